Source: an optimization exercise on an open RTL-to-GDS flow (aim: small area, a short achievable clock period and few clock cycles). Production flows keep margins and buffers that such runs may drop. RTL that was checked went through simulation tests only; none was proved equivalent to the original. Runs are listed by start time; runs that overlapped did not see each other's results, and the first one shown may already differ from the original design. Some runs may be left out. An edit can pass the tests and still lose a function that they never use. No functional check of the RTL was part of runs 3 to 6. Power figures rest on the tool's default switching activity, not on a simulated workload.

--- design.v ---
`default_nettype none
package cpu_pkg;
    typedef logic [15:0] word_t;
    typedef logic [3:0] operand_t;
    typedef enum logic [3:0] {
        op_copy = 4'd0,
        op_add  = 4'd1,
        op_sub  = 4'd2,
        op_and  = 4'd3,
        op_or   = 4'd4,
        op_xor  = 4'd5,
        op_shl  = 4'd6,
        op_shr  = 4'd7
    } alu_op_t;
    typedef enum logic [2:0] {
        eff_always    = 3'd0,
        eff_zero      = 3'd1,
        eff_not_zero  = 3'd2,
        eff_carry     = 3'd3,
        eff_not_carry = 3'd4,
        eff_negative  = 3'd5,
        eff_overflow  = 3'd6,
        eff_never     = 3'd7
    } effect_t;
    typedef enum logic [5:0] {
        step_fetch_low  = 6'b000001,
        step_fetch_high = 6'b000010,
        step_operand    = 6'b000100,
        step_source     = 6'b001000,
        step_execute    = 6'b010000,
        step_writeback  = 6'b100000
    } step_t;
    localparam operand_t operand_pc = 4'd0;
    localparam operand_t operand_imm = 4'd7;
    localparam operand_t operand_flags = 4'd8;
    localparam operand_t operand_mem_abs = 4'd15;
    localparam int flag_zero = 0;
    localparam int flag_negative = 1;
    localparam int flag_carry = 2;
    localparam int flag_overflow = 3;
    localparam word_t reset_pc = 16'h0000;
    localparam word_t reset_flags = 16'h0000;
    localparam word_t pc_step = 16'd2;
endpackage
`default_nettype wire
`timescale 1ns/1ns
`default_nettype none
module step_sequencer (
    input wire cpu_clock,
    input wire reset,
    input wire copy_op,
    output cpu_pkg::step_t step
);
    cpu_pkg::step_t step_next;
    always_comb begin
        case (step)
            cpu_pkg::step_fetch_low: step_next = cpu_pkg::step_fetch_high;
            cpu_pkg::step_fetch_high: step_next = cpu_pkg::step_operand;
            cpu_pkg::step_operand: step_next = cpu_pkg::step_source;
            cpu_pkg::step_source: begin
                step_next = copy_op ? cpu_pkg::step_writeback : cpu_pkg::step_execute;
            end
            cpu_pkg::step_execute: step_next = cpu_pkg::step_writeback;
            cpu_pkg::step_writeback: step_next = cpu_pkg::step_fetch_low;
            default: step_next = cpu_pkg::step_fetch_low;
        endcase
    end
    always_ff @(posedge cpu_clock) begin
        if (reset) begin
            step <= cpu_pkg::step_fetch_low;
        end else begin
            step <= step_next;
        end
    end
endmodule
`default_nettype wire
`timescale 1ns/1ns
`default_nettype none
module instruction_decoder (
    input wire cpu_clock,
    input wire reset,
    input wire cpu_pkg::step_t step,
    input wire cpu_pkg::word_t mem_read_data,
    input wire cpu_pkg::word_t flags,
    output cpu_pkg::operand_t src,
    output cpu_pkg::operand_t dst,
    output cpu_pkg::alu_op_t op,
    output cpu_pkg::word_t imm,
    output logic src_mem,
    output logic dst_mem,
    output logic copy_op,
    output logic store_en
);
    cpu_pkg::word_t imm_q;
    function automatic logic effect_taken(
        input cpu_pkg::effect_t effect,
        input cpu_pkg::word_t f
    );
        logic taken;
        case (effect)
            cpu_pkg::eff_always: taken = 1'b1;
            cpu_pkg::eff_zero: taken = f[cpu_pkg::flag_zero];
            cpu_pkg::eff_not_zero: taken = ~f[cpu_pkg::flag_zero];
            cpu_pkg::eff_carry: taken = f[cpu_pkg::flag_carry];
            cpu_pkg::eff_not_carry: taken = ~f[cpu_pkg::flag_carry];
            cpu_pkg::eff_negative: taken = f[cpu_pkg::flag_negative];
            cpu_pkg::eff_overflow: taken = f[cpu_pkg::flag_overflow];
            cpu_pkg::eff_never: taken = 1'b0;
            default: taken = 1'b0;
        endcase
        effect_taken = taken;
    endfunction
    always_ff @(posedge cpu_clock) begin
        if (reset) begin
            src <= cpu_pkg::operand_pc;
            dst <= cpu_pkg::operand_pc;
            op <= cpu_pkg::op_copy;
            store_en <= 1'b0;
        end else if (step == cpu_pkg::step_fetch_high) begin
            src <= mem_read_data[15:12];
            dst <= mem_read_data[11:8];
            op <= cpu_pkg::alu_op_t'(mem_read_data[3:0]);
            store_en <= effect_taken(cpu_pkg::effect_t'(mem_read_data[6:4]), flags);
        end
    end
    always_ff @(posedge cpu_clock) begin
        if (step == cpu_pkg::step_operand) begin
            imm_q <= mem_read_data;
        end
    end
    assign imm = (step == cpu_pkg::step_operand) ? mem_read_data : imm_q;
    assign src_mem = src > cpu_pkg::operand_flags;
    assign dst_mem = dst > cpu_pkg::operand_flags;
    assign copy_op = (op == cpu_pkg::op_copy) | op[3];
endmodule
`default_nettype wire
`timescale 1ns/1ns
`default_nettype none
module register_file (
    input wire cpu_clock,
    input wire reset,
    input wire cpu_pkg::step_t step,
    input wire cpu_pkg::operand_t src,
    input wire cpu_pkg::operand_t dst,
    input wire cpu_pkg::word_t imm,
    input wire store_en,
    input wire cpu_pkg::word_t result,
    input wire cpu_pkg::word_t alu_flags,
    input wire copy_op,
    output cpu_pkg::word_t pc,
    output cpu_pkg::word_t flags,
    output cpu_pkg::word_t src_base,
    output cpu_pkg::word_t dst_base
);
    cpu_pkg::word_t gpr [1:6];
    function automatic cpu_pkg::word_t operand_value(input cpu_pkg::operand_t code);
        cpu_pkg::word_t value;
        case (code)
            cpu_pkg::operand_pc: value = pc;
            cpu_pkg::operand_imm: value = imm;
            cpu_pkg::operand_flags: value = flags;
            cpu_pkg::operand_mem_abs: value = imm;
            default: value = gpr[code[2:0]];
        endcase
        operand_value = value;
    endfunction
    always_comb begin
        src_base = operand_value(src);
        if (src > cpu_pkg::operand_flags && src != cpu_pkg::operand_mem_abs) begin
            src_base = src_base + imm;
        end
    end
    always_comb begin
        dst_base = operand_value(dst);
    end
    always_ff @(posedge cpu_clock) begin
        if (reset) begin
            pc <= cpu_pkg::reset_pc;
            flags <= cpu_pkg::reset_flags;
            for (int i = 1; i <= 6; i++) begin
                gpr[i] <= '0;
            end
        end else begin
            if (step == cpu_pkg::step_fetch_low || step == cpu_pkg::step_fetch_high) begin
                pc <= pc + cpu_pkg::pc_step;
            end
            if (step == cpu_pkg::step_writeback) begin
                if (store_en) begin
                    case (dst)
                        cpu_pkg::operand_pc: pc <= result;
                        cpu_pkg::operand_flags: flags <= result;
                        default: begin
                            if (dst >= 4'd1 && dst <= 4'd6) begin
                                gpr[dst[2:0]] <= result;
                            end
                        end
                    endcase
                end
                if (!copy_op) begin
                    flags <= alu_flags;
                end
            end
        end
    end
endmodule
`default_nettype wire
`timescale 1ns/1ns
`default_nettype none
module execute_unit (
    input wire cpu_clock,
    input wire reset,
    input wire cpu_pkg::step_t step,
    input wire cpu_pkg::alu_op_t op,
    input wire copy_op,
    input wire cpu_pkg::word_t src_val,
    input wire cpu_pkg::word_t dst_val,
    input wire cpu_pkg::word_t flags,
    output cpu_pkg::word_t result,
    output cpu_pkg::word_t alu_flags
);
    logic [16:0] sum;
    logic [16:0] diff;
    cpu_pkg::word_t alu_out;
    logic carry_next;
    logic overflow_next;
    logic carry_q;
    logic overflow_q;
    assign sum = {1'b0, dst_val} + {1'b0, src_val};
    assign diff = {1'b0, dst_val} - {1'b0, src_val};
    always_comb begin
        alu_out = src_val;
        carry_next = 1'b0;
        overflow_next = 1'b0;
        case (op)
            cpu_pkg::op_add: begin
                alu_out = sum[15:0];
                carry_next = sum[16];
                overflow_next = (dst_val[15] == src_val[15]) && (sum[15] != dst_val[15]);
            end
            cpu_pkg::op_sub: begin
                alu_out = diff[15:0];
                carry_next = diff[16];
                overflow_next = (dst_val[15] != src_val[15]) && (diff[15] != dst_val[15]);
            end
            cpu_pkg::op_and: alu_out = dst_val & src_val;
            cpu_pkg::op_or: alu_out = dst_val | src_val;
            cpu_pkg::op_xor: alu_out = dst_val ^ src_val;
            cpu_pkg::op_shl: alu_out = dst_val << src_val[3:0];
            cpu_pkg::op_shr: alu_out = dst_val >> src_val[3:0];
            default: alu_out = src_val;
        endcase
    end
    always_ff @(posedge cpu_clock) begin
        if (step == cpu_pkg::step_execute) begin
            result <= alu_out;
        end else if (step == cpu_pkg::step_source && copy_op) begin
            result <= src_val;
        end
    end
    always_ff @(posedge cpu_clock) begin
        if (reset) begin
            carry_q <= 1'b0;
            overflow_q <= 1'b0;
        end else if (step == cpu_pkg::step_execute) begin
            carry_q <= carry_next;
            overflow_q <= overflow_next;
        end
    end
    always_comb begin
        alu_flags = flags;
        alu_flags[cpu_pkg::flag_zero] = (result == '0);
        alu_flags[cpu_pkg::flag_negative] = result[15];
        alu_flags[cpu_pkg::flag_carry] = carry_q;
        alu_flags[cpu_pkg::flag_overflow] = overflow_q;
    end
endmodule
`default_nettype wire
`timescale 1ns/1ns
`default_nettype none
module bus_interface (
    input wire cpu_clock,
    input wire reset,
    input wire cpu_pkg::step_t step,
    input wire cpu_pkg::word_t pc,
    input wire cpu_pkg::word_t src_base,
    input wire cpu_pkg::word_t dst_base,
    input wire src_mem,
    input wire dst_mem,
    input wire copy_op,
    input wire store_en,
    input wire cpu_pkg::word_t result,
    input wire cpu_pkg::word_t mem_read_data,
    output cpu_pkg::word_t mem_address,
    output logic mem_read,
    output logic mem_write,
    output cpu_pkg::word_t mem_write_data,
    output cpu_pkg::word_t src_val,
    output cpu_pkg::word_t dst_val
);
    cpu_pkg::word_t src_in;
    cpu_pkg::word_t dst_in;
    cpu_pkg::word_t src_q;
    cpu_pkg::word_t dst_q;
    always_comb begin
        case (step)
            cpu_pkg::step_operand: mem_address = src_base;
            cpu_pkg::step_source: mem_address = dst_base;
            cpu_pkg::step_writeback: mem_address = dst_base;
            default: mem_address = pc;
        endcase
    end
    assign mem_read = (step == cpu_pkg::step_fetch_low)
                    | (step == cpu_pkg::step_fetch_high)
                    | ((step == cpu_pkg::step_operand) & src_mem)
                    | ((step == cpu_pkg::step_source) & dst_mem & ~copy_op);
    assign mem_write = (step == cpu_pkg::step_writeback) & store_en & dst_mem;
    assign mem_write_data = result;
    assign src_in = src_mem ? mem_read_data : src_base;
    assign dst_in = dst_mem ? mem_read_data : dst_base;
    always_ff @(posedge cpu_clock) begin
        if (reset) begin
            src_q <= '0;
            dst_q <= '0;
        end else begin
            if (step == cpu_pkg::step_source) begin
                src_q <= src_in;
            end
            if (step == cpu_pkg::step_execute) begin
                dst_q <= dst_in;
            end
        end
    end
    assign src_val = (step == cpu_pkg::step_source) ? src_in : src_q;
    assign dst_val = (step == cpu_pkg::step_execute) ? dst_in : dst_q;
endmodule
`default_nettype wire
`timescale 1ns/1ns
`default_nettype none
module cpu (
    input wire cpu_clock,
    input wire reset,
    output cpu_pkg::word_t mem_address,
    output logic mem_read,
    output logic mem_write,
    output cpu_pkg::word_t mem_write_data,
    input wire cpu_pkg::word_t mem_read_data
);
    cpu_pkg::step_t step;
    cpu_pkg::operand_t src;
    cpu_pkg::operand_t dst;
    cpu_pkg::alu_op_t op;
    cpu_pkg::word_t imm;
    logic src_mem;
    logic dst_mem;
    logic copy_op;
    logic store_en;
    cpu_pkg::word_t pc;
    cpu_pkg::word_t flags;
    cpu_pkg::word_t src_base;
    cpu_pkg::word_t dst_base;
    cpu_pkg::word_t src_val;
    cpu_pkg::word_t dst_val;
    cpu_pkg::word_t result;
    cpu_pkg::word_t alu_flags;
    step_sequencer i_step_sequencer (
        .cpu_clock(cpu_clock), .reset(reset), .copy_op(copy_op), .step(step)
    );
    instruction_decoder i_instruction_decoder (
        .cpu_clock(cpu_clock), .reset(reset), .step(step),
        .mem_read_data(mem_read_data), .flags(flags),
        .src(src), .dst(dst), .op(op), .imm(imm),
        .src_mem(src_mem), .dst_mem(dst_mem), .copy_op(copy_op), .store_en(store_en)
    );
    register_file i_register_file (
        .cpu_clock(cpu_clock), .reset(reset), .step(step),
        .src(src), .dst(dst), .imm(imm), .store_en(store_en),
        .result(result), .alu_flags(alu_flags), .copy_op(copy_op),
        .pc(pc), .flags(flags), .src_base(src_base), .dst_base(dst_base)
    );
    execute_unit i_execute_unit (
        .cpu_clock(cpu_clock), .reset(reset), .step(step),
        .op(op), .copy_op(copy_op), .src_val(src_val), .dst_val(dst_val),
        .flags(flags), .result(result), .alu_flags(alu_flags)
    );
    bus_interface i_bus_interface (
        .cpu_clock(cpu_clock), .reset(reset), .step(step),
        .pc(pc), .src_base(src_base), .dst_base(dst_base),
        .src_mem(src_mem), .dst_mem(dst_mem), .copy_op(copy_op), .store_en(store_en),
        .result(result), .mem_read_data(mem_read_data),
        .mem_address(mem_address), .mem_read(mem_read), .mem_write(mem_write),
        .mem_write_data(mem_write_data), .src_val(src_val), .dst_val(dst_val)
    );
endmodule
`default_nettype wire
--- run.sh ---
#!/bin/bash
# synth_recipe.tcl (not shown) runs the flow's synth.tcl, then flattens the netlist and writes it again
# the make line also repeats each setting of config.mk as NAME=value (left out here)
make -C /OpenROAD-flow-scripts/flow DESIGN_CONFIG=/design/flow/config.mk WORK_HOME=/design/flow/orfs CLKGATE_MAP_FILE= SYNTH_SCRIPT=/design/flow/synth_recipe.tcl finish
--- config.mk ---
export PLATFORM = sky130hd
export DESIGN_NAME = cpu
export DESIGN_NICKNAME = cpu
export VERILOG_FILES = /design/flow/design.v
export SDC_FILE = /design/flow/constraint.sdc
export NUM_CORES = 4
export LEC_CHECK = 0
export CAP_MARGIN = 20
export CORE_MARGIN = 2
export CORE_UTILIZATION = 40
export SLEW_MARGIN = 20
--- constraint.sdc ---
create_clock -name core_clock -period 6.5 [get_ports {cpu_clock}]
set_input_delay 1.3000 -clock core_clock [delete_from_list [all_inputs] [get_ports {cpu_clock}]]
set_output_delay 1.3000 -clock core_clock [all_outputs]
set_load 0.01 [all_outputs]
==> results of run 1 <==
-- flip-flops by register name, summed over array words and instances (netlist names), 4 cells and up, named ones only --
register / count
i_step_sequencer.step: 6
i_register_file.gpr: 128
i_instruction_decoder.imm_q: 16
i_bus_interface.dst_q: 16
i_register_file.flags: 16
i_register_file.pc: 16
i_instruction_decoder.src: 4
i_execute_unit.result: 16
i_bus_interface.src_q: 16
i_instruction_decoder.op: 4
i_instruction_decoder.dst: 4
-- power by group --
part / leakage (uW) / switching (uW) / internal, uW / total (uW)
Clock: 0.000475 / 695 / 956 / 1650
Sequential: 0.00234 / 53.1 / 1750 / 1800
Combinational: 0.00532 / 473 / 329 / 802
-- area by class of cell --
class,count,share of cell area [%]
clock buffers,37,3.98
clock inverters,17,0.761
inverters,78,1.51
multi-input cells,1437,51.1
flip-flops and latches,251,32.0
well taps,585,3.62
repair buffers,170,7.04
-- worst register-to-register path, cell delays in order (launching register included) --
cell	delay [ps]
dfxtp_1	360
and2_1	780
a22oi_1	270
a21oi_1	500
o31ai_1	200
mux2i_2	230
inv_1	100
ha_1	310
nand2b_1	150
a21oi_1	250
or4_1	240
nand2_1	140
o311ai_0	860
a311oi_1	260
o21bai_1	340
xor2_1	130
a22oi_1	230
a22oi_1	90
-- synth_stat cells (14+ instances only) --
master / instances / area, um2
nor2b_1: 14 / 87.6
mux2i_1: 188 / 1880
a211oi_1: 58 / 435
nor2_1: 191 / 717
nand2_1: 172 / 646
ha_1: 68 / 851
clkbuf_1: 83 / 312
xor2_1: 14 / 123
a21o_1: 15 / 113
buf_2: 23 / 115
dfxtp_1: 107 / 2140
o22ai_1: 25 / 156
a21oi_1: 103 / 515
mux4_2: 32 / 721
inv_1: 73 / 274
o21ai_0: 51 / 255
and2_1: 102 / 638
a22oi_1: 49 / 368
xnor2_1: 23 / 201
nor3_1: 26 / 130
edfxtp_1: 144 / 4320
nand3_1: 29 / 145
-- kinds of logic (layout without fill, tap and decap cells) --
logic type               after synthesis  after routing  synth area share [%]
AO/OA/AOI/OAI                        443            443                  18.0
XOR/XNOR                              37             37                  1.86
adder cells (fa/ha/maj)               71             71                  5.22
buffers and inverters                199            302                  4.83
flip-flops                           251            251                  37.1
multiplexers                         233            233                  16.0
other                                  1             32                0.0215
AND/OR/NAND/NOR                      621            621                  17.1
-- repair_timing --
action | CTS | global route
setup endpoints to repair | 7 | 9
pin swaps | 0 | 6
hold buffers | 0 | 0
setup buffers | 1 | 7
resized for setup | 9 | 10
-- how the worst min path moves through the flow --
stage / from / endpoint / slack (ps) / cells after the start
6_report: i_register_file.pc[0] / i_register_file.pc[0] / 510 / 2
5_1_grt: i_register_file.pc[0] / i_register_file.pc[0] / 540 / 2
4_1_cts: i_register_file.pc[0] / i_register_file.pc[0] / 510 / 2
3_5_place_dp: i_register_file.pc[0] / i_register_file.pc[0] / 500 / 2
3_3_place_gp: i_register_file.pc[0] / i_register_file.pc[0] / 490 / 2
2_1_floorplan: i_register_file.pc[0] / i_register_file.pc[0] / 460 / 2
-- routing by layer --
metal	GRT usage (%)	wire, um	part of all wire (%)	vias up
met5	0	0	0	-
met4	8.32	1670	2.6	0
li1	-	-	-	7051
met2	42.7	28200	44	677
met3	3.10	4600	7.2	87
met1	41.9	29800	46	7715
-- metrics by stage --
stage                     std cells  utilization (%)  hold slack (ps)  power (uW)
after floorplan                1887                -              457        2310
after global placement         2512             44.4              491        2590
after detailed placement       2512             44.4              503        2600
after CTS                      2567             46.7              513        4250
after global routing           2575             47.0              538        4400
final                          2575             47.0              515        4250
==> flow_metrics.env, run 1 <==
export IMPL_grt_overflow_total=0
export IMPL_drive_above_1_share_pct=14.2
export IMPL_syn_to_final_growth_pct=15.9
export IMPL_cts_root_buf="clkbuf_16"
export IMPL_power_density_nw_per_um2=210
export IMPL_cp_startpoint="mem_read_data[1]"
export IMPL_wl_per_cell_um=25.0
export IMPL_reg2reg_to="i_execute_unit.result[15]"
export IMPL_grt_max_degree=84
export IMPL_crit_buf_inv=3
export IMPL_numCtsBuffers=29
export IMPL_tightest_slew_ps=1090
export IMPL_die_area_um2=45300
export IMPL_place_ws_ps=-182
export IMPL_slew_violations=0
export IMPL_worst_slack_ps=175
export IMPL_wirelength_mm=64.3
export IMPL_clockBufferDepth=3
export IMPL_async_flop_share_pct=0
export IMPL_fin_area_um2=20200
export IMPL_drc=0
export IMPL_cap_violations=0
export IMPL_fin_nets=2056
export IMPL_p_leak_uw=0.00814
export IMPL_synthCells=1856
export IMPL_htreeDepth=1
export IMPL_cpMostUsedCell="a21o_1"
export IMPL_cts_reportedPaths_clkPinSlew_ps=60
export IMPL_synth_distinct_cells=92
export IMPL_final_common_cell="nor2_1"
export IMPL_critPathTopFamily="compound AO/OA/AOI/OAI gates"
export IMPL_drt_pass1_iter_count=5
export IMPL_ir_drop_mv=0.202
export IMPL_die_w_um=213
export IMPL_yosysSeqAreaShare_pct=37.1
export IMPL_via_per_inst=6.03
export IMPL_yosysWarnings=5
export IMPL_synth_edf_count=144
export IMPL_final_setup_viol_count=0
export IMPL_io_pins=52
export IMPL_slowest_stage="clkdlybuf4s50_1"
export IMPL_ys_flop_type="edfxtp_1"
export IMPL_rrSetupSlack_ps=760
export IMPL_port_buffers=51
export IMPL_antenna_found_initial=0
export IMPL_place_gp_congestion=0.950
export IMPL_fmaxAchievable_mhz=158
export IMPL_worstPathRequired_ps=5200
export IMPL_fillers=4060
export IMPL_final_setup_tns_ps=0
export IMPL_detail_route_antenna_nets=0
export IMPL_r2r_cells=17
export IMPL_cts_sinks=251
export IMPL_start_util_pct=40.5
export IMPL_relSlewSlack_pct=26.9
export IMPL_crit_cells=15
export IMPL_cp_start_kind="primary input"
export IMPL_rows=76
export IMPL_max_stage_delay_ps=480
export IMPL_worstSkewPairLatency_ps=590
export IMPL_grt_pass1_vias=14700
export IMPL_vias=15500
export IMPL_synth_seq_cells=251
export IMPL_multi_input_area_um2=10300
export IMPL_end_kind="output port"
export IMPL_crit_chain="clkdlybuf4s50_1 > and3_1 > o31ai_4 > nor2_2 > ha_1 > a21o_1 > a21o_1 > a2111o_1 > a31o_2 > a21o_1 > a21oi_1 > xor2_1 > o221ai_2 > buf_4 > clkdlybuf4s50_1"
export IMPL_core_area_um2=43100
export IMPL_finalHoldViolations=0
export IMPL_seq_area_um2=6470
export IMPL_hpwl_mm=47.0
export IMPL_cp_arrival_ps=5030
export IMPL_finalClockSkew_ps=22.0
export IMPL_cts_tree="done"
export IMPL_cp_endpoint="mem_address[9]"
export IMPL_status="no timing/DRC/antenna violations"
export IMPL_mappedNetlistArea_um2=17500
export IMPL_grt_pass1_wl_mm=94.7
export IMPL_fin_crit_ps=6330
export IMPL_first_iter_violations=1625
export IMPL_mostFrequentLayoutCells="190 x nor2_1, 188 x mux2i_1, 172 x nand2_1"
export IMPL_cp_max_fo=3
export IMPL_finalCritPeriodShare_pct=97.3
export IMPL_diodes=0
export IMPL_dpl_instance_area_um2=19100
export IMPL_rsz0062_at_grt="no"
export IMPL_hp_class="flip-flop to flip-flop"
export IMPL_synth_area_per_cell_um2=9.40
export IMPL_grt_usage_pct=28.1
export IMPL_fp_dieH_um=213
export IMPL_critical_path_class="primary input to output port"
Testbench counts, summed over its fixed seeds: cycles 40,546.
==> run 2: changes to the inputs <==
==> design.v (replaced) <==
`default_nettype none
package cpu_pkg;
    typedef logic [15:0] word_t;
endpackage
`default_nettype wire
`timescale 1ns/1ns
`default_nettype none
module cpu (
    input wire cpu_clock,
    input wire reset,
    output cpu_pkg::word_t mem_address,
    output logic mem_read,
    output logic mem_write,
    output cpu_pkg::word_t mem_write_data,
    input wire cpu_pkg::word_t mem_read_data
);
    localparam int ST_A = 0;
    localparam int ST_B = 1;
    localparam int ST_C = 2;
    localparam int ST_D = 3;
    localparam int ST_E = 4;
    localparam int ST_W = 5;
    logic [5:0] st;
    logic [5:0] st_next;
    cpu_pkg::word_t pc;
    cpu_pkg::word_t flags;
    cpu_pkg::word_t gpr [1:6];
    cpu_pkg::word_t imm_q;
    cpu_pkg::word_t opnd;
    logic [3:0] src;
    logic [3:0] dst;
    logic [2:0] opr;         
    logic taken;
    logic copy_op;
    logic src_mem;
    logic dst_mem;
    logic dst_rd;
    logic need_src;
    logic store_now;
    logic jump;
    assign copy_op = (opr == 3'd0);
    assign src_mem = src[3] & (src[2:0] != 3'd0);
    assign dst_mem = dst[3] & (dst[2:0] != 3'd0);
    assign dst_rd = dst_mem & ~copy_op;
    assign need_src = src_mem & (~copy_op | (taken & (dst != 4'd7)));
    assign store_now = copy_op & dst_mem & taken;
    assign jump = taken & (dst == 4'd0);
    function automatic logic effect_holds(input logic [2:0] e, input cpu_pkg::word_t f);
        logic t;
        case (e)
            3'd0: t = 1'b1;
            3'd1: t = f[0];
            3'd2: t = ~f[0];
            3'd3: t = f[2];
            3'd4: t = ~f[2];
            3'd5: t = f[1];
            3'd6: t = f[3];
            default: t = 1'b0;
        endcase
        effect_holds = t;
    endfunction
    cpu_pkg::word_t imm_v;
    cpu_pkg::word_t base_s;
    cpu_pkg::word_t base_d;
    cpu_pkg::word_t s_val;
    cpu_pkg::word_t d_val;
    cpu_pkg::word_t src_addr;
    assign imm_v = st[ST_C] ? mem_read_data : imm_q;
    function automatic cpu_pkg::word_t base_of(input logic [3:0] code, input cpu_pkg::word_t iv);
        cpu_pkg::word_t v;
        case (code)
            4'd0: v = pc;
            4'd7: v = iv;
            4'd8: v = flags;
            4'd15: v = iv;
            default: v = gpr[code[2:0]];
        endcase
        base_of = v;
    endfunction
    assign base_s = base_of(src, imm_v);
    assign base_d = base_of(dst, imm_v);
    assign src_addr = base_s + ((src == 4'd15) ? 16'd0 : imm_v);
    assign s_val = (st[ST_E] | st[ST_W]) ? opnd : (src_mem ? mem_read_data : base_s);
    assign d_val = dst_mem ? mem_read_data : base_d;
    cpu_pkg::word_t res;
    logic [16:0] sum;
    logic alu_c;
    logic alu_v;
    logic is_sub;
    assign is_sub = (opr == 3'd2);
    assign sum = {1'b0, d_val} + {1'b0, s_val ^ {16{is_sub}}} + {16'd0, is_sub};
    always_comb begin
        res = s_val;
        alu_c = 1'b0;
        alu_v = 1'b0;
        case (opr)
            3'd1: begin
                res = sum[15:0];
                alu_c = sum[16];
                alu_v = (d_val[15] == s_val[15]) && (sum[15] != d_val[15]);
            end
            3'd2: begin
                res = sum[15:0];
                alu_c = ~sum[16];
                alu_v = (d_val[15] != s_val[15]) && (sum[15] != d_val[15]);
            end
            3'd3: res = d_val & s_val;
            3'd4: res = d_val | s_val;
            3'd5: res = d_val ^ s_val;
            3'd6: res = d_val << s_val[3:0];
            3'd7: res = d_val >> s_val[3:0];
            default: res = s_val;
        endcase
    end
    logic fetch;        
    logic finish;       
    logic use_src_addr;
    always_comb begin
        st_next = '0;
        fetch = 1'b0;
        finish = 1'b0;
        use_src_addr = 1'b0;
        mem_read = 1'b0;
        mem_write = 1'b0;
        if (st[ST_A]) begin
            fetch = 1'b1;
            st_next[ST_B] = 1'b1;
        end
        if (st[ST_B]) begin
            fetch = 1'b1;
            st_next[ST_C] = 1'b1;
        end
        if (st[ST_C]) begin
            if (need_src) begin
                mem_read = 1'b1;
                use_src_addr = 1'b1;
                st_next[ST_D] = 1'b1;
            end else if (dst_rd) begin
                mem_read = 1'b1;
                st_next[ST_E] = 1'b1;
            end else if (store_now) begin
                mem_write = 1'b1;
                st_next[ST_A] = 1'b1;
            end else begin
                finish = 1'b1;
            end
        end
        if (st[ST_D]) begin
            if (dst_rd) begin
                mem_read = 1'b1;
                st_next[ST_E] = 1'b1;
            end else if (store_now) begin
                mem_write = 1'b1;
                st_next[ST_A] = 1'b1;
            end else begin
                finish = 1'b1;
            end
        end
        if (st[ST_E]) begin
            finish = 1'b1;
        end
        if (st[ST_W]) begin
            mem_write = 1'b1;
            st_next[ST_A] = 1'b1;
        end
        if (finish) begin
            if (st[ST_E] & taken) begin
                st_next[ST_W] = 1'b1;
            end else if (jump) begin
                st_next[ST_A] = 1'b1;
            end else begin
                fetch = 1'b1;
                st_next[ST_B] = 1'b1;
            end
        end
        if (fetch) begin
            mem_read = 1'b1;
        end
    end
    assign mem_address = fetch ? pc : (use_src_addr ? src_addr : base_d);
    assign mem_write_data = s_val;
    always_ff @(posedge cpu_clock) begin
        if (reset) begin
            st <= 6'b000001;
        end else begin
            st <= st_next;
        end
    end
    always_ff @(posedge cpu_clock) begin
        if (st[ST_B]) begin
            src <= mem_read_data[15:12];
            dst <= mem_read_data[11:8];
            opr <= mem_read_data[3] ? 3'd0 : mem_read_data[2:0];
            taken <= effect_holds(mem_read_data[6:4], flags);
        end
        if (st[ST_C]) begin
            imm_q <= mem_read_data;
        end
        if (st[ST_C] | st[ST_D] | st[ST_E]) begin
            opnd <= st[ST_E] ? res : s_val;
        end
    end
    always_ff @(posedge cpu_clock) begin
        if (reset) begin
            pc <= '0;
            flags <= '0;
            for (int i = 1; i <= 6; i++) begin
                gpr[i] <= '0;
            end
        end else begin
            if (fetch) begin
                pc <= pc + 16'd2;
            end
            if (finish) begin
                if (taken) begin
                    if (dst == 4'd0) begin
                        pc <= res;
                    end
                    if (dst == 4'd8 && copy_op) begin
                        flags <= res;
                    end
                    if (dst >= 4'd1 && dst <= 4'd6) begin
                        gpr[dst[2:0]] <= res;
                    end
                end
                if (!copy_op) begin
                    flags[3:0] <= {alu_v, alu_c, res[15], (res == 16'd0)};
                end
            end
        end
    end
endmodule
`default_nettype wire
==> flow_metrics.env, run 2 <==
export IMPL_relSlewSlack_pct=18.4
export IMPL_tightest_slew_ps=1220
export IMPL_crit_chain="clkdlybuf4s50_1 > mux2i_4 > o221ai_1 > buf_4 > ha_1 > a21o_1 > a21o_1 > a21oi_1 > o21bai_1 > a21oi_2 > o21ai_1 > o211ai_1 > buf_4 > buf_4 > xor2_1 > nand2_1 > o21ai_0 > o21ai_0 > clkdlybuf4s50_1"
export IMPL_ys_flop_type="edfxtp_1"
export IMPL_drc=0
export IMPL_cts_sinks=216
export IMPL_status="no timing/DRC/antenna violations"
export IMPL_final_setup_viol_count=0
export IMPL_die_w_um=204
export IMPL_port_buffers=51
export IMPL_yosysWarnings=1
export IMPL_clockBufferDepth=3
export IMPL_cp_max_fo=3
export IMPL_grt_pass1_vias=13700
export IMPL_fp_dieH_um=204
export IMPL_switching_share_pct=37.5
export IMPL_io_pins=52
export IMPL_min_from="st[0]"
export IMPL_synthCells=1669
export IMPL_rows=73
export IMPL_p_leak_uw=0.00732
export IMPL_synth_area_leader_cell="edfxtp_1"
export IMPL_synth_area_per_cell_um2=9.57
export IMPL_synth_distinct_cells=91
export IMPL_critical_path_class="primary input to output port"
export IMPL_mappedNetlistArea_um2=16000
export IMPL_netlist_area_leader_share_pct=29.3
export IMPL_p_comb_share_pct=40.4
export IMPL_hp_class="flip-flop to flip-flop"
export IMPL_cp_start_kind="primary input"
export IMPL_yosysSeqAreaShare_pct=36.8
export IMPL_detail_route_antenna_nets=0
export IMPL_mostFrequentLayoutCells="241 x nor2_1, 156 x edfxtp_1, 135 x nand2_1"
export IMPL_ir_drop_mv=0.217
export IMPL_p_int_uw=3160
export IMPL_slew_violations=0
export IMPL_place_inst=2280
export IMPL_worst_slack_ps=226
export IMPL_rrSetupSlack_ps=780
export IMPL_p_sw_uw=1890
export IMPL_cap_violations=0
export IMPL_seqPwrFrac_pct=33.2
export IMPL_grt_pass1_wl_mm=89.8
export IMPL_finalClockSkew_ps=20.0
export IMPL_top_register="gpr"
export IMPL_fin_crit_ps=6270
export IMPL_stdcell_count=2326
export IMPL_cpMostUsedCell="buf_4"
export IMPL_antenna_found_initial=2
export IMPL_via_per_inst=6.11
export IMPL_cts_reportedPaths_clkPinSlew_ps=60
export IMPL_reg2reg_to="opnd[15]"
export IMPL_p_clk_share_pct=26.4
export IMPL_fmaxAchievable_mhz=159
export IMPL_netlist_top_cells_area="edfxtp_1 29%, mux4_2 8.9%, dfxtp_1 7.5%"
export IMPL_max_stage_delay_ps=560
export IMPL_hold_depth=2
export IMPL_synth_edf_count=156
export IMPL_power_density_nw_per_um2=273
export IMPL_synth_seq_cells=216
export IMPL_worstPathRequired_ps=5200
export IMPL_hold_path_end="st[1]"
export IMPL_wirelength_mm=60.4
export IMPL_synth_common_cells="241 x nor2_1, 156 x edfxtp_1, 135 x nand2_1"
export IMPL_end_kind="output port"
export IMPL_cp_arrival_ps=4970
export IMPL_worstSkewPairLatency_ps=560
export IMPL_place_gp_congestion=0.962
export IMPL_synth_most_common_cell="nor2_1"
export IMPL_fin_nets=1866
export IMPL_slowest_stage="clkdlybuf4s50_1"
export IMPL_dpl_instance_area_um2=17700
export IMPL_grt_max_degree=47
export IMPL_cts_tree="done"
export IMPL_holdBufCountCts=0
export IMPL_finalHoldViolations=0
export IMPL_final_common_cell="nor2_1"
export IMPL_async_flop_share_pct=0
export IMPL_vias=14200
export IMPL_numCtsBuffers=24
export IMPL_first_iter_violations=1666
export IMPL_die_area_um2=41600
export IMPL_htreeDepth=1
export IMPL_hpwl_mm=43.9
export IMPL_cts_root_buf="clkbuf_16"
export IMPL_grt_usage_pct=29.0
export IMPL_r2r_cells=19
export IMPL_drive_above_1_share_pct=17.5
export IMPL_wl_per_cell_um=26.0
export IMPL_largest_reg_flops=128
export IMPL_core_area_um2=39500
export IMPL_syn_to_final_growth_pct=16.0
export IMPL_rsz0062_at_grt="yes"
export IMPL_finalCritPeriodShare_pct=96.5
export IMPL_start_util_pct=40.4
export IMPL_place_ws_ps=-402
export IMPL_grt_overflow_total=0
export IMPL_fin_area_um2=18500
export IMPL_drt_pass1_iter_count=8
==> run 2: cell count changes after synthesis, moves of 28 or more <==
cell,change
mux2_2,+34
nand2_1,-37
dfxtp_1,-47
a211oi_1,-28
and2_1,-92
a22oi_1,-31
mux4_2,+31
nor2_1,+50
mux2i_1,-106
==> run 2: worst max-delay path by stage <==
stage	from	slack (ps)	end	cells past startpoint
after floorplan	mem_read_data[0]	670	mem_address[14]	16
after detailed placement	mem_read_data[0]	-400	mem_address[14]	20
after global routing	mem_read_data[0]	-20	mem_address[14]	20
final	mem_read_data[1]	230	mem_address[11]	19
after global placement	mem_read_data[0]	-430	mem_address[14]	20
after CTS	mem_read_data[0]	3	mem_address[10]	20
==> run 2: power by group through the flow <==
stage                     clock (uW)  combinational (uW)  sequential, uW
after floorplan                    0                1230            1660
after global placement             0                1960            1700
after detailed placement           0                1970            1700
after CTS                       1340                1990            1680
after global routing            1400                2170            1690
final                           1340                2040            1680
==> run 2: worst max-delay path, delay by kind of cell <==
family / cells / cell delay (ps)
AOI/OAI and AO/OA: 10 / 1630
xor gates and xnor gates: 1 / 50
adders and majority gates: 1 / 260
buffers and inverters: 5 / 1450
muxes: 1 / 220
and+or+nand+nor: 1 / 60
==> run 2: cell families (layout without fill, tap and decap cells) <==
kind of cell	count (synthesis)	in the layout	synth area share, %
simple gates	514	514	14.2
compound gates	430	430	18.2
flops	216	216	36.8
buf+inv	199	299	5.33
mux	184	184	16.9
fa+ha+maj	66	66	5.26
xor+xnor	59	59	3.23
other cells	1	33	0.0235
==> run 2: area by class of cell <==
| cell class | count | area, um2 |
|---|---|---|
| antenna | 1 | 2.50 |
| clock buffer | 40 | 721 |
| clock inverter | 4 | 43.8 |
| fill | 3731 | 21000 |
| inverter | 74 | 283 |
| multi-input combinational | 1285 | 9440 |
| sequential | 216 | 5890 |
| tap | 525 | 657 |
| timing repair buffer | 181 | 1500 |
==> run 2: routing by layer <==
| layer | share of wire (%) | global-route usage, % |
|---|---|---|
| met1 | 41 | 39.8 |
| met4 | 3.6 | 9.80 |
| met2 | 45 | 46.0 |
| met5 | 0 | 0 |
| met3 | 9.6 | 5.44 |
==> run 2: what timing repair did <==
item / in CTS / in global routing
setup buffers: 1 / 0
endpoints found under the hold margin: 0 / 0
pin swaps: 2 / 1
setup endpoints to repair: 5 / 5
resized for setup: 11 / 12
==> run 2: per-stage QoR <==
stage	hold slack (ps)	util (%)	total power, uW	setup TNS (ps)
3_5_place_dp	460	44.8	3670	-1140
2_1_floorplan	431	-	2890	0
5_1_grt	485	46.9	5260	-24.5
4_1_cts	467	46.8	5010	0
6_report	465	46.9	5050	0
3_3_place_gp	453	44.8	3660	-1030
Testbench counts for the RTL of run 2, summed over its fixed seeds: cycles 19,864.
==> run 3: changes to the inputs <==
--- a/design.v
+++ b/design.v
@@ -24,7 +24,7 @@
     logic [5:0] st_next;
     cpu_pkg::word_t pc;
     cpu_pkg::word_t flags;
-    cpu_pkg::word_t gpr [1:6];
+    cpu_pkg::word_t r1, r2, r3, r4, r5, r6;
     cpu_pkg::word_t imm_q;
     cpu_pkg::word_t opnd;
     logic [3:0] src;
@@ -72,8 +72,13 @@
             4'd0: v = pc;
             4'd7: v = iv;
             4'd8: v = flags;
-            4'd15: v = iv;
-            default: v = gpr[code[2:0]];
+            4'd1, 4'd9: v = r1;
+            4'd2, 4'd10: v = r2;
+            4'd3, 4'd11: v = r3;
+            4'd4, 4'd12: v = r4;
+            4'd5, 4'd13: v = r5;
+            4'd6, 4'd14: v = r6;
+            default: v = iv;
         endcase
         base_of = v;
     endfunction
@@ -204,9 +209,12 @@
         if (reset) begin
             pc <= '0;
             flags <= '0;
-            for (int i = 1; i <= 6; i++) begin
-                gpr[i] <= '0;
-            end
+            r1 <= '0;
+            r2 <= '0;
+            r3 <= '0;
+            r4 <= '0;
+            r5 <= '0;
+            r6 <= '0;
         end else begin
             if (fetch) begin
                 pc <= pc + 16'd2;
@@ -219,9 +227,15 @@
                     if (dst == 4'd8 && copy_op) begin
                         flags <= res;
                     end
-                    if (dst >= 4'd1 && dst <= 4'd6) begin
-                        gpr[dst[2:0]] <= res;
-                    end
+                    case (dst)
+                        4'd1: r1 <= res;
+                        4'd2: r2 <= res;
+                        4'd3: r3 <= res;
+                        4'd4: r4 <= res;
+                        4'd5: r5 <= res;
+                        4'd6: r6 <= res;
+                        default: ;
+                    endcase
                 end
                 if (!copy_op) begin
                     flags[3:0] <= {alu_v, alu_c, res[15], (res == 16'd0)};
--- a/config.mk
+++ b/config.mk
@@ -8,4 +8,5 @@
 export CAP_MARGIN = 20
 export CORE_MARGIN = 2
 export CORE_UTILIZATION = 40
+export SETUP_SLACK_MARGIN = 1.0
 export SLEW_MARGIN = 20
==> flow_metrics.env, run 3 <==
export IMPL_yosysWarnings=1
export IMPL_slew_violations=0
export IMPL_die_area_um2=37900
export IMPL_ir_drop_mv=0.196
export IMPL_final_setup_viol_count=0
export IMPL_status="no timing/DRC/antenna violations"
export IMPL_power_density_nw_per_um2=212
export IMPL_via_per_inst=6.54
export IMPL_p_int_uw=2210
export IMPL_cp_arrival_ps=4480
export IMPL_cp_max_fo=5
export IMPL_rrSetupSlack_ps=1090
export IMPL_synth_common_cells="265 x nor2_1, 154 x nand2_1, 150 x dfxtp_1"
export IMPL_critPathTopFamily="compound AO/OA/AOI/OAI gates"
export IMPL_grt_usage_pct=32.9
export IMPL_place_ws_ps=-370
export IMPL_rows=69
export IMPL_finalCritPeriodShare_pct=89.0
export IMPL_die_w_um=195
export IMPL_diodes=0
export IMPL_synth_area_per_cell_um2=7.75
export IMPL_netlist_area_leader_share_pct=20.7
export IMPL_final_common_cell="nor2_1"
export IMPL_htreeDepth=4
export IMPL_hpwl_mm=46.5
export IMPL_fin_crit_ps=5780
export IMPL_syn_to_final_growth_pct=17.5
export IMPL_hp_class="flip-flop to flip-flop"
export IMPL_fin_nets=2027
export IMPL_crit_cells=20
export IMPL_p_leak_uw=0.00643
export IMPL_reg2reg_to="opnd[11]"
export IMPL_r2r_cells=21
export IMPL_r2r_start="src[0]"
export IMPL_holdBufCountCts=0
export IMPL_synth_seq_cells=178
export IMPL_worstPathRequired_ps=5200
export IMPL_end_kind="output port"
export IMPL_vias=15800
export IMPL_mappedNetlistArea_um2=14500
export IMPL_io_pins=52
export IMPL_synth_distinct_cells=99
export IMPL_cpMostUsedCell="a21oi_2"
export IMPL_synth_edf_count=28
export IMPL_drc=0
export IMPL_synth_most_common_cell="nor2_1"
export IMPL_final_setup_tns_ps=0
export IMPL_crit_chain="buf_12 > mux2_4 > a221oi_4 > a22oi_2 > buf_6 > and2_4 > fa_2 > a21o_1 > a21oi_2 > o21bai_1 > a21oi_2 > o21bai_1 > a21oi_2 > o21bai_2 > a2111oi_4 > o31ai_2 > xor2_1 > a21oi_1 > o21ai_2 > buf_2"
export IMPL_fp_dieH_um=195
export IMPL_clockBufferDepth=2
export IMPL_drt_pass1_iter_count=6
export IMPL_worst_slack_ps=716
export IMPL_cts_sinks=178
export IMPL_grt_pass1_wl_mm=93.7
export IMPL_place_gp_congestion=1.01
export IMPL_port_buffers=51
export IMPL_critical_path_class="flip-flop to output port"
export IMPL_relSlewSlack_pct=30.6
export IMPL_ys_flop_type="dfxtp_1"
export IMPL_worstSkewPairLatency_ps=460
export IMPL_slowest_stage="edfxtp_1"
export IMPL_core_area_um2=35700
export IMPL_detail_route_antenna_nets=0
export IMPL_drive_above_1_share_pct=18.0
export IMPL_tightest_slew_ps=1040
export IMPL_synth_area_leader_cell="dfxtp_1"
export IMPL_cap_violations=0
export IMPL_grt_overflow_total=0
export IMPL_cp_start_kind="flip-flop"
export IMPL_mostFrequentLayoutCells="256 x nor2_1, 151 x nand2_1, 150 x dfxtp_1"
export IMPL_first_iter_violations=2233
export IMPL_rsz0062_at_grt="yes"
export IMPL_cp_endpoint="mem_address[14]"
export IMPL_finalClockSkew_ps=11.6
export IMPL_grt_pass1_vias=14300
export IMPL_numCtsBuffers=17
export IMPL_switching_share_pct=39.1
export IMPL_start_util_pct=40.8
export IMPL_crit_buf_inv=3
export IMPL_antenna_found_initial=2
export IMPL_async_flop_share_pct=0
export IMPL_max_stage_delay_ps=450
export IMPL_cp_startpoint="src[0]"
export IMPL_seqPwrFrac_pct=32.7
export IMPL_finalHoldViolations=0
export IMPL_p_clk_share_pct=28.8
export IMPL_grt_max_degree=96
export IMPL_cts_reportedPaths_clkPinSlew_ps=80
export IMPL_wl_per_cell_um=26.4
export IMPL_p_comb_share_pct=38.5
export IMPL_cts_tree="done"
export IMPL_yosysSeqAreaShare_pct=26.4
export IMPL_wirelength_mm=63.8
export IMPL_synthCells=1876
export IMPL_netlist_top_cells_area="dfxtp_1 21%, nor2_1 6.8%, edfxtp_1 5.8%"
export IMPL_cts_root_buf="clkbuf_16"
export IMPL_fmaxAchievable_mhz=173
export IMPL_p_sw_uw=1420
==> run 3: cell types whose count changed in the layout (fill, tap and decap cells not counted), moves of 16 or more <==
| cell | change |
|---|---|
| mux4_2 | -62 |
| dfxtp_1 | +93 |
| nand2_1 | +16 |
| edfxtp_1 | -128 |
| o211ai_1 | +31 |
| nand3_1 | +42 |
| a211oi_1 | +80 |
| conb_1 | -32 |
==> run 3: logic make-up after synthesis <==
group / Yosys count / synth area share [%]
and+or+nand+nor: 629 / 19.7
AOI/OAI and AO/OA: 612 / 29.2
buffers and inverters: 215 / 6.67
DFF: 178 / 26.4
muxes: 125 / 9.10
adders and majority gates: 66 / 5.78
xor gates and xnor gates: 51 / 3.07
==> run 3: worst min path at each step <==
| stage | start | to | depth (start not counted) | slack [ps] |
|---|---|---|---|---|
| 2_1_floorplan | st[0] | st[1] | 2 | 450 |
| 3_3_place_gp | r3[4] | r3[4] | 2 | 490 |
| 3_5_place_dp | r3[15] | r3[15] | 2 | 500 |
| 4_1_cts | r3[15] | r3[15] | 2 | 510 |
| 5_1_grt | r4[12] | r4[12] | 2 | 540 |
| 6_report | r3[15] | r3[15] | 2 | 510 |
==> run 3: layout make-up <==
class / instances / area (um2)
sequential: 178 / 3840
inverter: 62 / 233
multi-input combinational: 1483 / 10100
clock buffer: 19 / 433
fill: 3462 / 18600
timing repair buffer: 201 / 1730
tap: 461 / 577
clock inverter: 13 / 143
==> run 3: what timing repair did <==
action	4_1_cts	5_1_grt
resized for setup	83	62
endpoints found under the setup margin	70	92
setup buffers	21	18
endpoints found under the hold margin	0	0
pin swaps	38	23
cloned	1	0
==> run 3: worst reg2reg max path, cell delays in order (launching register included) <==
cell and delay, ps:
edfxtp_1 450, buf_12 170, buf_6 110, buf_6 120
or3_4 400, nor2_1 300, a221o_1 210, o22a_2 200
nand2_1 80, a31o_2 370, xnor2_1 170, ha_1 410
inv_1 100, nand2_1 70, o21ai_0 90, a222oi_1 470
o221ai_1 300, a211oi_2 370, o311ai_1 180, a41oi_2 280
buf_12 200, mux2i_1 90
==> run 3: power groups by stage <==
| stage | logic [uW] | clock network [uW] | registers (uW) |
|---|---|---|---|
| final | 1400 | 1050 | 1190 |
| after global routing | 1470 | 1090 | 1190 |
| after detailed placement | 1250 | 0 | 1210 |
| after CTS | 1300 | 1050 | 1190 |
| after floorplan | 785 | 0 | 1200 |
| after global placement | 1250 | 0 | 1210 |
==> run 3: per-stage QoR <==
step | std cells | hold WS [ps] | utilization, % | area (um2) | power (uW)
after detailed placement | 2345 | 503 | 44.4 | 15800 | 2460
after global routing | 2417 | 536 | 47.9 | 17100 | 3760
after global placement | 2345 | 494 | 44.4 | 15800 | 2450
final | 2417 | 509 | 47.9 | 17100 | 3630
after floorplan | 1876 | 446 | - | 14600 | 1980
after CTS | 2399 | 514 | 46.9 | 16700 | 3530
==> run 3: per-layer routing <==
| layer | vias to the layer above | global-route usage [%] | share of wire [%] |
|---|---|---|---|
| li1 | 7046 | - | - |
| met1 | 7501 | 46.0 | 42 |
| met2 | 1102 | 46.7 | 41 |
| met3 | 151 | 9.18 | 13 |
| met4 | 0 | 14.6 | 4.7 |
| met5 | - | 0 | 0 |
==> run 4: changes to the inputs <==
==> design.v (replaced) <==
`default_nettype none
package cpu_pkg;
    typedef logic [15:0] word_t;
endpackage
`default_nettype wire
`timescale 1ns/1ns
`default_nettype none
module cpu (
    input wire cpu_clock,
    input wire reset,
    output cpu_pkg::word_t mem_address,
    output logic mem_read,
    output logic mem_write,
    output cpu_pkg::word_t mem_write_data,
    input wire cpu_pkg::word_t mem_read_data
);
    localparam int ST_A = 0;
    localparam int ST_B = 1;
    localparam int ST_C = 2;
    localparam int ST_D = 3;
    localparam int ST_E = 4;
    localparam int ST_W = 5;
    logic [5:0] st;
    logic [5:0] st_next;
    cpu_pkg::word_t pc;
    cpu_pkg::word_t pc_inc;
    assign pc_inc = pc + 16'd2;
    cpu_pkg::word_t flags;
    cpu_pkg::word_t r1, r2, r3, r4, r5, r6;
    cpu_pkg::word_t dq;
    cpu_pkg::word_t opnd;
    logic [3:0] src;
    logic [3:0] dst;
    logic [2:0] opr;         
    logic taken;
    logic copy_op;
    logic src_mem;
    logic dst_mem;
    logic dst_rd;
    logic need_src;
    logic store_now;
    logic jump;
    assign copy_op = (opr == 3'd0);
    assign src_mem = src[3] & (src[2:0] != 3'd0);
    assign dst_mem = dst[3] & (dst[2:0] != 3'd0);
    assign dst_rd = dst_mem & ~copy_op;
    assign need_src = src_mem & (~copy_op | (taken & (dst != 4'd7)));
    assign store_now = copy_op & dst_mem & taken;
    assign jump = taken & (dst == 4'd0);
    logic jump_fast;      
    function automatic logic effect_holds(input logic [2:0] e, input cpu_pkg::word_t f);
        logic t;
        case (e)
            3'd0: t = 1'b1;
            3'd1: t = f[0];
            3'd2: t = ~f[0];
            3'd3: t = f[2];
            3'd4: t = ~f[2];
            3'd5: t = f[1];
            3'd6: t = f[3];
            default: t = 1'b0;
        endcase
        effect_holds = t;
    endfunction
    logic b_taken;
    logic b_jump_fast;
    assign b_taken = effect_holds(mem_read_data[6:4], flags);
    assign b_jump_fast = b_taken & (mem_read_data[15:8] == 8'h70) & (mem_read_data[3:1] == 3'd0);
    function automatic logic [7:0] port_decode(input logic [3:0] code);
        logic [7:0] sel;
        sel = '0;
        case (code)
            4'd0: sel[0] = 1'b1;
            4'd1, 4'd9: sel[1] = 1'b1;
            4'd2, 4'd10: sel[2] = 1'b1;
            4'd3, 4'd11: sel[3] = 1'b1;
            4'd4, 4'd12: sel[4] = 1'b1;
            4'd5, 4'd13: sel[5] = 1'b1;
            4'd6, 4'd14: sel[6] = 1'b1;
            4'd8: sel[7] = 1'b1;
            default: ;
        endcase
        port_decode = sel;
    endfunction
    function automatic cpu_pkg::word_t port_read(input logic [7:0] sel, input cpu_pkg::word_t pcv,
                                                 input cpu_pkg::word_t a1, input cpu_pkg::word_t a2,
                                                 input cpu_pkg::word_t a3, input cpu_pkg::word_t a4,
                                                 input cpu_pkg::word_t a5, input cpu_pkg::word_t a6,
                                                 input cpu_pkg::word_t f);
        port_read = ({16{sel[0]}} & pcv)
                  | ({16{sel[1]}} & a1)
                  | ({16{sel[2]}} & a2)
                  | ({16{sel[3]}} & a3)
                  | ({16{sel[4]}} & a4)
                  | ({16{sel[5]}} & a5)
                  | ({16{sel[6]}} & a6)
                  | ({16{sel[7]}} & f);
    endfunction
    logic [7:0] psel_q;
    cpu_pkg::word_t port;
    cpu_pkg::word_t port_d;
    assign port = port_read(psel_q, pc_inc, r1, r2, r3, r4, r5, r6, flags);
    assign port_d = port_read(port_decode(mem_read_data[11:8]) & 8'hfe, pc_inc, r1, r2, r3, r4, r5, r6, flags);
    logic dst_imm;
    cpu_pkg::word_t s_val;
    cpu_pkg::word_t d_val;
    cpu_pkg::word_t src_addr;
    cpu_pkg::word_t dst_addr;
    assign dst_imm = (dst[2:0] == 3'd7) & st[ST_C];
    logic [16:0] src_sum;
    assign src_sum = {1'b0, port} + {1'b0, mem_read_data};
    assign src_addr = src_sum[15:0];
    assign dst_addr = dst_imm ? mem_read_data : dq;
    assign s_val = (st[ST_E] | st[ST_W]) ? opnd : ((src[2:0] == 3'd7) | src_mem ? mem_read_data : port);
    assign d_val = (dst_mem | dst_imm) ? mem_read_data : ((dst == 4'd0) ? pc_inc : dq);
    function automatic cpu_pkg::word_t rev(input cpu_pkg::word_t x);
        for (int i = 0; i < 16; i++) begin
            rev[i] = x[15 - i];
        end
    endfunction
    cpu_pkg::word_t res;
    logic [16:0] sum;
    cpu_pkg::word_t sh;
    logic is_sub;
    logic alu_c;
    logic alu_v;
    assign is_sub = (opr == 3'd2);
    cpu_pkg::word_t s_inv;
    assign s_inv = s_val ^ {16{is_sub}};
    assign sum = {1'b0, d_val} + {1'b0, s_inv} + {16'd0, is_sub};
    logic sum_zero;
    assign sum_zero = ((d_val ^ s_inv) == {d_val[14:0] | s_inv[14:0], is_sub});
    assign sh = (opr[0] ? rev(d_val) : d_val) << s_val[3:0];
    logic sel_s, sel_sum, sel_and, sel_xor, sel_shl, sel_shr;
    assign sel_s = (opr == 3'd0);
    assign sel_sum = (opr == 3'd1) | (opr == 3'd2);
    assign sel_and = (opr == 3'd3) | (opr == 3'd4);
    assign sel_xor = (opr == 3'd4) | (opr == 3'd5);
    assign sel_shl = (opr == 3'd6);
    assign sel_shr = (opr == 3'd7);
    cpu_pkg::word_t res_other;
    assign res_other = ({16{sel_s}} & s_val)
               | ({16{sel_and}} & (d_val & s_val))
               | ({16{sel_xor}} & (d_val ^ s_val))
               | ({16{sel_shl}} & sh)
               | ({16{sel_shr}} & rev(sh));
    assign res = res_other | ({16{sel_sum}} & sum[15:0]);
    logic res_zero;
    assign res_zero = sel_sum ? sum_zero : (res_other == 16'd0);
    assign alu_c = sel_sum & (sum[16] ^ is_sub);
    assign alu_v = sel_sum & (d_val[15] == s_inv[15]) & (sum[15] != d_val[15]);
    logic fetch;        
    logic fetch_jump;   
    logic finish;       
    logic use_src_addr;
    always_comb begin
        st_next = '0;
        fetch = 1'b0;
        fetch_jump = 1'b0;
        finish = 1'b0;
        use_src_addr = 1'b0;
        mem_read = 1'b0;
        mem_write = 1'b0;
        if (st[ST_A]) begin
            fetch = 1'b1;
            st_next[ST_B] = 1'b1;
        end
        if (st[ST_B]) begin
            fetch = 1'b1;
            st_next[ST_C] = 1'b1;
        end
        if (st[ST_C]) begin
            if (need_src) begin
                mem_read = 1'b1;
                use_src_addr = 1'b1;
                st_next[ST_D] = 1'b1;
            end else if (dst_rd) begin
                mem_read = 1'b1;
                st_next[ST_E] = 1'b1;
            end else if (store_now) begin
                mem_write = 1'b1;
                st_next[ST_A] = 1'b1;
            end else begin
                finish = 1'b1;
            end
        end
        if (st[ST_D]) begin
            if (dst_rd) begin
                mem_read = 1'b1;
                st_next[ST_E] = 1'b1;
            end else if (store_now) begin
                mem_write = 1'b1;
                st_next[ST_A] = 1'b1;
            end else begin
                finish = 1'b1;
            end
        end
        if (st[ST_E]) begin
            finish = 1'b1;
        end
        if (st[ST_W]) begin
            mem_write = 1'b1;
            st_next[ST_A] = 1'b1;
        end
        if (finish) begin
            if (st[ST_E] & taken) begin
                st_next[ST_W] = 1'b1;
            end else if (jump_fast & st[ST_C]) begin
                fetch_jump = 1'b1;
                mem_read = 1'b1;
                st_next[ST_B] = 1'b1;
            end else if (jump) begin
                st_next[ST_A] = 1'b1;
            end else begin
                fetch = 1'b1;
                st_next[ST_B] = 1'b1;
            end
        end
        if (fetch) begin
            mem_read = 1'b1;
        end
    end
    always_comb begin
        if (st[ST_A]) begin
            mem_address = pc;
        end else if (fetch) begin
            mem_address = pc_inc;
        end else if (use_src_addr | fetch_jump) begin
            mem_address = src_addr;
        end else begin
            mem_address = dst_addr;
        end
    end
    assign mem_write_data = s_val;
    always_ff @(posedge cpu_clock) begin
        if (reset) begin
            st <= 6'b000001;
        end else begin
            st <= st_next;
        end
    end
    always_ff @(posedge cpu_clock) begin
        if (st[ST_B]) begin
            src <= mem_read_data[15:12];
            dst <= mem_read_data[11:8];
            opr <= mem_read_data[3] ? 3'd0 : mem_read_data[2:0];
            taken <= b_taken;
            jump_fast <= b_jump_fast;
            psel_q <= port_decode(b_jump_fast ? (mem_read_data[0] ? 4'd0 : 4'd15) : mem_read_data[15:12]);
        end
        if (st[ST_B] | dst_imm) begin
            dq <= st[ST_B] ? port_d : mem_read_data;
        end
        if (st[ST_C] | st[ST_D] | st[ST_E]) begin
            opnd <= st[ST_E] ? res : s_val;
        end
    end
    cpu_pkg::word_t wd;
    logic [6:1] we;
    assign wd = reset ? 16'd0 : res;
    always_comb begin
        we = '0;
        if (finish & taken) begin
            case (dst)
                4'd1: we[1] = 1'b1;
                4'd2: we[2] = 1'b1;
                4'd3: we[3] = 1'b1;
                4'd4: we[4] = 1'b1;
                4'd5: we[5] = 1'b1;
                4'd6: we[6] = 1'b1;
                default: ;
            endcase
        end
        if (reset) begin
            we = '1;
        end
    end
    always_ff @(posedge cpu_clock) begin
        if (we[1]) r1 <= wd;
        if (we[2]) r2 <= wd;
        if (we[3]) r3 <= wd;
        if (we[4]) r4 <= wd;
        if (we[5]) r5 <= wd;
        if (we[6]) r6 <= wd;
    end
    always_ff @(posedge cpu_clock) begin
        if (reset) begin
            pc <= '0;
            flags <= '0;
        end else begin
            if ((fetch & ~st[ST_A]) | mem_write) begin
                pc <= pc_inc;
            end
            if (fetch_jump) begin
                pc <= src_addr;
            end
            if (finish) begin
                if (taken) begin
                    if (dst == 4'd0 && !jump_fast) begin
                        pc <= res;
                    end
                    if (dst == 4'd8 && copy_op) begin
                        flags <= res;
                    end
                end
                if (!copy_op) begin
                    flags[3:0] <= {alu_v, alu_c, res[15], res_zero};
                end
            end
        end
    end
endmodule
`default_nettype wire
--- a/config.mk
+++ b/config.mk
@@ -8,5 +8,5 @@
 export CAP_MARGIN = 20
 export CORE_MARGIN = 2
 export CORE_UTILIZATION = 40
-export SETUP_SLACK_MARGIN = 1.0
+export SETUP_SLACK_MARGIN = 1.5
 export SLEW_MARGIN = 20
==> flow_metrics.env, run 4 <==
export IMPL_diodes=0
export IMPL_synth_distinct_cells=95
export IMPL_fp_dieH_um=198
export IMPL_fillers=3446
export IMPL_fin_crit_ps=5530
export IMPL_grt_usage_pct=33.4
export IMPL_fmaxAchievable_mhz=181
export IMPL_relSlewSlack_pct=30.2
export IMPL_via_per_inst=6.68
export IMPL_synthCells=1714
export IMPL_timing_hold_ws_ps=524
export IMPL_finalHoldViolations=0
export IMPL_antenna_found_initial=0
export IMPL_grt_pass1_vias=14000
export IMPL_finalClockSkew_ps=27.8
export IMPL_final_setup_tns_ps=0
export IMPL_crit_buf_inv=1
export IMPL_vias=15500
export IMPL_htreeDepth=4
export IMPL_async_flop_share_pct=0
export IMPL_hp_class="flip-flop to flip-flop"
export IMPL_p_total_uw=4600
export IMPL_cts_tree="done"
export IMPL_netlist_top_cells_area="edfxtp_1 30%, ha_1 5.6%, dfxtp_1 5.1%"
export IMPL_cts_root_buf="clkbuf_16"
export IMPL_syn_to_final_growth_pct=20.6
export IMPL_slew_violations=0
export IMPL_clockBufferDepth=2
export IMPL_mostFrequentLayoutCells="172 x nor2_1, 171 x nand2_1, 168 x buf_4"
export IMPL_ys_flop_type="edfxtp_1"
export IMPL_die_w_um=198
export IMPL_worst_slack_ps=974
export IMPL_synth_seq_cells=187
export IMPL_place_ws_ps=247
export IMPL_cts_sinks=187
export IMPL_drc=0
export IMPL_yosysSeqAreaShare_pct=34.8
export IMPL_core_area_um2=36800
export IMPL_synth_edf_count=149
export IMPL_synth_area_leader_cell="edfxtp_1"
export IMPL_detail_route_antenna_nets=0
export IMPL_finalCritPeriodShare_pct=85.0
export IMPL_fin_nets=1920
export IMPL_cts_reportedPaths_clkPinSlew_ps=80
export IMPL_synth_most_common_cell="nor2_1"
export IMPL_grt_pass1_wl_mm=95.5
export IMPL_rows=70
export IMPL_place_gp_congestion=1.02
export IMPL_tightest_slew_ps=1050
export IMPL_io_pins=52
export IMPL_cp_start_kind="flip-flop"
export IMPL_cp_max_fo=4
export IMPL_final_setup_viol_count=0
export IMPL_power_density_nw_per_um2=254
export IMPL_status="no timing/DRC/antenna violations"
export IMPL_grt_max_degree=52
export IMPL_end_kind="output port"
export IMPL_cp_arrival_ps=4230
export IMPL_crit_chain="a22oi_2 > o211ai_1 > or2_4 > fa_2 > a21o_1 > a21oi_2 > o21bai_1 > a21o_1 > a21oi_2 > o21ai_2 > nor4_4 > o41ai_2 > xnor2_1 > mux2_2 > o21ai_1 > o21ai_1 > buf_2"
export IMPL_synth_area_per_cell_um2=8.77
export IMPL_synth_area_mux_share_pct=5.39
export IMPL_drive_above_1_share_pct=21.4
export IMPL_synth_xor_area_share_pct=4.84
export IMPL_final_common_cell="nor2_1"
export IMPL_critPathTopFamily="compound AO/OA/AOI/OAI gates"
export IMPL_wirelength_mm=66.2
export IMPL_start_util_pct=40.8
export IMPL_holdBufCountCts=0
export IMPL_synth_common_cells="180 x nor2_1, 172 x nand2_1, 149 x edfxtp_1"
export IMPL_first_iter_violations=2528
export IMPL_mappedNetlistArea_um2=15000
export IMPL_synth_simple_area_share_pct=16.8
export IMPL_max_stage_delay_ps=510
export IMPL_drt_pass1_iter_count=9
export IMPL_cap_violations=0
export IMPL_worstPathRequired_ps=5200
export IMPL_port_buffers=51
export IMPL_die_area_um2=39100
export IMPL_synth_fa_ha_area_share_pct=6.32
export IMPL_hpwl_mm=48.0
export IMPL_place_inst=2206
export IMPL_netlist_area_leader_share_pct=29.8
export IMPL_wl_per_cell_um=28.6
export IMPL_yosysWarnings=1
export IMPL_grt_overflow_total=0
export IMPL_critical_path_class="flip-flop to output port"
export IMPL_ir_drop_mv=0.191
export IMPL_stdcell_count=2314
export IMPL_slowest_stage="edfxtp_1"
export IMPL_worstSkewPairLatency_ps=470
export IMPL_synth_compound_area_share_pct=26.3
export IMPL_numCtsBuffers=17
export IMPL_synth_comb_area_leader="compound AO/OA/AOI/OAI gates"
export IMPL_rsz0062_at_grt="yes"
export IMPL_p_leak_uw=0.00700
[run 4: cell count changes after synthesis, moves of 19 or more]
cell,change
o22ai_1,-22
xnor2_1,+19
mux2_2,-25
mux2i_1,-39
o21ai_0,-20
dfxtp_1,-112
clkbuf_1,+21
a211oi_1,-83
nor2_1,-85
a22oi_1,+33
edfxtp_1,+121
nand3_1,-31
buf_2,-35
[run 4: repair_timing]
item / 4_1_cts / 5_1_grt
cloned: 1 / 0
setup endpoints to repair: 119 / 125
resized for setup: 118 / 69
pin swaps: 42 / 31
setup buffers: 48 / 27
[run 4: report_power, final]
group	switching, uW	internal (uW)	total [uW]
Combinational	1220	802	2020
Sequential	74.4	1440	1510
Clock	555	514	1070
Total	1850	2750	4600
[run 4: path summary, 6_finish.rpt]
kind             start               to  slack (ps)  cells past startpoint
max          psel_q[1]  mem_address[14]         970                     17
min          flags[15]        flags[15]         520                      2
max reg2reg     dst[1]            pc[4]        1540                     15
min reg2reg  flags[15]        flags[15]         520                      2
[run 4: kinds of logic (layout without fill, tap and decap cells)]
logic type / after synthesis / in the layout
mux: 68 / 68
fa+ha+maj: 76 / 76
flops: 187 / 187
simple gates: 543 / 544
xor+xnor: 83 / 83
buf+inv: 200 / 331
compound gates: 557 / 557
[run 4: cell type report]
type,instances,area [um2],area share (%)
clock inverters,14,149,0.822
well taps,468,586,3.23
flip-flops and latches,187,5250,28.9
multi-input cells,1328,9570,52.8
clock buffers,18,429,2.37
repair buffers,235,1890,10.4
inverters,64,246,1.36
[run 4: worst register-to-register path, cell delays in order (launching register included)]
cell and delay (ps):
edfxtp_1 440, buf_4 220, or4_4 670, o211a_1 350
a21oi_2 270, inv_1 130, ha_1 300, a32o_1 220
a221o_1 330, a21oi_1 140, o211ai_1 110, a221o_1 380
a21oi_1 800, nor2_1 260, a21oi_1 200, nor2_1 50
[run 4: through the flow]
stage,cell area [um2],util (%)
6_report,18100,49.3
5_1_grt,18100,49.3
4_1_cts,17700,48.0
3_5_place_dp,16400,44.6
3_3_place_gp,16400,44.5
2_1_floorplan,15000,-
[run 4: layer usage]
metal	vias up	track usage, %	routed length [um]
li1	6710	-	-
met1	7442	47.2	27000
met2	1143	47.6	27200
met3	163	9.28	8900
met4	0	13.8	3010
met5	-	0	0
==> run 5: changes to the inputs <==
--- a/design.v
+++ b/design.v
@@ -20,8 +20,9 @@
     localparam int ST_D = 3;
     localparam int ST_E = 4;
     localparam int ST_W = 5;
-    logic [5:0] st;
-    logic [5:0] st_next;
+    localparam int ST_F = 6;     
+    logic [6:0] st;
+    logic [6:0] st_next;
     cpu_pkg::word_t pc;
     cpu_pkg::word_t pc_inc;
     assign pc_inc = pc + 16'd2;
@@ -62,10 +63,14 @@
         endcase
         effect_holds = t;
     endfunction
+    cpu_pkg::word_t w0;
+    logic w0_hit;
+    assign w0_hit = st[ST_W] & (dq[15:1] == pc[15:1]);
+    assign w0 = w0_hit ? opnd : mem_read_data;
     logic b_taken;
     logic b_jump_fast;
-    assign b_taken = effect_holds(mem_read_data[6:4], flags);
-    assign b_jump_fast = b_taken & (mem_read_data[15:8] == 8'h70) & (mem_read_data[3:1] == 3'd0);
+    assign b_taken = effect_holds(w0[6:4], flags);
+    assign b_jump_fast = b_taken & (w0[15:8] == 8'h70) & (w0[3:1] == 3'd0);
     function automatic logic [7:0] port_decode(input logic [3:0] code);
         logic [7:0] sel;
         sel = '0;
@@ -96,11 +101,14 @@
                   | ({16{sel[6]}} & a6)
                   | ({16{sel[7]}} & f);
     endfunction
-    logic [7:0] psel_q;
-    cpu_pkg::word_t port;
+    cpu_pkg::word_t sq;
+    cpu_pkg::word_t port_s;
     cpu_pkg::word_t port_d;
-    assign port = port_read(psel_q, pc_inc, r1, r2, r3, r4, r5, r6, flags);
-    assign port_d = port_read(port_decode(mem_read_data[11:8]) & 8'hfe, pc_inc, r1, r2, r3, r4, r5, r6, flags);
+    cpu_pkg::word_t pc_4;
+    assign pc_4 = {pc[15:2] + 14'd1, pc[1:0]};
+    assign port_s = port_read(port_decode(b_jump_fast ? (w0[0] ? 4'd0 : 4'd15) : w0[15:12]),
+                              pc_4, r1, r2, r3, r4, r5, r6, flags);
+    assign port_d = port_read(port_decode(w0[11:8]) & 8'hfe, pc_4, r1, r2, r3, r4, r5, r6, flags);
     logic dst_imm;
     cpu_pkg::word_t s_val;
     cpu_pkg::word_t d_val;
@@ -108,10 +116,10 @@
     cpu_pkg::word_t dst_addr;
     assign dst_imm = (dst[2:0] == 3'd7) & st[ST_C];
     logic [16:0] src_sum;
-    assign src_sum = {1'b0, port} + {1'b0, mem_read_data};
+    assign src_sum = {1'b0, sq} + {1'b0, mem_read_data};
     assign src_addr = src_sum[15:0];
     assign dst_addr = dst_imm ? mem_read_data : dq;
-    assign s_val = (st[ST_E] | st[ST_W]) ? opnd : ((src[2:0] == 3'd7) | src_mem ? mem_read_data : port);
+    assign s_val = (st[ST_E] | st[ST_W]) ? opnd : ((src[2:0] == 3'd7) | src_mem ? mem_read_data : sq);
     assign d_val = (dst_mem | dst_imm) ? mem_read_data : ((dst == 4'd0) ? pc_inc : dq);
     function automatic cpu_pkg::word_t rev(input cpu_pkg::word_t x);
         for (int i = 0; i < 16; i++) begin
@@ -200,10 +208,15 @@
         end
         if (st[ST_W]) begin
             mem_write = 1'b1;
-            st_next[ST_A] = 1'b1;
+            st_next[ST_F] = 1'b1;
+        end
+        if (st[ST_F]) begin
+            fetch = 1'b1;
+            st_next[ST_C] = 1'b1;
         end
         if (finish) begin
             if (st[ST_E] & taken) begin
+                fetch = 1'b1;
                 st_next[ST_W] = 1'b1;
             end else if (jump_fast & st[ST_C]) begin
                 fetch_jump = 1'b1;
@@ -234,22 +247,22 @@
     assign mem_write_data = s_val;
     always_ff @(posedge cpu_clock) begin
         if (reset) begin
-            st <= 6'b000001;
+            st <= 7'b0000001;
         end else begin
             st <= st_next;
         end
     end
     always_ff @(posedge cpu_clock) begin
-        if (st[ST_B]) begin
-            src <= mem_read_data[15:12];
-            dst <= mem_read_data[11:8];
-            opr <= mem_read_data[3] ? 3'd0 : mem_read_data[2:0];
+        if (st[ST_B] | st[ST_W]) begin
+            src <= w0[15:12];
+            dst <= w0[11:8];
+            opr <= w0[3] ? 3'd0 : w0[2:0];
             taken <= b_taken;
             jump_fast <= b_jump_fast;
-            psel_q <= port_decode(b_jump_fast ? (mem_read_data[0] ? 4'd0 : 4'd15) : mem_read_data[15:12]);
+            sq <= port_s;
         end
-        if (st[ST_B] | dst_imm) begin
-            dq <= st[ST_B] ? port_d : mem_read_data;
+        if (st[ST_B] | st[ST_W] | dst_imm) begin
+            dq <= st[ST_C] ? mem_read_data : port_d;
         end
         if (st[ST_C] | st[ST_D] | st[ST_E]) begin
             opnd <= st[ST_E] ? res : s_val;
@@ -288,7 +301,7 @@
             pc <= '0;
             flags <= '0;
         end else begin
-            if ((fetch & ~st[ST_A]) | mem_write) begin
+            if ((fetch & ~st[ST_A]) | (mem_write & ~st[ST_W])) begin
                 pc <= pc_inc;
             end
             if (fetch_jump) begin
--- a/config.mk
+++ b/config.mk
@@ -8,5 +8,4 @@
 export CAP_MARGIN = 20
 export CORE_MARGIN = 2
 export CORE_UTILIZATION = 40
-export SETUP_SLACK_MARGIN = 1.5
 export SLEW_MARGIN = 20
==> flow_metrics.env, run 5 <==
export IMPL_synthCells=1869
export IMPL_seq_area_um2=5500
export IMPL_cap_violations=0
export IMPL_netlist_area_leader_share_pct=29.7
export IMPL_final_setup_tns_ps=0
export IMPL_synth_distinct_cells=96
export IMPL_hpwl_mm=52.2
export IMPL_dpl_instance_area_um2=17300
export IMPL_fin_nets=1983
export IMPL_slew_violations=0
export IMPL_numCtsBuffers=17
export IMPL_core_area_um2=39500
export IMPL_fp_dieH_um=203
export IMPL_finalCritPeriodShare_pct=96.9
export IMPL_place_ws_ps=49.7
export IMPL_tightest_slew_ps=1110
export IMPL_yosysSeqAreaShare_pct=34.6
export IMPL_grt_max_degree=54
export IMPL_multi_input_area_um2=9680
export IMPL_rows=73
export IMPL_power_density_nw_per_um2=242
export IMPL_fin_area_um2=17900
export IMPL_ir_drop_mv=0.178
export IMPL_vias=16100
export IMPL_grt_pass1_vias=14900
export IMPL_cts_root_buf="clkbuf_16"
export IMPL_p_leak_uw=0.00666
export IMPL_cts_sinks=196
export IMPL_via_per_inst=6.59
export IMPL_final_setup_viol_count=0
export IMPL_grt_overflow_total=0
export IMPL_place_inst=2407
export IMPL_cts_tree="done"
export IMPL_drive_above_1_share_pct=11.0
export IMPL_async_flop_share_pct=0
export IMPL_antenna_found_initial=4
export IMPL_htreeDepth=4
export IMPL_final_common_cell="nand2_1"
export IMPL_mappedNetlistArea_um2=15900
export IMPL_synth_area_leader_cell="edfxtp_1"
export IMPL_io_pins=52
export IMPL_cts_reportedPaths_clkPinSlew_ps=80
export IMPL_synth_most_common_cell="nand2_1"
export IMPL_fillers=3922
export IMPL_start_util_pct=40.3
export IMPL_wl_per_cell_um=29.1
export IMPL_worstPathRequired_ps=5200
export IMPL_synth_seq_cells=196
export IMPL_fmaxAchievable_mhz=159
export IMPL_clockBufferDepth=2
export IMPL_drc=0
export IMPL_cp_max_fo=11
export IMPL_stdcell_count=2441
export IMPL_status="no timing/DRC/antenna violations"
export IMPL_drt_pass1_iter_count=6
export IMPL_hp_class="flip-flop to flip-flop"
export IMPL_fin_crit_ps=6300
export IMPL_first_iter_violations=2695
export IMPL_ys_flop_type="edfxtp_1"
export IMPL_grt_pass1_wl_mm=103
export IMPL_relSlewSlack_pct=26.2
export IMPL_critical_path_class="flip-flop to output port"
export IMPL_grt_usage_pct=34.0
export IMPL_finalHoldViolations=0
export IMPL_rsz0062_at_grt="no"
export IMPL_synth_edf_count=157
export IMPL_die_area_um2=41300
export IMPL_worstSkewPairLatency_ps=460
export IMPL_detail_route_antenna_nets=0
export IMPL_wirelength_mm=71.0
export IMPL_die_w_um=203
export IMPL_finalClockSkew_ps=16.4
export IMPL_syn_to_final_growth_pct=12.5
export IMPL_worst_slack_ps=202
export IMPL_end_kind="output port"
export IMPL_cp_start_kind="flip-flop"
export IMPL_synth_common_cells="231 x nand2_1, 175 x nor2_1, 164 x a21oi_1"
export IMPL_port_buffers=51
export IMPL_synth_area_per_cell_um2=8.50
export IMPL_cp_arrival_ps=5000
export IMPL_mostFrequentLayoutCells="231 x nand2_1, 175 x nor2_1, 163 x a21oi_1"
export IMPL_yosysWarnings=1
export IMPL_timing_hold_ws_ps=518
export IMPL_place_gp_congestion=1.01
export IMPL_netlist_top_cells_area="edfxtp_1 30%, nand2_1 5.5%, a21oi_1 5.2%"
[run 5: worst paths after layout]
| path | startpoint | to | slack [ps] | cells after the start |
|---|---|---|---|---|
| worst max-delay path | dst[3] | mem_address[4] | 200 | 11 |
| worst min-delay path | flags[6] | flags[6] | 520 | 2 |
| worst max register to register | dst[0] | r6[6] | 910 | 13 |
| worst min register to register | flags[6] | flags[6] | 520 | 2 |
[run 5: final cells by class]
class,count,area share [%]
antenna,2,0.0280
clock buffer,17,2.38
timing repair buffer,143,6.69
tap,525,3.67
multi-input combinational,1475,54.1
clock inverter,15,0.952
inverter,68,1.43
sequential,196,30.7
[run 5: kinds of logic after synthesis]
family	Yosys count	synth area share, %
simple gates	627	18.4
compound gates	571	23.6
buf+inv	198	5.09
flops	196	34.6
xor+xnor	107	5.90
mux	106	7.36
fa+ha+maj	64	5.13
[run 5: what timing repair did]
action                     CTS  global route
setup endpoints to repair    0             4
hold buffers                 0             0
gates resized for setup      0             5
setup buffers                0             0
[run 5: worst max-delay path: stages, from the launching register on]
cell and delay, ps:
edfxtp_1 690, nand4b_1 210, a21oi_1 90, or3b_1 440, a21o_1 220, a21o_1 210
nand2_1 80, nand3_1 490, nor2_1 800, nand3_1 430, o221ai_1 310, clkdlybuf4s50_1 580
[run 5: metrics by stage]
| stage | total power [uW] | util (%) |
|---|---|---|
| after floorplan | 2510 | - |
| after global placement | 3180 | 43.8 |
| after detailed placement | 3180 | 43.8 |
| after CTS | 4250 | 45.3 |
| after global routing | 4460 | 45.3 |
| final | 4330 | 45.3 |
[run 5: routing by layer]
| metal | track usage [%] | wire [um] | vias up |
|---|---|---|---|
| li1 | - | - | 6999 |
| met1 | 46.5 | 28500 | 7786 |
| met2 | 49.5 | 29800 | 1146 |
| met3 | 10.8 | 9470 | 157 |
| met4 | 14.1 | 3220 | 4 |
| met5 | 0 | 23 | - |
[run 5: report_power, final]
part	total [uW]	leakage (uW)	switching [uW]	internal, uW
Clock	1100	0.000269	551	546
Sequential	1600	0.00188	95.3	1510
Combinational	1620	0.00451	1070	557
Total	4330	0.00666	1710	2610
==> run 6: changes to the inputs <==
--- a/design.v
+++ b/design.v
@@ -21,15 +21,15 @@
     localparam int ST_E = 4;
     localparam int ST_W = 5;
     localparam int ST_F = 6;     
-    logic [6:0] st;
-    logic [6:0] st_next;
+    localparam int ST_G = 7;     
+    logic [7:0] st;
+    logic [7:0] st_next;
     cpu_pkg::word_t pc;
     cpu_pkg::word_t pc_inc;
     assign pc_inc = pc + 16'd2;
     cpu_pkg::word_t flags;
     cpu_pkg::word_t r1, r2, r3, r4, r5, r6;
     cpu_pkg::word_t dq;
-    cpu_pkg::word_t opnd;
     logic [3:0] src;
     logic [3:0] dst;
     logic [2:0] opr;         
@@ -41,8 +41,12 @@
     logic need_src;
     logic store_now;
     logic jump;
+    logic q_s_mem, q_dst_mem, q_dst_is7, q_dst_is0, q_is_sub;
+    logic [5:0] q_sel;
     assign copy_op = (opr == 3'd0);
     assign src_mem = src[3] & (src[2:0] != 3'd0);
+    logic src_idx;       
+    assign src_idx = src[3] & (src[2:0] != 3'd0) & (src[2:0] != 3'd7);
     assign dst_mem = dst[3] & (dst[2:0] != 3'd0);
     assign dst_rd = dst_mem & ~copy_op;
     assign need_src = src_mem & (~copy_op | (taken & (dst != 4'd7)));
@@ -66,11 +70,11 @@
     cpu_pkg::word_t w0;
     logic w0_hit;
     assign w0_hit = st[ST_W] & (dq[15:1] == pc[15:1]);
-    assign w0 = w0_hit ? opnd : mem_read_data;
+    assign w0 = w0_hit ? sq : mem_read_data;
     logic b_taken;
     logic b_jump_fast;
     assign b_taken = effect_holds(w0[6:4], flags);
-    assign b_jump_fast = b_taken & (w0[15:8] == 8'h70) & (w0[3:1] == 3'd0);
+    assign b_jump_fast = b_taken & (w0[15:8] == 8'h70) & (w0[3:0] == 4'd0);
     function automatic logic [7:0] port_decode(input logic [3:0] code);
         logic [7:0] sel;
         sel = '0;
@@ -106,8 +110,7 @@
     cpu_pkg::word_t port_d;
     cpu_pkg::word_t pc_4;
     assign pc_4 = {pc[15:2] + 14'd1, pc[1:0]};
-    assign port_s = port_read(port_decode(b_jump_fast ? (w0[0] ? 4'd0 : 4'd15) : w0[15:12]),
-                              pc_4, r1, r2, r3, r4, r5, r6, flags);
+    assign port_s = port_read(port_decode(w0[15:12]), pc_4, r1, r2, r3, r4, r5, r6, flags);
     assign port_d = port_read(port_decode(w0[11:8]) & 8'hfe, pc_4, r1, r2, r3, r4, r5, r6, flags);
     logic dst_imm;
     cpu_pkg::word_t s_val;
@@ -119,8 +122,14 @@
     assign src_sum = {1'b0, sq} + {1'b0, mem_read_data};
     assign src_addr = src_sum[15:0];
     assign dst_addr = dst_imm ? mem_read_data : dq;
-    assign s_val = (st[ST_E] | st[ST_W]) ? opnd : ((src[2:0] == 3'd7) | src_mem ? mem_read_data : sq);
-    assign d_val = (dst_mem | dst_imm) ? mem_read_data : ((dst == 4'd0) ? pc_inc : dq);
+    logic s_mem, s_sq, d_mem, d_pc, d_dq;
+    assign s_mem = ~(st[ST_E] | st[ST_W]) & q_s_mem;
+    assign s_sq = ~s_mem;
+    assign d_mem = q_dst_mem | (q_dst_is7 & st[ST_C]);
+    assign d_pc = q_dst_is0;
+    assign d_dq = ~d_mem & ~q_dst_is0;
+    assign s_val = ({16{s_mem}} & mem_read_data) | ({16{s_sq}} & sq);
+    assign d_val = ({16{d_mem}} & mem_read_data) | ({16{d_pc}} & pc_inc) | ({16{d_dq}} & dq);
     function automatic cpu_pkg::word_t rev(input cpu_pkg::word_t x);
         for (int i = 0; i < 16; i++) begin
             rev[i] = x[15 - i];
@@ -132,7 +141,7 @@
     logic is_sub;
     logic alu_c;
     logic alu_v;
-    assign is_sub = (opr == 3'd2);
+    assign is_sub = q_is_sub;
     cpu_pkg::word_t s_inv;
     assign s_inv = s_val ^ {16{is_sub}};
     assign sum = {1'b0, d_val} + {1'b0, s_inv} + {16'd0, is_sub};
@@ -140,12 +149,12 @@
     assign sum_zero = ((d_val ^ s_inv) == {d_val[14:0] | s_inv[14:0], is_sub});
     assign sh = (opr[0] ? rev(d_val) : d_val) << s_val[3:0];
     logic sel_s, sel_sum, sel_and, sel_xor, sel_shl, sel_shr;
-    assign sel_s = (opr == 3'd0);
-    assign sel_sum = (opr == 3'd1) | (opr == 3'd2);
-    assign sel_and = (opr == 3'd3) | (opr == 3'd4);
-    assign sel_xor = (opr == 3'd4) | (opr == 3'd5);
-    assign sel_shl = (opr == 3'd6);
-    assign sel_shr = (opr == 3'd7);
+    assign sel_s = q_sel[0] & ~reset;
+    assign sel_sum = q_sel[1] & ~reset;
+    assign sel_and = q_sel[2] & ~reset;
+    assign sel_xor = q_sel[3] & ~reset;
+    assign sel_shl = q_sel[4] & ~reset;
+    assign sel_shr = q_sel[5] & ~reset;
     cpu_pkg::word_t res_other;
     assign res_other = ({16{sel_s}} & s_val)
                | ({16{sel_and}} & (d_val & s_val))
@@ -160,13 +169,13 @@
     logic fetch;        
     logic fetch_jump;   
     logic finish;       
-    logic use_src_addr;
+    logic use_imm;      
     always_comb begin
         st_next = '0;
         fetch = 1'b0;
         fetch_jump = 1'b0;
         finish = 1'b0;
-        use_src_addr = 1'b0;
+        use_imm = 1'b0;
         mem_read = 1'b0;
         mem_write = 1'b0;
         if (st[ST_A]) begin
@@ -178,9 +187,11 @@
             st_next[ST_C] = 1'b1;
         end
         if (st[ST_C]) begin
-            if (need_src) begin
+            if (need_src & src_idx) begin
+                st_next[ST_G] = 1'b1;
+            end else if (need_src) begin
                 mem_read = 1'b1;
-                use_src_addr = 1'b1;
+                use_imm = 1'b1;
                 st_next[ST_D] = 1'b1;
             end else if (dst_rd) begin
                 mem_read = 1'b1;
@@ -192,6 +203,10 @@
                 finish = 1'b1;
             end
         end
+        if (st[ST_G]) begin
+            mem_read = 1'b1;
+            st_next[ST_D] = 1'b1;
+        end
         if (st[ST_D]) begin
             if (dst_rd) begin
                 mem_read = 1'b1;
@@ -220,6 +235,7 @@
                 st_next[ST_W] = 1'b1;
             end else if (jump_fast & st[ST_C]) begin
                 fetch_jump = 1'b1;
+                use_imm = 1'b1;
                 mem_read = 1'b1;
                 st_next[ST_B] = 1'b1;
             end else if (jump) begin
@@ -238,8 +254,10 @@
             mem_address = pc;
         end else if (fetch) begin
             mem_address = pc_inc;
-        end else if (use_src_addr | fetch_jump) begin
-            mem_address = src_addr;
+        end else if (st[ST_G]) begin
+            mem_address = sq;
+        end else if (use_imm) begin
+            mem_address = mem_read_data;
         end else begin
             mem_address = dst_addr;
         end
@@ -247,7 +265,7 @@
     assign mem_write_data = s_val;
     always_ff @(posedge cpu_clock) begin
         if (reset) begin
-            st <= 7'b0000001;
+            st <= 8'b00000001;
         end else begin
             st <= st_next;
         end
@@ -257,20 +275,34 @@
             src <= w0[15:12];
             dst <= w0[11:8];
             opr <= w0[3] ? 3'd0 : w0[2:0];
+            q_s_mem <= (w0[15:12] >= 4'd9) | (w0[15:12] == 4'd7);
+            q_dst_mem <= (w0[11:8] >= 4'd9);
+            q_dst_is7 <= (w0[11:8] == 4'd7);
+            q_dst_is0 <= (w0[11:8] == 4'd0);
+            q_is_sub <= (w0[3:0] == 4'd2);
+            q_sel[0] <= w0[3] | (w0[2:0] == 3'd0);
+            q_sel[1] <= ~w0[3] & ((w0[2:0] == 3'd1) | (w0[2:0] == 3'd2));
+            q_sel[2] <= ~w0[3] & ((w0[2:0] == 3'd3) | (w0[2:0] == 3'd4));
+            q_sel[3] <= ~w0[3] & ((w0[2:0] == 3'd4) | (w0[2:0] == 3'd5));
+            q_sel[4] <= ~w0[3] & (w0[2:0] == 3'd6);
+            q_sel[5] <= ~w0[3] & (w0[2:0] == 3'd7);
             taken <= b_taken;
             jump_fast <= b_jump_fast;
+        end
+        if (st[ST_B] | st[ST_W]) begin
             sq <= port_s;
+        end else if (st[ST_C] & need_src & src_idx) begin
+            sq <= src_addr;
+        end else if (st[ST_C] | st[ST_D] | st[ST_E]) begin
+            sq <= st[ST_E] ? res : s_val;
         end
         if (st[ST_B] | st[ST_W] | dst_imm) begin
             dq <= st[ST_C] ? mem_read_data : port_d;
         end
-        if (st[ST_C] | st[ST_D] | st[ST_E]) begin
-            opnd <= st[ST_E] ? res : s_val;
-        end
     end
     cpu_pkg::word_t wd;
     logic [6:1] we;
-    assign wd = reset ? 16'd0 : res;
+    assign wd = res;
     always_comb begin
         we = '0;
         if (finish & taken) begin
@@ -305,7 +337,7 @@
                 pc <= pc_inc;
             end
             if (fetch_jump) begin
-                pc <= src_addr;
+                pc <= mem_read_data;
             end
             if (finish) begin
                 if (taken) begin
--- a/config.mk
+++ b/config.mk
@@ -7,5 +7,7 @@
 export LEC_CHECK = 0
 export CAP_MARGIN = 20
 export CORE_MARGIN = 2
-export CORE_UTILIZATION = 40
+export CORE_UTILIZATION = 65
+export PLACE_DENSITY = 0.75
+export SETUP_SLACK_MARGIN = 1.0
 export SLEW_MARGIN = 20
==> flow_metrics.env, run 6 <==
export IMPL_synth_most_common_cell="nand2_1"
export IMPL_synth_distinct_cells=86
export IMPL_drc=0
export IMPL_ys_flop_type="edfxtp_1"
export IMPL_hpwl_mm=45.6
export IMPL_power_density_nw_per_um2=248
export IMPL_met1_usage_pct=65.0
export IMPL_grt_util_met3_pct=20.2
export IMPL_yosysSeqAreaShare_pct=35.0
export IMPL_rows=56
export IMPL_yosysWarnings=1
export IMPL_r2r_start="pc[2]"
export IMPL_cts_root_buf="clkbuf_16"
export IMPL_slew_violations=0
export IMPL_cp_startpoint="pc[2]"
export IMPL_tightest_slew_ps=1230
export IMPL_finalHoldViolations=0
export IMPL_dpl_instance_area_um2=16200
export IMPL_synthCells=1820
export IMPL_cts_tree="done"
export IMPL_cp_arrival_ps=5790
export IMPL_core_area_um2=23300
export IMPL_use_met2_pct=74.3
export IMPL_antenna_found_initial=4
export IMPL_netlist_area_leader_share_pct=29.8
export IMPL_synth_edf_count=152
export IMPL_worstPathRequired_ps=6760
export IMPL_first_iter_violations=3549
export IMPL_async_flop_share_pct=0
export IMPL_netlist_top_cells_area="edfxtp_1 30%, a21oi_1 5.5%, dfxtp_1 5.2%"
export IMPL_wirelength_mm=64.9
export IMPL_syn_to_final_growth_pct=11.7
export IMPL_drive_above_1_share_pct=9.54
export IMPL_mostFrequentLayoutCells="209 x nand2_1, 161 x a21oi_1, 155 x nor2_1"
export IMPL_hp_class="flip-flop to flip-flop"
export IMPL_die_w_um=158
export IMPL_via_per_inst=7.59
export IMPL_place_ws_ps=635
export IMPL_worst_slack_ps=971
export IMPL_detail_route_antenna_nets=0
export IMPL_cp_start_kind="flip-flop"
export IMPL_clockBufferDepth=2
export IMPL_critical_path_class="flip-flop to flip-flop"
export IMPL_rsz0062_at_grt="no"
export IMPL_start_util_pct=65.7
export IMPL_vias=16400
export IMPL_end_kind="flip-flop"
export IMPL_synth_seq_cells=192
export IMPL_grt_usage_pct=52.1
export IMPL_synth_area_per_cell_um2=8.42
export IMPL_fin_nets=1914
export IMPL_cts_sinks=192
export IMPL_grt_max_degree=39
export IMPL_htreeDepth=4
export IMPL_fp_dieH_um=158
export IMPL_finalCritPeriodShare_pct=85.1
export IMPL_die_area_um2=24800
export IMPL_finalClockSkew_ps=16.6
export IMPL_synth_area_leader_cell="edfxtp_1"
export IMPL_min_from="st[6]"
export IMPL_cp_max_fo=9
export IMPL_status="no timing/DRC/antenna violations"
export IMPL_worstSkewPairLatency_ps=460
export IMPL_p_total_uw=4240
export IMPL_grt_overflow_total=0
export IMPL_cts_reportedPaths_clkPinSlew_ps=80
export IMPL_port_buffers=51
export IMPL_io_pins=52
export IMPL_grt_pass1_wl_mm=94.0
export IMPL_relSlewSlack_pct=17.3
export IMPL_ir_drop_mv=0.232
export IMPL_place_gp_congestion=1.10
export IMPL_final_setup_viol_count=0
export IMPL_final_setup_tns_ps=0
export IMPL_final_common_cell="nand2_1"
export IMPL_wl_per_cell_um=30.0
export IMPL_fin_crit_ps=5530
export IMPL_p_leak_uw=0.00643
export IMPL_busiest_layer="met2"
export IMPL_grt_pass1_vias=14900
export IMPL_synth_common_cells="209 x nand2_1, 168 x a21oi_1, 155 x nor2_1"
export IMPL_fin_area_um2=17100
export IMPL_mappedNetlistArea_um2=15300
export IMPL_drt_pass1_iter_count=10
export IMPL_numCtsBuffers=17
export IMPL_fmaxAchievable_mhz=181
export IMPL_cap_violations=0
export IMPL_timing_hold_ws_ps=477
==> run 6: cell count changes after synthesis, moves of 15 or more <==
| cell | previous run | this run |
|---|---|---|
| inv_1 | 61 | 93 |
| nand3_1 | 37 | 52 |
| o22ai_1 | 10 | 30 |
| nor2_1 | 175 | 155 |
| o21ai_0 | 130 | 105 |
| a222oi_1 | 4 | 26 |
| a211oi_1 | 26 | 53 |
| nand2_1 | 231 | 209 |
==> run 6: kinds of logic after synthesis <==
| group | after synthesis | share of synthesized area [%] |
|---|---|---|
| AOI/OAI and AO/OA | 570 | 24.2 |
| and+or+nand+nor | 562 | 16.9 |
| buffers and inverters | 234 | 5.96 |
| DFF | 192 | 35.0 |
| xor gates and xnor gates | 105 | 6.00 |
| muxes | 92 | 6.48 |
| adders and majority gates | 65 | 5.41 |
==> run 6: routing by layer <==
metal  vias up  share of wire [%]
met5         -              0.052
met4         2                9.6
met3       493                 18
met2      1785                 40
met1      7385                 33
li1       6770                  -
==> run 6: cell type report <==
cell class	count	area (um2)
timing repair buffer	127	1170
antenna	1	2.50
fill	1657	6220
tap	319	399
multi-input combinational	1394	9180
sequential	192	5370
clock inverter	15	199
clock buffer	17	425
inverter	99	374
==> run 6: path summary, 6_finish.rpt <==
kind              endpoint  slack [ps]  cells past startpoint
setup / recovery     sq[1]         970                     13
hold / removal       st[2]         480                      2
hold reg to reg      st[2]         480                      2
setup reg to reg     sq[1]         970                     13
==> run 6: through the flow <==
step	cells	utilization, %
6_report	2164	73.3
3_3_place_gp	2119	69.5
3_5_place_dp	2119	69.5
4_1_cts	2157	72.8
5_1_grt	2163	73.3
2_1_floorplan	1820	-
==> run 6: report_power, final <==
group          switching, uW  leakage [uW]  internal [uW]  total [uW]
registers                124       0.00182           1520        1650
clock network            572      0.000301            533        1100
logic                    978       0.00431            508        1490
==> run 6: timing repair <==
item | in CTS | in global routing
setup buffers | 4 | 4
pin swaps | 1 | 3
hold buffers | 0 | 0
gates resized for setup | 16 | 15
hold endpoints to repair | 0 | 0
cloned | 2 | 0
endpoints found under the setup margin | 20 | 33
==> run 6: critical path, cell delays in order (launching register included) <==
cell      delay [ps]
dfxtp_1          690
ha_1             540
and3_1           360
nand4_1          190
a21oi_1          260
or2_2            320
inv_1            220
mux4_2           500
mux2_2           330
a21oi_1          150
a22oi_1          210
o221ai_1         990
mux2i_1          230
a221oi_1         330
==> run 7: changes to the inputs <==
--- a/design.v
+++ b/design.v
@@ -21,9 +21,8 @@
     localparam int ST_E = 4;
     localparam int ST_W = 5;
     localparam int ST_F = 6;     
-    localparam int ST_G = 7;     
-    logic [7:0] st;
-    logic [7:0] st_next;
+    logic [6:0] st;
+    logic [6:0] st_next;
     cpu_pkg::word_t pc;
     cpu_pkg::word_t pc_inc;
     assign pc_inc = pc + 16'd2;
@@ -41,12 +40,8 @@
     logic need_src;
     logic store_now;
     logic jump;
-    logic q_s_mem, q_dst_mem, q_dst_is7, q_dst_is0, q_is_sub;
-    logic [5:0] q_sel;
     assign copy_op = (opr == 3'd0);
     assign src_mem = src[3] & (src[2:0] != 3'd0);
-    logic src_idx;       
-    assign src_idx = src[3] & (src[2:0] != 3'd0) & (src[2:0] != 3'd7);
     assign dst_mem = dst[3] & (dst[2:0] != 3'd0);
     assign dst_rd = dst_mem & ~copy_op;
     assign need_src = src_mem & (~copy_op | (taken & (dst != 4'd7)));
@@ -74,7 +69,7 @@
     logic b_taken;
     logic b_jump_fast;
     assign b_taken = effect_holds(w0[6:4], flags);
-    assign b_jump_fast = b_taken & (w0[15:8] == 8'h70) & (w0[3:0] == 4'd0);
+    assign b_jump_fast = b_taken & (w0[15:8] == 8'h70) & (w0[3:1] == 3'd0);
     function automatic logic [7:0] port_decode(input logic [3:0] code);
         logic [7:0] sel;
         sel = '0;
@@ -110,7 +105,8 @@
     cpu_pkg::word_t port_d;
     cpu_pkg::word_t pc_4;
     assign pc_4 = {pc[15:2] + 14'd1, pc[1:0]};
-    assign port_s = port_read(port_decode(w0[15:12]), pc_4, r1, r2, r3, r4, r5, r6, flags);
+    assign port_s = port_read(port_decode(b_jump_fast ? (w0[0] ? 4'd0 : 4'd15) : w0[15:12]),
+                              pc_4, r1, r2, r3, r4, r5, r6, flags);
     assign port_d = port_read(port_decode(w0[11:8]) & 8'hfe, pc_4, r1, r2, r3, r4, r5, r6, flags);
     logic dst_imm;
     cpu_pkg::word_t s_val;
@@ -123,11 +119,11 @@
     assign src_addr = src_sum[15:0];
     assign dst_addr = dst_imm ? mem_read_data : dq;
     logic s_mem, s_sq, d_mem, d_pc, d_dq;
-    assign s_mem = ~(st[ST_E] | st[ST_W]) & q_s_mem;
+    assign s_mem = ~(st[ST_E] | st[ST_W]) & ((src[2:0] == 3'd7) | src_mem);
     assign s_sq = ~s_mem;
-    assign d_mem = q_dst_mem | (q_dst_is7 & st[ST_C]);
-    assign d_pc = q_dst_is0;
-    assign d_dq = ~d_mem & ~q_dst_is0;
+    assign d_mem = dst_mem | dst_imm;
+    assign d_pc = ~d_mem & (dst == 4'd0);
+    assign d_dq = ~d_mem & (dst != 4'd0);
     assign s_val = ({16{s_mem}} & mem_read_data) | ({16{s_sq}} & sq);
     assign d_val = ({16{d_mem}} & mem_read_data) | ({16{d_pc}} & pc_inc) | ({16{d_dq}} & dq);
     function automatic cpu_pkg::word_t rev(input cpu_pkg::word_t x);
@@ -141,7 +137,7 @@
     logic is_sub;
     logic alu_c;
     logic alu_v;
-    assign is_sub = q_is_sub;
+    assign is_sub = (opr == 3'd2);
     cpu_pkg::word_t s_inv;
     assign s_inv = s_val ^ {16{is_sub}};
     assign sum = {1'b0, d_val} + {1'b0, s_inv} + {16'd0, is_sub};
@@ -149,12 +145,12 @@
     assign sum_zero = ((d_val ^ s_inv) == {d_val[14:0] | s_inv[14:0], is_sub});
     assign sh = (opr[0] ? rev(d_val) : d_val) << s_val[3:0];
     logic sel_s, sel_sum, sel_and, sel_xor, sel_shl, sel_shr;
-    assign sel_s = q_sel[0] & ~reset;
-    assign sel_sum = q_sel[1] & ~reset;
-    assign sel_and = q_sel[2] & ~reset;
-    assign sel_xor = q_sel[3] & ~reset;
-    assign sel_shl = q_sel[4] & ~reset;
-    assign sel_shr = q_sel[5] & ~reset;
+    assign sel_s = (opr == 3'd0) & ~reset;
+    assign sel_sum = ((opr == 3'd1) | (opr == 3'd2)) & ~reset;
+    assign sel_and = ((opr == 3'd3) | (opr == 3'd4)) & ~reset;
+    assign sel_xor = ((opr == 3'd4) | (opr == 3'd5)) & ~reset;
+    assign sel_shl = (opr == 3'd6) & ~reset;
+    assign sel_shr = (opr == 3'd7) & ~reset;
     cpu_pkg::word_t res_other;
     assign res_other = ({16{sel_s}} & s_val)
                | ({16{sel_and}} & (d_val & s_val))
@@ -169,13 +165,13 @@
     logic fetch;        
     logic fetch_jump;   
     logic finish;       
-    logic use_imm;      
+    logic use_src_addr;
     always_comb begin
         st_next = '0;
         fetch = 1'b0;
         fetch_jump = 1'b0;
         finish = 1'b0;
-        use_imm = 1'b0;
+        use_src_addr = 1'b0;
         mem_read = 1'b0;
         mem_write = 1'b0;
         if (st[ST_A]) begin
@@ -187,11 +183,9 @@
             st_next[ST_C] = 1'b1;
         end
         if (st[ST_C]) begin
-            if (need_src & src_idx) begin
-                st_next[ST_G] = 1'b1;
-            end else if (need_src) begin
+            if (need_src) begin
                 mem_read = 1'b1;
-                use_imm = 1'b1;
+                use_src_addr = 1'b1;
                 st_next[ST_D] = 1'b1;
             end else if (dst_rd) begin
                 mem_read = 1'b1;
@@ -203,10 +197,6 @@
                 finish = 1'b1;
             end
         end
-        if (st[ST_G]) begin
-            mem_read = 1'b1;
-            st_next[ST_D] = 1'b1;
-        end
         if (st[ST_D]) begin
             if (dst_rd) begin
                 mem_read = 1'b1;
@@ -235,7 +225,6 @@
                 st_next[ST_W] = 1'b1;
             end else if (jump_fast & st[ST_C]) begin
                 fetch_jump = 1'b1;
-                use_imm = 1'b1;
                 mem_read = 1'b1;
                 st_next[ST_B] = 1'b1;
             end else if (jump) begin
@@ -254,10 +243,8 @@
             mem_address = pc;
         end else if (fetch) begin
             mem_address = pc_inc;
-        end else if (st[ST_G]) begin
-            mem_address = sq;
-        end else if (use_imm) begin
-            mem_address = mem_read_data;
+        end else if (use_src_addr | fetch_jump) begin
+            mem_address = src_addr;
         end else begin
             mem_address = dst_addr;
         end
@@ -265,7 +252,7 @@
     assign mem_write_data = s_val;
     always_ff @(posedge cpu_clock) begin
         if (reset) begin
-            st <= 8'b00000001;
+            st <= 7'b0000001;
         end else begin
             st <= st_next;
         end
@@ -275,24 +262,11 @@
             src <= w0[15:12];
             dst <= w0[11:8];
             opr <= w0[3] ? 3'd0 : w0[2:0];
-            q_s_mem <= (w0[15:12] >= 4'd9) | (w0[15:12] == 4'd7);
-            q_dst_mem <= (w0[11:8] >= 4'd9);
-            q_dst_is7 <= (w0[11:8] == 4'd7);
-            q_dst_is0 <= (w0[11:8] == 4'd0);
-            q_is_sub <= (w0[3:0] == 4'd2);
-            q_sel[0] <= w0[3] | (w0[2:0] == 3'd0);
-            q_sel[1] <= ~w0[3] & ((w0[2:0] == 3'd1) | (w0[2:0] == 3'd2));
-            q_sel[2] <= ~w0[3] & ((w0[2:0] == 3'd3) | (w0[2:0] == 3'd4));
-            q_sel[3] <= ~w0[3] & ((w0[2:0] == 3'd4) | (w0[2:0] == 3'd5));
-            q_sel[4] <= ~w0[3] & (w0[2:0] == 3'd6);
-            q_sel[5] <= ~w0[3] & (w0[2:0] == 3'd7);
             taken <= b_taken;
             jump_fast <= b_jump_fast;
         end
         if (st[ST_B] | st[ST_W]) begin
             sq <= port_s;
-        end else if (st[ST_C] & need_src & src_idx) begin
-            sq <= src_addr;
         end else if (st[ST_C] | st[ST_D] | st[ST_E]) begin
             sq <= st[ST_E] ? res : s_val;
         end
@@ -337,7 +311,7 @@
                 pc <= pc_inc;
             end
             if (fetch_jump) begin
-                pc <= mem_read_data;
+                pc <= src_addr;
             end
             if (finish) begin
                 if (taken) begin
==> flow_metrics.env, run 7 <==
export IMPL_status="no timing/DRC/antenna violations"
export IMPL_first_iter_violations=2748
export IMPL_seqPwrFrac_pct=37.3
export IMPL_fin_nets=1837
export IMPL_seq_area_um2=5010
export IMPL_detail_route_antenna_nets=0
export IMPL_finalClockSkew_ps=13.5
export IMPL_switching_share_pct=39.3
export IMPL_mappedNetlistArea_um2=14800
export IMPL_async_flop_share_pct=0
export IMPL_grt_pass1_wl_mm=90.5
export IMPL_port_buffers=51
export IMPL_slew_violations=0
export IMPL_p_int_uw=2500
export IMPL_met1_usage_pct=66.6
export IMPL_final_common_cell="nand2_1"
export IMPL_die_w_um=155
export IMPL_numCtsBuffers=17
export IMPL_start_util_pct=65.8
export IMPL_worstPathRequired_ps=6700
export IMPL_critical_path_class="flip-flop to flip-flop"
export IMPL_io_pins=52
export IMPL_ir_drop_mv=0.250
export IMPL_synth_area_leader_cell="edfxtp_1"
export IMPL_grt_overflow_total=0
export IMPL_finalCritPeriodShare_pct=86.1
export IMPL_final_setup_tns_ps=0
export IMPL_cap_violations=0
export IMPL_multi_input_area_um2=9090
export IMPL_wirelength_mm=61.7
export IMPL_p_clk_share_pct=26.5
export IMPL_cts_sinks=180
export IMPL_antenna_found_initial=3
export IMPL_end_kind="flip-flop"
export IMPL_grt_max_degree=42
export IMPL_busiest_layer="met2"
export IMPL_mostFrequentLayoutCells="195 x nand2_1, 145 x nor2_1, 143 x a21oi_1"
export IMPL_dpl_instance_area_um2=15800
export IMPL_cp_max_fo=13
export IMPL_grt_util_met3_pct=18.8
export IMPL_synth_common_cells="195 x nand2_1, 148 x nor2_1, 145 x a21oi_1"
export IMPL_yosysSeqAreaShare_pct=33.9
export IMPL_wl_per_cell_um=30.0
export IMPL_fin_area_um2=16600
export IMPL_cp_start_kind="flip-flop"
export IMPL_drive_above_1_share_pct=12.3
export IMPL_fmaxAchievable_mhz=179
export IMPL_die_area_um2=24000
export IMPL_worstSkewPairLatency_ps=450
export IMPL_fillers=1632
export IMPL_rows=55
export IMPL_grt_pass1_vias=14200
export IMPL_clockBufferDepth=2
export IMPL_hp_class="flip-flop to flip-flop"
export IMPL_cp_arrival_ps=5800
export IMPL_yosysWarnings=1
export IMPL_drc=0
export IMPL_synth_most_common_cell="nand2_1"
export IMPL_power_density_nw_per_um2=248
export IMPL_p_comb_share_pct=36.3
export IMPL_place_gp_congestion=1.09
export IMPL_final_setup_viol_count=0
export IMPL_syn_to_final_growth_pct=12.3
export IMPL_p_sw_uw=1620
export IMPL_ys_flop_type="edfxtp_1"
export IMPL_cts_reportedPaths_clkPinSlew_ps=80
export IMPL_fin_crit_ps=5600
export IMPL_netlist_top_cells_area="edfxtp_1 29%, dfxtp_1 5.3%, ha_1 5.2%"
export IMPL_rsz0062_at_grt="yes"
export IMPL_drt_pass1_iter_count=7
export IMPL_grt_usage_pct=50.8
export IMPL_cts_root_buf="clkbuf_16"
export IMPL_cts_tree="done"
export IMPL_relSlewSlack_pct=20.6
export IMPL_synth_edf_count=141
export IMPL_htreeDepth=4
export IMPL_use_met2_pct=73.0
export IMPL_tightest_slew_ps=1190
export IMPL_hpwl_mm=43.7
export IMPL_synth_seq_cells=180
export IMPL_netlist_area_leader_share_pct=28.6
export IMPL_core_area_um2=22500
export IMPL_p_leak_uw=0.00627
export IMPL_synth_area_per_cell_um2=8.61
export IMPL_finalHoldViolations=0
export IMPL_via_per_inst=7.66
export IMPL_vias=15800
export IMPL_synthCells=1720
export IMPL_synth_distinct_cells=88
export IMPL_fp_dieH_um=155
run 7: cell count changes after synthesis, sizes merged, moves of 17 or more:
cell	delta
a21oi	-23
clkbuf	-17
a31oi	-18
a222oi	-20
o22ai	-20
nand3	-17
run 7: metal layers:
layer,vias up,routed length (um)
met5,-,15
met4,2,4680
met3,400,10700
met2,1635,25100
met1,7227,21300
li1,6501,-
run 7: final cells by class:
| class | instances | area share, % |
|---|---|---|
| diodes | 5 | 0.0753 |
| repair buffers | 143 | 7.30 |
| multi-input cells | 1330 | 54.7 |
| inverters | 83 | 1.87 |
| well taps | 285 | 2.15 |
| clock inverters | 15 | 1.21 |
| flip-flops and latches | 180 | 30.2 |
| clock buffers | 17 | 2.56 |
run 7: logic make-up (layout without fill, tap and decap cells):
logic type | after synthesis | count (layout) | synth area share (%)
AND/OR/NAND/NOR | 538 | 538 | 17.2
multiplexers | 92 | 92 | 6.93
XOR/XNOR | 102 | 102 | 6.03
flip-flops | 180 | 180 | 33.9
AO/OA/AOI/OAI | 534 | 534 | 24.7
adder cells (fa/ha/maj) | 64 | 64 | 5.51
other | 0 | 5 | 0
buffers and inverters | 210 | 258 | 5.75
run 7: path summary, 6_finish.rpt:
path          from    end  slack [ps]  cells after the start
max          pc[1]  dq[0]         900                     11
min          st[6]  st[2]         470                      2
max reg2reg  pc[1]  dq[0]         900                     11
min reg2reg  st[6]  st[2]         470                      2
run 7: critical path, stage by stage (launching register included):
cell and delay (ps):
dfxtp_1 840, xnor2_1 230, nand4_1 180, nor4_4 860, mux2i_1 860, inv_1 570, nand2_1 370, nor2_1 250
a22o_1 270, a221oi_1 220, o21ai_0 320, mux2_2 360
run 7: power groups by stage:
| stage | combinational (uW) | clock, uW | sequential, uW |
|---|---|---|---|
| finish | 1500 | 1090 | 1540 |
| floorplan | 900 | 0 | 1490 |
| CTS | 1400 | 1080 | 1520 |
| global route | 1560 | 1120 | 1540 |
| detailed placement | 1370 | 0 | 1540 |
| global placement | 1350 | 0 | 1540 |
run 7: timing repair:
action | in CTS | in global routing
gates resized for setup | 18 | 22
endpoints found under the setup margin | 17 | 50
setup buffers | 4 | 11
pin swaps | 6 | 7
hold buffers | 0 | 0
run 7: stage by stage:
step                      power, uW  setup WS (ps)  hold WS (ps)  std cells  utilization, %
after floorplan                2380           1600           422       1720               -
after global placement         2890            406           437       2006            70.1
after detailed placement       2920            352           447       2006            70.1
after CTS                      3990            922           464       2042            73.1
after global routing           4220            871           483       2053            73.8
final                          4130            903           469       2058            73.9
Testbench counts for the RTL of run 7, summed over its fixed seeds: cycles 18,290.
==> run 8: changes to the inputs <==
--- a/design.v
+++ b/design.v
@@ -21,8 +21,9 @@
     localparam int ST_E = 4;
     localparam int ST_W = 5;
     localparam int ST_F = 6;     
-    logic [6:0] st;
-    logic [6:0] st_next;
+    localparam int ST_G = 7;     
+    logic [7:0] st;
+    logic [7:0] st_next;
     cpu_pkg::word_t pc;
     cpu_pkg::word_t pc_inc;
     assign pc_inc = pc + 16'd2;
@@ -40,8 +41,12 @@
     logic need_src;
     logic store_now;
     logic jump;
+    logic q_s_mem, q_dst_mem, q_dst_is7, q_dst_is0, q_is_sub;
+    logic [5:0] q_sel;
     assign copy_op = (opr == 3'd0);
     assign src_mem = src[3] & (src[2:0] != 3'd0);
+    logic src_idx;       
+    assign src_idx = src[3] & (src[2:0] != 3'd0) & (src[2:0] != 3'd7);
     assign dst_mem = dst[3] & (dst[2:0] != 3'd0);
     assign dst_rd = dst_mem & ~copy_op;
     assign need_src = src_mem & (~copy_op | (taken & (dst != 4'd7)));
@@ -64,12 +69,11 @@
     endfunction
     cpu_pkg::word_t w0;
     logic w0_hit;
-    assign w0_hit = st[ST_W] & (dq[15:1] == pc[15:1]);
-    assign w0 = w0_hit ? sq : mem_read_data;
+    assign w0 = (st[ST_W] & w0_hit) ? sq : mem_read_data;
     logic b_taken;
     logic b_jump_fast;
     assign b_taken = effect_holds(w0[6:4], flags);
-    assign b_jump_fast = b_taken & (w0[15:8] == 8'h70) & (w0[3:1] == 3'd0);
+    assign b_jump_fast = b_taken & (w0[15:8] == 8'h70) & (w0[3:0] == 4'd0);
     function automatic logic [7:0] port_decode(input logic [3:0] code);
         logic [7:0] sel;
         sel = '0;
@@ -105,8 +109,7 @@
     cpu_pkg::word_t port_d;
     cpu_pkg::word_t pc_4;
     assign pc_4 = {pc[15:2] + 14'd1, pc[1:0]};
-    assign port_s = port_read(port_decode(b_jump_fast ? (w0[0] ? 4'd0 : 4'd15) : w0[15:12]),
-                              pc_4, r1, r2, r3, r4, r5, r6, flags);
+    assign port_s = port_read(port_decode(w0[15:12]), pc_4, r1, r2, r3, r4, r5, r6, flags);
     assign port_d = port_read(port_decode(w0[11:8]) & 8'hfe, pc_4, r1, r2, r3, r4, r5, r6, flags);
     logic dst_imm;
     cpu_pkg::word_t s_val;
@@ -119,11 +122,11 @@
     assign src_addr = src_sum[15:0];
     assign dst_addr = dst_imm ? mem_read_data : dq;
     logic s_mem, s_sq, d_mem, d_pc, d_dq;
-    assign s_mem = ~(st[ST_E] | st[ST_W]) & ((src[2:0] == 3'd7) | src_mem);
+    assign s_mem = ~(st[ST_E] | st[ST_W]) & q_s_mem;
     assign s_sq = ~s_mem;
-    assign d_mem = dst_mem | dst_imm;
-    assign d_pc = ~d_mem & (dst == 4'd0);
-    assign d_dq = ~d_mem & (dst != 4'd0);
+    assign d_mem = q_dst_mem | (q_dst_is7 & st[ST_C]);
+    assign d_pc = q_dst_is0;
+    assign d_dq = ~d_mem & ~q_dst_is0;
     assign s_val = ({16{s_mem}} & mem_read_data) | ({16{s_sq}} & sq);
     assign d_val = ({16{d_mem}} & mem_read_data) | ({16{d_pc}} & pc_inc) | ({16{d_dq}} & dq);
     function automatic cpu_pkg::word_t rev(input cpu_pkg::word_t x);
@@ -137,7 +140,7 @@
     logic is_sub;
     logic alu_c;
     logic alu_v;
-    assign is_sub = (opr == 3'd2);
+    assign is_sub = q_is_sub;
     cpu_pkg::word_t s_inv;
     assign s_inv = s_val ^ {16{is_sub}};
     assign sum = {1'b0, d_val} + {1'b0, s_inv} + {16'd0, is_sub};
@@ -145,12 +148,12 @@
     assign sum_zero = ((d_val ^ s_inv) == {d_val[14:0] | s_inv[14:0], is_sub});
     assign sh = (opr[0] ? rev(d_val) : d_val) << s_val[3:0];
     logic sel_s, sel_sum, sel_and, sel_xor, sel_shl, sel_shr;
-    assign sel_s = (opr == 3'd0) & ~reset;
-    assign sel_sum = ((opr == 3'd1) | (opr == 3'd2)) & ~reset;
-    assign sel_and = ((opr == 3'd3) | (opr == 3'd4)) & ~reset;
-    assign sel_xor = ((opr == 3'd4) | (opr == 3'd5)) & ~reset;
-    assign sel_shl = (opr == 3'd6) & ~reset;
-    assign sel_shr = (opr == 3'd7) & ~reset;
+    assign sel_s = q_sel[0] & ~reset;
+    assign sel_sum = q_sel[1] & ~reset;
+    assign sel_and = q_sel[2] & ~reset;
+    assign sel_xor = q_sel[3] & ~reset;
+    assign sel_shl = q_sel[4] & ~reset;
+    assign sel_shr = q_sel[5] & ~reset;
     cpu_pkg::word_t res_other;
     assign res_other = ({16{sel_s}} & s_val)
                | ({16{sel_and}} & (d_val & s_val))
@@ -162,111 +165,191 @@
     assign res_zero = sel_sum ? sum_zero : (res_other == 16'd0);
     assign alu_c = sel_sum & (sum[16] ^ is_sub);
     assign alu_v = sel_sum & (d_val[15] == s_inv[15]) & (sum[15] != d_val[15]);
-    logic fetch;        
-    logic fetch_jump;   
-    logic finish;       
-    logic use_src_addr;
-    always_comb begin
-        st_next = '0;
-        fetch = 1'b0;
-        fetch_jump = 1'b0;
-        finish = 1'b0;
-        use_src_addr = 1'b0;
-        mem_read = 1'b0;
-        mem_write = 1'b0;
-        if (st[ST_A]) begin
-            fetch = 1'b1;
-            st_next[ST_B] = 1'b1;
-        end
-        if (st[ST_B]) begin
-            fetch = 1'b1;
-            st_next[ST_C] = 1'b1;
-        end
-        if (st[ST_C]) begin
-            if (need_src) begin
-                mem_read = 1'b1;
-                use_src_addr = 1'b1;
-                st_next[ST_D] = 1'b1;
-            end else if (dst_rd) begin
-                mem_read = 1'b1;
-                st_next[ST_E] = 1'b1;
-            end else if (store_now) begin
-                mem_write = 1'b1;
-                st_next[ST_A] = 1'b1;
+    localparam int DEC_TAKEN = 0;
+    localparam int DEC_JFAST = 1;
+    localparam int DEC_COPY = 2;
+    localparam int DEC_SMEM = 3;
+    localparam int DEC_SIDX = 4;
+    localparam int DEC_DMEM = 5;
+    localparam int DEC_D15 = 6;
+    localparam int DEC_D7 = 7;
+    localparam int DEC_D0 = 8;
+    localparam int BUS_RD = 0;
+    localparam int BUS_WR = 1;
+    localparam int BUS_PC = 2;
+    localparam int BUS_PCINC = 3;
+    localparam int BUS_SQ = 4;
+    localparam int BUS_IMM = 5;
+    localparam int BUS_DQ = 6;
+    function automatic logic [8:0] decode(input cpu_pkg::word_t w, input logic t, input logic jf);
+        logic [8:0] d;
+        d[DEC_TAKEN] = t;
+        d[DEC_JFAST] = jf;
+        d[DEC_COPY] = w[3] | (w[2:0] == 3'd0);
+        d[DEC_SMEM] = (w[15:12] >= 4'd9);
+        d[DEC_SIDX] = (w[15:12] >= 4'd9) & (w[15:12] != 4'd15);
+        d[DEC_DMEM] = (w[11:8] >= 4'd9);
+        d[DEC_D15] = (w[11:8] == 4'd15);
+        d[DEC_D7] = (w[11:8] == 4'd7);
+        d[DEC_D0] = (w[11:8] == 4'd0);
+        decode = d;
+    endfunction
+    function automatic logic [17:0] control(input logic [7:0] s, input logic [8:0] d);
+        logic [7:0] nx;
+        logic [6:0] bus;
+        logic f, fj, fin;
+        logic d_rd, n_src, st_now, jmp;
+        d_rd = d[DEC_DMEM] & ~d[DEC_COPY];
+        n_src = d[DEC_SMEM] & (~d[DEC_COPY] | (d[DEC_TAKEN] & ~d[DEC_D7]));
+        st_now = d[DEC_COPY] & d[DEC_DMEM] & d[DEC_TAKEN];
+        jmp = d[DEC_TAKEN] & d[DEC_D0];
+        nx = '0;
+        bus = '0;
+        f = 1'b0;
+        fj = 1'b0;
+        fin = 1'b0;
+        if (s[ST_A]) begin
+            bus[BUS_RD] = 1'b1;
+            bus[BUS_PC] = 1'b1;
+            nx[ST_B] = 1'b1;
+        end
+        if (s[ST_B] | s[ST_F]) begin
+            f = 1'b1;
+            nx[ST_C] = 1'b1;
+        end
+        if (s[ST_C]) begin
+            if (n_src & d[DEC_SIDX]) begin
+                nx[ST_G] = 1'b1;
+            end else if (n_src) begin
+                bus[BUS_RD] = 1'b1;
+                bus[BUS_IMM] = 1'b1;
+                nx[ST_D] = 1'b1;
+            end else if (d_rd) begin
+                bus[BUS_RD] = 1'b1;
+                bus[BUS_IMM] = d[DEC_D15];
+                bus[BUS_DQ] = ~d[DEC_D15];
+                nx[ST_E] = 1'b1;
+            end else if (st_now) begin
+                bus[BUS_WR] = 1'b1;
+                bus[BUS_IMM] = d[DEC_D15];
+                bus[BUS_DQ] = ~d[DEC_D15];
+                nx[ST_A] = 1'b1;
             end else begin
-                finish = 1'b1;
+                fin = 1'b1;
             end
         end
-        if (st[ST_D]) begin
-            if (dst_rd) begin
-                mem_read = 1'b1;
-                st_next[ST_E] = 1'b1;
-            end else if (store_now) begin
-                mem_write = 1'b1;
-                st_next[ST_A] = 1'b1;
+        if (s[ST_G]) begin
+            bus[BUS_RD] = 1'b1;
+            bus[BUS_SQ] = 1'b1;
+            nx[ST_D] = 1'b1;
+        end
+        if (s[ST_D]) begin
+            if (d_rd) begin
+                bus[BUS_RD] = 1'b1;
+                bus[BUS_DQ] = 1'b1;
+                nx[ST_E] = 1'b1;
+            end else if (st_now) begin
+                bus[BUS_WR] = 1'b1;
+                bus[BUS_DQ] = 1'b1;
+                nx[ST_A] = 1'b1;
             end else begin
-                finish = 1'b1;
+                fin = 1'b1;
             end
         end
-        if (st[ST_E]) begin
-            finish = 1'b1;
+        if (s[ST_E]) begin
+            fin = 1'b1;
         end
-        if (st[ST_W]) begin
-            mem_write = 1'b1;
-            st_next[ST_F] = 1'b1;
-        end
-        if (st[ST_F]) begin
-            fetch = 1'b1;
-            st_next[ST_C] = 1'b1;
-        end
-        if (finish) begin
-            if (st[ST_E] & taken) begin
-                fetch = 1'b1;
-                st_next[ST_W] = 1'b1;
-            end else if (jump_fast & st[ST_C]) begin
-                fetch_jump = 1'b1;
-                mem_read = 1'b1;
-                st_next[ST_B] = 1'b1;
-            end else if (jump) begin
-                st_next[ST_A] = 1'b1;
+        if (s[ST_W]) begin
+            bus[BUS_WR] = 1'b1;
+            bus[BUS_DQ] = 1'b1;
+            nx[ST_F] = 1'b1;
+        end
+        if (fin) begin
+            if (s[ST_E] & d[DEC_TAKEN]) begin
+                f = 1'b1;
+                nx[ST_W] = 1'b1;
+            end else if (d[DEC_JFAST] & s[ST_C]) begin
+                fj = 1'b1;
+                bus[BUS_RD] = 1'b1;
+                bus[BUS_IMM] = 1'b1;
+                nx[ST_B] = 1'b1;
+            end else if (jmp) begin
+                nx[ST_A] = 1'b1;
             end else begin
-                fetch = 1'b1;
-                st_next[ST_B] = 1'b1;
+                f = 1'b1;
+                nx[ST_B] = 1'b1;
             end
         end
-        if (fetch) begin
-            mem_read = 1'b1;
+        if (f) begin
+            bus[BUS_RD] = 1'b1;
+            bus[BUS_PCINC] = 1'b1;
         end
-    end
-    always_comb begin
-        if (st[ST_A]) begin
-            mem_address = pc;
-        end else if (fetch) begin
-            mem_address = pc_inc;
-        end else if (use_src_addr | fetch_jump) begin
-            mem_address = src_addr;
+        control = {nx, f, fj, fin, bus};
+    endfunction
+    logic [8:0] dec;
+    logic [8:0] dec_next;
+    logic [17:0] ctl;
+    logic [17:0] ctl_next;
+    logic [6:0] bus_q;
+    assign dec = {dst == 4'd0, dst == 4'd7, dst == 4'd15, dst_mem, src_idx, src_mem, copy_op, jump_fast, taken};
+    assign dec_next = st[ST_B] ? decode(mem_read_data, b_taken, b_jump_fast) : dec;
+    assign ctl = control(st, dec);
+    assign st_next = ctl[17:10];
+    assign ctl_next = control(st_next, dec_next);
+    logic fetch;        
+    logic fetch_jump;   
+    logic finish;       
+    assign fetch = ctl[9];
+    assign fetch_jump = ctl[8];
+    assign finish = ctl[7];
+    always_ff @(posedge cpu_clock) begin
+        if (reset) begin
+            bus_q <= 7'b0000101;
         end else begin
-            mem_address = dst_addr;
+            bus_q <= ctl_next[6:0];
         end
     end
+    assign mem_read = bus_q[BUS_RD];
+    assign mem_write = bus_q[BUS_WR];
+    assign mem_address = ({16{bus_q[BUS_PC]}} & pc)
+                       | ({16{bus_q[BUS_PCINC]}} & pc_inc)
+                       | ({16{bus_q[BUS_SQ]}} & sq)
+                       | ({16{bus_q[BUS_IMM]}} & mem_read_data)
+                       | ({16{bus_q[BUS_DQ]}} & dq);
     assign mem_write_data = s_val;
     always_ff @(posedge cpu_clock) begin
         if (reset) begin
-            st <= 7'b0000001;
+            st <= 8'b00000001;
         end else begin
             st <= st_next;
         end
+        if (st[ST_E]) begin
+            w0_hit <= (dq[15:1] == pc_inc[15:1]);
+        end
     end
     always_ff @(posedge cpu_clock) begin
         if (st[ST_B] | st[ST_W]) begin
             src <= w0[15:12];
             dst <= w0[11:8];
             opr <= w0[3] ? 3'd0 : w0[2:0];
+            q_s_mem <= (w0[15:12] >= 4'd9) | (w0[15:12] == 4'd7);
+            q_dst_mem <= (w0[11:8] >= 4'd9);
+            q_dst_is7 <= (w0[11:8] == 4'd7);
+            q_dst_is0 <= (w0[11:8] == 4'd0);
+            q_is_sub <= (w0[3:0] == 4'd2);
+            q_sel[0] <= w0[3] | (w0[2:0] == 3'd0);
+            q_sel[1] <= ~w0[3] & ((w0[2:0] == 3'd1) | (w0[2:0] == 3'd2));
+            q_sel[2] <= ~w0[3] & ((w0[2:0] == 3'd3) | (w0[2:0] == 3'd4));
+            q_sel[3] <= ~w0[3] & ((w0[2:0] == 3'd4) | (w0[2:0] == 3'd5));
+            q_sel[4] <= ~w0[3] & (w0[2:0] == 3'd6);
+            q_sel[5] <= ~w0[3] & (w0[2:0] == 3'd7);
             taken <= b_taken;
             jump_fast <= b_jump_fast;
         end
         if (st[ST_B] | st[ST_W]) begin
             sq <= port_s;
+        end else if (st[ST_C] & need_src & src_idx) begin
+            sq <= src_addr;
         end else if (st[ST_C] | st[ST_D] | st[ST_E]) begin
             sq <= st[ST_E] ? res : s_val;
         end
@@ -311,7 +394,7 @@
                 pc <= pc_inc;
             end
             if (fetch_jump) begin
-                pc <= src_addr;
+                pc <= mem_read_data;
             end
             if (finish) begin
                 if (taken) begin
--- a/config.mk
+++ b/config.mk
@@ -9,5 +9,5 @@
 export CORE_MARGIN = 2
 export CORE_UTILIZATION = 65
 export PLACE_DENSITY = 0.75
-export SETUP_SLACK_MARGIN = 1.0
+export SETUP_SLACK_MARGIN = 2.0
 export SLEW_MARGIN = 20
==> flow_metrics.env, run 8 <==
export IMPL_first_iter_violations=3802
export IMPL_min_from="flags[10]"
export IMPL_r2r_start="st[5]"
export IMPL_p_comb_share_pct=37.2
export IMPL_synth_distinct_cells=100
export IMPL_cp_start_kind="primary input"
export IMPL_antenna_found_initial=3
export IMPL_worst_slack_ps=1930
export IMPL_rsz0062_at_grt="yes"
export IMPL_grt_pass1_wl_mm=102
export IMPL_multi_input_area_um2=9940
export IMPL_grt_overflow_total=0
export IMPL_dpl_instance_area_um2=16800
export IMPL_relSlewSlack_pct=-0.290
export IMPL_drt_pass1_iter_count=14
export IMPL_netlist_area_leader_share_pct=29.0
export IMPL_hold_depth=2
export IMPL_synth_seq_cells=198
export IMPL_tightest_slew_ps=1500
export IMPL_synth_area_per_cell_um2=8.42
export IMPL_status="finished with violations"
export IMPL_fmaxAchievable_mhz=219
export IMPL_htreeDepth=4
export IMPL_die_area_um2=25600
export IMPL_ys_flop_type="edfxtp_1"
export IMPL_async_flop_share_pct=0
export IMPL_drc=0
export IMPL_holdBufCountCts=0
export IMPL_detail_route_antenna_nets=0
export IMPL_grt_pass1_vias=16200
export IMPL_synth_common_cells="244 x nand2_1, 172 x a21oi_1, 153 x edfxtp_1"
export IMPL_grt_max_degree=42
export IMPL_switching_share_pct=40.8
export IMPL_cp_arrival_ps=4730
export IMPL_end_kind="flip-flop"
export IMPL_final_setup_viol_count=0
export IMPL_mostFrequentLayoutCells="242 x nand2_1, 164 x a21oi_1, 153 x edfxtp_1"
export IMPL_place_ws_ps=824
export IMPL_fp_dieH_um=160
export IMPL_rows=57
export IMPL_grt_usage_pct=52.9
export IMPL_yosysWarnings=1
export IMPL_clockBufferDepth=2
export IMPL_hp_class="flip-flop to flip-flop"
export IMPL_place_gp_congestion=1.13
export IMPL_finalClockSkew_ps=25.0
export IMPL_cts_reportedPaths_clkPinSlew_ps=100
export IMPL_synth_edf_count=153
export IMPL_so_violations="capacitance limit"
export IMPL_wl_per_cell_um=30.6
export IMPL_syn_to_final_growth_pct=14.4
export IMPL_p_clk_share_pct=25.3
export IMPL_slew_violations=1
export IMPL_worstSkewPairLatency_ps=460
export IMPL_fillers=1793
export IMPL_critical_path_class="primary input to flip-flop"
export IMPL_core_area_um2=24100
export IMPL_cts_sinks=198
export IMPL_cp_max_fo=9
export IMPL_seq_area_um2=5510
export IMPL_synth_area_leader_cell="edfxtp_1"
export IMPL_final_setup_tns_ps=0
export IMPL_start_util_pct=65.6
export IMPL_mappedNetlistArea_um2=15800
export IMPL_fin_crit_ps=4570
export IMPL_finalHoldViolations=0
export IMPL_worstPathRequired_ps=6660
export IMPL_drive_above_1_share_pct=15.0
export IMPL_rrSetupSlack_ps=2040
export IMPL_cts_root_buf="clkbuf_16"
export IMPL_p_int_uw=2680
export IMPL_power_density_nw_per_um2=250
export IMPL_yosysSeqAreaShare_pct=34.7
export IMPL_numCtsBuffers=17
export IMPL_port_buffers=51
export IMPL_p_sw_uw=1850
export IMPL_vias=17600
export IMPL_finalCritPeriodShare_pct=70.3
export IMPL_reg2reg_to="flags[1]"
export IMPL_cap_violations=1
export IMPL_p_total_uw=4530
export IMPL_synth_most_common_cell="nand2_1"
export IMPL_final_common_cell="nand2_1"
export IMPL_hold_path_end="flags[10]"
export IMPL_ir_drop_mv=0.276
export IMPL_synthCells=1879
export IMPL_fin_area_um2=18100
export IMPL_final_util_pct=75.1
export IMPL_io_pins=52
export IMPL_r2r_cells=16
export IMPL_die_w_um=160
export IMPL_fin_nets=2006
export IMPL_seqPwrFrac_pct=37.6
export IMPL_p_leak_uw=0.00690
export IMPL_netlist_top_cells_area="edfxtp_1 29%, nand2_1 5.8%, dfxtp_1 5.7%"
export IMPL_cts_tree="done"
export IMPL_via_per_inst=7.78
export IMPL_wirelength_mm=69.2
export IMPL_hpwl_mm=48.1
==> run 8: logic make-up (layout without fill, tap and decap cells) <==
kind of cell | count (synthesis) | count (layout) | share of synthesized area (%)
DFF | 198 | 198 | 34.7
other | 0 | 2 | 0
buffers and inverters | 220 | 277 | 5.64
AOI/OAI and AO/OA | 617 | 617 | 26.6
muxes | 55 | 55 | 4.01
adders and majority gates | 65 | 65 | 5.24
xor gates and xnor gates | 105 | 105 | 5.91
and+or+nand+nor | 619 | 619 | 17.8
==> run 8: cell type report <==
type,instances,area share (%)
multi-input cells,1461,55.0
flip-flops and latches,198,30.5
repair buffers,149,6.86
clock buffers,17,2.35
well taps,324,2.24
inverters,96,2.02
clock inverters,15,1.08
diodes,2,0.0277
==> run 8: layer usage <==
| layer | wire (um) | GRT usage [%] | vias up |
|---|---|---|---|
| met4 | 7040 | 38.0 | 0 |
| met5 | 0 | 0.568 | - |
| met3 | 12700 | 22.4 | 605 |
| met1 | 22100 | 65.3 | 7904 |
| met2 | 27400 | 74.3 | 1971 |
| li1 | - | - | 7117 |
==> run 8: power by group through the flow <==
stage          Clock [uW]  Combinational [uW]  Sequential (uW)
6_report             1140                1680             1700
5_1_grt              1160                1730             1710
4_1_cts              1120                1490             1680
3_5_place_dp            0                1440             1710
3_3_place_gp            0                1430             1700
2_1_floorplan           0                 948             1660
==> run 8: how the worst max path moves through the flow <==
stage | startpoint | endpoint | slack, ps
final | mem_read_data[15] | sq[8] | 1930
after global routing | mem_read_data[12] | sq[15] | 1940
after CTS | pc[7] | sq[5] | 1990
after detailed placement | mem_read_data[8] | flags[1] | 820
after global placement | mem_read_data[8] | sq[15] | 880
after floorplan | mem_read_data[0] | sq[12] | 1990
==> run 8: worst max-delay path, cell delays in order <==
cell and delay (ps):
clkdlybuf4s50_1 640, inv_2 250, o221ai_1 260, nor2_1 230
inv_1 170, o21ai_2 290, o21ai_0 180, a211oi_1 320
o221ai_1 220, a21o_1 420, o21ai_0 300, a21oi_1 120
==> run 8: timing repair <==
action / CTS / global route
setup buffers: 7 / 23
setup endpoints to repair: 123 / 61
cloned: 0 / 0
resized for setup: 72 / 82
pin swaps: 2 / 17
==> run 8: through the flow <==
step,instances,hold WS (ps)
floorplan,1879,455
global placement,2196,497
detailed placement,2196,501
CTS,2235,513
global route,2261,543
finish,2262,517
Testbench counts for the RTL of run 8, summed over its fixed seeds: cycles 20,523.
==> run 9: changes to the inputs <==
--- a/config.mk
+++ b/config.mk
@@ -5,9 +5,9 @@
 export SDC_FILE = /design/flow/constraint.sdc
 export NUM_CORES = 4
 export LEC_CHECK = 0
-export CAP_MARGIN = 20
+export CAP_MARGIN = 30
 export CORE_MARGIN = 2
 export CORE_UTILIZATION = 65
 export PLACE_DENSITY = 0.75
 export SETUP_SLACK_MARGIN = 2.0
-export SLEW_MARGIN = 20
+export SLEW_MARGIN = 30
==> flow_metrics.env, run 9 <==
export IMPL_timing_hold_ws_ps=519
export IMPL_p_clk_share_pct=25.4
export IMPL_cap_violations=0
export IMPL_power_density_nw_per_um2=251
export IMPL_syn_to_final_growth_pct=14.1
export IMPL_rows=57
export IMPL_final_setup_viol_count=0
export IMPL_grt_usage_pct=52.8
export IMPL_end_kind="flip-flop"
export IMPL_synth_common_cells="244 x nand2_1, 172 x a21oi_1, 153 x edfxtp_1"
export IMPL_fmaxAchievable_mhz=219
export IMPL_netlist_top_cells_area="edfxtp_1 29%, nand2_1 5.8%, dfxtp_1 5.7%"
export IMPL_cpMostUsedCell="a21oi_1"
export IMPL_grt_max_degree=42
export IMPL_finalClockSkew_ps=20.3
export IMPL_critPathTopFamily="compound AO/OA/AOI/OAI gates"
export IMPL_fin_crit_ps=4560
export IMPL_core_area_um2=24100
export IMPL_holdBufCountCts=0
export IMPL_r2r_cells=16
export IMPL_mappedNetlistArea_um2=15800
export IMPL_synthCells=1879
export IMPL_p_leak_uw=0.00686
export IMPL_p_comb_share_pct=37.2
export IMPL_grt_overflow_total=0
export IMPL_critical_path_class="primary input to flip-flop"
export IMPL_slowest_stage="a211oi_1"
export IMPL_worstPathRequired_ps=6670
export IMPL_vias=17600
export IMPL_finalHoldViolations=0
export IMPL_synth_area_leader_cell="edfxtp_1"
export IMPL_slew_violations=0
export IMPL_seqPwrFrac_pct=37.5
export IMPL_drive_above_1_share_pct=14.8
export IMPL_clockBufferDepth=2
export IMPL_final_common_cell="nand2_1"
export IMPL_fp_dieH_um=160
export IMPL_grt_pass1_wl_mm=102
export IMPL_place_gp_congestion=1.13
export IMPL_synth_distinct_cells=100
export IMPL_relSlewSlack_pct=25.4
export IMPL_port_buffers=51
export IMPL_cts_sinks=198
export IMPL_synth_edf_count=153
export IMPL_io_pins=52
export IMPL_htreeDepth=4
export IMPL_wl_per_cell_um=30.8
export IMPL_crit_buf_inv=2
export IMPL_synth_most_common_cell="nand2_1"
export IMPL_die_area_um2=25600
export IMPL_finalCritPeriodShare_pct=70.2
export IMPL_p_sw_uw=1850
export IMPL_r2r_start="pc[3]"
export IMPL_via_per_inst=7.80
export IMPL_cp_arrival_ps=4730
export IMPL_cts_reportedPaths_clkPinSlew_ps=80
export IMPL_cts_tree="done"
export IMPL_grt_pass1_vias=16500
export IMPL_min_from="flags[12]"
export IMPL_tightest_slew_ps=1110
export IMPL_wirelength_mm=69.5
export IMPL_rrSetupSlack_ps=1990
export IMPL_hp_class="flip-flop to flip-flop"
export IMPL_hold_path_end="flags[12]"
export IMPL_fin_nets=2001
export IMPL_switching_share_pct=40.7
export IMPL_antenna_found_initial=3
export IMPL_netlist_area_leader_share_pct=29.0
export IMPL_synth_seq_cells=198
export IMPL_max_stage_delay_ps=510
export IMPL_die_w_um=160
export IMPL_detail_route_antenna_nets=0
export IMPL_cp_start_kind="primary input"
export IMPL_drt_pass1_iter_count=13
export IMPL_yosysSeqAreaShare_pct=34.7
export IMPL_ir_drop_mv=0.171
export IMPL_rsz0062_at_grt="yes"
export IMPL_cp_max_fo=9
export IMPL_p_int_uw=2690
export IMPL_hold_depth=2
export IMPL_synth_area_per_cell_um2=8.42
export IMPL_yosysWarnings=1
export IMPL_worstSkewPairLatency_ps=460
export IMPL_numCtsBuffers=17
export IMPL_ys_flop_type="edfxtp_1"
export IMPL_start_util_pct=65.6
export IMPL_mostFrequentLayoutCells="242 x nand2_1, 164 x a21oi_1, 153 x edfxtp_1"
export IMPL_hpwl_mm=48.3
export IMPL_final_setup_tns_ps=0
export IMPL_drc=0
export IMPL_cts_root_buf="clkbuf_16"
export IMPL_async_flop_share_pct=0
export IMPL_status="no timing/DRC/antenna violations"
export IMPL_reg2reg_to="r4[15]"
export IMPL_crit_chain="clkdlybuf4s15_2 > and4bb_2 > a21oi_4 > buf_12 > nand2_2 > a211oi_1 > nor2_1 > o211ai_1 > o221ai_1 > a21oi_1 > o21ai_2 > mux2i_1 > a21oi_1"
export IMPL_first_iter_violations=3808
==> run 9: area by class of cell <==
class                      count  area (um2)
tap                          324         405
antenna                        1        2.50
inverter                      96         365
multi-input combinational   1461        9950
clock buffer                  18         439
sequential                   198        5510
timing repair buffer         144        1180
fill                        1802        6060
clock inverter                14         190
==> run 9: worst max-delay path by stage <==
stage	from	to	slack (ps)	cells after the start
2_1_floorplan	mem_read_data[0]	sq[12]	1990	16
3_3_place_gp	mem_read_data[8]	sq[15]	880	14
3_5_place_dp	mem_read_data[8]	sq[15]	790	14
4_1_cts	pc[8]	mem_address[14]	1960	6
5_1_grt	mem_read_data[0]	sq[12]	1920	18
6_report	mem_read_data[0]	sq[9]	1940	13
==> run 9: kinds of logic after synthesis <==
logic type                 Yosys count  share of synthesized area [%]
xor gates and xnor gates           105                           5.91
AOI/OAI and AO/OA                  617                           26.6
DFF                                198                           34.7
adders and majority gates           65                           5.24
muxes                               55                           4.01
and+or+nand+nor                    619                           17.8
buffers and inverters              220                           5.64
==> run 9: routing by layer <==
metal / GRT usage, % / up-vias / wire length [um]
met5: 1.52 / - / 77
met4: 37.1 / 6 / 7190
met3: 19.4 / 597 / 12300
met2: 76.0 / 1929 / 27500
met1: 65.7 / 7977 / 22500
li1: - / 7099 / -
==> run 9: tightest hold or removal path, delay by kind of cell, from the launching register on <==
| family | cells | cell delay, ps |
|---|---|---|
| DFF | 1 | 330 |
| and+or+nand+nor | 2 | 150 |
==> run 9: what timing repair did <==
action / 4_1_cts / 5_1_grt
setup buffers: 11 / 15
gates resized for setup: 67 / 73
pin swaps: 2 / 13
endpoints found under the setup margin: 127 / 66
==> run 9: metrics by stage <==
step	setup WS (ps)	utilization, %	instances	total power (uW)	area, um2
global route	1920	74.9	2255	4610	18000
CTS	1960	73.5	2239	4320	17700
finish	1940	74.9	2256	4530	18000
detailed placement	789	69.8	2196	3160	16800
floorplan	1990	-	1879	2610	15900
global placement	880	69.7	2196	3130	16800
==> run 9: power by group through the flow <==
stage	sequential, uW	clock [uW]	combinational (uW)
CTS	1680	1130	1500
finish	1700	1150	1680
detailed placement	1710	0	1450
floorplan	1660	0	948
global route	1710	1180	1730
global placement	1700	0	1430
==> run 10: changes to the inputs <==
--- a/config.mk
+++ b/config.mk
@@ -9,5 +9,5 @@
 export CORE_MARGIN = 2
 export CORE_UTILIZATION = 65
 export PLACE_DENSITY = 0.75
-export SETUP_SLACK_MARGIN = 2.0
+export SETUP_SLACK_MARGIN = 1.7
 export SLEW_MARGIN = 30
==> flow_metrics.env, run 10 <==
export IMPL_drive_above_1_share_pct=12.6
export IMPL_final_common_cell="nand2_1"
export IMPL_grt_pass1_vias=15700
export IMPL_slew_violations=0
export IMPL_mostFrequentLayoutCells="243 x nand2_1, 166 x a21oi_1, 153 x edfxtp_1"
export IMPL_vias=17100
export IMPL_wirelength_mm=65.7
export IMPL_critPathTopFamily="compound AO/OA/AOI/OAI gates"
export IMPL_rows=57
export IMPL_cap_violations=0
export IMPL_tightest_slew_ps=1060
export IMPL_cpMostUsedCell="inv_1"
export IMPL_grt_overflow_total=0
export IMPL_clockBufferDepth=2
export IMPL_synth_most_common_cell="nand2_1"
export IMPL_synth_common_cells="244 x nand2_1, 172 x a21oi_1, 153 x edfxtp_1"
export IMPL_seqPwrFrac_pct=38.4
export IMPL_r2r_start="pc[3]"
export IMPL_relSlewSlack_pct=29.4
export IMPL_hold_depth=2
export IMPL_p_leak_uw=0.00682
export IMPL_worstSkewPairLatency_ps=460
export IMPL_final_setup_tns_ps=0
export IMPL_worst_slack_ps=1530
export IMPL_rsz0062_at_grt="yes"
export IMPL_first_iter_violations=3605
export IMPL_final_util_pct=74.0
export IMPL_drt_pass1_iter_count=10
export IMPL_final_setup_viol_count=0
export IMPL_via_per_inst=7.60
export IMPL_die_w_um=160
export IMPL_cts_root_buf="clkbuf_16"
export IMPL_holdBufCountCts=0
export IMPL_min_from="st[6]"
export IMPL_core_area_um2=24100
export IMPL_cp_arrival_ps=5110
export IMPL_cp_start_kind="primary input"
export IMPL_synth_edf_count=153
export IMPL_max_stage_delay_ps=740
export IMPL_p_total_uw=4430
export IMPL_fmaxAchievable_mhz=201
export IMPL_hp_class="flip-flop to flip-flop"
export IMPL_grt_usage_pct=50.3
export IMPL_start_util_pct=65.6
export IMPL_htreeDepth=4
export IMPL_synthCells=1879
export IMPL_end_kind="flip-flop"
export IMPL_finalCritPeriodShare_pct=76.4
export IMPL_reg2reg_to="r3[6]"
export IMPL_r2r_cells=12
export IMPL_hold_path_end="st[2]"
export IMPL_cp_max_fo=6
export IMPL_diodes=0
export IMPL_ir_drop_mv=0.264
export IMPL_finalHoldViolations=0
export IMPL_io_pins=52
export IMPL_synth_area_per_cell_um2=8.42
export IMPL_worstPathRequired_ps=6640
export IMPL_switching_share_pct=40.3
export IMPL_p_clk_share_pct=24.7
export IMPL_fp_dieH_um=160
export IMPL_cts_sinks=198
export IMPL_fin_crit_ps=4970
export IMPL_fillers=1808
export IMPL_port_buffers=51
export IMPL_syn_to_final_growth_pct=12.7
export IMPL_die_area_um2=25600
export IMPL_p_sw_uw=1790
export IMPL_netlist_top_cells_area="edfxtp_1 29%, nand2_1 5.8%, dfxtp_1 5.7%"
export IMPL_synth_distinct_cells=100
export IMPL_ys_flop_type="edfxtp_1"
export IMPL_rrSetupSlack_ps=1690
export IMPL_cts_reportedPaths_clkPinSlew_ps=80
export IMPL_power_density_nw_per_um2=249
export IMPL_netlist_area_leader_share_pct=29.0
export IMPL_cts_tree="done"
export IMPL_yosysWarnings=1
export IMPL_hpwl_mm=46.9
export IMPL_antenna_found_initial=1
export IMPL_yosysSeqAreaShare_pct=34.7
export IMPL_status="no timing/DRC/antenna violations"
export IMPL_async_flop_share_pct=0
export IMPL_p_int_uw=2650
export IMPL_finalClockSkew_ps=18.0
export IMPL_crit_chain="clkdlybuf4s50_1 > inv_1 > o221ai_1 > nor2_4 > inv_1 > o211ai_1 > o221ai_1 > a211o_1 > a21oi_1 > inv_1"
export IMPL_p_comb_share_pct=36.9
export IMPL_grt_max_degree=38
export IMPL_critical_path_class="primary input to flip-flop"
export IMPL_place_ws_ps=428
export IMPL_place_gp_congestion=1.08
export IMPL_detail_route_antenna_nets=0
export IMPL_synth_area_leader_cell="edfxtp_1"
export IMPL_fin_nets=1996
export IMPL_grt_pass1_wl_mm=97.2
export IMPL_drc=0
export IMPL_crit_buf_inv=4
export IMPL_slowest_stage="a21oi_1"
export IMPL_synth_seq_cells=198
export IMPL_mappedNetlistArea_um2=15800
export IMPL_numCtsBuffers=17
export IMPL_wl_per_cell_um=29.2
==> run 10: cell counts after synthesis <==
No cell type changed its count.
==> run 10: what timing repair did <==
action / in CTS / in global routing
setup endpoints to repair: 114 / 63
gates resized for setup: 33 / 52
pin swaps: 4 / 8
setup buffers: 12 / 11
==> run 10: stage by stage <==
step	hold slack (ps)	area (um2)	std cells
finish	516	17800	2250
global route	544	17800	2250
CTS	511	17600	2238
detailed placement	502	16700	2194
global placement	479	16700	2194
floorplan	455	15800	1879
==> run 10: power by group through the flow <==
stage               clock network [uW]  logic [uW]  registers [uW]
floorplan                            0         936            1660
global placement                     0        1430            1700
detailed placement                   0        1440            1710
CTS                               1080        1490            1690
global route                      1130        1690            1710
finish                            1100        1630            1700
==> run 10: layout make-up <==
| cell class | count | area (um2) | area share, % |
|---|---|---|---|
| clock inverters | 14 | 183 | 1.02 |
| repair buffers | 139 | 1150 | 6.46 |
| flip-flops and latches | 198 | 5510 | 30.9 |
| multi-input cells | 1461 | 9790 | 54.9 |
| well taps | 324 | 405 | 2.27 |
| clock buffers | 18 | 429 | 2.41 |
| inverters | 96 | 363 | 2.04 |
==> run 10: worst reg2reg max path, stage by stage, from the launching register on <==
cell and delay, ps:
dfxtp_2 480, ha_1 360, nand4_1 300, o31ai_1 460, a21oi_2 170, or2_2 430, inv_2 180, o221ai_2 220
o211ai_1 260, o221ai_1 230, a211o_1 410, a21oi_1 740, inv_1 250
==> run 10: cells by family (layout without fill, tap and decap cells) <==
group	count (synthesis)	after routing	share of synthesized area (%)
AND/OR/NAND/NOR	619	619	17.8
AO/OA/AOI/OAI	617	617	26.6
adder cells (fa/ha/maj)	65	65	5.24
multiplexers	55	55	4.01
flip-flops	198	198	34.7
buffers and inverters	220	267	5.64
XOR/XNOR	105	105	5.91
==> run 10: per-layer routing <==
layer	vias up	part of all wire [%]	global-route usage [%]	wire [um]
li1	7096	-	-	-
met1	7785	35	69.0	23200
met2	1867	39	68.4	25500
met3	342	19	20.9	12700
met4	0	6.6	24.8	4320
met5	-	0	0	0
==> run 10: worst max-delay path by stage <==
| stage | startpoint | to | slack (ps) | cells past startpoint |
|---|---|---|---|---|
| 3_5_place_dp | mem_read_data[2] | sq[15] | 430 | 15 |
| 4_1_cts | mem_read_data[12] | mem_write_data[12] | 1730 | 6 |
| 2_1_floorplan | mem_read_data[2] | flags[1] | 1730 | 17 |
| 6_report | mem_read_data[15] | r3[6] | 1530 | 10 |
| 3_3_place_gp | mem_read_data[2] | sq[15] | 470 | 15 |
| 5_1_grt | pc[5] | flags[1] | 1580 | 16 |

## re-timing with driven ports
The results above use ideal ports. As a check the final layouts listed here were re-extracted and re-timed, cells and wires unchanged. Step 1, drivers: a clkbuf_16 drives cpu_clock and a buf_2 each remaining input, both assumed. Step 2 times the ports against the registers' clock, not the clock port: input delays grow and output delays shrink by t, the midpoint of the rising clock arrivals with the driver on. a / b / c = ideal ports / drivers / drivers and shift; a / b = the first two.
| run | t (ns) | setup WS [ns] | worst register clock-pin slew, ns |
|---|---|---|---|
| run 1 | 0.629 | 0.175 / 0.150 / 0.078 | 0.06 / 0.06 |
| run 2 | 0.597 | 0.226 / 0.191 / 0.199 | 0.06 / 0.06 |
| run 3 | 0.502 | 0.716 / 0.666 / 0.616 | 0.08 / 0.08 |
| run 4 | 0.505 | 0.974 / 0.921 / 0.997 | 0.10 / 0.10 |
| run 5 | 0.506 | 0.202 / 0.146 / 0.175 | 0.09 / 0.09 |
| run 6 | 0.494 | 0.971 / 0.971 / 0.583 | 0.09 / 0.09 |
| run 7 | 0.491 | 0.903 / 0.903 / 0.814 | 0.08 / 0.08 |
| run 8 | 0.496 | 1.929 / 1.934 / 1.453 | 0.10 / 0.10 |
| run 9 | 0.500 | 1.935 / 1.929 / 1.435 | 0.09 / 0.09 |
| run 10 | 0.504 | 1.531 / 1.556 / 1.052 | 0.08 / 0.08 |
The setup slack of run 9, which loses most, moves by -0.006 ns with the drivers and by -0.500 ns with both steps.
